Context: an optimization exercise on an open-source flow, tuned for small area. The choices shown serve that exercise and are no tape-out recipe. Where RTL was checked, it was by simulation tests only, not by an equivalence proof against the original. Order is by start time. A run may have started before the one above it ended, and the first run may already hold edits. The series may have gaps, and a smaller design here may also do less where the tests do not look. Function not checked in runs 14, 16, 17 and 25: the RTL went through the layout flow alone. Power and IR drop assume default switching activity.

==> design/flow/design.v <==
`default_nettype none
package video_pkg;
	typedef struct packed {
		logic [5:0] r;
		logic [5:0] g;
		logic [5:0] b;
	} rgb666_t;
	typedef struct packed {
		logic [7:0] h;
		logic [7:0] s;
		logic [7:0] v;
	} hsv_t;
	typedef struct packed {
		logic [10:0] hcount;
		logic [9:0] vcount;
		logic hsync;
		logic vsync;
		logic blank;
	} raster_t;
	typedef enum logic [1:0] {
		MODE_VIDEO = 2'd0,
		MODE_TRACK = 2'd1,
		MODE_CURSOR = 2'd2,
		MODE_HSV = 2'd3
	} overlay_mode_e;
endpackage
`default_nettype wire
`default_nettype none
package track_pkg;
	typedef struct packed {
		logic [10:0] x;
		logic [9:0] y;
	} pos_t;
	typedef struct packed {
		logic up;
		logic down;
		logic left;
		logic right;
	} buttons_t;
	typedef struct packed {
		logic [7:0] hue;
		pos_t pos;
	} readout_t;
endpackage
`default_nettype wire
`default_nettype none
module debounce (
	input wire logic clk,
	input wire logic rst,
	input wire logic raw,
	output logic clean
);
	localparam int CNT_W = $clog2(16);
	localparam logic [CNT_W-1:0] CNT_LAST = CNT_W'(16 - 1);
	logic [CNT_W-1:0] cnt;
	always_ff @(posedge clk) begin
		if (rst) begin
			cnt <= '0;
			clean <= 1'b0;
		end else if (raw == clean) begin
			cnt <= '0;
		end else if (cnt == CNT_LAST) begin
			clean <= raw;
			cnt <= '0;
		end else begin
			cnt <= cnt + 1'b1;
		end
	end
endmodule
`default_nettype wire
`default_nettype none
module cursor_mover (
	input wire logic clk,
	input wire logic rst,
	input wire track_pkg::buttons_t buttons,
	output track_pkg::pos_t cursor
);
	logic [3-1:0] step_cnt;
	logic step;
	assign step = (step_cnt == '0);
	always_ff @(posedge clk) begin
		if (rst) begin
			step_cnt <= '0;
		end else begin
			step_cnt <= step_cnt + 1'b1;
		end
	end
	always_ff @(posedge clk) begin
		if (rst) begin
			cursor <= '0;
		end else if (step) begin
			if (buttons.down && cursor.y < 10'd768) begin
				cursor.y <= cursor.y + 10'd1;
			end else if (buttons.up && cursor.y > 10'd0) begin
				cursor.y <= cursor.y - 10'd1;
			end
			if (buttons.right && cursor.x < 11'd1024) begin
				cursor.x <= cursor.x + 11'd1;
			end else if (buttons.left && cursor.x > 11'd0) begin
				cursor.x <= cursor.x - 11'd1;
			end
		end
	end
endmodule
`default_nettype wire
`default_nettype none
module sync_delay #(
	parameter int DEPTH = 22
) (
	input wire logic clk,
	input wire logic rst,
	input wire video_pkg::raster_t raster,
	output video_pkg::raster_t raster_del
);
	logic [23:0] pipe [DEPTH];
	always_ff @(posedge clk) begin
		if (rst) begin
			for (int i = 0; i < DEPTH; i++) begin
				pipe[i] <= '0;
			end
		end else begin
			pipe[0] <= raster;
			for (int i = 1; i < DEPTH; i++) begin
				pipe[i] <= pipe[i-1];
			end
		end
	end
	assign raster_del = pipe[DEPTH-1];
endmodule
`default_nettype wire
`default_nettype none
module overlay_mixer (
	input wire logic clk,
	input wire logic rst,
	input wire video_pkg::overlay_mode_e mode,
	input wire video_pkg::raster_t raster,
	input wire video_pkg::raster_t raster_del,
	input wire video_pkg::rgb666_t pixel_in,
	input wire video_pkg::hsv_t hsv_in,
	input wire track_pkg::pos_t com_pos,
	input wire track_pkg::pos_t light_pos,
	input wire track_pkg::pos_t cursor,
	input wire logic com_ready,
	output video_pkg::rgb666_t pixel_out,
	output logic hsync_out,
	output logic vsync_out,
	output logic blank_out,
	output track_pkg::pos_t com_latched
);
	always_ff @(posedge clk) begin
		if (rst) begin
			com_latched <= '0;
		end else if (com_ready) begin
			com_latched <= com_pos;
		end
	end
	logic near_com;
	logic on_light;
	logic on_cursor;
	logic hue_ok;
	logic sv_ok;
	video_pkg::rgb666_t pixel_next;
	assign near_com =
		({1'b0, raster.hcount} + 12'(2) >= {1'b0, com_latched.x} &&
		 {1'b0, com_latched.x} + 12'(2) >= {1'b0, raster.hcount}) ||
		({1'b0, raster.vcount} + 11'(2) >= {1'b0, com_latched.y} &&
		 {1'b0, com_latched.y} + 11'(2) >= {1'b0, raster.vcount});
	assign on_light = (raster.hcount == light_pos.x) || (raster.vcount == light_pos.y);
	assign on_cursor = (raster.hcount == cursor.x) || (raster.vcount == cursor.y);
	assign hue_ok = (hsv_in.h >= 8'hEB) && (hsv_in.h <= 8'hFA);
	assign sv_ok = (hsv_in.s > 8'h88) && (hsv_in.v > 8'h88);
	always_comb begin
		pixel_next = pixel_in;
		case (mode)
			video_pkg::MODE_TRACK: begin
				if (near_com) pixel_next = 18'b000000_111111_000000;
				else if (on_light) pixel_next = 18'b000000_000000_111111;
			end
			video_pkg::MODE_CURSOR: begin
				if (on_cursor) pixel_next = 18'b000000_111111_000000;
				else if (on_light) pixel_next = 18'b000000_000000_111111;
			end
			video_pkg::MODE_HSV: begin
				if (hue_ok && sv_ok) pixel_next = 18'b111111_111111_111111;
				else if (hue_ok) pixel_next = 18'b111111_000000_000000;
				else if (sv_ok) pixel_next = 18'b000000_000000_111111;
				else pixel_next = 18'b000000_000000_000000;
			end
			default: pixel_next = pixel_in;
		endcase
	end
	always_ff @(posedge clk) begin
		if (rst) begin
			pixel_out <= '0;
			hsync_out <= 1'b0;
			vsync_out <= 1'b0;
			blank_out <= 1'b1;
		end else begin
			pixel_out <= pixel_next;
			if (mode == video_pkg::MODE_HSV) begin
				hsync_out <= raster_del.hsync;
				vsync_out <= raster_del.vsync;
				blank_out <= raster_del.blank;
			end else begin
				hsync_out <= raster.hsync;
				vsync_out <= raster.vsync;
				blank_out <= raster.blank;
			end
		end
	end
endmodule
`default_nettype wire
`default_nettype none
module readout_latch (
	input wire logic clk,
	input wire logic rst,
	input wire logic track_en,
	input wire video_pkg::raster_t raster_del,
	input wire video_pkg::hsv_t hsv_in,
	input wire track_pkg::pos_t com_latched,
	input wire track_pkg::pos_t cursor,
	output track_pkg::readout_t readout
);
	logic at_com;
	logic at_cursor;
	assign at_com = (raster_del.hcount == com_latched.x) &&
		(raster_del.vcount == com_latched.y);
	assign at_cursor = (raster_del.hcount == cursor.x) &&
		(raster_del.vcount == cursor.y);
	always_ff @(posedge clk) begin
		if (rst) begin
			readout <= '0;
		end else if (track_en && at_com) begin
			readout.hue <= hsv_in.h;
			readout.pos <= com_latched;
		end else if (at_cursor) begin
			readout.hue <= hsv_in.h;
			readout.pos <= cursor;
		end
	end
endmodule
`default_nettype wire
`default_nettype none
module video_overlay (
	input wire logic clk,
	input wire logic rst,
	input wire logic [1:0] switches,
	input wire track_pkg::buttons_t buttons,
	input wire video_pkg::raster_t raster,
	input wire video_pkg::rgb666_t pixel_in,
	input wire video_pkg::hsv_t hsv_in,
	input wire track_pkg::pos_t com_pos,
	input wire track_pkg::pos_t light_pos,
	input wire logic com_ready,
	output video_pkg::rgb666_t pixel_out,
	output logic hsync_out,
	output logic vsync_out,
	output logic blank_out,
	output track_pkg::readout_t readout
);
	video_pkg::overlay_mode_e mode;
	logic track_en;
	wire track_pkg::buttons_t buttons_db;
	track_pkg::pos_t cursor;
	track_pkg::pos_t com_latched;
	video_pkg::raster_t raster_del;
	assign mode = video_pkg::overlay_mode_e'(switches);
	assign track_en = switches[0];
	for (genvar i = 0; i < 4; i++) begin : g_db
		debounce u_debounce (
			.clk(clk),
			.rst(rst),
			.raw(buttons[i]),
			.clean(buttons_db[i])
		);
	end
	cursor_mover u_cursor_mover (
		.clk(clk),
		.rst(rst),
		.buttons(buttons_db),
		.cursor(cursor)
	);
	sync_delay u_sync_delay (
		.clk(clk),
		.rst(rst),
		.raster(raster),
		.raster_del(raster_del)
	);
	overlay_mixer u_overlay_mixer (
		.clk(clk),
		.rst(rst),
		.mode(mode),
		.raster(raster),
		.raster_del(raster_del),
		.pixel_in(pixel_in),
		.hsv_in(hsv_in),
		.com_pos(com_pos),
		.light_pos(light_pos),
		.cursor(cursor),
		.com_ready(com_ready),
		.pixel_out(pixel_out),
		.hsync_out(hsync_out),
		.vsync_out(vsync_out),
		.blank_out(blank_out),
		.com_latched(com_latched)
	);
	readout_latch u_readout_latch (
		.clk(clk),
		.rst(rst),
		.track_en(track_en),
		.raster_del(raster_del),
		.hsv_in(hsv_in),
		.com_latched(com_latched),
		.cursor(cursor),
		.readout(readout)
	);
endmodule
`default_nettype wire
==> design/flow/run.sh <==
#!/bin/bash
# synth_recipe.tcl (not shown) runs the flow's synth.tcl, then flattens the netlist and writes it again
# the make line also repeats each setting of config.mk as NAME=value (left out here)
make -C /OpenROAD-flow-scripts/flow DESIGN_CONFIG=/design/flow/config.mk WORK_HOME=/design/flow/orfs CLKGATE_MAP_FILE= SYNTH_SCRIPT=/design/flow/synth_recipe.tcl finish
==> design/flow/config.mk <==
export PLATFORM = sky130hd
export DESIGN_NAME = video_overlay
export DESIGN_NICKNAME = video_overlay
export VERILOG_FILES = /design/flow/design.v
export SDC_FILE = /design/flow/constraint.sdc
export NUM_CORES = 4
export LEC_CHECK = 0
export CAP_MARGIN = 20
export CORE_MARGIN = 2
export CORE_UTILIZATION = 40
export SLEW_MARGIN = 20
==> design/flow/constraint.sdc <==
create_clock -name core_clock -period 6.0 [get_ports {clk}]
set_input_delay 1.2000 -clock core_clock [delete_from_list [all_inputs] [get_ports {clk}]]
set_output_delay 1.2000 -clock core_clock [all_outputs]
set_load 0.01 [all_outputs]
==> results.py, run 1 <==
metrics = {
    "pwr": {
        "leakage_nw": 10.5,
        "powerDensity_nw_per_um2": 337,
        "vdd_drop_max_uv": 283,
    },
    "sta": {
        "relSlewSlack_pct": 19.4,
        "finalHoldViolations": 0,
        "worst_hold_slack_ns": 0.413,
        "timing.final.crit_share_pct": 68.0,
        "drv_slew": 0,
        "finalSetupViolCount": 0,
        "rsz0062_at_grt": "false",
        "fmax_mhz": 245,
        "skew_ns": 0.0297,
        "fin_crit_ns": 4.08,
        "setup_tns_ns": 0,
        "worst_pin_slew_ns": 1.21,
        "worst_slack_ns": 1.92,
    },
    "grt": {
        "top_usage_layer": "met2",
        "use_met1_pct": 21.9,
        "grt_usage_pct": 16.2,
        "grt_max_degree": 257,
        "use_met2_pct": 25.8,
        "antenna_found_initial": 0,
        "use_met3_pct": 3.25,
        "grt_remaining_overflow": 0,
        "grt_pass1_wl_um": 72100,
        "grt_pass1_vias": 13400,
    },
    "floorplanning": {
        "start_util_pct": 40.6,
        "fp.dieW_um": 238,
        "ioPinCount": 167,
        "rows": 85,
        "die_h_um": 238,
        "die_area_um2": 56600,
        "core_area_um2": 53900,
    },
    "setup_path": {
        "r2r_cells": 13,
        "crit_path_cell_trace": "clkdlybuf4s50_1, nand4_1, nor3_1, xnor2_1, ha_1, a21o_1, a21oi_1, o211ai_1, a21oi_1, o22ai_4, o41ai_4, o21a_1",
        "start_kind": "input pin",
        "path_max_fanout": 7,
        "required_ns": 6.55,
        "crit_top_cell": "a21oi_1",
        "r2r-end": "u_overlay_mixer.pixel_out[15]$_SDFF_PP0_",
        "rrSetupSlack_ns": 2.28,
        "slowest_stage": "clkdlybuf4s50_1",
        "cpPeakStageDelay_ns": 0.73,
        "cp.arrival_ns": 4.63,
        "reg2reg_from": "u_overlay_mixer.com_latched[12]$_SDFFE_PP0P_",
        "endpoint_kind": "register",
        "worstSetupPathType": "input pin to register",
    },
    "yosys": {
        "ys_top_cells_by_area": "dfxtp_1 (59%), nor2b_1 (15%), ha_1 (3.8%), xnor2_1 (3.2%), mux2i_1 (2.8%)",
        "async_flop_share_pct": 0,
        "syn_inst": 2015,
        "yosysWarnings": 6,
        "syn_area_um2": 21900,
        "syn_nets": 2201,
        "yosys.area.top_type": "dfxtp_1",
        "synth_ff_type": "dfxtp_1",
        "ys_ff_latch": 643,
        "synth_commonest_cells": "dfxtp_1 (643), nor2b_1 (510), nor2_1 (138)",
        "synth-seq-area-share_pct": 58.8,
        "synth.top_cell.area_share_pct": 58.8,
        "synth-edff-count": 0,
        "synth_cell_type_count": 66,
        "synth_most_common_cell": "dfxtp_1",
        "syn_avg_cell_area_um2": 10.9,
    },
    "clock_network": {
        "root_buffer": "clkbuf_16",
        "postCtsHoldBufs": 0,
        "postCtsSetupBuffers": 0,
        "cts_buffers": 61,
        "cts_buffer_depth": 3,
        "cts.clk_slew.worst_paths_ns": 0.06,
        "cts_tree": "done",
        "htreeDepth": 2,
        "cts_num_sinks": 643,
        "cts_resized": 0,
        "insertion_delay_ns": 0.63,
    },
    "layout": {
        "seqCellArea_um2": 12900,
        "multi_input_area_um2": 8350,
        "fill_cells": 4932,
        "finalNonFillerCells": 2898,
        "area_growth_pct": 20.0,
        "final_util_pct": 48.7,
        "antennaDiodeCount": 0,
        "drive_gt1_share_pct": 6.31,
        "nets": 2336,
    },
    "detailed_routing": {
        "drc": 0,
        "ant_nets": 0,
        "vias_per_cell": 4.61,
        "vias": 13400,
        "drt_pass1_iterations": 5,
        "drt-initial-drc-count": 664,
        "routed_wl_um": 45400,
        "detail_route.wl_per_cell_um": 15.7,
    },
    "run_status": {
        "status": "no timing/DRC/antenna violations",
    },
    "min_path": {
        "whs_path_depth": 1,
        "min_to": "u_sync_delay.pipe[18][21]$_SDFF_PP0_",
        "hold_class": "register to register",
        "min_from": "u_sync_delay.pipe[17][21]$_SDFF_PP0_",
    },
    "flow_run": {
        "cap_violations": 0,
    },
    "placement": {
        "globalplace.congestion": 0.892,
        "dp_hpwl_um": 31000,
        "dpl_worst_slack_ns": 1.23,
        "io_buffer_count": 166,
        "post-place-cells": 2783,
    },
}
[cell type report]
type                       instances  area share, %
inverter                          59          0.848
timing repair buffer             173           6.60
multi-input combinational       1212           31.8
clock inverter                    31           1.71
tap                              696           3.32
clock buffer                      84           6.68
sequential                       643           49.0
[routing by layer]
metal / up-vias / wire length, um
met3: 78 / 2300
met2: 244 / 20200
li1: 6742 / -
met5: - / 0
met1: 6298 / 21800
met4: 0 / 1060
[cells by family (layout without fill, tap and decap cells)]
logic type / Yosys count / count (layout) / share of synthesized area [%]
and+or+nand+nor: 805 / 805 / 21.0
DFF: 643 / 643 / 58.8
buffers and inverters: 160 / 347 / 3.01
xor gates and xnor gates: 144 / 144 / 5.76
AOI/OAI and AO/OA: 132 / 132 / 4.56
adders and majority gates: 69 / 69 / 4.01
muxes: 62 / 62 / 2.84
[flip-flops by register name, indices dropped and copies added, names as in the netlist]
register / cells
u_sync_delay.pipe: 528
u_readout_latch.readout: 29
u_overlay_mixer.hsync_out: 1
g_db.u_debounce.cnt: 16
u_overlay_mixer.blank_out: 1
u_overlay_mixer.pixel_out: 18
u_cursor_mover.step_cnt: 3
u_overlay_mixer.com_latched: 21
g_db.u_debounce.clean: 4
u_cursor_mover.cursor: 21
u_overlay_mixer.vsync_out: 1
[per-stage QoR]
stage                     power [mW]  cell area [um2]
final                           8.86            26300
after global routing            9.21            26300
after CTS                       8.99            26300
after detailed placement        4.89            24100
after global placement          4.89            24100
after floorplan                 4.69            21900
[where the power goes]
group	switching (mW)	leakage, nW	internal (mW)	total [mW]
logic	0.230	4.26	0.200	0.430
clock network	1.65	1.08	2.41	4.06
registers	0.0442	5.21	4.32	4.37
[critical path: cells and delay by family]
family | cells | cell delay [ns]
xor gates and xnor gates | 1 | 0.11
adders and majority gates | 1 | 0.18
and+or+nand+nor | 2 | 0.59
buffers and inverters | 1 | 0.73
AOI/OAI and AO/OA | 7 | 1.80
[layout by cell type (no fill, tap or decap), types with 22 or more instances in the layout]
master           Yosys  layout
ha_1                67      67
xor2_1              63      63
nor2_1             138     138
xnor2_1             81      81
mux2i_1             62      62
clkbuf_16            0      61
a211oi_1            22      22
dfxtp_1            643     643
nand2_1             41      41
a21oi_1             41      41
nor2b_1            510     510
nand3_1             30      30
clkdlybuf4s50_1      0     165
inv_1               54      54
[worst max path at each step]
stage          cells after the start        from  slack [ns]                                        to
2_1_floorplan                     11   raster[6]        2.64  u_overlay_mixer.pixel_out[12]$_SDFF_PP0_
3_3_place_gp                      12  raster[16]        1.28  u_overlay_mixer.pixel_out[15]$_SDFF_PP0_
3_5_place_dp                      12  raster[16]        1.23  u_overlay_mixer.pixel_out[16]$_SDFF_PP0_
4_1_cts                           12  raster[16]        1.89  u_overlay_mixer.pixel_out[16]$_SDFF_PP0_
5_1_grt                           13  raster[14]        1.63  u_overlay_mixer.pixel_out[15]$_SDFF_PP0_
6_report                          12  raster[16]        1.92  u_overlay_mixer.pixel_out[15]$_SDFF_PP0_
==> inputs of run 2 (changes only) <==
--- a/design/flow/design.v
+++ b/design/flow/design.v
@@ -52,14 +52,9 @@
 );
 	localparam int CNT_W = $clog2(16);
-	localparam logic [CNT_W-1:0] CNT_LAST = CNT_W'(16 - 1);
 	logic [CNT_W-1:0] cnt;
+	logic differ;
+	assign differ = raw ^ clean;
 	always_ff @(posedge clk) begin
-		if (rst) begin
-			cnt <= '0;
-			clean <= 1'b0;
-		end else if (raw == clean) begin
-			cnt <= '0;
-		end else if (cnt == CNT_LAST) begin
-			clean <= raw;
+		if (rst || !differ) begin
 			cnt <= '0;
 		end else begin
@@ -67,4 +62,11 @@
 		end
 	end
+	always_ff @(posedge clk) begin
+		if (rst) begin
+			clean <= 1'b0;
+		end else if (differ && (&cnt)) begin
+			clean <= raw;
+		end
+	end
 endmodule
 `default_nettype wire
@@ -73,31 +75,22 @@
 	input wire logic clk,
 	input wire logic rst,
+	input wire logic step,
 	input wire track_pkg::buttons_t buttons,
 	output track_pkg::pos_t cursor
 );
-	logic [3-1:0] step_cnt;
-	logic step;
-	assign step = (step_cnt == '0);
-	always_ff @(posedge clk) begin
-		if (rst) begin
-			step_cnt <= '0;
-		end else begin
-			step_cnt <= step_cnt + 1'b1;
-		end
-	end
+	logic y_at_max, x_at_max;
+	logic y_inc, y_dec, x_inc, x_dec;
+	assign y_at_max = cursor.y[9] & cursor.y[8];
+	assign x_at_max = cursor.x[10];
+	assign y_inc = buttons.down & ~y_at_max;
+	assign y_dec = ~y_inc & buttons.up & (|cursor.y);
+	assign x_inc = buttons.right & ~x_at_max;
+	assign x_dec = ~x_inc & buttons.left & (|cursor.x);
 	always_ff @(posedge clk) begin
 		if (rst) begin
 			cursor <= '0;
 		end else if (step) begin
-			if (buttons.down && cursor.y < 10'd768) begin
-				cursor.y <= cursor.y + 10'd1;
-			end else if (buttons.up && cursor.y > 10'd0) begin
-				cursor.y <= cursor.y - 10'd1;
-			end
-			if (buttons.right && cursor.x < 11'd1024) begin
-				cursor.x <= cursor.x + 11'd1;
-			end else if (buttons.left && cursor.x > 11'd0) begin
-				cursor.x <= cursor.x - 11'd1;
-			end
+			if (y_inc | y_dec) cursor.y <= cursor.y + {{9{y_dec}}, 1'b1};
+			if (x_inc | x_dec) cursor.x <= cursor.x + {{10{x_dec}}, 1'b1};
 		end
 	end
@@ -109,5 +102,4 @@
 ) (
 	input wire logic clk,
-	input wire logic rst,
 	input wire video_pkg::raster_t raster,
 	output video_pkg::raster_t raster_del
@@ -115,13 +107,7 @@
 	logic [23:0] pipe [DEPTH];
 	always_ff @(posedge clk) begin
-		if (rst) begin
-			for (int i = 0; i < DEPTH; i++) begin
-				pipe[i] <= '0;
-			end
-		end else begin
-			pipe[0] <= raster;
-			for (int i = 1; i < DEPTH; i++) begin
-				pipe[i] <= pipe[i-1];
-			end
+		pipe[0] <= raster;
+		for (int i = 1; i < DEPTH; i++) begin
+			pipe[i] <= pipe[i-1];
 		end
 	end
@@ -135,5 +121,5 @@
 	input wire video_pkg::overlay_mode_e mode,
 	input wire video_pkg::raster_t raster,
-	input wire video_pkg::raster_t raster_del,
+	input wire logic [2:0] syncs_del,
 	input wire video_pkg::rgb666_t pixel_in,
 	input wire video_pkg::hsv_t hsv_in,
@@ -155,4 +141,7 @@
 		end
 	end
+	logic [11:0] dx;
+	logic [10:0] dy;
+	logic near_x, near_y;
 	logic near_com;
 	logic on_light;
@@ -160,10 +149,11 @@
 	logic hue_ok;
 	logic sv_ok;
-	video_pkg::rgb666_t pixel_next;
-	assign near_com =
-		({1'b0, raster.hcount} + 12'(2) >= {1'b0, com_latched.x} &&
-		 {1'b0, com_latched.x} + 12'(2) >= {1'b0, raster.hcount}) ||
-		({1'b0, raster.vcount} + 11'(2) >= {1'b0, com_latched.y} &&
-		 {1'b0, com_latched.y} + 11'(2) >= {1'b0, raster.vcount});
+	logic use_pixel;
+	logic [5:0] c_r, c_g, c_b;
+	assign dx = {1'b0, raster.hcount} - {1'b0, com_latched.x};
+	assign dy = {1'b0, raster.vcount} - {1'b0, com_latched.y};
+	assign near_x = (dx[11:2] == '0 && dx[1:0] != 2'b11) || (dx[11:1] == '1);
+	assign near_y = (dy[10:2] == '0 && dy[1:0] != 2'b11) || (dy[10:1] == '1);
+	assign near_com = near_x | near_y;
 	assign on_light = (raster.hcount == light_pos.x) || (raster.vcount == light_pos.y);
 	assign on_cursor = (raster.hcount == cursor.x) || (raster.vcount == cursor.y);
@@ -171,21 +161,25 @@
 	assign sv_ok = (hsv_in.s > 8'h88) && (hsv_in.v > 8'h88);
 	always_comb begin
-		pixel_next = pixel_in;
+		use_pixel = 1'b0;
+		c_r = '0;
+		c_g = '0;
+		c_b = '0;
 		case (mode)
 			video_pkg::MODE_TRACK: begin
-				if (near_com) pixel_next = 18'b000000_111111_000000;
-				else if (on_light) pixel_next = 18'b000000_000000_111111;
+				if (near_com) c_g = '1;
+				else if (on_light) c_b = '1;
+				else use_pixel = 1'b1;
 			end
 			video_pkg::MODE_CURSOR: begin
-				if (on_cursor) pixel_next = 18'b000000_111111_000000;
-				else if (on_light) pixel_next = 18'b000000_000000_111111;
+				if (on_cursor) c_g = '1;
+				else if (on_light) c_b = '1;
+				else use_pixel = 1'b1;
 			end
 			video_pkg::MODE_HSV: begin
-				if (hue_ok && sv_ok) pixel_next = 18'b111111_111111_111111;
-				else if (hue_ok) pixel_next = 18'b111111_000000_000000;
-				else if (sv_ok) pixel_next = 18'b000000_000000_111111;
-				else pixel_next = 18'b000000_000000_000000;
+				c_r = {6{hue_ok}};
+				c_g = {6{hue_ok & sv_ok}};
+				c_b = {6{sv_ok}};
 			end
-			default: pixel_next = pixel_in;
+			default: use_pixel = 1'b1;
 		endcase
 	end
@@ -197,9 +191,7 @@
 			blank_out <= 1'b1;
 		end else begin
-			pixel_out <= pixel_next;
+			pixel_out <= (pixel_in & {18{use_pixel}}) | {c_r, c_g, c_b};
 			if (mode == video_pkg::MODE_HSV) begin
-				hsync_out <= raster_del.hsync;
-				vsync_out <= raster_del.vsync;
-				blank_out <= raster_del.blank;
+				{hsync_out, vsync_out, blank_out} <= syncs_del;
 			end else begin
 				hsync_out <= raster.hsync;
@@ -216,5 +208,5 @@
 	input wire logic rst,
 	input wire logic track_en,
-	input wire video_pkg::raster_t raster_del,
+	input wire track_pkg::pos_t pos_del,
 	input wire video_pkg::hsv_t hsv_in,
 	input wire track_pkg::pos_t com_latched,
@@ -224,17 +216,12 @@
 	logic at_com;
 	logic at_cursor;
-	assign at_com = (raster_del.hcount == com_latched.x) &&
-		(raster_del.vcount == com_latched.y);
-	assign at_cursor = (raster_del.hcount == cursor.x) &&
-		(raster_del.vcount == cursor.y);
+	assign at_com = (pos_del == com_latched);
+	assign at_cursor = (pos_del == cursor);
 	always_ff @(posedge clk) begin
 		if (rst) begin
 			readout <= '0;
-		end else if (track_en && at_com) begin
-			readout.hue <= hsv_in.h;
-			readout.pos <= com_latched;
-		end else if (at_cursor) begin
+		end else if ((track_en && at_com) || at_cursor) begin
 			readout.hue <= hsv_in.h;
-			readout.pos <= cursor;
+			readout.pos <= pos_del;
 		end
 	end
@@ -264,7 +251,21 @@
 	track_pkg::pos_t cursor;
 	track_pkg::pos_t com_latched;
+	video_pkg::raster_t raster_pipe;
 	video_pkg::raster_t raster_del;
 	assign mode = video_pkg::overlay_mode_e'(switches);
 	assign track_en = switches[0];
+	logic [2:0] step_cnt;
+	logic [1:0] age;
+	logic del_valid;
+	always_ff @(posedge clk) begin
+		if (rst) begin
+			step_cnt <= '0;
+			age <= '0;
+		end else begin
+			step_cnt <= step_cnt + 1'b1;
+			if ((&step_cnt) && !(&age)) age <= age + 1'b1;
+		end
+	end
+	assign del_valid = (&age) | (age[1] & step_cnt[2] & step_cnt[1]);
 	for (genvar i = 0; i < 4; i++) begin : g_db
 		debounce u_debounce (
@@ -278,4 +279,5 @@
 		.clk(clk),
 		.rst(rst),
+		.step(step_cnt == '0),
 		.buttons(buttons_db),
 		.cursor(cursor)
@@ -283,8 +285,8 @@
 	sync_delay u_sync_delay (
 		.clk(clk),
-		.rst(rst),
 		.raster(raster),
-		.raster_del(raster_del)
+		.raster_del(raster_pipe)
 	);
+	assign raster_del = raster_pipe & {24{del_valid}};
 	overlay_mixer u_overlay_mixer (
 		.clk(clk),
@@ -292,5 +294,5 @@
 		.mode(mode),
 		.raster(raster),
-		.raster_del(raster_del),
+		.syncs_del(raster_del[2:0]),
 		.pixel_in(pixel_in),
 		.hsv_in(hsv_in),
@@ -309,5 +311,5 @@
 		.rst(rst),
 		.track_en(track_en),
-		.raster_del(raster_del),
+		.pos_del(raster_del[23:3]),
 		.hsv_in(hsv_in),
 		.com_latched(com_latched),
==> results.py, run 2 <==
metrics = {
    "setup_path": {
        "slowest_stage": "nor4_1",
        "r2r_cells": 15,
        "cp.arrival_ns": 5.32,
        "required_ns": 6.44,
        "rrSetupSlack_ns": 2.01,
        "endpoint_kind": "register",
        "worstSetupPathType": "input pin to register",
        "crit_path_cell_trace": "clkdlybuf4s50_1, inv_1, ha_1, fa_1, nand2b_2, a21o_1, a32oi_2, xnor2_1, nand4_1, nor4_1, nor4_2, a211oi_4, o311ai_0",
        "path_max_fanout": 18,
        "reg2reg_from": "u_cursor_mover.cursor[14]$_SDFFE_PP0P_",
        "cpPeakStageDelay_ns": 0.76,
        "r2r-end": "u_cursor_mover.cursor[20]$_SDFFE_PP0P_",
        "start_kind": "input pin",
    },
    "yosys": {
        "yosys.area.top_type": "dfxtp_1",
        "synth_cell_type_count": 77,
        "synth-edff-count": 0,
        "yosysWarnings": 7,
        "synth_ff_type": "dfxtp_1",
        "syn_nets": 1648,
        "synth_commonest_cells": "dfxtp_1 (645), nor2_1 (132), inv_1 (65)",
        "syn_area_um2": 18400,
        "synth-seq-area-share_pct": 70.2,
        "ys_ff_latch": 645,
        "synth_most_common_cell": "dfxtp_1",
        "syn_inst": 1481,
        "synth.top_cell.area_share_pct": 70.2,
        "ys_top_cells_by_area": "dfxtp_1 (70%), ha_1 (3.1%), xnor2_1 (2.8%), nor2_1 (2.7%), mux2i_1 (2.2%)",
        "async_flop_share_pct": 0,
        "syn_avg_cell_area_um2": 12.4,
    },
    "grt": {
        "grt_usage_pct": 15.6,
        "antenna_found_initial": 0,
        "grt_pass1_wl_um": 56900,
        "grt_remaining_overflow": 0,
        "grt_max_degree": 65,
        "grt_pass1_vias": 10300,
    },
    "sta": {
        "fmax_mhz": 205,
        "finalSetupViolCount": 0,
        "rsz0062_at_grt": "false",
        "worst_pin_slew_ns": 1.12,
        "worst_hold_slack_ns": 0.308,
        "drv_slew": 0,
        "setup_tns_ns": 0,
        "finalHoldViolations": 0,
        "timing.final.crit_share_pct": 81.3,
        "fin_crit_ns": 4.88,
        "skew_ns": 0.0266,
        "relSlewSlack_pct": 24.8,
    },
    "placement": {
        "globalplace.congestion": 0.903,
        "post-place-cells": 2214,
        "io_buffer_count": 166,
        "dp_hpwl_um": 26300,
        "placed_cell_area_um2": 20700,
    },
    "clock_network": {
        "postCtsHoldBufs": 0,
        "cts_tree": "done",
        "cts.clk_slew.worst_paths_ns": 0.06,
        "cts_buffer_depth": 3,
        "cts_resized": 0,
        "cts_buffers": 61,
        "postCtsSetupBuffers": 0,
        "cts_num_sinks": 645,
        "root_buffer": "clkbuf_16",
        "insertion_delay_ns": 0.62,
        "htreeDepth": 2,
    },
    "floorplanning": {
        "die_area_um2": 47700,
        "start_util_pct": 40.5,
        "die_h_um": 218,
        "fp.dieW_um": 218,
        "rows": 78,
        "core_area_um2": 45400,
        "ioPinCount": 167,
    },
    "pwr": {
        "combPwrFrac_pct": 4.3,
        "powerDensity_nw_per_um2": 395,
        "power_frac_clock_pct": 45.3,
        "leakage_nw": 9.29,
        "sequentialPowerShare_pct": 50.4,
        "internal_power_mw": 7.23,
        "vdd_drop_max_uv": 241,
        "sw_frac_of_total_pct": 20.3,
        "p_switching_mw": 1.84,
    },
    "layout": {
        "seqCellArea_um2": 12900,
        "drive_gt1_share_pct": 8.22,
        "largest_register_ffs": 528,
        "multi_input_area_um2": 5070,
        "final_area_um2": 22900,
        "finalNonFillerCells": 2329,
        "largest_register": "u_sync_delay.pipe",
        "final_common_cell": "dfxtp_1",
        "nets": 1844,
        "fill_cells": 3992,
        "reg.largest.list": "u_sync_delay.pipe: 528 flops, u_readout_latch.readout: 29 flops",
        "layout_common_cells": "dfxtp_1 (645), clkdlybuf4s50_1 (165), nor2_1 (132), inv_1 (65), clkbuf_16 (61)",
        "area_growth_pct": 24.7,
    },
    "min_path": {
        "min_to": "u_sync_delay.pipe[20][8]$_DFF_P_",
        "min_from": "u_sync_delay.pipe[19][8]$_DFF_P_",
        "whs_path_depth": 0,
        "hold_class": "register to register",
    },
    "detailed_routing": {
        "detail_route.wl_per_cell_um": 15.9,
        "drt_pass1_iterations": 5,
        "vias_per_cell": 4.68,
        "drc": 0,
        "vias": 10900,
        "routed_wl_um": 37000,
        "drt-initial-drc-count": 653,
        "ant_nets": 0,
    },
    "run_status": {
        "status": "no timing/DRC/antenna violations",
    },
    "flow_run": {
        "cap_violations": 0,
    },
}
## run 2: cell count changes in the layout (fill, tap and decap cells not counted), sizes merged, moves of 19 or more
| cell | change |
|---|---|
| a31oi | +19 |
| ha | -21 |
| xnor2 | -23 |
| xor2 | -25 |
| nand3 | -19 |
| o32ai | +22 |
| mux2i | -21 |
| o21ai | +24 |
| nor2b | -496 |
## run 2: cells by family after synthesis
kind of cell / synth area share (%)
AO/OA/AOI/OAI: 7.68
XOR/XNOR: 4.57
adder cells (fa/ha/maj): 3.56
buffers and inverters: 2.37
flip-flops: 70.2
multiplexers: 2.29
AND/OR/NAND/NOR: 9.35
## run 2: how the worst max path moves through the flow
stage / end / slack, ns / cells past startpoint / startpoint
after detailed placement: u_overlay_mixer.pixel_out[7]$_SDFF_PP0_ / 0.40 / 13 / raster[13]
after CTS: u_overlay_mixer.pixel_out[7]$_SDFF_PP0_ / 1.06 / 13 / raster[13]
after floorplan: u_overlay_mixer.pixel_out[0]$_SDFF_PP0_ / 2.10 / 12 / raster[13]
after global routing: u_overlay_mixer.pixel_out[10]$_SDFF_PP0_ / 0.72 / 13 / raster[13]
after global placement: u_overlay_mixer.pixel_out[10]$_SDFF_PP0_ / 0.47 / 13 / raster[13]
final: u_overlay_mixer.pixel_out[7]$_SDFF_PP0_ / 1.12 / 13 / raster[13]
## run 2: worst max-delay path: cells and delay by family
| kind | cells | cell delay, ns |
|---|---|---|
| fa+ha+maj | 2 | 0.64 |
| simple gates | 4 | 1.27 |
| compound gates | 4 | 1.29 |
| buf+inv | 2 | 0.73 |
| xor+xnor | 1 | 0.18 |
## run 2: layout make-up
cell class	count	share of cell area [%]
clock buffers	84	7.68
well taps	600	3.27
inverters	65	1.06
flip-flops and latches	645	56.3
diodes	2	0.0218
multi-input cells	729	22.1
repair buffers	175	7.52
clock inverters	29	2.09
## run 2: stage by stage
step	setup WS (ns)	total power, mW	util [%]
6_report	1.12	9.08	50.6
5_1_grt	0.718	9.44	50.6
4_1_cts	1.06	9.20	50.6
3_5_place_dp	0.398	5.06	45.6
3_3_place_gp	0.474	5.05	45.6
2_1_floorplan	2.10	4.86	-
## run 2: metal layers
layer | GRT usage [%] | wire length, um
met4 | 5.71 | 886
met1 | 21.8 | 18000
met3 | 3.65 | 2410
met5 | 0 | 0
met2 | 23.3 | 15800
## run 2: power groups by stage
stage / Clock (mW) / Sequential (mW) / Combinational, mW
final: 4.11 / 4.58 / 0.387
after global routing: 4.42 / 4.60 / 0.426
after CTS: 4.23 / 4.58 / 0.391
after detailed placement: 0 / 4.67 / 0.388
after global placement: 0 / 4.67 / 0.384
after floorplan: 0 / 4.64 / 0.216
==> inputs of run 3 (changes only) <==
--- a/design/flow/config.mk
+++ b/design/flow/config.mk
@@ -9,3 +9,4 @@
 export CORE_MARGIN = 2
 export CORE_UTILIZATION = 40
+export CTS_BUF_LIST = sky130_fd_sc_hd__clkbuf_4 sky130_fd_sc_hd__clkbuf_2
 export SLEW_MARGIN = 20
==> results.py, run 3 <==
metrics = {
    "setup_path": {
        "slowest_stage": "nor4_1",
        "worstSetupPathType": "input pin to register",
        "start_kind": "input pin",
        "cpPeakStageDelay_ns": 0.74,
        "reg2reg_from": "u_overlay_mixer.com_latched[10]$_SDFFE_PP0P_",
        "path_max_fanout": 18,
        "required_ns": 6.68,
        "startpoint": "raster[13]",
        "cp_top_family": "compound AO/OA/AOI/OAI gates",
        "endpoint_kind": "register",
        "crit_path_cell_trace": "clkdlybuf4s50_1, inv_1, ha_1, fa_1, nand2b_2, a21boi_0, o21ai_0, a21oi_1, nand4_1, nor4_1, nor4_2, a211oi_4, o311ai_0",
        "cp.arrival_ns": 5.31,
        "cp.buffers_inverters": 2,
    },
    "clock_network": {
        "postCtsSetupBuffers": 0,
        "root_buffer": "clkbuf_4",
        "cts_resized": 0,
        "cts_buffers": 155,
        "postCtsHoldBufs": 0,
        "cts_buffer_depth": 3,
        "cts_num_sinks": 645,
        "cts_tree": "done",
        "htreeDepth": 4,
        "cts.clk_slew.worst_paths_ns": 0.06,
        "insertion_delay_ns": 0.87,
    },
    "yosys": {
        "yosys.area.top_type": "dfxtp_1",
        "synth_simple_gate_area_share_pct": 9.35,
        "synth_commonest_cells": "dfxtp_1 (645), nor2_1 (132), inv_1 (65)",
        "synth.area.mux_share_pct": 2.29,
        "yosysWarnings": 7,
        "synth_comb_area_leader": "simple AND/OR/NAND/NOR gates",
        "synth_compound_area_share_pct": 7.68,
        "synth_most_common_cell": "dfxtp_1",
        "synth-seq-area-share_pct": 70.2,
        "syn_inst": 1481,
        "syn_avg_cell_area_um2": 12.4,
        "synthXorXnorAreaFrac_pct": 4.57,
        "ys_top_cells_by_area": "dfxtp_1 (70%), ha_1 (3.1%), xnor2_1 (2.8%), nor2_1 (2.7%), mux2i_1 (2.2%)",
        "ys_ff_latch": 645,
        "synth-edff-count": 0,
        "async_flop_share_pct": 0,
        "synth.top_cell.area_share_pct": 70.2,
        "synth_ff_type": "dfxtp_1",
        "syn_area_um2": 18400,
        "syn_nets": 1648,
        "synthAdderAreaFrac_pct": 3.56,
        "synth_cell_type_count": 77,
    },
    "placement": {
        "dp_hpwl_um": 26300,
        "io_buffer_count": 166,
        "globalplace.congestion": 0.903,
        "dpl_worst_slack_ns": 0.398,
    },
    "sta": {
        "worst_pin_slew_ns": 1.12,
        "fin_crit_ns": 4.63,
        "setup_tns_ns": 0,
        "rsz0062_at_grt": "false",
        "worst_slack_ns": 1.37,
        "skew_ns": 0.0428,
        "timing.final.crit_share_pct": 77.2,
        "relSlewSlack_pct": 24.8,
        "finalHoldViolations": 0,
        "finalSetupViolCount": 0,
        "fmax_mhz": 216,
        "drv_slew": 0,
    },
    "detailed_routing": {
        "vias_per_cell": 4.60,
        "ant_nets": 0,
        "drt_pass1_iterations": 5,
        "vias": 11400,
        "routed_wl_um": 37500,
        "drc": 0,
        "detail_route.wl_per_cell_um": 15.1,
        "drt-initial-drc-count": 655,
    },
    "floorplanning": {
        "die_area_um2": 47700,
        "ioPinCount": 167,
        "fp.dieW_um": 218,
        "start_util_pct": 40.5,
        "die_h_um": 218,
        "core_area_um2": 45400,
        "rows": 78,
    },
    "pwr": {
        "powerDensity_nw_per_um2": 367,
        "vdd_drop_max_uv": 222,
        "leakage_nw": 9.30,
    },
    "grt": {
        "antenna_found_initial": 2,
        "grt_remaining_overflow": 0,
        "grt_max_degree": 65,
        "grt_usage_pct": 16.1,
        "grt_pass1_wl_um": 58300,
        "grt_pass1_vias": 11100,
    },
    "run_status": {
        "status": "no timing/DRC/antenna violations",
    },
    "layout": {
        "reg.largest.list": "u_sync_delay.pipe: 528 flops, u_readout_latch.readout: 29 flops",
        "final_common_cell": "dfxtp_1",
        "layout_common_cells": "dfxtp_1 (645), clkbuf_4 (225), clkdlybuf4s50_1 (165), nor2_1 (132), inv_1 (65)",
        "largest_register_ffs": 528,
        "area_growth_pct": 23.0,
        "largest_register": "u_sync_delay.pipe",
        "nets": 1938,
        "drive_gt1_share_pct": 14.9,
        "fill_cells": 4148,
    },
    "min_path": {
        "min_from": "u_sync_delay.pipe[8][17]$_DFF_P_",
        "hold_class": "register to register",
    },
    "flow_run": {
        "cap_violations": 0,
    },
}
==> run 3: cell counts after synthesis <==
No cell type changed its count.
==> run 3: layout make-up <==
cell class	instances	area (um2)	share of cell area [%]
multi-input cells	729	5070	22.4
flip-flops and latches	645	12900	57.1
clock buffers	225	1690	7.47
well taps	600	751	3.32
repair buffers	175	1730	7.63
inverters	65	244	1.08
diodes	5	12.5	0.0553
clock inverters	39	224	0.990
==> run 3: metal layers <==
metal	routed length, um	track usage (%)	vias up	part of all wire, %
li1	-	-	5705	-
met1	17700	21.4	5352	47
met2	16300	23.8	323	43
met3	3020	5.89	52	8.0
met4	564	5.90	0	1.5
met5	0	0	-	0
==> run 3: final timing paths <==
| check | cells past startpoint | slack (ns) | end |
|---|---|---|---|
| worst min register to register | 0 | 0.30 | u_sync_delay.pipe[9][17]$_DFF_P_ |
| worst min-delay path | 0 | 0.30 | u_sync_delay.pipe[9][17]$_DFF_P_ |
| worst max register to register | 11 | 2.04 | u_overlay_mixer.pixel_out[7]$_SDFF_PP0_ |
| worst max-delay path | 13 | 1.37 | u_overlay_mixer.pixel_out[7]$_SDFF_PP0_ |
==> run 3: per-stage QoR <==
| step | hold slack (ns) | utilization, % | power (mW) | cell area [um2] | cells |
|---|---|---|---|---|---|
| after global placement | 0.310 | 45.6 | 5.05 | 20700 | 2214 |
| after CTS | 0.280 | 49.8 | 8.47 | 22600 | 2478 |
| after floorplan | 0.310 | - | 4.86 | 18400 | 1481 |
| after global routing | 0.280 | 49.9 | 8.77 | 22600 | 2482 |
| after detailed placement | 0.312 | 45.6 | 5.06 | 20700 | 2214 |
| final | 0.296 | 49.9 | 8.30 | 22600 | 2483 |
==> run 3: cells by family (layout without fill, tap and decap cells) <==
kind of cell,Yosys count,after routing
AOI/OAI and AO/OA,202,202
xor gates and xnor gates,96,96
adders and majority gates,50,50
buffers and inverters,107,504
DFF,645,645
muxes,42,42
other,0,5
and+or+nand+nor,339,339
==> run 3: where the power goes <==
group          switching, mW  total, mW  internal (mW)
Sequential            0.0797       4.58           4.50
Combinational          0.188      0.387          0.199
Clock                   1.57       3.34           1.77
==> inputs of run 4 (changes only) <==
==> design/flow/flow/run.sh (new file) <==
#!/bin/bash
# standard layout, with minimum-size port buffers and a leaner clock tree
set -euo pipefail
export BUFFER_PORTS_ARGS="-buffer_cell sky130_fd_sc_hd__buf_1"
export CTS_ARGS="-sink_clustering_enable -repair_clock_nets -dont_use_dummy_load -buf_list sky130_fd_sc_hd__clkbuf_16 -sink_clustering_size 30 -sink_clustering_max_diameter 60"
bash standard.sh > standard_flow.log 2>&1
==> design/flow/standard.sh (new file) <==
#!/bin/bash
# synth_recipe.tcl (not shown) runs the flow's synth.tcl, then flattens the netlist and writes it again
# the make line also repeats each setting of config.mk as NAME=value (left out here)
make -C /OpenROAD-flow-scripts/flow DESIGN_CONFIG=/design/flow/config.mk WORK_HOME=/design/flow/orfs CLKGATE_MAP_FILE= SYNTH_SCRIPT=/design/flow/synth_recipe.tcl "${@:-finish}"
--- a/design/flow/config.mk
+++ b/design/flow/config.mk
@@ -6,7 +6,7 @@
 export NUM_CORES = 4
 export LEC_CHECK = 0
+export ABC_AREA = 1
 export CAP_MARGIN = 20
 export CORE_MARGIN = 2
 export CORE_UTILIZATION = 40
-export CTS_BUF_LIST = sky130_fd_sc_hd__clkbuf_4 sky130_fd_sc_hd__clkbuf_2
 export SLEW_MARGIN = 20
removed: design/flow/run.sh
==> results.py, run 4 <==
metrics = {
    "clock_network": {
        "cts_tree": "done",
        "postCtsSetupBuffers": 0,
        "postCtsHoldBufs": 0,
        "cts_resized": 0,
        "root_buffer": "clkbuf_16",
        "insertion_delay_ns": 0.57,
        "cts_num_sinks": 645,
        "cts_buffer_depth": 3,
        "cts_buffers": 36,
        "cts.clk_slew.worst_paths_ns": 0.10,
        "htreeDepth": 2,
    },
    "floorplanning": {
        "start_util_pct": 40.6,
        "core_area_um2": 45500,
        "die_h_um": 219,
        "fp.dieW_um": 219,
        "die_area_um2": 47900,
        "ioPinCount": 167,
        "rows": 78,
    },
    "detailed_routing": {
        "drc": 0,
        "routed_wl_um": 36200,
        "vias": 11200,
        "ant_nets": 0,
        "drt-initial-drc-count": 626,
        "vias_per_cell": 4.50,
        "drt_pass1_iterations": 4,
        "detail_route.wl_per_cell_um": 14.6,
    },
    "min_path": {
        "hold_class": "register to register",
    },
    "layout": {
        "final_common_cell": "dfxtp_1",
        "nets": 2054,
        "reg.largest.list": "u_sync_delay.pipe: 528 flops, u_readout_latch.readout: 29 flops",
        "drive_gt1_share_pct": 3.87,
        "antennaDiodeCount": 0,
        "largest_register": "u_sync_delay.pipe",
        "layout_common_cells": "dfxtp_1 (645), nand2_1 (248), buf_1 (166), inv_1 (149), nor2_1 (136)",
        "area_growth_pct": 11.6,
        "largest_register_ffs": 528,
    },
    "placement": {
        "io_buffer_count": 166,
        "dpl_worst_slack_ns": 1.93,
        "globalplace.congestion": 0.823,
        "dp_hpwl_um": 26300,
    },
    "yosys": {
        "async_flop_share_pct": 0,
        "syn_inst": 1707,
        "synth-seq-area-share_pct": 69.9,
        "ys_ff_latch": 645,
        "synth-edff-count": 0,
        "yosys.area.top_type": "dfxtp_1",
        "synth_cell_type_count": 37,
        "syn_area_um2": 18500,
        "syn_avg_cell_area_um2": 10.8,
        "syn_nets": 1874,
        "yosysWarnings": 7,
        "synth.top_cell.area_share_pct": 69.9,
        "synth_ff_type": "dfxtp_1",
        "ys_top_cells_by_area": "dfxtp_1 (70%), nand2_1 (5.0%), ha_1 (3.1%), inv_1 (3.0%), xor2_1 (3.0%)",
        "synth_most_common_cell": "dfxtp_1",
        "synth_commonest_cells": "dfxtp_1 (645), nand2_1 (248), inv_1 (150)",
    },
    "run_status": {
        "status": "no timing/DRC/antenna violations",
    },
    "sta": {
        "rsz0062_at_grt": "false",
        "skew_ns": 0.0649,
        "drv_slew": 0,
        "worst_slack_ns": 2.48,
        "fmax_mhz": 284,
        "finalSetupViolCount": 0,
        "fin_crit_ns": 3.52,
        "worst_pin_slew_ns": 0.887,
        "timing.final.crit_share_pct": 58.7,
        "relSlewSlack_pct": 40.9,
        "finalHoldViolations": 0,
        "setup_tns_ns": 0,
    },
    "setup_path": {
        "path_max_fanout": 6,
        "worstSetupPathType": "input pin to register",
        "required_ns": 6.41,
        "endpoint_kind": "register",
        "cp.arrival_ns": 3.94,
        "start_kind": "input pin",
    },
    "grt": {
        "antenna_found_initial": 0,
        "grt_max_degree": 52,
        "grt_remaining_overflow": 0,
        "grt_pass1_wl_um": 56600,
        "grt_usage_pct": 15.3,
        "grt_pass1_vias": 10700,
    },
    "pwr": {
        "vdd_drop_max_uv": 240,
        "leakage_nw": 8.89,
        "powerDensity_nw_per_um2": 350,
    },
    "flow_run": {
        "cap_violations": 0,
    },
}
-- run 4: metrics by stage --
stage / instance area (um2) / hold slack (ns) / total power [mW] / cells / util (%)
detailed placement: 19700 / 0.312 / 5.01 / 2449 / 43.3
global route: 20600 / 0.270 / 7.56 / 2485 / 45.3
finish: 20600 / 0.272 / 7.22 / 2485 / 45.3
floorplan: 18500 / 0.310 / 4.86 / 1707 / -
CTS: 20600 / 0.269 / 7.33 / 2485 / 45.3
global placement: 19700 / 0.310 / 5.00 / 2449 / 43.3
-- run 4: worst paths after layout --
kind | startpoint | end | slack, ns | cells after the start
hold / removal | u_sync_delay.pipe[1][14]$_DFF_P_ | u_sync_delay.pipe[2][14]$_DFF_P_ | 0.27 | 0
setup reg to reg | u_cursor_mover.cursor[1]$_SDFFE_PP0P_ | u_cursor_mover.cursor[9]$_SDFFE_PP0P_ | 2.70 | 14
hold reg to reg | u_sync_delay.pipe[1][14]$_DFF_P_ | u_sync_delay.pipe[2][14]$_DFF_P_ | 0.27 | 0
setup / recovery | raster[3] | u_overlay_mixer.pixel_out[3]$_SDFF_PP0_ | 2.48 | 18
-- run 4: final cells by class --
| class | instances | area [um2] |
|---|---|---|
| Sequential cell | 645 | 12900 |
| Clock buffer | 36 | 901 |
| Multi-Input combinational cell | 872 | 4780 |
| Fill cell | 4323 | 24900 |
| Timing Repair Buffer | 172 | 668 |
| Inverter | 160 | 601 |
| Tap cell | 600 | 751 |
-- run 4: logic make-up after synthesis --
group                    count (synthesis)  share of synthesized area [%]
AO/OA/AOI/OAI                          193                           5.43
XOR/XNOR                                79                           3.75
adder cells (fa/ha/maj)                 50                           3.55
buffers and inverters                  190                           4.20
flip-flops                             645                           69.9
AND/OR/NAND/NOR                        550                           13.2
-- run 4: routing by layer --
metal  part of all wire (%)  GRT usage [%]  vias to the layer above  wire length (um)
li1                       -              -                     5762                 -
met1                     49           21.8                     5138             17800
met2                     43           23.2                      232             15400
met3                    5.7           3.35                       58              2060
met4                    2.5           4.62                        0               889
met5                      0              0                        -                 0
-- run 4: worst max-delay path, cell delays in order --
cell	delay [ns]
buf_1	0.22
inv_1	0.10
ha_1	0.24
fa_1	0.39
inv_1	0.10
nand2_1	0.09
nand2_1	0.11
nand3_1	0.13
nand2_1	0.11
nand2_1	0.05
nand2_1	0.05
nand3_1	0.08
nor2_1	0.11
nand3_1	0.09
nand2_1	0.17
nor2_1	0.13
a21oi_1	0.40
a21oi_1	0.14
-- run 4: power by group --
group | internal (mW) | switching (mW)
logic | 0.125 | 0.234
registers | 4.49 | 0.0555
clock network | 1.07 | 1.24
==> inputs of run 5 (changes only) <==
==> design/flow/flow/run.sh (replaced) <==
#!/bin/bash
# standard layout, with minimum-size port buffers and a leaner clock tree
set -euo pipefail
export BUFFER_PORTS_ARGS="-buffer_cell sky130_fd_sc_hd__buf_1"
export CTS_ARGS="-sink_clustering_enable -repair_clock_nets -dont_use_dummy_load -buf_list sky130_fd_sc_hd__clkbuf_8 -sink_clustering_size 20 -sink_clustering_max_diameter 50"
bash standard.sh > standard_flow.log 2>&1
==> results.py, run 5 <==
metrics = {
    "run_status": {
        "status": "no timing/DRC/antenna violations",
    },
    "clock_network": {
        "cts.clk_slew.worst_paths_ns": 0.11,
        "cts_tree": "done",
        "cts_resized": 0,
        "cts_buffers": 47,
        "cts_num_sinks": 645,
        "cts_buffer_depth": 3,
        "root_buffer": "clkbuf_8",
        "postCtsSetupBuffers": 0,
        "postCtsHoldBufs": 0,
        "htreeDepth": 2,
        "insertion_delay_ns": 0.65,
    },
    "yosys": {
        "synth_ff_type": "dfxtp_1",
        "synth_compound_area_share_pct": 5.43,
        "syn_area_um2": 18500,
        "synth_simple_gate_area_share_pct": 13.2,
        "ys_ff_latch": 645,
        "synthAdderAreaFrac_pct": 3.55,
        "synth_cell_type_count": 37,
        "synth_comb_area_leader": "simple AND/OR/NAND/NOR gates",
        "synth_most_common_cell": "dfxtp_1",
        "synthXorXnorAreaFrac_pct": 3.75,
        "synth_commonest_cells": "dfxtp_1 (645), nand2_1 (248), inv_1 (150)",
        "synth-edff-count": 0,
        "synth-seq-area-share_pct": 69.9,
        "yosys.area.top_type": "dfxtp_1",
        "synth.area.mux_share_pct": 0,
        "syn_inst": 1707,
        "syn_avg_cell_area_um2": 10.8,
        "yosysWarnings": 7,
        "synth.top_cell.area_share_pct": 69.9,
        "async_flop_share_pct": 0,
        "ys_top_cells_by_area": "dfxtp_1 (70%), nand2_1 (5.0%), ha_1 (3.1%), inv_1 (3.0%), xor2_1 (3.0%)",
        "syn_nets": 1874,
    },
    "layout": {
        "area_growth_pct": 10.2,
        "final_util_pct": 44.8,
        "final_common_cell": "dfxtp_1",
        "largest_register": "u_sync_delay.pipe",
        "largest_register_ffs": 528,
        "layout_common_cells": "dfxtp_1 (645), nand2_1 (248), buf_1 (166), inv_1 (149), nor2_1 (136)",
        "drive_gt1_share_pct": 4.43,
        "reg.largest.list": "u_sync_delay.pipe: 528 flops, u_readout_latch.readout: 29 flops",
        "nets": 2065,
        "antennaDiodeCount": 0,
        "fill_cells": 4363,
    },
    "sta": {
        "setup_tns_ns": 0,
        "finalSetupViolCount": 0,
        "timing.final.crit_share_pct": 57.0,
        "worst_pin_slew_ns": 0.890,
        "skew_ns": 0.0908,
        "fin_crit_ns": 3.42,
        "relSlewSlack_pct": 40.7,
        "fmax_mhz": 292,
        "worst_slack_ns": 2.58,
        "rsz0062_at_grt": "false",
        "finalHoldViolations": 0,
        "drv_slew": 0,
    },
    "setup_path": {
        "worstSetupPathType": "input pin to register",
        "cp.arrival_ns": 3.90,
        "startpoint": "raster[3]",
        "endpoint_kind": "register",
        "reg2reg_from": "u_cursor_mover.cursor[1]$_SDFFE_PP0P_",
        "path_max_fanout": 6,
        "required_ns": 6.48,
        "r2r_cells": 14,
        "start_kind": "input pin",
    },
    "placement": {
        "globalplace.congestion": 0.823,
        "io_buffer_count": 166,
        "dpl_worst_slack_ns": 1.93,
        "dp_hpwl_um": 26300,
    },
    "floorplanning": {
        "core_area_um2": 45500,
        "rows": 78,
        "fp.dieW_um": 219,
        "ioPinCount": 167,
        "die_area_um2": 47900,
        "die_h_um": 219,
        "start_util_pct": 40.6,
    },
    "grt": {
        "grt_usage_pct": 15.3,
        "grt_remaining_overflow": 0,
        "grt_pass1_wl_um": 57000,
        "grt_pass1_vias": 10800,
        "grt_max_degree": 52,
        "antenna_found_initial": 0,
    },
    "min_path": {
        "whs_path_depth": 0,
        "hold_class": "register to register",
        "min_from": "u_sync_delay.pipe[3][11]$_DFF_P_",
    },
    "pwr": {
        "powerDensity_nw_per_um2": 335,
        "leakage_nw": 8.79,
        "total_power_mw": 6.81,
        "vdd_drop_max_uv": 235,
    },
    "detailed_routing": {
        "routed_wl_um": 36100,
        "vias_per_cell": 4.50,
        "ant_nets": 0,
        "drc": 0,
        "drt_pass1_iterations": 4,
        "drt-initial-drc-count": 614,
        "vias": 11200,
        "detail_route.wl_per_cell_um": 14.5,
    },
    "flow_run": {
        "cap_violations": 0,
    },
}
[run 5: cell counts after synthesis]
No cell type changed its count.
[run 5: critical path, cell delays in order]
cell	delay (ns)
buf_1	0.22
inv_1	0.10
ha_1	0.24
fa_1	0.39
inv_1	0.10
nand2_1	0.09
nand2_1	0.11
nand3_1	0.13
nand2_1	0.10
nand2_1	0.05
nand2_1	0.05
nand3_1	0.08
nor2_1	0.12
nand3_1	0.09
nand2_1	0.17
nor2_1	0.13
a21oi_1	0.40
a21oi_1	0.12
[run 5: through the flow]
step                      cells  hold slack [ns]  area [um2]
after floorplan            1707            0.310       18500
after global placement     2449            0.310       19700
after detailed placement   2449            0.312       19700
after CTS                  2496            0.259       20400
after global routing       2496            0.266       20400
final                      2496            0.256       20400
[run 5: layout make-up]
cell class	count	area, um2	area share [%]
multi-input combinational	872	4780	23.5
timing repair buffer	172	668	3.28
tap	600	751	3.69
inverter	160	601	2.95
clock buffer	47	647	3.18
sequential	645	12900	63.4
[run 5: cells by family (layout without fill, tap and decap cells)]
| group | Yosys count | after routing |
|---|---|---|
| DFF | 645 | 645 |
| xor gates and xnor gates | 79 | 79 |
| AOI/OAI and AO/OA | 193 | 193 |
| and+or+nand+nor | 550 | 550 |
| adders and majority gates | 50 | 50 |
| buffers and inverters | 190 | 379 |
[run 5: report_power, final]
part           internal (mW)  total [mW]  switching, mW
Combinational          0.125       0.359          0.234
Sequential              4.49        4.55         0.0551
Clock                  0.702        1.91           1.20
Total                   5.32        6.81           1.49
[run 5: layer usage]
layer / share of wire, % / track usage [%] / routed length (um) / up-vias
li1: - / - / - / 5779
met1: 50 / 21.8 / 17900 / 5174
met5: 0 / 0 / 0 / -
met4: 1.9 / 4.08 / 697 / 0
met2: 43 / 23.7 / 15500 / 223
met3: 5.3 / 3.30 / 1930 / 50
[run 5: worst paths after layout]
kind,endpoint,slack (ns)
max,u_overlay_mixer.pixel_out[0]$_SDFF_PP0_,2.58
min,u_sync_delay.pipe[4][11]$_DFF_P_,0.26
max reg2reg,u_cursor_mover.cursor[9]$_SDFFE_PP0P_,2.75
min reg2reg,u_sync_delay.pipe[4][11]$_DFF_P_,0.26
==> inputs of run 6 (changes only) <==
==> design/flow/flow/run.sh (replaced) <==
#!/bin/bash
# standard layout, with minimum-size port buffers and a leaner clock tree
set -euo pipefail
export BUFFER_PORTS_ARGS="-buffer_cell sky130_fd_sc_hd__buf_1"
export CTS_ARGS="-sink_clustering_enable -repair_clock_nets -dont_use_dummy_load -buf_list sky130_fd_sc_hd__clkbuf_4 -sink_clustering_size 12 -sink_clustering_max_diameter 40"
bash standard.sh > standard_flow.log 2>&1
--- a/design/flow/config.mk
+++ b/design/flow/config.mk
@@ -6,5 +6,4 @@
 export NUM_CORES = 4
 export LEC_CHECK = 0
-export ABC_AREA = 1
 export CAP_MARGIN = 20
 export CORE_MARGIN = 2
==> results.py, run 6 <==
metrics = {
    "detailed_routing": {
        "drt-initial-drc-count": 598,
        "drc": 0,
        "routed_wl_um": 36300,
        "vias": 10800,
        "detail_route.wl_per_cell_um": 15.8,
        "vias_per_cell": 4.72,
        "drt_pass1_iterations": 7,
        "ant_nets": 0,
    },
    "sta": {
        "timing.final.crit_share_pct": 70.9,
        "rsz0062_at_grt": "false",
        "fmax_mhz": 235,
        "fin_crit_ns": 4.26,
        "finalHoldViolations": 0,
        "setup_tns_ns": 0,
        "finalSetupViolCount": 0,
        "skew_ns": 0.0703,
        "worst_hold_slack_ns": 0.252,
        "relSlewSlack_pct": 30.0,
        "drv_slew": 0,
        "worst_pin_slew_ns": 1.04,
    },
    "yosys": {
        "synth.top_cell.area_share_pct": 70.2,
        "synth-edff-count": 0,
        "syn_area_um2": 18400,
        "yosys.area.top_type": "dfxtp_1",
        "ys_top_cells_by_area": "dfxtp_1 (70%), ha_1 (3.1%), xnor2_1 (2.8%), nor2_1 (2.7%), mux2i_1 (2.2%)",
        "async_flop_share_pct": 0,
        "yosysWarnings": 7,
        "synth_commonest_cells": "dfxtp_1 (645), nor2_1 (132), inv_1 (65)",
        "synth_cell_type_count": 77,
        "ys_ff_latch": 645,
        "syn_nets": 1648,
        "synth-seq-area-share_pct": 70.2,
        "syn_inst": 1481,
        "synth_ff_type": "dfxtp_1",
        "syn_avg_cell_area_um2": 12.4,
        "synth_most_common_cell": "dfxtp_1",
    },
    "placement": {
        "io_buffer_count": 166,
        "dp_hpwl_um": 26100,
        "placed_cell_area_um2": 19600,
        "post-place-cells": 2211,
        "globalplace.congestion": 0.859,
    },
    "grt": {
        "grt_max_degree": 69,
        "grt_remaining_overflow": 0,
        "grt_pass1_wl_um": 55300,
        "grt_pass1_vias": 10100,
        "antenna_found_initial": 2,
        "grt_usage_pct": 15.3,
    },
    "clock_network": {
        "cts_num_sinks": 645,
        "htreeDepth": 3,
        "cts_buffers": 78,
        "insertion_delay_ns": 0.81,
        "postCtsSetupBuffers": 0,
        "cts_resized": 0,
        "root_buffer": "clkbuf_4",
        "cts_tree": "done",
        "postCtsHoldBufs": 0,
        "cts.clk_slew.worst_paths_ns": 0.07,
        "cts_buffer_depth": 3,
    },
    "layout": {
        "finalNonFillerCells": 2293,
        "area_growth_pct": 10.1,
        "layout_common_cells": "dfxtp_1 (645), buf_1 (164), nor2_1 (132), clkbuf_4 (79), inv_1 (65)",
        "reg.largest.list": "u_sync_delay.pipe: 528 flops, u_readout_latch.readout: 29 flops",
        "final_area_um2": 20200,
        "fill_cells": 4261,
        "final_common_cell": "dfxtp_1",
        "drive_gt1_share_pct": 6.75,
        "nets": 1858,
        "largest_register_ffs": 528,
        "largest_register": "u_sync_delay.pipe",
    },
    "setup_path": {
        "cpPeakStageDelay_ns": 0.61,
        "path_depth": 14,
        "required_ns": 6.56,
        "r2r_cells": 15,
        "endpoint_kind": "register",
        "cp.buffers_inverters": 3,
        "worstSetupPathType": "input pin to register",
        "cp.arrival_ns": 4.82,
        "cp_top_family": "compound AO/OA/AOI/OAI gates",
        "path_max_fanout": 18,
        "start_kind": "input pin",
        "crit_path_cell_trace": "buf_1, inv_1, ha_1, fa_1, nand2b_2, a21o_1, a32oi_2, xnor2_1, nand4_1, nor4_1, buf_4, nor4_2, a211oi_4, o311ai_0",
        "slowest_stage": "a211oi_4",
    },
    "min_path": {
        "whs_path_depth": 0,
        "hold_class": "register to register",
    },
    "floorplanning": {
        "ioPinCount": 167,
        "rows": 78,
        "start_util_pct": 40.5,
        "core_area_um2": 45400,
        "die_area_um2": 47700,
        "fp.dieW_um": 218,
        "die_h_um": 218,
    },
    "pwr": {
        "powerDensity_nw_per_um2": 331,
        "vdd_drop_max_uv": 269,
        "leakage_nw": 8.10,
    },
    "run_status": {
        "status": "no timing/DRC/antenna violations",
    },
    "flow_run": {
        "cap_violations": 0,
    },
}
## run 6: changes by cell type after synthesis, moves of 14 or more
cell,change
inv_1,-85
nand2_1,-195
a31oi_1,+21
xnor2_1,+42
nand2b_1,+19
o21ai_0,-35
nand3_1,-58
a21oi_1,-57
mux2i_1,+41
o32ai_1,+21
nand3b_1,-15
xor2_1,-25
nor2b_1,+14
## run 6: per-stage QoR
step / setup WS [ns] / utilization, % / total power, mW
floorplan: 2.10 / - / 4.86
global placement: 1.09 / 43.3 / 4.99
detailed placement: 0.970 / 43.3 / 5.00
CTS: 1.81 / 44.6 / 6.84
global route: 1.58 / 44.6 / 7.07
finish: 1.74 / 44.6 / 6.71
## run 6: kinds of logic after synthesis
group	after synthesis	synth area share, %
adders and majority gates	50	3.56
AOI/OAI and AO/OA	202	7.68
buffers and inverters	107	2.37
xor gates and xnor gates	96	4.57
DFF	645	70.2
and+or+nand+nor	339	9.35
muxes	42	2.29
## run 6: area by class of cell
type                            instances  area, um2  share of cell area (%)
Sequential cell                       645      12900                    63.8
Inverter                               65        244                    1.20
Tap cell                              600        751                    3.71
Timing Repair Buffer                  172        673                    3.32
Antenna cell                            4       10.0                  0.0494
Clock buffer                           78        586                    2.89
Multi-Input combinational cell        729       5070                    25.1
## run 6: metal layers
metal	share of wire, %	GRT usage [%]
met1	48	21.3
met2	42	22.1
met3	7.0	4.43
met4	3.0	6.46
met5	0	0
## run 6: final timing paths
check / slack (ns) / end / start
worst min register to register: 0.25 / u_sync_delay.pipe[14][14]$_DFF_P_ / u_sync_delay.pipe[13][14]$_DFF_P_
worst max register to register: 2.07 / u_cursor_mover.cursor[20]$_SDFFE_PP0P_ / u_cursor_mover.cursor[15]$_SDFFE_PP0P_
worst max-delay path: 1.74 / u_overlay_mixer.pixel_out[9]$_SDFF_PP0_ / raster[13]
worst min-delay path: 0.25 / u_sync_delay.pipe[14][14]$_DFF_P_ / u_sync_delay.pipe[13][14]$_DFF_P_
## run 6: where the power goes
| group | internal, mW | switching [mW] |
|---|---|---|
| sequential | 4.49 | 0.0801 |
| combinational | 0.135 | 0.189 |
| clock | 0.599 | 1.22 |
| total | 5.23 | 1.49 |
==> inputs of run 7 (changes only) <==
--- a/design/flow/config.mk
+++ b/design/flow/config.mk
@@ -8,4 +8,4 @@
 export CAP_MARGIN = 20
 export CORE_MARGIN = 2
-export CORE_UTILIZATION = 40
+export CORE_UTILIZATION = 70
 export SLEW_MARGIN = 20
==> results.py, run 7 <==
metrics = {
    "pwr": {
        "power_frac_clock_pct": 25.7,
        "sw_frac_of_total_pct": 21.9,
        "vdd_drop_max_uv": 283,
        "powerDensity_nw_per_um2": 333,
        "leakage_nw": 8.05,
        "internal_power_mw": 5.15,
        "combPwrFrac_pct": 4.9,
        "sequentialPowerShare_pct": 69.3,
        "p_switching_mw": 1.45,
    },
    "min_path": {
        "hold_class": "register to register",
    },
    "detailed_routing": {
        "drc": 0,
        "vias_per_cell": 5.49,
        "drt-initial-drc-count": 934,
        "drt_pass1_iterations": 6,
        "ant_nets": 0,
        "routed_wl_um": 35100,
        "vias": 11100,
        "detail_route.wl_per_cell_um": 17.4,
    },
    "grt": {
        "grt_remaining_overflow": 0,
        "grt_pass1_vias": 10800,
        "antenna_found_initial": 1,
        "grt_max_degree": 89,
        "grt_pass1_wl_um": 54900,
        "grt_usage_pct": 25.3,
    },
    "sta": {
        "fmax_mhz": 228,
        "finalSetupViolCount": 0,
        "rsz0062_at_grt": "false",
        "worst_slack_ns": 1.61,
        "drv_slew": 0,
        "timing.final.crit_share_pct": 73.2,
        "setup_tns_ns": 0,
        "skew_ns": 0.101,
        "finalHoldViolations": 0,
        "worst_pin_slew_ns": 0.914,
        "relSlewSlack_pct": 38.5,
        "fin_crit_ns": 4.39,
    },
    "floorplanning": {
        "fp.dieW_um": 166,
        "die_area_um2": 27600,
        "die_h_um": 166,
        "ioPinCount": 167,
        "rows": 59,
        "start_util_pct": 71.0,
        "core_area_um2": 25900,
    },
    "placement": {
        "io_buffer_count": 166,
        "dpl_worst_slack_ns": 0.927,
        "placed_cell_area_um2": 19300,
        "globalplace.congestion": 0.924,
        "dp_hpwl_um": 25300,
        "post-place-cells": 1945,
    },
    "yosys": {
        "syn_nets": 1648,
        "yosysWarnings": 7,
        "syn_inst": 1481,
        "syn_avg_cell_area_um2": 12.4,
        "synth.top_cell.area_share_pct": 70.2,
        "synth_ff_type": "dfxtp_1",
        "async_flop_share_pct": 0,
        "yosys.area.top_type": "dfxtp_1",
        "synth_most_common_cell": "dfxtp_1",
        "ys_ff_latch": 645,
        "synth-seq-area-share_pct": 70.2,
        "synth_commonest_cells": "dfxtp_1 (645), nor2_1 (132), inv_1 (65)",
        "syn_area_um2": 18400,
        "synth_cell_type_count": 77,
        "ys_top_cells_by_area": "dfxtp_1 (70%), ha_1 (3.1%), xnor2_1 (2.8%), nor2_1 (2.7%), mux2i_1 (2.2%)",
        "synth-edff-count": 0,
    },
    "clock_network": {
        "cts_num_sinks": 645,
        "postCtsHoldBufs": 0,
        "cts_buffers": 68,
        "cts_resized": 0,
        "htreeDepth": 3,
        "cts.clk_slew.worst_paths_ns": 0.11,
        "insertion_delay_ns": 0.72,
        "cts_buffer_depth": 3,
        "cts_tree": "done",
        "postCtsSetupBuffers": 0,
        "root_buffer": "clkbuf_4",
    },
    "layout": {
        "drive_gt1_share_pct": 6.14,
        "final_area_um2": 19800,
        "finalNonFillerCells": 2015,
        "largest_register": "u_sync_delay.pipe",
        "final_common_cell": "dfxtp_1",
        "reg.largest.list": "u_sync_delay.pipe: 528 flops, u_readout_latch.readout: 29 flops",
        "layout_common_cells": "dfxtp_1 (645), buf_1 (164), nor2_1 (132), clkbuf_4 (69), inv_1 (65)",
        "largest_register_ffs": 528,
        "nets": 1847,
        "area_growth_pct": 7.77,
    },
    "setup_path": {
        "required_ns": 6.52,
        "cp.arrival_ns": 4.91,
        "cpPeakStageDelay_ns": 0.71,
        "endpoint_kind": "register",
        "slowest_stage": "nor4_1",
        "crit_path_cell_trace": "buf_1, inv_1, ha_1, fa_1, nand2b_2, a21o_1, a32oi_2, xnor2_1, nand4_1, nor4_1, nor4_2, a211oi_4, o311ai_0",
        "worstSetupPathType": "input pin to register",
        "start_kind": "input pin",
        "path_max_fanout": 18,
    },
    "run_status": {
        "status": "no timing/DRC/antenna violations",
    },
    "flow_run": {
        "cap_violations": 0,
    },
}
==> run 7: power groups by stage <==
stage | Combinational, mW | Sequential, mW | Clock (mW)
floorplan | 0.216 | 4.64 | 0
global placement | 0.311 | 4.66 | 0
detailed placement | 0.321 | 4.68 | 0
CTS | 0.323 | 4.58 | 1.75
global route | 0.359 | 4.60 | 1.91
finish | 0.327 | 4.58 | 1.70
==> run 7: layout make-up <==
class,count,area (um2)
diodes,2,5.00
fillers,1662,6080
well taps,335,419
inverters,65,244
repair buffers,171,666
flip-flops and latches,645,12900
clock buffers,68,510
multi-input cells,729,5070
==> run 7: routing by layer <==
layer,GRT usage (%),wire length (um)
met5,0,0
met3,5.46,2900
met4,9.57,1070
met2,40.4,15900
met1,34.3,15300
==> run 7: per-stage QoR <==
| stage | utilization, % | total power [mW] | hold WS [ns] |
|---|---|---|---|
| CTS | 76.5 | 6.66 | 0.245 |
| detailed placement | 74.5 | 5.00 | 0.312 |
| floorplan | - | 4.86 | 0.310 |
| global placement | 74.5 | 4.97 | 0.310 |
| global route | 76.5 | 6.87 | 0.224 |
| finish | 76.5 | 6.60 | 0.252 |
==> run 7: critical path: cells and delay by family <==
kind                       cells  cell delay (ns)
and+or+nand+nor                4             1.20
AOI/OAI and AO/OA              4             1.31
buffers and inverters          2             0.37
adders and majority gates      2             0.63
xor gates and xnor gates       1             0.18
==> run 7: path summary, 6_finish.rpt <==
path / startpoint / endpoint / slack (ns) / cells past startpoint
setup / recovery: raster[13] / u_overlay_mixer.pixel_out[8]$_SDFF_PP0_ / 1.61 / 13
hold reg to reg: u_sync_delay.pipe[6][6]$_DFF_P_ / u_sync_delay.pipe[7][6]$_DFF_P_ / 0.25 / 0
hold / removal: u_sync_delay.pipe[6][6]$_DFF_P_ / u_sync_delay.pipe[7][6]$_DFF_P_ / 0.25 / 0
setup reg to reg: u_cursor_mover.cursor[20]$_SDFFE_PP0P_ / u_cursor_mover.cursor[20]$_SDFFE_PP0P_ / 2.06 / 15
==> run 7: cells by family (layout without fill, tap and decap cells) <==
family | count (synthesis) | in the layout | synth area share, %
simple gates | 339 | 339 | 9.35
other cells | 0 | 2 | 0
xor+xnor | 96 | 96 | 4.57
mux | 42 | 42 | 2.29
fa+ha+maj | 50 | 50 | 3.56
flops | 645 | 645 | 70.2
buf+inv | 107 | 304 | 2.37
compound gates | 202 | 202 | 7.68
==> inputs of run 8 (changes only) <==
--- a/design/flow/design.v
+++ b/design/flow/design.v
@@ -79,18 +79,25 @@
 	output track_pkg::pos_t cursor
 );
-	logic y_at_max, x_at_max;
 	logic y_inc, y_dec, x_inc, x_dec;
-	assign y_at_max = cursor.y[9] & cursor.y[8];
-	assign x_at_max = cursor.x[10];
-	assign y_inc = buttons.down & ~y_at_max;
-	assign y_dec = ~y_inc & buttons.up & (|cursor.y);
-	assign x_inc = buttons.right & ~x_at_max;
-	assign x_dec = ~x_inc & buttons.left & (|cursor.x);
+	assign y_inc = step & buttons.down & ~(cursor.y[9] & cursor.y[8]);
+	assign y_dec = step & ~y_inc & buttons.up & (|cursor.y);
+	assign x_inc = step & buttons.right & ~cursor.x[10];
+	assign x_dec = step & ~x_inc & buttons.left & (|cursor.x);
+	logic [10:0] y_t;
+	logic [11:0] x_t;
+	assign y_t[0] = y_inc | y_dec;
+	assign x_t[0] = x_inc | x_dec;
+	for (genvar i = 0; i < 10; i++) begin : g_yt
+		assign y_t[i+1] = y_t[i] & (cursor.y[i] ^ y_dec);
+	end
+	for (genvar i = 0; i < 11; i++) begin : g_xt
+		assign x_t[i+1] = x_t[i] & (cursor.x[i] ^ x_dec);
+	end
 	always_ff @(posedge clk) begin
 		if (rst) begin
 			cursor <= '0;
-		end else if (step) begin
-			if (y_inc | y_dec) cursor.y <= cursor.y + {{9{y_dec}}, 1'b1};
-			if (x_inc | x_dec) cursor.x <= cursor.x + {{10{x_dec}}, 1'b1};
+		end else begin
+			cursor.y <= cursor.y ^ y_t[9:0];
+			cursor.x <= cursor.x ^ x_t[10:0];
 		end
 	end
@@ -141,6 +148,4 @@
 		end
 	end
-	logic [11:0] dx;
-	logic [10:0] dy;
 	logic near_x, near_y;
 	logic near_com;
@@ -151,8 +156,6 @@
 	logic use_pixel;
 	logic [5:0] c_r, c_g, c_b;
-	assign dx = {1'b0, raster.hcount} - {1'b0, com_latched.x};
-	assign dy = {1'b0, raster.vcount} - {1'b0, com_latched.y};
-	assign near_x = (dx[11:2] == '0 && dx[1:0] != 2'b11) || (dx[11:1] == '1);
-	assign near_y = (dy[10:2] == '0 && dy[1:0] != 2'b11) || (dy[10:1] == '1);
+	near2 #(.W(11)) u_near_x (.a(raster.hcount), .b(com_latched.x), .near(near_x));
+	near2 #(.W(10)) u_near_y (.a(raster.vcount), .b(com_latched.y), .near(near_y));
 	assign near_com = near_x | near_y;
 	assign on_light = (raster.hcount == light_pos.x) || (raster.vcount == light_pos.y);
@@ -202,4 +205,18 @@
 	end
 endmodule
+module near2 #(parameter int W = 11) (
+	input wire logic [W-1:0] a,
+	input wire logic [W-1:0] b,
+	output logic near
+);
+	logic [W:0] bw;
+	logic [W-1:0] d;
+	assign bw[0] = 1'b0;
+	for (genvar i = 0; i < W; i++) begin : g_b
+		assign d[i] = a[i] ^ b[i] ^ bw[i];
+		assign bw[i+1] = (~a[i] & b[i]) | (~(a[i] ^ b[i]) & bw[i]);
+	end
+	assign near = bw[W] ? (&d[W-1:1]) : ((d[W-1:2] == '0) && !(d[1] && d[0]));
+endmodule
 `default_nettype wire
 `default_nettype none
@@ -208,4 +225,5 @@
 	input wire logic rst,
 	input wire logic track_en,
+	input wire logic del_valid,
 	input wire track_pkg::pos_t pos_del,
 	input wire video_pkg::hsv_t hsv_in,
@@ -216,6 +234,6 @@
 	logic at_com;
 	logic at_cursor;
-	assign at_com = (pos_del == com_latched);
-	assign at_cursor = (pos_del == cursor);
+	assign at_com = del_valid ? (pos_del == com_latched) : (com_latched == '0);
+	assign at_cursor = del_valid ? (pos_del == cursor) : (cursor == '0);
 	always_ff @(posedge clk) begin
 		if (rst) begin
@@ -223,5 +241,5 @@
 		end else if ((track_en && at_com) || at_cursor) begin
 			readout.hue <= hsv_in.h;
-			readout.pos <= pos_del;
+			readout.pos <= pos_del & {21{del_valid}};
 		end
 	end
@@ -288,5 +306,5 @@
 		.raster_del(raster_pipe)
 	);
-	assign raster_del = raster_pipe & {24{del_valid}};
+	assign raster_del = {raster_pipe[23:3], raster_pipe[2:0] & {3{del_valid}}};
 	overlay_mixer u_overlay_mixer (
 		.clk(clk),
@@ -311,4 +329,5 @@
 		.rst(rst),
 		.track_en(track_en),
+		.del_valid(del_valid),
 		.pos_del(raster_del[23:3]),
 		.hsv_in(hsv_in),
--- a/design/flow/config.mk
+++ b/design/flow/config.mk
@@ -8,4 +8,4 @@
 export CAP_MARGIN = 20
 export CORE_MARGIN = 2
-export CORE_UTILIZATION = 70
+export CORE_UTILIZATION = 50
 export SLEW_MARGIN = 20
==> results.py, run 8 <==
metrics = {
    "pwr": {
        "power_frac_clock_pct": 26.5,
        "combPwrFrac_pct": 3.8,
        "total_power_mw": 6.55,
        "powerDensity_nw_per_um2": 352,
        "leakage_nw": 7.54,
        "p_switching_mw": 1.40,
        "vdd_drop_max_uv": 208,
        "sw_frac_of_total_pct": 21.3,
        "sequentialPowerShare_pct": 69.7,
        "internal_power_mw": 5.15,
    },
    "grt": {
        "grt_pass1_vias": 8627,
        "grt_usage_pct": 17.1,
        "grt_remaining_overflow": 0,
        "antenna_found_initial": 1,
        "use_met1_pct": 23.2,
        "use_met3_pct": 3.72,
        "grt_max_degree": 43,
        "grt_pass1_wl_um": 46400,
        "use_met2_pct": 26.6,
        "top_usage_layer": "met2",
    },
    "setup_path": {
        "crit_top_cell": "fa_1",
        "required_ns": 6.62,
        "slowest_stage": "fa_1",
        "cp.arrival_ns": 6.52,
        "cp_top_family": "adder cells",
        "start_kind": "input pin",
        "cp.buffers_inverters": 5,
        "endpoint_kind": "register",
        "worstSetupPathType": "input pin to register",
        "cpPeakStageDelay_ns": 0.43,
        "path_max_fanout": 9,
        "crit_path_cell_trace": "buf_1, inv_1, ha_1, inv_1, fa_1, fa_1, fa_2, fa_1, fa_2, fa_2, fa_2, fa_1, inv_1, fa_1, nor4b_1, nand3_1, o41ai_4, nor4_4, nand2_1, a221oi_4, buf_6, a21o_1",
    },
    "yosys": {
        "syn_avg_cell_area_um2": 14.2,
        "ys_top_cells_by_area": "dfxtp_1 (76%), xnor2_1 (4.9%), fa_1 (2.3%), mux2i_1 (2.1%), nor2_1 (1.8%)",
        "syn_area_um2": 16900,
        "synth-seq-area-share_pct": 76.5,
        "synth_most_common_cell": "dfxtp_1",
        "yosysWarnings": 7,
        "synth-edff-count": 0,
        "synth_ff_type": "dfxtp_1",
        "syn_inst": 1187,
        "synth_commonest_cells": "dfxtp_1 (645), xnor2_1 (94), nor2_1 (82)",
        "async_flop_share_pct": 0,
        "yosys.area.top_type": "dfxtp_1",
        "synth_cell_type_count": 62,
        "synth.top_cell.area_share_pct": 76.5,
        "syn_nets": 1333,
        "ys_ff_latch": 645,
    },
    "detailed_routing": {
        "drt_pass1_iterations": 4,
        "detail_route.wl_per_cell_um": 15.9,
        "drt-initial-drc-count": 403,
        "drc": 0,
        "ant_nets": 0,
        "routed_wl_um": 29400,
        "vias_per_cell": 4.67,
        "vias": 8665,
    },
    "sta": {
        "worst_pin_slew_ns": 1.01,
        "finalHoldViolations": 0,
        "finalSetupViolCount": 0,
        "skew_ns": 0.127,
        "timing.final.crit_share_pct": 98.4,
        "worst_hold_slack_ns": 0.272,
        "fmax_mhz": 169,
        "rsz0062_at_grt": "true",
        "fin_crit_ns": 5.90,
        "drv_slew": 0,
        "relSlewSlack_pct": 32.7,
    },
    "floorplanning": {
        "rows": 67,
        "core_area_um2": 33400,
        "start_util_pct": 50.6,
        "die_h_um": 188,
        "ioPinCount": 167,
        "die_area_um2": 35300,
        "fp.dieW_um": 188,
    },
    "layout": {
        "final_common_cell": "dfxtp_1",
        "area_growth_pct": 10.3,
        "reg.largest.list": "u_sync_delay.pipe: 528 flops, u_readout_latch.readout: 29 flops",
        "drive_gt1_share_pct": 8.88,
        "nets": 1555,
        "largest_register_ffs": 528,
        "largest_register": "u_sync_delay.pipe",
        "layout_common_cells": "dfxtp_1 (645), buf_1 (164), xnor2_1 (94), nor2_1 (82), clkbuf_4 (71)",
    },
    "clock_network": {
        "cts_buffers": 71,
        "root_buffer": "clkbuf_4",
        "cts.clk_slew.worst_paths_ns": 0.11,
        "htreeDepth": 3,
        "cts_num_sinks": 645,
        "cts_buffer_depth": 3,
        "cts_tree": "done",
        "postCtsSetupBuffers": 0,
        "insertion_delay_ns": 0.71,
    },
    "run_status": {
        "status": "no timing/DRC/antenna violations",
    },
    "placement": {
        "globalplace.congestion": 0.866,
        "dp_hpwl_um": 20900,
        "io_buffer_count": 166,
    },
    "flow_run": {
        "cap_violations": 0,
    },
    "min_path": {
        "hold_class": "register to register",
    },
}
[run 8: cell count changes in the layout (fill, tap and decap cells not counted), sizes merged, moves of 19 or more]
cell	before	now
nor2	132	83
a21oi	50	12
ha	46	10
xnor2	58	94
nand2	53	18
inv	65	33
o21ai	32	9
o32ai	22	0
a22o	0	21
a31oi	23	4
[run 8: logic make-up after synthesis]
| family | synth area share (%) |
|---|---|
| xor gates and xnor gates | 6.23 |
| DFF | 76.5 |
| and+or+nand+nor | 6.23 |
| buffers and inverters | 2.06 |
| adders and majority gates | 2.99 |
| AOI/OAI and AO/OA | 3.93 |
| muxes | 2.08 |
[run 8: routing by layer]
metal  up-vias  part of all wire [%]
li1       4312                     -
met1      4058                    46
met2       243                    45
met3        52                   6.4
met4         0                   2.5
met5         -                     0
[run 8: stage by stage]
| step | utilization [%] | setup slack (ns) | area, um2 | TNS [ns] | cells |
|---|---|---|---|---|---|
| 4_1_cts | 55.7 | 0.00392 | 18600 | 0 | 1854 |
| 3_5_place_dp | 54.1 | -0.754 | 18000 | -12.83 | 1783 |
| 3_3_place_gp | 54.1 | -0.654 | 18000 | -11.50 | 1783 |
| 5_1_grt | 55.8 | -0.0104 | 18600 | -0.0239 | 1856 |
| 2_1_floorplan | - | -0.246 | 16900 | -3.46 | 1187 |
| 6_report | 55.8 | 0.0976 | 18600 | 0 | 1856 |
[run 8: timing repair]
action	CTS	global route
gates resized for setup	0	8
hold buffers	0	0
endpoints found under the setup margin	0	18
[run 8: final cells by class]
cell class | instances | area, um2
antenna | 1 | 2.50
sequential | 645 | 12900
multi-input combinational | 471 | 3680
timing repair buffer | 187 | 791
inverter | 33 | 136
fill | 2917 | 14700
clock buffer | 71 | 533
tap | 448 | 561
[run 8: worst paths after layout]
path / end / slack [ns] / start / cells after the start
min reg2reg: u_sync_delay.pipe[18][19]$_DFF_P_ / 0.27 / u_sync_delay.pipe[17][19]$_DFF_P_ / 0
max reg2reg: u_overlay_mixer.pixel_out[14]$_SDFF_PP0_ / 0.35 / u_overlay_mixer.com_latched[10]$_SDFFE_PP0P_ / 22
max: u_overlay_mixer.pixel_out[14]$_SDFF_PP0_ / 0.1 / raster[3] / 22
min: u_sync_delay.pipe[18][19]$_DFF_P_ / 0.27 / u_sync_delay.pipe[17][19]$_DFF_P_ / 0
[run 8: worst register-to-register path, cell delays in order (launching register included)]
cell,delay [ns]
dfxtp_1,0.48
ha_4,0.17
inv_2,0.03
fa_2,0.35
fa_2,0.37
fa_2,0.34
fa_2,0.35
fa_2,0.35
fa_2,0.34
inv_2,0.06
fa_2,0.18
inv_2,0.04
fa_2,0.33
fa_2,0.34
fa_1,0.51
nor2_1,0.06
o2111ai_2,0.11
o41ai_4,0.14
nor4_4,0.26
nand2_1,0.15
a221oi_4,0.38
buf_6,0.18
a21o_1,0.12
[run 8: power by group through the flow]
| stage | clock (mW) | sequential [mW] | combinational [mW] |
|---|---|---|---|
| 6_report | 1.74 | 4.56 | 0.250 |
| 4_1_cts | 1.83 | 4.57 | 0.251 |
| 5_1_grt | 2.00 | 4.59 | 0.276 |
| 2_1_floorplan | 0 | 4.64 | 0.136 |
| 3_5_place_dp | 0 | 4.66 | 0.249 |
| 3_3_place_gp | 0 | 4.66 | 0.247 |
==> inputs of run 9 (changes only) <==
--- a/design/flow/config.mk
+++ b/design/flow/config.mk
@@ -8,4 +8,4 @@
 export CAP_MARGIN = 20
 export CORE_MARGIN = 2
-export CORE_UTILIZATION = 50
+export CORE_UTILIZATION = 70
 export SLEW_MARGIN = 20
==> results.py, run 9 <==
metrics = {
    "sta": {
        "relSlewSlack_pct": 27.2,
        "finalSetupViolCount": 0,
        "drv_slew": 0,
        "worst_hold_slack_ns": 0.281,
        "timing.final.crit_share_pct": 97.5,
        "worst_pin_slew_ns": 1.09,
        "finalHoldViolations": 0,
        "fmax_mhz": 171,
        "fin_crit_ns": 5.85,
        "rsz0062_at_grt": "false",
        "skew_ns": 0.0792,
    },
    "grt": {
        "grt_usage_pct": 23.9,
        "antenna_found_initial": 2,
        "grt_max_degree": 67,
        "grt_remaining_overflow": 0,
        "grt_pass1_vias": 8869,
        "grt_pass1_wl_um": 46900,
    },
    "min_path": {
        "hold_class": "register to register",
    },
    "pwr": {
        "internal_power_mw": 5.07,
        "leakage_nw": 7.46,
        "p_switching_mw": 1.35,
        "vdd_drop_max_uv": 228,
        "powerDensity_nw_per_um2": 350,
        "sequentialPowerShare_pct": 71.1,
        "sw_frac_of_total_pct": 21.1,
        "power_frac_clock_pct": 25.0,
        "combPwrFrac_pct": 3.9,
        "total_power_mw": 6.43,
    },
    "floorplanning": {
        "ioPinCount": 167,
        "die_area_um2": 25400,
        "rows": 56,
        "die_h_um": 159,
        "fp.dieW_um": 159,
        "start_util_pct": 71.7,
        "core_area_um2": 23500,
    },
    "layout": {
        "area_growth_pct": 8.73,
        "reg.largest.list": "u_sync_delay.pipe: 528 flops, u_readout_latch.readout: 29 flops",
        "layout_common_cells": "dfxtp_1 (645), buf_1 (163), xnor2_1 (94), nor2_1 (82), clkbuf_4 (61)",
        "largest_register_ffs": 528,
        "final_area_um2": 18400,
        "drive_gt1_share_pct": 8.04,
        "largest_register": "u_sync_delay.pipe",
        "nets": 1541,
        "final_common_cell": "dfxtp_1",
    },
    "yosys": {
        "syn_inst": 1187,
        "syn_avg_cell_area_um2": 14.2,
        "synth_ff_type": "dfxtp_1",
        "synth_cell_type_count": 62,
        "ys_top_cells_by_area": "dfxtp_1 (76%), xnor2_1 (4.9%), fa_1 (2.3%), mux2i_1 (2.1%), nor2_1 (1.8%)",
        "ys_ff_latch": 645,
        "syn_nets": 1333,
        "synth-seq-area-share_pct": 76.5,
        "yosys.area.top_type": "dfxtp_1",
        "async_flop_share_pct": 0,
        "synth_commonest_cells": "dfxtp_1 (645), xnor2_1 (94), nor2_1 (82)",
        "yosysWarnings": 7,
        "syn_area_um2": 16900,
        "synth_most_common_cell": "dfxtp_1",
        "synth-edff-count": 0,
        "synth.top_cell.area_share_pct": 76.5,
    },
    "run_status": {
        "status": "no timing/DRC/antenna violations",
    },
    "setup_path": {
        "cp_top_family": "adder cells",
        "cp.buffers_inverters": 7,
        "cpPeakStageDelay_ns": 0.42,
        "slowest_stage": "fa_1",
        "required_ns": 6.58,
        "path_max_fanout": 6,
        "crit_top_cell": "fa_1",
        "crit_path_cell_trace": "buf_1, inv_1, ha_1, inv_1, fa_1, fa_1, fa_1, fa_1, fa_2, fa_2, fa_2, fa_1, inv_1, fa_1, nand4b_1, nor3_1, buf_4, nor4_4, buf_4, a22oi_1, o22ai_1, buf_4, a21o_1",
        "worstSetupPathType": "input pin to register",
        "start_kind": "input pin",
        "cp.arrival_ns": 6.43,
        "endpoint_kind": "register",
    },
    "clock_network": {
        "root_buffer": "clkbuf_4",
        "htreeDepth": 2,
        "insertion_delay_ns": 0.73,
        "cts_num_sinks": 645,
        "cts_buffers": 61,
        "postCtsHoldBufs": 0,
        "cts.clk_slew.worst_paths_ns": 0.11,
        "cts_tree": "done",
        "cts_buffer_depth": 3,
    },
    "detailed_routing": {
        "vias_per_cell": 5.13,
        "vias": 8780,
        "routed_wl_um": 29300,
        "drt-initial-drc-count": 726,
        "ant_nets": 0,
        "drc": 0,
        "detail_route.wl_per_cell_um": 17.1,
        "drt_pass1_iterations": 4,
    },
    "placement": {
        "io_buffer_count": 166,
        "dp_hpwl_um": 20900,
        "placed_cell_area_um2": 17900,
        "globalplace.congestion": 0.894,
    },
    "flow_run": {
        "cap_violations": 0,
    },
}
[run 9: layer usage]
metal  part of all wire [%]  track usage (%)  vias to the layer above
met5                  0.044                0                        -
met3                    7.4             5.83                       60
met1                     45             32.8                     4127
met2                     46             38.1                      309
li1                       -                -                     4282
met4                    2.0             7.11                        2
[run 9: cell families (layout without fill, tap and decap cells)]
logic type | after synthesis | count (layout) | share of synthesized area [%]
flip-flops | 645 | 645 | 76.5
AND/OR/NAND/NOR | 204 | 204 | 6.23
XOR/XNOR | 120 | 120 | 6.23
AO/OA/AOI/OAI | 83 | 83 | 3.93
buffers and inverters | 71 | 277 | 2.06
multiplexers | 35 | 35 | 2.08
adder cells (fa/ha/maj) | 29 | 29 | 2.99
other | 0 | 1 | 0
[run 9: power groups by stage]
stage	sequential, mW	clock (mW)	combinational (mW)
2_1_floorplan	4.64	0	0.136
3_3_place_gp	4.66	0	0.243
3_5_place_dp	4.67	0	0.248
4_1_cts	4.57	1.66	0.250
5_1_grt	4.59	1.83	0.275
6_report	4.57	1.60	0.250
[run 9: per-stage QoR]
step / std cells / util (%) / setup WS, ns / TNS [ns]
after CTS: 1712 / 77.9 / 0.0238 / 0
after global placement: 1651 / 76.0 / -0.600 / -10.75
after detailed placement: 1651 / 76.0 / -0.737 / -13.08
after floorplan: 1187 / - / -0.246 / -3.46
final: 1713 / 78.0 / 0.152 / 0
after global routing: 1713 / 78.0 / 0.0126 / 0
[run 9: final timing paths]
path | start | to | slack [ns] | depth (start not counted)
min | u_sync_delay.pipe[7][19]$_DFF_P_ | u_sync_delay.pipe[8][19]$_DFF_P_ | 0.28 | 0
max reg2reg | u_overlay_mixer.com_latched[0]$_SDFFE_PP0P_ | u_overlay_mixer.pixel_out[5]$_SDFF_PP0_ | 0.31 | 21
min reg2reg | u_sync_delay.pipe[7][19]$_DFF_P_ | u_sync_delay.pipe[8][19]$_DFF_P_ | 0.28 | 0
max | raster[3] | u_overlay_mixer.pixel_out[5]$_SDFF_PP0_ | 0.15 | 23
[run 9: area by class of cell]
| class | instances | area [um2] |
|---|---|---|
| Sequential cell | 645 | 12900 |
| Fill cell | 1487 | 5190 |
| Multi-Input combinational cell | 471 | 3680 |
| Timing Repair Buffer | 183 | 767 |
| Clock buffer | 61 | 458 |
| Tap cell | 319 | 399 |
| Inverter | 33 | 136 |
| Antenna cell | 1 | 2.50 |
[run 9: repair_timing]
action / 4_1_cts / 5_1_grt
resized for setup: 0 / 2
setup buffers: 0 / 0
endpoints found under the setup margin: 0 / 18
==> inputs of run 10 (changes only) <==
==> design/flow/flow/run.sh (replaced) <==
#!/bin/bash
# standard layout, with minimum-size port buffers and a leaner clock tree
set -euo pipefail
export BUFFER_PORTS_ARGS="-buffer_cell sky130_fd_sc_hd__buf_1"
export CTS_ARGS="-sink_clustering_enable -repair_clock_nets -dont_use_dummy_load -buf_list sky130_fd_sc_hd__clkbuf_8 -sink_clustering_size 24 -sink_clustering_max_diameter 40"
bash standard.sh > standard_flow.log 2>&1
==> results.py, run 10 <==
metrics = {
    "layout": {
        "multi_input_area_um2": 3690,
        "drive_gt1_share_pct": 7.18,
        "nets": 1527,
        "final_common_cell": "dfxtp_1",
        "final_area_um2": 18500,
        "reg.largest.list": "u_sync_delay.pipe: 528 flops, u_readout_latch.readout: 29 flops",
        "largest_register_ffs": 528,
        "antennaDiodeCount": 0,
        "seqCellArea_um2": 12900,
        "area_growth_pct": 9.86,
        "fill_cells": 1458,
        "layout_common_cells": "dfxtp_1 (645), buf_1 (163), xnor2_1 (94), nor2_1 (82), clkbuf_8 (47)",
        "largest_register": "u_sync_delay.pipe",
        "final_util_pct": 78.8,
    },
    "grt": {
        "grt_pass1_vias": 8730,
        "antenna_found_initial": 1,
        "grt_remaining_overflow": 0,
        "grt_usage_pct": 23.6,
        "grt_max_degree": 67,
        "grt_pass1_wl_um": 46500,
    },
    "pwr": {
        "leakage_nw": 7.52,
        "total_power_mw": 6.68,
        "vdd_drop_max_uv": 377,
        "sw_frac_of_total_pct": 20.5,
        "power_frac_clock_pct": 27.8,
        "p_switching_mw": 1.37,
        "combPwrFrac_pct": 3.7,
        "sequentialPowerShare_pct": 68.4,
        "internal_power_mw": 5.31,
        "powerDensity_nw_per_um2": 360,
    },
    "yosys": {
        "syn_inst": 1187,
        "syn_area_um2": 16900,
        "ys_ff_latch": 645,
        "yosys.area.top_type": "dfxtp_1",
        "syn_nets": 1333,
        "synth-edff-count": 0,
        "synth-seq-area-share_pct": 76.5,
        "synth_most_common_cell": "dfxtp_1",
        "ys_top_cells_by_area": "dfxtp_1 (76%), xnor2_1 (4.9%), fa_1 (2.3%), mux2i_1 (2.1%), nor2_1 (1.8%)",
        "synth_cell_type_count": 62,
        "yosysWarnings": 7,
        "synth_commonest_cells": "dfxtp_1 (645), xnor2_1 (94), nor2_1 (82)",
        "synth.top_cell.area_share_pct": 76.5,
        "async_flop_share_pct": 0,
        "synth_ff_type": "dfxtp_1",
        "syn_avg_cell_area_um2": 14.2,
    },
    "sta": {
        "finalHoldViolations": 0,
        "drv_slew": 0,
        "worst_slack_ns": -0.0368,
        "fmax_mhz": 166,
        "rsz0062_at_grt": "true",
        "timing.final.crit_share_pct": 101,
        "finalSetupViolCount": 6,
        "fin_crit_ns": 6.04,
        "worst_pin_slew_ns": 1.08,
        "relSlewSlack_pct": 27.9,
        "skew_ns": 0.0632,
    },
    "detailed_routing": {
        "detail_route.wl_per_cell_um": 17.2,
        "vias_per_cell": 5.13,
        "vias": 8710,
        "routed_wl_um": 29200,
        "drt-initial-drc-count": 679,
        "ant_nets": 0,
        "drt_pass1_iterations": 5,
        "drc": 0,
    },
    "min_path": {
        "min_to": "u_sync_delay.pipe[10][13]$_DFF_P_",
        "hold_class": "register to register",
        "whs_path_depth": 0,
        "min_from": "u_sync_delay.pipe[9][13]$_DFF_P_",
    },
    "clock_network": {
        "cts_buffer_depth": 3,
        "cts_buffers": 47,
        "insertion_delay_ns": 0.58,
        "cts_tree": "done",
        "cts.clk_slew.worst_paths_ns": 0.13,
        "postCtsSetupBuffers": 0,
        "htreeDepth": 2,
        "root_buffer": "clkbuf_8",
        "cts_num_sinks": 645,
    },
    "placement": {
        "dp_hpwl_um": 20900,
        "placed_cell_area_um2": 17900,
        "io_buffer_count": 166,
        "dpl_worst_slack_ns": -0.737,
        "globalplace.congestion": 0.894,
    },
    "setup_path": {
        "rrSetupSlack_ns": 0.31,
        "reg2reg_from": "u_overlay_mixer.com_latched[0]$_SDFFE_PP0P_",
        "cp.arrival_ns": 6.45,
        "required_ns": 6.41,
        "path_max_fanout": 6,
        "endpoint_kind": "register",
        "r2r-end": "u_overlay_mixer.pixel_out[5]$_SDFF_PP0_",
        "worstSetupPathType": "input pin to register",
        "start_kind": "input pin",
        "r2r_cells": 21,
    },
    "run_status": {
        "so_faults": "negative setup slack",
        "status": "failed layout checks",
    },
    "floorplanning": {
        "die_h_um": 159,
        "die_area_um2": 25400,
        "ioPinCount": 167,
        "start_util_pct": 71.7,
        "fp.dieW_um": 159,
        "core_area_um2": 23500,
        "rows": 56,
    },
    "flow_run": {
        "cap_violations": 0,
    },
}
-- run 10: cell counts after synthesis --
No cell type changed its count.
-- run 10: per-stage QoR --
| stage | hold slack, ns | setup TNS (ns) | cells |
|---|---|---|---|
| global route | 0.290 | -2.34 | 1698 |
| finish | 0.287 | -0.170 | 1698 |
| detailed placement | 0.312 | -13.08 | 1651 |
| CTS | 0.293 | 0 | 1698 |
| global placement | 0.310 | -10.75 | 1651 |
| floorplan | 0.310 | -3.46 | 1187 |
-- run 10: worst max path at each step --
stage	startpoint	end	depth (start not counted)
after global placement	raster[13]	u_overlay_mixer.pixel_out[15]$_SDFF_PP0_	24
after global routing	raster[13]	u_overlay_mixer.pixel_out[3]$_SDFF_PP0_	24
after floorplan	raster[13]	u_overlay_mixer.pixel_out[12]$_SDFF_PP0_	23
final	raster[3]	u_overlay_mixer.pixel_out[5]$_SDFF_PP0_	23
after CTS	raster[3]	u_overlay_mixer.pixel_out[5]$_SDFF_PP0_	23
after detailed placement	raster[13]	u_overlay_mixer.pixel_out[8]$_SDFF_PP0_	24
-- run 10: cell type report --
class,instances,area share (%)
tap,319,2.15
timing repair buffer,183,4.14
clock buffer,47,3.49
inverter,33,0.735
sequential,645,69.6
multi-input combinational,471,19.9
-- run 10: timing repair --
action | CTS | global route
resized for setup | 1 | 2
pin swaps | 1 | 0
endpoints found under the setup margin | 18 | 18
hold buffers | 0 | 0
-- run 10: worst max-delay path, stage by stage --
cell     delay (ns)
buf_1          0.09
inv_1          0.05
ha_1           0.13
inv_1          0.05
fa_1           0.37
fa_1           0.39
fa_1           0.41
fa_1           0.40
fa_2           0.35
fa_2           0.34
fa_2           0.34
fa_1           0.36
inv_1          0.08
fa_1           0.17
nor4b_1        0.35
nand3_1        0.15
o41ai_2        0.39
nor4_4         0.08
buf_4          0.15
a22oi_1        0.17
o22ai_1        0.10
buf_4          0.19
a21o_1         0.15
-- run 10: layer usage --
metal  vias up  part of all wire [%]  GRT usage, %
li1       4228                     -             -
met1      4107                    44          32.6
met2       327                    46          38.3
met3        46                   8.1          5.63
met4         2                   1.7          5.83
met5         -                 0.044             0
-- run 10: cell families (layout without fill, tap and decap cells) --
logic type / after synthesis / count (layout) / synth area share [%]
flops: 645 / 645 / 76.5
simple gates: 204 / 204 / 6.23
xor+xnor: 120 / 120 / 6.23
compound gates: 83 / 83 / 3.93
buf+inv: 71 / 263 / 2.06
mux: 35 / 35 / 2.08
fa+ha+maj: 29 / 29 / 2.99
-- run 10: power groups by stage --
stage	Sequential (mW)	Clock [mW]	Combinational, mW
after floorplan	4.64	0	0.136
after global placement	4.66	0	0.243
after detailed placement	4.67	0	0.248
after CTS	4.57	1.91	0.250
after global routing	4.59	2.07	0.276
final	4.57	1.86	0.250
==> inputs of run 11 (changes only) <==
==> design/flow/flow/run.sh (replaced) <==
#!/bin/bash
# standard layout, with minimum-size port buffers and a leaner clock tree
set -euo pipefail
export BUFFER_PORTS_ARGS="-buffer_cell sky130_fd_sc_hd__buf_1"
export CTS_ARGS="-sink_clustering_enable -repair_clock_nets -dont_use_dummy_load -buf_list sky130_fd_sc_hd__clkbuf_16 -sink_clustering_size 40 -sink_clustering_max_diameter 50"
bash standard.sh > standard_flow.log 2>&1
==> results.py, run 11 <==
metrics = {
    "clock_network": {
        "cts_buffer_depth": 3,
        "root_buffer": "clkbuf_16",
        "cts_tree": "done",
        "cts.clk_slew.worst_paths_ns": 0.12,
        "insertion_delay_ns": 0.55,
        "cts_buffers": 36,
        "htreeDepth": 2,
        "cts_num_sinks": 645,
    },
    "sta": {
        "timing.final.crit_share_pct": 101,
        "drv_slew": 0,
        "finalSetupViolCount": 15,
        "fin_crit_ns": 6.04,
        "setup_tns_ns": -0.250,
        "relSlewSlack_pct": 25.8,
        "worst_slack_ns": -0.0360,
        "fmax_mhz": 166,
        "finalHoldViolations": 0,
        "worst_pin_slew_ns": 1.11,
        "rsz0062_at_grt": "true",
        "skew_ns": 0.0696,
    },
    "detailed_routing": {
        "ant_nets": 0,
        "detail_route.wl_per_cell_um": 18.2,
        "drt-initial-drc-count": 705,
        "drc": 0,
        "routed_wl_um": 30700,
        "drt_pass1_iterations": 5,
        "vias": 8703,
        "vias_per_cell": 5.15,
    },
    "yosys": {
        "async_flop_share_pct": 0,
        "synth_commonest_cells": "dfxtp_1 (645), xnor2_1 (94), nor2_1 (82)",
        "synth.top_cell.area_share_pct": 76.5,
        "synth_ff_type": "dfxtp_1",
        "ys_ff_latch": 645,
        "yosys.area.top_type": "dfxtp_1",
        "synth-seq-area-share_pct": 76.5,
        "yosysWarnings": 7,
        "syn_inst": 1187,
        "syn_nets": 1333,
        "synth_cell_type_count": 62,
        "ys_top_cells_by_area": "dfxtp_1 (76%), xnor2_1 (4.9%), fa_1 (2.3%), mux2i_1 (2.1%), nor2_1 (1.8%)",
        "syn_avg_cell_area_um2": 14.2,
        "synth_most_common_cell": "dfxtp_1",
        "synth-edff-count": 0,
        "syn_area_um2": 16900,
    },
    "layout": {
        "fill_cells": 1376,
        "layout_common_cells": "dfxtp_1 (645), buf_1 (163), xnor2_1 (94), nor2_1 (81), clkbuf_16 (36)",
        "drive_gt1_share_pct": 6.93,
        "largest_register_ffs": 528,
        "area_growth_pct": 11.9,
        "reg.largest.list": "u_sync_delay.pipe: 528 flops, u_readout_latch.readout: 29 flops",
        "final_util_pct": 80.3,
        "multi_input_area_um2": 3720,
        "largest_register": "u_sync_delay.pipe",
        "seqCellArea_um2": 12900,
        "nets": 1519,
        "final_common_cell": "dfxtp_1",
    },
    "grt": {
        "grt_remaining_overflow": 0,
        "grt_usage_pct": 24.6,
        "grt_pass1_vias": 8932,
        "grt_max_degree": 67,
        "grt_pass1_wl_um": 48400,
        "antenna_found_initial": 2,
    },
    "pwr": {
        "leakage_nw": 7.67,
        "vdd_drop_max_uv": 303,
        "total_power_mw": 7.12,
        "powerDensity_nw_per_um2": 377,
    },
    "setup_path": {
        "crit_top_cell": "fa_2",
        "cpPeakStageDelay_ns": 0.52,
        "path_max_fanout": 9,
        "worstSetupPathType": "input pin to register",
        "cp.arrival_ns": 6.49,
        "start_kind": "input pin",
        "required_ns": 6.45,
        "slowest_stage": "fa_1",
        "endpoint_kind": "register",
    },
    "run_status": {
        "status": "failed layout checks",
        "so_faults": "negative setup slack",
    },
    "floorplanning": {
        "rows": 56,
        "start_util_pct": 71.7,
        "fp.dieW_um": 159,
        "die_area_um2": 25400,
        "die_h_um": 159,
        "ioPinCount": 167,
        "core_area_um2": 23500,
    },
    "placement": {
        "io_buffer_count": 166,
        "dp_hpwl_um": 20900,
        "dpl_worst_slack_ns": -0.737,
        "globalplace.congestion": 0.894,
    },
    "flow_run": {
        "cap_violations": 0,
    },
    "min_path": {
        "hold_class": "register to register",
    },
}
-- run 11: cell type report --
class,instances,area share [%]
sequential,645,68.3
multi-input combinational,471,19.7
clock buffer,36,4.77
timing repair buffer,186,4.38
tap,319,2.11
inverter,33,0.722
antenna,1,0.0132
-- run 11: path summary, 6_finish.rpt --
kind | start | to | slack, ns | depth (start not counted)
setup / recovery | raster[13] | u_overlay_mixer.pixel_out[6]$_SDFF_PP0_ | -0.04 | 25
setup reg to reg | u_overlay_mixer.com_latched[10]$_SDFFE_PP0P_ | u_overlay_mixer.pixel_out[6]$_SDFF_PP0_ | 0.32 | 23
hold reg to reg | u_sync_delay.pipe[5][8]$_DFF_P_ | u_sync_delay.pipe[6][8]$_DFF_P_ | 0.27 | 0
hold / removal | u_sync_delay.pipe[5][8]$_DFF_P_ | u_sync_delay.pipe[6][8]$_DFF_P_ | 0.27 | 0
-- run 11: cell families (layout without fill, tap and decap cells) --
kind of cell,count (synthesis),count (layout),share of synthesized area (%)
muxes,35,35,2.08
xor gates and xnor gates,120,120,6.23
adders and majority gates,29,29,2.99
AOI/OAI and AO/OA,83,83,3.93
other,0,1,0
buffers and inverters,71,255,2.06
and+or+nand+nor,204,204,6.23
DFF,645,645,76.5
-- run 11: through the flow --
stage                     instance area (um2)  hold WS (ns)  cells
after CTS                               18900         0.267   1689
after detailed placement                17900         0.312   1651
final                                   18900         0.267   1691
after floorplan                         16900         0.310   1187
after global routing                    18900         0.263   1690
after global placement                  17900         0.310   1651
-- run 11: layer usage --
metal | track usage, % | part of all wire [%] | vias up
met5 | 0 | 0.042 | -
met4 | 6.16 | 2.0 | 2
met3 | 6.25 | 7.6 | 57
met2 | 41.2 | 47 | 307
met1 | 32.5 | 43 | 4114
li1 | - | - | 4223
-- run 11: power by group --
part           switching (mW)  total, mW  internal [mW]
sequential             0.0805       4.57           4.49
combinational           0.147      0.266          0.119
clock                    1.21       2.28           1.07
total                    1.44       7.12           5.68
-- run 11: timing repair --
action / 4_1_cts / 5_1_grt
endpoints found under the hold margin: 0 / 0
setup endpoints to repair: 18 / 18
setup buffers: 1 / 1
cloned: 1 / 0
hold buffers: 0 / 0
gates resized for setup: 9 / 6
pin swaps: 1 / 2
-- run 11: worst max-delay path, delay by kind of cell --
kind	cells	cell delay (ns)
adders and majority gates	11	3.57
and+or+nand+nor	3	0.42
AOI/OAI and AO/OA	4	0.67
buffers and inverters	7	0.58
==> inputs of run 12 (changes only) <==
==> design/flow/flow/run.sh (replaced) <==
#!/bin/bash
# standard layout, with an area-oriented ABC script, minimum-size port buffers and a leaner
# clock tree
set -euo pipefail
W=$(pwd)
export FLOW_WORK=$W
export FLOW_ABC_SCRIPT=$W/flow/abc_area_min.script
export BUFFER_PORTS_ARGS="-buffer_cell sky130_fd_sc_hd__buf_1"
export CTS_ARGS="-sink_clustering_enable -repair_clock_nets -dont_use_dummy_load -buf_list sky130_fd_sc_hd__clkbuf_4 -sink_clustering_size 12 -sink_clustering_max_diameter 40"
bash standard.sh SYNTH_SCRIPT=$W/flow/synth.tcl finish > standard_flow.log 2>&1
==> design/flow/flow/abc_area_min.script (new file) <==
strash
dc2
dch -f
map -a
topo
stime -c
==> design/flow/flow/synth.tcl (new file) <==
# The standard synthesis with one change: ABC maps for area (abc_area_min.script)
# instead of ORFS's speed script. Registers are mapped before ABC runs, so they are the same.
proc abc {args} {
  set i [lsearch -exact $args -script]
  if {$i >= 0} {
    lset args [expr {$i + 1}] $::env(FLOW_ABC_SCRIPT)
  }
  yosys abc {*}$args
}
source $::env(FLOW_WORK)/synth_recipe.tcl
==> results.py, run 12 <==
metrics = {
    "run_status": {
        "status": "no timing/DRC/antenna violations",
    },
    "setup_path": {
        "start_kind": "input pin",
        "cp.arrival_ns": 6.46,
        "endpoint_kind": "register",
        "worstSetupPathType": "input pin to register",
        "required_ns": 6.55,
        "path_max_fanout": 6,
    },
    "layout": {
        "nets": 1696,
        "largest_register": "u_sync_delay.pipe",
        "fill_cells": 1478,
        "reg.largest.list": "u_sync_delay.pipe: 528 flops, u_readout_latch.readout: 29 flops",
        "drive_gt1_share_pct": 8.46,
        "largest_register_ffs": 528,
        "layout_common_cells": "dfxtp_1 (645), buf_1 (163), nor2_1 (113), clkinv_1 (96), a21oi_1 (79)",
        "finalNonFillerCells": 1869,
        "area_growth_pct": 11.5,
        "final_common_cell": "dfxtp_1",
        "final_area_um2": 18500,
    },
    "clock_network": {
        "insertion_delay_ns": 0.68,
        "cts_num_sinks": 645,
        "htreeDepth": 3,
        "cts_tree": "done",
        "root_buffer": "clkbuf_4",
        "cts_buffers": 66,
        "cts.clk_slew.worst_paths_ns": 0.11,
        "cts_buffer_depth": 3,
    },
    "yosys": {
        "synth.top_cell.area_share_pct": 77.7,
        "yosysWarnings": 7,
        "synth_commonest_cells": "dfxtp_1 (645), nor2_1 (113), clkinv_1 (101)",
        "syn_area_um2": 16600,
        "synth_cell_type_count": 31,
        "syn_avg_cell_area_um2": 12.8,
        "async_flop_share_pct": 0,
        "synth_ff_type": "dfxtp_1",
        "synth_most_common_cell": "dfxtp_1",
        "yosys.area.top_type": "dfxtp_1",
        "syn_nets": 1441,
        "ys_ff_latch": 645,
        "synth-seq-area-share_pct": 77.7,
        "syn_inst": 1295,
        "ys_top_cells_by_area": "dfxtp_1 (78%), xor2_1 (2.6%), nor2_1 (2.6%), a21oi_1 (2.5%), fa_1 (2.3%)",
        "synth-edff-count": 0,
    },
    "sta": {
        "timing.final.crit_share_pct": 98.4,
        "rsz0062_at_grt": "true",
        "setup_tns_ns": 0,
        "worst_pin_slew_ns": 1.06,
        "finalHoldViolations": 0,
        "drv_slew": 0,
        "worst_slack_ns": 0.0956,
        "fin_crit_ns": 5.90,
        "finalSetupViolCount": 0,
        "skew_ns": 0.0953,
        "worst_hold_slack_ns": 0.251,
        "relSlewSlack_pct": 28.6,
        "fmax_mhz": 169,
    },
    "floorplanning": {
        "ioPinCount": 167,
        "start_util_pct": 71.1,
        "die_h_um": 158,
        "rows": 56,
        "fp.dieW_um": 158,
        "core_area_um2": 23400,
        "die_area_um2": 25000,
    },
    "detailed_routing": {
        "detail_route.wl_per_cell_um": 17.2,
        "drt-initial-drc-count": 728,
        "drc": 0,
        "vias_per_cell": 5.24,
        "ant_nets": 0,
        "drt_pass1_iterations": 5,
        "vias": 9790,
        "routed_wl_um": 32100,
    },
    "grt": {
        "antenna_found_initial": 2,
        "grt_remaining_overflow": 0,
        "grt_pass1_wl_um": 48500,
        "grt_pass1_vias": 9523,
        "grt_usage_pct": 25.7,
        "grt_max_degree": 71,
    },
    "placement": {
        "globalplace.congestion": 0.888,
        "dp_hpwl_um": 22800,
        "io_buffer_count": 166,
        "post-place-cells": 1797,
        "placed_cell_area_um2": 17900,
        "dpl_worst_slack_ns": -0.857,
    },
    "pwr": {
        "leakage_nw": 7.38,
        "vdd_drop_max_uv": 253,
        "powerDensity_nw_per_um2": 351,
    },
    "flow_run": {
        "cap_violations": 0,
    },
    "min_path": {
        "hold_class": "register to register",
    },
}
[run 12: cell count changes after synthesis, sizes merged, moves of 35 or more]
cell    delta
a21oi     +72
clkinv   +101
nand2     +56
o21ai     +35
xnor2     -80
[run 12: critical path: stages]
cell and delay, ns:
buf_6 0.11, clkinv_8 0.04, ha_4 0.12, inv_4 0.03
fa_2 0.32, fa_2 0.35, fa_2 0.35, fa_2 0.34
fa_2 0.35, fa_2 0.35, clkinv_2 0.06, fa_2 0.19
clkinv_2 0.05, fa_2 0.33, fa_2 0.35, fa_2 0.55
inv_2 0.04, nand2_2 0.07, nor4_4 0.06, a31oi_4 0.17
o311ai_4 0.15, o31ai_4 0.31, buf_4 0.16, buf_4 0.09
a21boi_2 0.04, buf_4 0.16, a21oi_1 0.13
[run 12: layout make-up]
| type | instances | area (um2) | area share (%) |
|---|---|---|---|
| flip-flops and latches | 645 | 12900 | 69.7 |
| multi-input cells | 552 | 3560 | 19.2 |
| repair buffers | 184 | 768 | 4.15 |
| clock buffers | 66 | 495 | 2.67 |
| well taps | 319 | 399 | 2.15 |
| inverters | 101 | 397 | 2.14 |
| diodes | 2 | 5.00 | 0.0270 |
[run 12: where the power goes]
part           switching, mW  internal [mW]  total, mW
clock network           1.16          0.512       1.68
logic                  0.166          0.105      0.271
registers             0.0755           4.49       4.57
total                   1.40           5.11       6.51
[run 12: kinds of logic after synthesis]
kind of cell    count (synthesis)  synth area share [%]
compound gates                189                  6.63
xor+xnor                       63                  3.32
fa+ha+maj                      29                  3.04
buf+inv                       101                  2.28
flops                         645                  77.7
mux                             2                 0.120
simple gates                  266                  6.96
[run 12: timing repair]
item                                    CTS  global route
endpoints found under the setup margin   18            18
gates cloned                              3             0
hold buffers                              0             0
setup buffers                             2             0
gates resized for setup                  11            20
pin swaps                                 5             5
[run 12: routing by layer]
| layer | GRT usage (%) | wire (um) |
|---|---|---|
| met1 | 33.6 | 13900 |
| met2 | 42.6 | 15400 |
| met3 | 5.01 | 1790 |
| met4 | 10.4 | 1020 |
| met5 | 0 | 0 |
[run 12: final timing paths]
kind,start,to,slack [ns],depth (start not counted)
min,u_sync_delay.pipe[2][11]$_DFF_P_,u_sync_delay.pipe[3][11]$_DFF_P_,0.25,0
max reg2reg,u_overlay_mixer.com_latched[10]$_SDFFE_PP0P_,u_overlay_mixer.pixel_out[2]$_SDFF_PP0_,0.32,25
max,raster[13],u_overlay_mixer.pixel_out[2]$_SDFF_PP0_,0.1,27
min reg2reg,u_sync_delay.pipe[2][11]$_DFF_P_,u_sync_delay.pipe[3][11]$_DFF_P_,0.25,0
[run 12: metrics by stage]
step | util [%] | total power, mW
5_1_grt | 79.2 | 6.76
3_3_place_gp | 76.3 | 4.89
2_1_floorplan | - | 4.76
3_5_place_dp | 76.3 | 4.91
6_report | 79.2 | 6.51
4_1_cts | 78.8 | 6.56
==> inputs of run 13 (changes only) <==
==> design/flow/flow/run.sh (replaced) <==
#!/bin/bash
# standard layout, with minimum-size port buffers and a leaner clock tree
set -euo pipefail
export BUFFER_PORTS_ARGS="-buffer_cell sky130_fd_sc_hd__buf_1"
export CTS_ARGS="-sink_clustering_enable -repair_clock_nets -dont_use_dummy_load -buf_list sky130_fd_sc_hd__clkbuf_4 -sink_clustering_size 12 -sink_clustering_max_diameter 40"
bash standard.sh > standard_flow.log 2>&1
--- a/design/flow/config.mk
+++ b/design/flow/config.mk
@@ -9,3 +9,4 @@
 export CORE_MARGIN = 2
 export CORE_UTILIZATION = 70
+export SETUP_SLACK_MARGIN = 0.2
 export SLEW_MARGIN = 20
removed: design/flow/flow/abc_area_min.script
removed: design/flow/flow/synth.tcl
==> results.py, run 13 <==
metrics = {
    "clock_network": {
        "postCtsHoldBufs": 0,
        "cts_tree": "done",
        "cts_buffer_depth": 3,
        "insertion_delay_ns": 0.74,
        "postCtsSetupBuffers": 0,
        "cts_num_sinks": 645,
        "htreeDepth": 2,
        "cts.clk_slew.worst_paths_ns": 0.11,
        "cts_buffers": 61,
        "root_buffer": "clkbuf_4",
    },
    "setup_path": {
        "crit_path_cell_trace": "buf_1, inv_1, ha_1, inv_1, fa_1, fa_1, fa_1, fa_1, fa_2, fa_2, fa_2, fa_1, inv_1, fa_1, nor4b_1, nand3_1, o41ai_2, nor4_4, buf_4, a22oi_1, o22ai_1, buf_4, a21o_1",
        "cp.buffers_inverters": 6,
        "crit_top_cell": "fa_1",
        "cp.arrival_ns": 6.40,
        "cpPeakStageDelay_ns": 0.40,
        "cp_top_family": "adder cells",
        "required_ns": 6.58,
        "slowest_stage": "fa_1",
        "endpoint_kind": "register",
        "path_max_fanout": 6,
        "worstSetupPathType": "input pin to register",
        "start_kind": "input pin",
    },
    "detailed_routing": {
        "drc": 0,
        "drt_pass1_iterations": 5,
        "drt-initial-drc-count": 670,
        "ant_nets": 0,
        "routed_wl_um": 29300,
        "detail_route.wl_per_cell_um": 17.1,
        "vias_per_cell": 5.15,
        "vias": 8826,
    },
    "grt": {
        "grt_pass1_vias": 8869,
        "grt_remaining_overflow": 0,
        "antenna_found_initial": 2,
        "grt_pass1_wl_um": 46900,
        "grt_max_degree": 67,
        "grt_usage_pct": 23.9,
    },
    "yosys": {
        "synth-edff-count": 0,
        "syn_nets": 1333,
        "synth_commonest_cells": "dfxtp_1 (645), xnor2_1 (94), nor2_1 (82)",
        "syn_avg_cell_area_um2": 14.2,
        "synth_most_common_cell": "dfxtp_1",
        "yosys.area.top_type": "dfxtp_1",
        "syn_inst": 1187,
        "yosysWarnings": 7,
        "ys_ff_latch": 645,
        "syn_area_um2": 16900,
        "synth-seq-area-share_pct": 76.5,
        "synth.top_cell.area_share_pct": 76.5,
        "async_flop_share_pct": 0,
        "synth_cell_type_count": 62,
        "ys_top_cells_by_area": "dfxtp_1 (76%), xnor2_1 (4.9%), fa_1 (2.3%), mux2i_1 (2.1%), nor2_1 (1.8%)",
        "synth_ff_type": "dfxtp_1",
    },
    "pwr": {
        "p_switching_mw": 1.36,
        "sequentialPowerShare_pct": 71.1,
        "internal_power_mw": 5.07,
        "combPwrFrac_pct": 3.9,
        "vdd_drop_max_uv": 231,
        "powerDensity_nw_per_um2": 350,
        "power_frac_clock_pct": 25.0,
        "sw_frac_of_total_pct": 21.1,
        "leakage_nw": 7.46,
        "total_power_mw": 6.43,
    },
    "floorplanning": {
        "die_h_um": 159,
        "die_area_um2": 25400,
        "ioPinCount": 167,
        "core_area_um2": 23500,
        "rows": 56,
        "fp.dieW_um": 159,
        "start_util_pct": 71.7,
    },
    "min_path": {
        "hold_class": "register to register",
    },
    "run_status": {
        "status": "no timing/DRC/antenna violations",
    },
    "layout": {
        "drive_gt1_share_pct": 8.11,
        "largest_register": "u_sync_delay.pipe",
        "area_growth_pct": 8.76,
        "nets": 1541,
        "layout_common_cells": "dfxtp_1 (645), buf_1 (163), xnor2_1 (94), nor2_1 (82), clkbuf_4 (61)",
        "reg.largest.list": "u_sync_delay.pipe: 528 flops, u_readout_latch.readout: 29 flops",
        "largest_register_ffs": 528,
        "final_common_cell": "dfxtp_1",
    },
    "sta": {
        "skew_ns": 0.0826,
        "setup_tns_ns": 0,
        "relSlewSlack_pct": 28.3,
        "timing.final.crit_share_pct": 96.9,
        "drv_slew": 0,
        "finalSetupViolCount": 0,
        "fin_crit_ns": 5.81,
        "fmax_mhz": 172,
        "rsz0062_at_grt": "true",
        "worst_pin_slew_ns": 1.07,
        "finalHoldViolations": 0,
    },
    "placement": {
        "globalplace.congestion": 0.894,
        "dp_hpwl_um": 20900,
        "io_buffer_count": 166,
    },
    "flow_run": {
        "cap_violations": 0,
    },
}
run 13: through the flow:
stage          setup WS, ns  utilization (%)  hold WS (ns)  cells  instance area, um2
5_1_grt              0.0393             78.0         0.285   1713               18400
3_3_place_gp         -0.600             76.0         0.310   1651               17900
6_report              0.186             78.0         0.282   1713               18400
2_1_floorplan        -0.246                -         0.310   1187               16900
3_5_place_dp         -0.737             76.0         0.312   1651               17900
4_1_cts               0.237             77.9         0.291   1712               18300
run 13: cell families (layout without fill, tap and decap cells):
logic type      Yosys count  in the layout  synth area share (%)
xor+xnor                120            120                  6.23
other cells               0              1                     0
mux                      35             35                  2.08
buf+inv                  71            277                  2.06
compound gates           83             83                  3.93
fa+ha+maj                29             29                  2.99
simple gates            204            204                  6.23
flops                   645            645                  76.5
run 13: worst paths after layout:
path	startpoint	to	slack [ns]	cells past startpoint
worst max-delay path	raster[3]	u_overlay_mixer.pixel_out[5]$_SDFF_PP0_	0.19	23
worst min-delay path	u_sync_delay.pipe[7][19]$_DFF_P_	u_sync_delay.pipe[8][19]$_DFF_P_	0.28	0
worst max register to register	u_overlay_mixer.com_latched[0]$_SDFFE_PP0P_	u_overlay_mixer.pixel_out[5]$_SDFF_PP0_	0.35	21
worst min register to register	u_sync_delay.pipe[7][19]$_DFF_P_	u_sync_delay.pipe[8][19]$_DFF_P_	0.28	0
run 13: repair_timing:
item	CTS	global route
pin swaps	1	0
gates resized for setup	1	2
endpoints found under the setup margin	18	18
run 13: power by group through the flow:
stage | Sequential (mW) | Combinational [mW] | Clock, mW
floorplan | 4.64 | 0.136 | 0
global placement | 4.66 | 0.243 | 0
detailed placement | 4.67 | 0.248 | 0
CTS | 4.57 | 0.250 | 1.66
global route | 4.59 | 0.276 | 1.83
finish | 4.57 | 0.250 | 1.61
run 13: area by class of cell:
| type | count | area [um2] |
|---|---|---|
| flip-flops and latches | 645 | 12900 |
| fillers | 1486 | 5180 |
| multi-input cells | 471 | 3690 |
| repair buffers | 183 | 767 |
| clock buffers | 61 | 458 |
| well taps | 319 | 399 |
| inverters | 33 | 136 |
| diodes | 1 | 2.50 |
run 13: routing by layer:
metal  global-route usage [%]  share of wire (%)  vias up
met5                        0              0.044        -
met4                     7.11                2.0        2
met3                     5.83                8.0       60
met2                     38.1                 46      342
met1                     32.8                 44     4139
li1                         -                  -     4283
==> inputs of run 14 (changes only) <==
--- a/design/flow/design.v
+++ b/design/flow/design.v
@@ -77,5 +77,6 @@
 	input wire logic step,
 	input wire track_pkg::buttons_t buttons,
-	output track_pkg::pos_t cursor
+	output track_pkg::pos_t cursor,
+	output track_pkg::pos_t cursor_next
 );
 	logic y_inc, y_dec, x_inc, x_dec;
@@ -94,11 +95,7 @@
 		assign x_t[i+1] = x_t[i] & (cursor.x[i] ^ x_dec);
 	end
+	assign cursor_next = rst ? '0 : {cursor.x ^ x_t[10:0], cursor.y ^ y_t[9:0]};
 	always_ff @(posedge clk) begin
-		if (rst) begin
-			cursor <= '0;
-		end else begin
-			cursor.y <= cursor.y ^ y_t[9:0];
-			cursor.x <= cursor.x ^ x_t[10:0];
-		end
+		cursor <= cursor_next;
 	end
 endmodule
@@ -110,14 +107,16 @@
 	input wire logic clk,
 	input wire video_pkg::raster_t raster,
-	output video_pkg::raster_t raster_del
+	output video_pkg::raster_t raster_early,
+	output logic [2:0] syncs_del
 );
-	logic [23:0] pipe [DEPTH];
+	logic [23:0] pipe [DEPTH-1];
 	always_ff @(posedge clk) begin
 		pipe[0] <= raster;
-		for (int i = 1; i < DEPTH; i++) begin
+		for (int i = 1; i < DEPTH - 1; i++) begin
 			pipe[i] <= pipe[i-1];
 		end
+		syncs_del <= pipe[DEPTH-2][2:0];
 	end
-	assign raster_del = pipe[DEPTH-1];
+	assign raster_early = pipe[DEPTH-2];
 endmodule
 `default_nettype wire
@@ -139,12 +138,10 @@
 	output logic vsync_out,
 	output logic blank_out,
-	output track_pkg::pos_t com_latched
+	output track_pkg::pos_t com_latched,
+	output track_pkg::pos_t com_next
 );
+	assign com_next = rst ? '0 : (com_ready ? com_pos : com_latched);
 	always_ff @(posedge clk) begin
-		if (rst) begin
-			com_latched <= '0;
-		end else if (com_ready) begin
-			com_latched <= com_pos;
-		end
+		com_latched <= com_next;
 	end
 	logic near_x, near_y;
@@ -225,21 +222,28 @@
 	input wire logic rst,
 	input wire logic track_en,
-	input wire logic del_valid,
-	input wire track_pkg::pos_t pos_del,
+	input wire logic valid_next,
+	input wire track_pkg::pos_t pos_early,
 	input wire video_pkg::hsv_t hsv_in,
 	input wire track_pkg::pos_t com_latched,
+	input wire track_pkg::pos_t com_next,
 	input wire track_pkg::pos_t cursor,
+	input wire track_pkg::pos_t cursor_next,
 	output track_pkg::readout_t readout
 );
 	logic at_com;
 	logic at_cursor;
-	assign at_com = del_valid ? (pos_del == com_latched) : (com_latched == '0);
-	assign at_cursor = del_valid ? (pos_del == cursor) : (cursor == '0);
+	always_ff @(posedge clk) begin
+		at_com <= valid_next ? (pos_early == com_next) : (com_next == '0);
+		at_cursor <= valid_next ? (pos_early == cursor_next) : (cursor_next == '0);
+	end
 	always_ff @(posedge clk) begin
 		if (rst) begin
 			readout <= '0;
-		end else if ((track_en && at_com) || at_cursor) begin
+		end else if (track_en && at_com) begin
+			readout.hue <= hsv_in.h;
+			readout.pos <= com_latched;
+		end else if (at_cursor) begin
 			readout.hue <= hsv_in.h;
-			readout.pos <= pos_del & {21{del_valid}};
+			readout.pos <= cursor;
 		end
 	end
@@ -269,6 +273,9 @@
 	track_pkg::pos_t cursor;
 	track_pkg::pos_t com_latched;
-	video_pkg::raster_t raster_pipe;
-	video_pkg::raster_t raster_del;
+	track_pkg::pos_t cursor_next;
+	track_pkg::pos_t com_next;
+	video_pkg::raster_t raster_early;
+	logic [2:0] syncs_pipe;
+	logic [2:0] syncs_del;
 	assign mode = video_pkg::overlay_mode_e'(switches);
 	assign track_en = switches[0];
@@ -276,4 +283,5 @@
 	logic [1:0] age;
 	logic del_valid;
+	logic valid_next;
 	always_ff @(posedge clk) begin
 		if (rst) begin
@@ -286,4 +294,5 @@
 	end
 	assign del_valid = (&age) | (age[1] & step_cnt[2] & step_cnt[1]);
+	assign valid_next = ~rst & ((&age) | (age[1] & step_cnt[2] & (step_cnt[1] | step_cnt[0])));
 	for (genvar i = 0; i < 4; i++) begin : g_db
 		debounce u_debounce (
@@ -299,12 +308,14 @@
 		.step(step_cnt == '0),
 		.buttons(buttons_db),
-		.cursor(cursor)
+		.cursor(cursor),
+		.cursor_next(cursor_next)
 	);
 	sync_delay u_sync_delay (
 		.clk(clk),
 		.raster(raster),
-		.raster_del(raster_pipe)
+		.raster_early(raster_early),
+		.syncs_del(syncs_pipe)
 	);
-	assign raster_del = {raster_pipe[23:3], raster_pipe[2:0] & {3{del_valid}}};
+	assign syncs_del = syncs_pipe & {3{del_valid}};
 	overlay_mixer u_overlay_mixer (
 		.clk(clk),
@@ -312,5 +323,5 @@
 		.mode(mode),
 		.raster(raster),
-		.syncs_del(raster_del[2:0]),
+		.syncs_del(syncs_del),
 		.pixel_in(pixel_in),
 		.hsv_in(hsv_in),
@@ -323,5 +334,6 @@
 		.vsync_out(vsync_out),
 		.blank_out(blank_out),
-		.com_latched(com_latched)
+		.com_latched(com_latched),
+		.com_next(com_next)
 	);
 	readout_latch u_readout_latch (
@@ -329,9 +341,11 @@
 		.rst(rst),
 		.track_en(track_en),
-		.del_valid(del_valid),
-		.pos_del(raster_del[23:3]),
+		.valid_next(valid_next),
+		.pos_early(raster_early[23:3]),
 		.hsv_in(hsv_in),
 		.com_latched(com_latched),
+		.com_next(com_next),
 		.cursor(cursor),
+		.cursor_next(cursor_next),
 		.readout(readout)
 	);
==> results.py, run 14 <==
metrics = {
    "run_status": {
        "status": "no timing/DRC/antenna violations",
    },
    "clock_network": {
        "cts_resized": 0,
        "cts_tree": "done",
        "cts.clk_slew.worst_paths_ns": 0.12,
        "cts_num_sinks": 626,
        "cts_buffers": 61,
        "cts_buffer_depth": 3,
        "postCtsHoldBufs": 0,
        "htreeDepth": 2,
        "postCtsSetupBuffers": 0,
        "root_buffer": "clkbuf_4",
        "insertion_delay_ns": 0.73,
    },
    "grt": {
        "antenna_found_initial": 1,
        "top_usage_layer": "met2",
        "use_met2_pct": 42.6,
        "use_met1_pct": 35.7,
        "use_met3_pct": 6.51,
        "grt_usage_pct": 26.5,
        "grt_max_degree": 68,
        "grt_pass1_wl_um": 52800,
        "grt_remaining_overflow": 0,
        "grt_pass1_vias": 9907,
    },
    "yosys": {
        "yosysWarnings": 7,
        "synthAdderAreaFrac_pct": 2.94,
        "synth.area.mux_share_pct": 3.28,
        "async_flop_share_pct": 0,
        "syn_inst": 1335,
        "synthXorXnorAreaFrac_pct": 5.24,
        "synth_cell_type_count": 65,
        "yosys.area.top_type": "dfxtp_1",
        "synth_simple_gate_area_share_pct": 8.35,
        "synth_compound_area_share_pct": 5.19,
        "ys_top_cells_by_area": "dfxtp_1 (73%), xor2_1 (3.7%), mux2i_1 (3.0%), nor2_1 (2.4%), fa_1 (2.2%)",
        "synth-seq-area-share_pct": 72.8,
        "syn_avg_cell_area_um2": 12.9,
        "synth-edff-count": 0,
        "syn_nets": 1481,
        "synth.top_cell.area_share_pct": 72.8,
        "syn_area_um2": 17200,
        "synth_comb_area_leader": "simple AND/OR/NAND/NOR gates",
        "synth_most_common_cell": "dfxtp_1",
        "synth_commonest_cells": "dfxtp_1 (626), nor2_1 (108), xor2_1 (72)",
        "synth_ff_type": "dfxtp_1",
        "ys_ff_latch": 626,
    },
    "layout": {
        "largest_register_ffs": 504,
        "reg.largest.list": "u_sync_delay.pipe: 504 flops, u_readout_latch.readout: 29 flops",
        "final_common_cell": "dfxtp_1",
        "nets": 1678,
        "final_util_pct": 77.2,
        "layout_common_cells": "dfxtp_1 (626), buf_1 (164), nor2_1 (108), xor2_1 (72), clkbuf_4 (62)",
        "area_growth_pct": 8.76,
        "drive_gt1_share_pct": 7.65,
        "largest_register": "u_sync_delay.pipe",
    },
    "setup_path": {
        "cp_top_family": "adder cells",
        "startpoint": "raster[13]",
        "cp.arrival_ns": 6.31,
        "reg2reg_from": "u_overlay_mixer.com_latched[0]$_DFF_P_",
        "crit_top_cell": "fa_2",
        "required_ns": 6.59,
        "slowest_stage": "fa_1",
        "crit_path_cell_trace": "buf_1, inv_12, ha_4, inv_2, fa_2, fa_2, fa_2, fa_2, fa_2, fa_2, inv_2, fa_2, inv_2, fa_2, fa_2, fa_1, a211oi_1, nand3_1, nand4_1, o22ai_2, nand2b_2, o21ai_4, nand2_1, a21oi_1",
        "worstSetupPathType": "input pin to register",
        "start_kind": "input pin",
        "endpoint_kind": "register",
        "path_max_fanout": 9,
        "cp.buffers_inverters": 5,
        "cpPeakStageDelay_ns": 0.47,
    },
    "sta": {
        "skew_ns": 0.0707,
        "drv_slew": 0,
        "finalSetupViolCount": 0,
        "setup_tns_ns": 0,
        "fin_crit_ns": 5.72,
        "worst_pin_slew_ns": 0.895,
        "finalHoldViolations": 0,
        "relSlewSlack_pct": 40.4,
        "rsz0062_at_grt": "false",
        "fmax_mhz": 175,
        "timing.final.crit_share_pct": 95.4,
    },
    "detailed_routing": {
        "drc": 0,
        "vias": 9899,
        "routed_wl_um": 34200,
        "ant_nets": 0,
        "detail_route.wl_per_cell_um": 18.4,
        "vias_per_cell": 5.34,
        "drt-initial-drc-count": 583,
        "drt_pass1_iterations": 5,
    },
    "floorplanning": {
        "core_area_um2": 24200,
        "ioPinCount": 167,
        "die_h_um": 161,
        "start_util_pct": 71.0,
        "fp.dieW_um": 161,
        "rows": 57,
        "die_area_um2": 25900,
    },
    "pwr": {
        "leakage_nw": 7.71,
        "powerDensity_nw_per_um2": 337,
        "vdd_drop_max_uv": 242,
    },
    "placement": {
        "globalplace.congestion": 0.945,
        "io_buffer_count": 166,
        "dp_hpwl_um": 24300,
    },
    "min_path": {
        "min_from": "u_sync_delay.pipe[2][11]$_DFF_P_",
        "hold_class": "register to register",
    },
    "flow_run": {
        "cap_violations": 0,
    },
}
[run 14: changes by cell type in the layout (fill, tap and decap cells not counted), sizes merged, moves of 7 or more]
cell | before | now
a211oi | 0 | 27
a21o | 19 | 1
a21oi | 12 | 50
a22o | 21 | 1
dfxtp | 645 | 626
inv | 33 | 44
mux2i | 35 | 52
nand2 | 18 | 58
nand4 | 28 | 15
nor2 | 83 | 108
nor3 | 8 | 20
or3 | 3 | 10
xnor2 | 94 | 31
xor2 | 26 | 72
[run 14: per-stage QoR]
step / setup slack [ns] / hold WS [ns] / area [um2] / power, mW / cells
2_1_floorplan: 0.119 / 0.310 / 17300 / 4.65 / 1335
3_5_place_dp: -0.402 / 0.312 / 18200 / 4.79 / 1791
3_3_place_gp: -0.277 / 0.309 / 18200 / 4.77 / 1791
5_1_grt: 0.142 / 0.262 / 18700 / 6.56 / 1855
4_1_cts: 0.396 / 0.266 / 18700 / 6.35 / 1852
6_report: 0.278 / 0.261 / 18700 / 6.31 / 1855
[run 14: path summary, 6_finish.rpt]
path                                              to  cells past startpoint  slack, ns
max reg2reg  u_overlay_mixer.pixel_out[9]$_SDFF_PP0_                     22       0.52
min                 u_sync_delay.pipe[3][11]$_DFF_P_                      0       0.26
max          u_overlay_mixer.pixel_out[9]$_SDFF_PP0_                     24       0.28
min reg2reg         u_sync_delay.pipe[3][11]$_DFF_P_                      0       0.26
[run 14: kinds of logic (layout without fill, tap and decap cells)]
group / after synthesis / in the layout
xor gates and xnor gates: 103 / 103
AOI/OAI and AO/OA: 133 / 135
other: 0 / 1
muxes: 56 / 56
adders and majority gates: 29 / 29
buffers and inverters: 91 / 284
DFF: 626 / 626
and+or+nand+nor: 297 / 297
[run 14: layer usage]
metal | vias to the layer above | share of wire (%)
met3 | 76 | 8.4
met2 | 401 | 46
li1 | 4811 | -
met4 | 0 | 2.6
met1 | 4611 | 43
met5 | - | 0
[run 14: area by class of cell]
class,instances,area (um2)
Tap cell,324,405
Fill cell,1548,5520
Inverter,44,178
Multi-Input combinational cell,620,4420
Sequential cell,626,12500
Timing Repair Buffer,179,726
Clock buffer,61,458
Antenna cell,1,2.50
[run 14: report_power, final]
part | switching, mW | internal [mW]
registers | 0.0711 | 4.36
clock network | 1.13 | 0.467
logic | 0.166 | 0.107
==> inputs of run 15 (changes only) <==
==> design/flow/design.v: back to that of run 8 <==
==> design/flow/flow/run.sh (replaced) <==
#!/bin/bash
# The standard layout (standard.sh) with three changes: an area-oriented ABC script in
# synthesis, minimum-size port buffers, and a clock tree of small buffers without dummy loads.
# The tools' output goes to standard_flow.log here; ORFS keeps each step's log under orfs/logs.
set -euo pipefail
W=$(pwd)
export FLOW_WORK=$W
export FLOW_ABC_SCRIPT=$W/flow/abc_area.script
export BUFFER_PORTS_ARGS="-buffer_cell sky130_fd_sc_hd__buf_1"
export CTS_ARGS="-sink_clustering_enable -repair_clock_nets -dont_use_dummy_load -buf_list sky130_fd_sc_hd__clkbuf_4 -sink_clustering_size 12 -sink_clustering_max_diameter 40"
bash standard.sh SYNTH_SCRIPT=$W/flow/synth.tcl finish > standard_flow.log 2>&1
==> design/flow/flow/abc_area.script (new file) <==
&get -n
&st
&dch
&nf -R 1000 -p
&put
==> design/flow/flow/synth.tcl (new file) <==
# The standard synthesis (synth_recipe.tcl) with one change: ABC maps with
# flow/abc_area.script, an area-oriented script, instead of ORFS's speed script.
# Flip-flops are mapped before ABC runs, so the registers are the standard ones.
proc abc {args} {
  set i [lsearch -exact $args -script]
  if {$i >= 0} {
    lset args [expr {$i + 1}] $::env(FLOW_ABC_SCRIPT)
  }
  yosys abc {*}$args
}
source $::env(FLOW_WORK)/synth_recipe.tcl
==> results.py, run 15 <==
metrics = {
    "sta": {
        "rsz0062_at_grt": "true",
        "worst_pin_slew_ns": 1.13,
        "setup_tns_ns": 0,
        "finalSetupViolCount": 0,
        "worst_hold_slack_ns": 0.271,
        "worst_slack_ns": 0.215,
        "skew_ns": 0.0586,
        "finalHoldViolations": 0,
        "fin_crit_ns": 5.79,
        "fmax_mhz": 173,
        "drv_slew": 0,
        "timing.final.crit_share_pct": 96.4,
        "relSlewSlack_pct": 23.8,
    },
    "placement": {
        "io_buffer_count": 166,
        "globalplace.congestion": 0.843,
        "dp_hpwl_um": 18800,
        "dpl_worst_slack_ns": -0.666,
    },
    "grt": {
        "antenna_found_initial": 1,
        "grt_pass1_wl_um": 42300,
        "grt_remaining_overflow": 0,
        "grt_usage_pct": 22.2,
        "grt_pass1_vias": 8537,
        "grt_max_degree": 73,
    },
    "layout": {
        "largest_register_ffs": 528,
        "layout_common_cells": "dfxtp_1 (645), buf_1 (163), nor2_1 (94), xnor2_1 (75), clkbuf_4 (67)",
        "largest_register": "u_sync_delay.pipe",
        "nets": 1577,
        "drive_gt1_share_pct": 7.91,
        "reg.largest.list": "u_sync_delay.pipe: 528 flops, u_readout_latch.readout: 29 flops",
        "final_common_cell": "dfxtp_1",
        "area_growth_pct": 10.8,
    },
    "clock_network": {
        "htreeDepth": 3,
        "cts_buffers": 66,
        "cts.clk_slew.worst_paths_ns": 0.11,
        "cts_tree": "done",
        "postCtsHoldBufs": 0,
        "cts_num_sinks": 645,
        "cts_buffer_depth": 3,
        "postCtsSetupBuffers": 0,
        "insertion_delay_ns": 0.68,
        "root_buffer": "clkbuf_4",
    },
    "yosys": {
        "synth_simple_gate_area_share_pct": 6.89,
        "synthXorXnorAreaFrac_pct": 6.86,
        "synthAdderAreaFrac_pct": 3.04,
        "syn_nets": 1329,
        "synth_ff_type": "dfxtp_1",
        "syn_area_um2": 16600,
        "async_flop_share_pct": 0,
        "yosys.area.top_type": "dfxtp_1",
        "synth-edff-count": 0,
        "synth.area.mux_share_pct": 2.17,
        "yosysWarnings": 7,
        "synth_cell_type_count": 33,
        "synth_commonest_cells": "dfxtp_1 (645), nor2_1 (94), xnor2_1 (75)",
        "synth.top_cell.area_share_pct": 77.8,
        "synth_compound_area_share_pct": 2.58,
        "syn_avg_cell_area_um2": 14.0,
        "ys_ff_latch": 645,
        "synth_comb_area_leader": "simple AND/OR/NAND/NOR gates",
        "syn_inst": 1183,
        "ys_top_cells_by_area": "dfxtp_1 (78%), xnor2_1 (4.0%), xor2_1 (2.9%), fa_1 (2.3%), mux2i_1 (2.2%)",
        "synth_most_common_cell": "dfxtp_1",
        "synth-seq-area-share_pct": 77.8,
    },
    "detailed_routing": {
        "vias": 8726,
        "detail_route.wl_per_cell_um": 15.5,
        "vias_per_cell": 4.99,
        "ant_nets": 0,
        "routed_wl_um": 27200,
        "drc": 0,
        "drt-initial-drc-count": 428,
        "drt_pass1_iterations": 4,
    },
    "floorplanning": {
        "ioPinCount": 167,
        "rows": 56,
        "start_util_pct": 70.9,
        "core_area_um2": 23400,
        "die_h_um": 158,
        "die_area_um2": 25000,
        "fp.dieW_um": 158,
    },
    "min_path": {
        "min_from": "u_sync_delay.pipe[4][18]$_DFF_P_",
        "hold_class": "register to register",
    },
    "setup_path": {
        "rrSetupSlack_ns": 0.38,
        "path_max_fanout": 6,
        "worstSetupPathType": "input pin to register",
        "endpoint_kind": "register",
        "start_kind": "input pin",
        "reg2reg_from": "u_overlay_mixer.com_latched[10]$_SDFFE_PP0P_",
        "required_ns": 6.53,
        "crit_path_cell_trace": "buf_6, clkinv_8, ha_4, inv_4, fa_2, fa_2, fa_2, fa_2, fa_2, fa_2, clkinv_2, fa_2, clkinv_2, fa_2, fa_2, fa_1, a2111oi_2, a21oi_2, nand2_4, o21ai_4, buf_4, a21oi_4, a21oi_1",
        "slowest_stage": "fa_1",
        "crit_top_cell": "fa_2",
        "cp_top_family": "adder cells",
        "cpPeakStageDelay_ns": 0.52,
        "cp.buffers_inverters": 6,
        "cp.arrival_ns": 6.32,
        "startpoint": "raster[13]",
    },
    "pwr": {
        "total_power_mw": 6.47,
        "vdd_drop_max_uv": 290,
        "leakage_nw": 7.42,
        "powerDensity_nw_per_um2": 352,
    },
    "run_status": {
        "status": "no timing/DRC/antenna violations",
    },
    "flow_run": {
        "cap_violations": 0,
    },
}
[run 15: timing repair]
action,CTS,global route
setup endpoints to repair,18,18
pin swaps,0,6
cloned,0,1
gates resized for setup,3,19
[run 15: cells by family (layout without fill, tap and decap cells)]
kind of cell,after synthesis,after routing
flops,645,645
mux,36,36
fa+ha+maj,29,29
compound gates,69,70
xor+xnor,130,130
other cells,0,1
simple gates,244,244
buf+inv,30,275
[run 15: worst paths after layout]
path                                                                end  cells after the start
worst max-delay path            u_overlay_mixer.pixel_out[0]$_SDFF_PP0_                     23
worst min-delay path                   u_sync_delay.pipe[5][18]$_DFF_P_                      0
worst max register to register  u_overlay_mixer.pixel_out[0]$_SDFF_PP0_                     21
worst min register to register         u_sync_delay.pipe[5][18]$_DFF_P_                      0
[run 15: layout make-up]
class / count / area, um2
repair buffers: 179 / 737
well taps: 319 / 399
clock buffers: 66 / 495
diodes: 1 / 2.50
flip-flops and latches: 645 / 12900
multi-input cells: 509 / 3720
fillers: 1491 / 5010
inverters: 30 / 130
[run 15: metrics by stage]
step	instances	util (%)	instance area (um2)
after CTS	1747	78.2	18300
after detailed placement	1681	76.1	17800
after global routing	1749	78.6	18400
after global placement	1681	76.1	17800
after floorplan	1183	-	16700
final	1749	78.6	18400
[run 15: power breakdown]
| group | switching (mW) | internal [mW] |
|---|---|---|
| registers | 0.0751 | 4.49 |
| clock network | 1.15 | 0.512 |
| logic | 0.132 | 0.105 |
[run 15: per-layer routing]
metal | up-vias | GRT usage [%] | wire (um)
met5 | - | 0 | 0
met4 | 0 | 9.18 | 843
met3 | 70 | 4.33 | 1800
met2 | 255 | 34.4 | 12000
met1 | 4042 | 31.2 | 12500
li1 | 4359 | - | -
==> inputs of run 16 (changes only) <==
--- a/design/flow/design.v
+++ b/design/flow/design.v
@@ -77,5 +77,7 @@
 	input wire logic step,
 	input wire track_pkg::buttons_t buttons,
-	output track_pkg::pos_t cursor
+	output track_pkg::pos_t cursor,
+	output track_pkg::pos_t cursor_flip,
+	output logic cursor_next_zero
 );
 	logic y_inc, y_dec, x_inc, x_dec;
@@ -94,10 +96,16 @@
 		assign x_t[i+1] = x_t[i] & (cursor.x[i] ^ x_dec);
 	end
+	assign cursor_flip = {x_t[10:0], y_t[9:0]};
+	logic x_is0, y_is0, x_is1, y_is1;
+	assign x_is0 = ~(|cursor.x);
+	assign y_is0 = ~(|cursor.y);
+	assign x_is1 = (cursor.x == 11'd1);
+	assign y_is1 = (cursor.y == 10'd1);
+	assign cursor_next_zero = ((x_is0 & ~x_inc) | (x_is1 & x_dec)) & ((y_is0 & ~y_inc) | (y_is1 & y_dec));
 	always_ff @(posedge clk) begin
 		if (rst) begin
 			cursor <= '0;
 		end else begin
-			cursor.y <= cursor.y ^ y_t[9:0];
-			cursor.x <= cursor.x ^ x_t[10:0];
+			cursor <= cursor ^ cursor_flip;
 		end
 	end
@@ -110,14 +118,16 @@
 	input wire logic clk,
 	input wire video_pkg::raster_t raster,
-	output video_pkg::raster_t raster_del
+	output video_pkg::raster_t raster_early,
+	output logic [2:0] syncs_del
 );
-	logic [23:0] pipe [DEPTH];
+	logic [23:0] pipe [DEPTH-1];
 	always_ff @(posedge clk) begin
 		pipe[0] <= raster;
-		for (int i = 1; i < DEPTH; i++) begin
+		for (int i = 1; i < DEPTH - 1; i++) begin
 			pipe[i] <= pipe[i-1];
 		end
+		syncs_del <= pipe[DEPTH-2][2:0];
 	end
-	assign raster_del = pipe[DEPTH-1];
+	assign raster_early = pipe[DEPTH-2];
 endmodule
 `default_nettype wire
@@ -139,12 +149,10 @@
 	output logic vsync_out,
 	output logic blank_out,
-	output track_pkg::pos_t com_latched
+	output track_pkg::pos_t com_latched,
+	output track_pkg::pos_t com_next
 );
+	assign com_next = rst ? '0 : (com_ready ? com_pos : com_latched);
 	always_ff @(posedge clk) begin
-		if (rst) begin
-			com_latched <= '0;
-		end else if (com_ready) begin
-			com_latched <= com_pos;
-		end
+		com_latched <= com_next;
 	end
 	logic near_x, near_y;
@@ -225,21 +233,29 @@
 	input wire logic rst,
 	input wire logic track_en,
-	input wire logic del_valid,
-	input wire track_pkg::pos_t pos_del,
+	input wire logic valid_next,
+	input wire track_pkg::pos_t pos_early,
 	input wire video_pkg::hsv_t hsv_in,
 	input wire track_pkg::pos_t com_latched,
+	input wire track_pkg::pos_t com_next,
 	input wire track_pkg::pos_t cursor,
+	input wire track_pkg::pos_t cursor_flip,
+	input wire logic cursor_next_zero,
 	output track_pkg::readout_t readout
 );
 	logic at_com;
 	logic at_cursor;
-	assign at_com = del_valid ? (pos_del == com_latched) : (com_latched == '0);
-	assign at_cursor = del_valid ? (pos_del == cursor) : (cursor == '0);
+	always_ff @(posedge clk) begin
+		at_com <= valid_next ? (pos_early == com_next) : (com_next == '0);
+		at_cursor <= rst | (valid_next ? ((pos_early ^ cursor_flip) == cursor) : cursor_next_zero);
+	end
 	always_ff @(posedge clk) begin
 		if (rst) begin
 			readout <= '0;
-		end else if ((track_en && at_com) || at_cursor) begin
+		end else if (track_en && at_com) begin
 			readout.hue <= hsv_in.h;
-			readout.pos <= pos_del & {21{del_valid}};
+			readout.pos <= com_latched;
+		end else if (at_cursor) begin
+			readout.hue <= hsv_in.h;
+			readout.pos <= cursor;
 		end
 	end
@@ -269,6 +285,10 @@
 	track_pkg::pos_t cursor;
 	track_pkg::pos_t com_latched;
-	video_pkg::raster_t raster_pipe;
-	video_pkg::raster_t raster_del;
+	track_pkg::pos_t cursor_flip;
+	logic cursor_next_zero;
+	track_pkg::pos_t com_next;
+	video_pkg::raster_t raster_early;
+	logic [2:0] syncs_pipe;
+	logic [2:0] syncs_del;
 	assign mode = video_pkg::overlay_mode_e'(switches);
 	assign track_en = switches[0];
@@ -276,4 +296,5 @@
 	logic [1:0] age;
 	logic del_valid;
+	logic valid_next;
 	always_ff @(posedge clk) begin
 		if (rst) begin
@@ -286,4 +307,5 @@
 	end
 	assign del_valid = (&age) | (age[1] & step_cnt[2] & step_cnt[1]);
+	assign valid_next = ~rst & ((&age) | (age[1] & step_cnt[2] & (step_cnt[1] | step_cnt[0])));
 	for (genvar i = 0; i < 4; i++) begin : g_db
 		debounce u_debounce (
@@ -299,12 +321,15 @@
 		.step(step_cnt == '0),
 		.buttons(buttons_db),
-		.cursor(cursor)
+		.cursor(cursor),
+		.cursor_flip(cursor_flip),
+		.cursor_next_zero(cursor_next_zero)
 	);
 	sync_delay u_sync_delay (
 		.clk(clk),
 		.raster(raster),
-		.raster_del(raster_pipe)
+		.raster_early(raster_early),
+		.syncs_del(syncs_pipe)
 	);
-	assign raster_del = {raster_pipe[23:3], raster_pipe[2:0] & {3{del_valid}}};
+	assign syncs_del = syncs_pipe & {3{del_valid}};
 	overlay_mixer u_overlay_mixer (
 		.clk(clk),
@@ -312,5 +337,5 @@
 		.mode(mode),
 		.raster(raster),
-		.syncs_del(raster_del[2:0]),
+		.syncs_del(syncs_del),
 		.pixel_in(pixel_in),
 		.hsv_in(hsv_in),
@@ -323,5 +348,6 @@
 		.vsync_out(vsync_out),
 		.blank_out(blank_out),
-		.com_latched(com_latched)
+		.com_latched(com_latched),
+		.com_next(com_next)
 	);
 	readout_latch u_readout_latch (
@@ -329,9 +355,12 @@
 		.rst(rst),
 		.track_en(track_en),
-		.del_valid(del_valid),
-		.pos_del(raster_del[23:3]),
+		.valid_next(valid_next),
+		.pos_early(raster_early[23:3]),
 		.hsv_in(hsv_in),
 		.com_latched(com_latched),
+		.com_next(com_next),
 		.cursor(cursor),
+		.cursor_flip(cursor_flip),
+		.cursor_next_zero(cursor_next_zero),
 		.readout(readout)
 	);
==> results.py, run 16 <==
metrics = {
    "grt": {
        "antenna_found_initial": 2,
        "grt_max_degree": 67,
        "grt_pass1_wl_um": 47700,
        "grt_usage_pct": 25.4,
        "grt_remaining_overflow": 0,
        "grt_pass1_vias": 9357,
    },
    "sta": {
        "finalSetupViolCount": 0,
        "timing.final.crit_share_pct": 96.9,
        "skew_ns": 0.123,
        "drv_slew": 0,
        "fmax_mhz": 172,
        "relSlewSlack_pct": 34.7,
        "finalHoldViolations": 0,
        "rsz0062_at_grt": "true",
        "fin_crit_ns": 5.81,
        "worst_pin_slew_ns": 0.979,
    },
    "detailed_routing": {
        "wl_met3_um": 1790,
        "met2WireLength_um": 14700,
        "highest_layer": "met4",
        "ant_nets": 0,
        "routed_wl_um": 31100,
        "vias": 9146,
        "drt-initial-drc-count": 478,
        "drt_pass1_iterations": 5,
        "drc": 0,
        "vias_per_cell": 5.15,
        "detail_route.wl_per_cell_um": 17.5,
        "met1Wirelength_um": 13700,
    },
    "setup_path": {
        "start_kind": "input pin",
        "cp.buffers_inverters": 6,
        "crit_top_cell": "fa_2",
        "endpoint_kind": "register",
        "required_ns": 6.58,
        "slowest_stage": "fa_1",
        "worstSetupPathType": "input pin to register",
        "path_max_fanout": 5,
        "cpPeakStageDelay_ns": 0.50,
        "cp.arrival_ns": 6.40,
        "cp_top_family": "adder cells",
    },
    "layout": {
        "largest_register_ffs": 504,
        "nets": 1609,
        "largest_register": "u_sync_delay.pipe",
        "reg.largest.list": "u_sync_delay.pipe: 504 flops, u_readout_latch.readout: 29 flops",
        "area_growth_pct": 11.1,
        "final_common_cell": "dfxtp_1",
        "layout_common_cells": "dfxtp_1 (626), buf_1 (163), nor2_1 (88), nand2_1 (80), xnor2_1 (72)",
        "final_area_um2": 18200,
        "drive_gt1_share_pct": 8.08,
        "final_util_pct": 79.8,
    },
    "clock_network": {
        "root_buffer": "clkbuf_4",
        "htreeDepth": 2,
        "postCtsHoldBufs": 0,
        "cts.clk_slew.worst_paths_ns": 0.11,
        "insertion_delay_ns": 0.75,
        "cts_tree": "done",
        "cts_num_sinks": 626,
        "cts_buffer_depth": 3,
        "cts_buffers": 60,
    },
    "yosys": {
        "synth_most_common_cell": "dfxtp_1",
        "synth_cell_type_count": 35,
        "syn_avg_cell_area_um2": 13.5,
        "ys_ff_latch": 626,
        "synth-edff-count": 0,
        "synth_ff_type": "dfxtp_1",
        "async_flop_share_pct": 0,
        "yosys.area.top_type": "dfxtp_1",
        "syn_nets": 1360,
        "synth_commonest_cells": "dfxtp_1 (626), nor2_1 (89), nand2_1 (83)",
        "syn_area_um2": 16400,
        "syn_inst": 1214,
        "ys_top_cells_by_area": "dfxtp_1 (77%), xnor2_1 (3.9%), xor2_1 (2.8%), fa_1 (2.3%), nor2_1 (2.0%)",
        "yosysWarnings": 7,
        "synth-seq-area-share_pct": 76.6,
        "synth.top_cell.area_share_pct": 76.6,
    },
    "floorplanning": {
        "fp.dieW_um": 157,
        "start_util_pct": 71.8,
        "core_area_um2": 22800,
        "ioPinCount": 167,
        "rows": 55,
        "die_h_um": 157,
        "die_area_um2": 24600,
    },
    "min_path": {
        "hold_class": "register to register",
    },
    "flow_run": {
        "cap_violations": 0,
    },
    "pwr": {
        "leakage_nw": 7.11,
        "powerDensity_nw_per_um2": 345,
        "total_power_mw": 6.28,
        "vdd_drop_max_uv": 265,
    },
    "placement": {
        "globalplace.congestion": 0.835,
        "dp_hpwl_um": 21700,
        "placed_cell_area_um2": 17600,
        "io_buffer_count": 166,
    },
    "run_status": {
        "status": "no timing/DRC/antenna violations",
    },
}
[run 16: kinds of logic after synthesis]
logic type | after synthesis | share of synthesized area (%)
DFF | 626 | 76.6
and+or+nand+nor | 290 | 8.18
adders and majority gates | 29 | 3.09
AOI/OAI and AO/OA | 86 | 3.13
muxes | 27 | 1.65
buffers and inverters | 32 | 0.734
xor gates and xnor gates | 124 | 6.64
[run 16: routing by layer]
layer  GRT usage (%)  vias to the layer above
met3            5.04                       75
li1                -                     4472
met5               0                        -
met2            41.0                      277
met1            33.8                     4322
met4            10.9                        0
[run 16: path summary, 6_finish.rpt]
check | from | end | slack [ns] | cells past startpoint
worst min-delay path | u_sync_delay.pipe[0][15]$_DFF_P_ | u_sync_delay.pipe[1][15]$_DFF_P_ | 0.28 | 0
worst max-delay path | raster[13] | u_overlay_mixer.pixel_out[7]$_SDFF_PP0_ | 0.19 | 25
worst min register to register | u_sync_delay.pipe[0][15]$_DFF_P_ | u_sync_delay.pipe[1][15]$_DFF_P_ | 0.28 | 0
worst max register to register | u_overlay_mixer.com_latched[10]$_DFF_P_ | u_overlay_mixer.pixel_out[7]$_SDFF_PP0_ | 0.40 | 23
[run 16: power by group]
group | switching, mW | internal, mW
Clock | 1.12 | 0.459
Combinational | 0.159 | 0.112
Sequential | 0.0668 | 4.36
Total | 1.35 | 4.93
[run 16: area by class of cell]
cell class	count	area, um2
diodes	2	5.00
repair buffers	184	774
well taps	313	392
inverters	32	138
flip-flops and latches	626	12500
clock buffers	60	450
fillers	1355	4590
multi-input cells	559	3890
[run 16: timing repair]
item                       CTS  global route
gates resized for setup      9            12
setup endpoints to repair   18            18
pin swaps                    6             9
gates cloned                 2             1
setup buffers                1             1
[run 16: metrics by stage]
step                      setup WS, ns  hold slack, ns  TNS [ns]  std cells
after detailed placement        -0.788           0.312    -13.73       1709
final                            0.188           0.278         0       1776
after CTS                        0.191           0.279         0       1772
after global placement          -0.539           0.310     -9.62       1709
after floorplan                 0.0173           0.310         0       1214
after global routing             0.136           0.276         0       1776
==> inputs of run 17 (changes only) <==
--- a/design/flow/design.v
+++ b/design/flow/design.v
@@ -78,6 +78,5 @@
 	input wire track_pkg::buttons_t buttons,
 	output track_pkg::pos_t cursor,
-	output track_pkg::pos_t cursor_flip,
-	output logic cursor_next_zero
+	output track_pkg::pos_t cursor_next
 );
 	logic y_inc, y_dec, x_inc, x_dec;
@@ -96,17 +95,7 @@
 		assign x_t[i+1] = x_t[i] & (cursor.x[i] ^ x_dec);
 	end
-	assign cursor_flip = {x_t[10:0], y_t[9:0]};
-	logic x_is0, y_is0, x_is1, y_is1;
-	assign x_is0 = ~(|cursor.x);
-	assign y_is0 = ~(|cursor.y);
-	assign x_is1 = (cursor.x == 11'd1);
-	assign y_is1 = (cursor.y == 10'd1);
-	assign cursor_next_zero = ((x_is0 & ~x_inc) | (x_is1 & x_dec)) & ((y_is0 & ~y_inc) | (y_is1 & y_dec));
+	assign cursor_next = rst ? '0 : {cursor.x ^ x_t[10:0], cursor.y ^ y_t[9:0]};
 	always_ff @(posedge clk) begin
-		if (rst) begin
-			cursor <= '0;
-		end else begin
-			cursor <= cursor ^ cursor_flip;
-		end
+		cursor <= cursor_next;
 	end
 endmodule
@@ -152,5 +141,5 @@
 	output track_pkg::pos_t com_next
 );
-	assign com_next = rst ? '0 : (com_ready ? com_pos : com_latched);
+	assign com_next = ({21{~rst & com_ready}} & com_pos) | ({21{~rst & ~com_ready}} & com_latched);
 	always_ff @(posedge clk) begin
 		com_latched <= com_next;
@@ -239,6 +228,5 @@
 	input wire track_pkg::pos_t com_next,
 	input wire track_pkg::pos_t cursor,
-	input wire track_pkg::pos_t cursor_flip,
-	input wire logic cursor_next_zero,
+	input wire track_pkg::pos_t cursor_next,
 	output track_pkg::readout_t readout
 );
@@ -247,16 +235,14 @@
 	always_ff @(posedge clk) begin
 		at_com <= valid_next ? (pos_early == com_next) : (com_next == '0);
-		at_cursor <= rst | (valid_next ? ((pos_early ^ cursor_flip) == cursor) : cursor_next_zero);
+		at_cursor <= valid_next ? (pos_early == cursor_next) : (cursor_next == '0);
 	end
+	logic take_com, take_cursor, hold;
+	assign take_com = ~rst & track_en & at_com;
+	assign take_cursor = ~rst & ~(track_en & at_com) & at_cursor;
+	assign hold = ~rst & ~(track_en & at_com) & ~at_cursor;
 	always_ff @(posedge clk) begin
-		if (rst) begin
-			readout <= '0;
-		end else if (track_en && at_com) begin
-			readout.hue <= hsv_in.h;
-			readout.pos <= com_latched;
-		end else if (at_cursor) begin
-			readout.hue <= hsv_in.h;
-			readout.pos <= cursor;
-		end
+		readout.hue <= ({8{take_com | take_cursor}} & hsv_in.h) | ({8{hold}} & readout.hue);
+		readout.pos <= ({21{take_com}} & com_latched) | ({21{take_cursor}} & cursor) |
+			({21{hold}} & readout.pos);
 	end
 endmodule
@@ -285,6 +271,5 @@
 	track_pkg::pos_t cursor;
 	track_pkg::pos_t com_latched;
-	track_pkg::pos_t cursor_flip;
-	logic cursor_next_zero;
+	track_pkg::pos_t cursor_next;
 	track_pkg::pos_t com_next;
 	video_pkg::raster_t raster_early;
@@ -322,6 +307,5 @@
 		.buttons(buttons_db),
 		.cursor(cursor),
-		.cursor_flip(cursor_flip),
-		.cursor_next_zero(cursor_next_zero)
+		.cursor_next(cursor_next)
 	);
 	sync_delay u_sync_delay (
@@ -361,6 +345,5 @@
 		.com_next(com_next),
 		.cursor(cursor),
-		.cursor_flip(cursor_flip),
-		.cursor_next_zero(cursor_next_zero),
+		.cursor_next(cursor_next),
 		.readout(readout)
 	);
==> results.py, run 17 <==
metrics = {
    "placement": {
        "placed_cell_area_um2": 17400,
        "dp_hpwl_um": 21200,
        "globalplace.congestion": 0.873,
        "io_buffer_count": 166,
    },
    "floorplanning": {
        "ioPinCount": 167,
        "fp.dieW_um": 156,
        "start_util_pct": 71.4,
        "core_area_um2": 22600,
        "die_area_um2": 24300,
        "rows": 55,
        "die_h_um": 156,
    },
    "setup_path": {
        "cpPeakStageDelay_ns": 0.49,
        "start_kind": "input pin",
        "cp_top_family": "adder cells",
        "crit_top_cell": "fa_2",
        "cp.buffers_inverters": 5,
        "path_max_fanout": 5,
        "reg2reg_from": "u_overlay_mixer.com_latched[10]$_DFF_P_",
        "worstSetupPathType": "input pin to register",
        "slowest_stage": "fa_1",
        "cp.arrival_ns": 6.50,
        "required_ns": 6.50,
        "startpoint": "raster[13]",
        "endpoint_kind": "register",
    },
    "layout": {
        "final_area_um2": 17900,
        "largest_register": "u_sync_delay.pipe",
        "largest_register_ffs": 504,
        "drive_gt1_share_pct": 8.28,
        "nets": 1549,
        "final_common_cell": "dfxtp_1",
        "final_util_pct": 79.3,
        "fill_cells": 1373,
        "reg.largest.list": "u_sync_delay.pipe: 504 flops, u_readout_latch.readout: 29 flops",
        "area_growth_pct": 11.0,
        "layout_common_cells": "dfxtp_1 (626), buf_1 (164), xnor2_1 (78), clkbuf_4 (60), clkinv_1 (56)",
        "multi_input_area_um2": 3590,
        "seqCellArea_um2": 12500,
    },
    "sta": {
        "rsz0062_at_grt": "true",
        "worst_pin_slew_ns": 0.748,
        "setup_tns_ns": -0.00306,
        "timing.final.crit_share_pct": 100,
        "relSlewSlack_pct": 49.7,
        "fin_crit_ns": 6.00,
        "finalSetupViolCount": 1,
        "fmax_mhz": 167,
        "drv_slew": 0,
        "worst_slack_ns": -0.00306,
        "finalHoldViolations": 0,
        "skew_ns": 0.128,
    },
    "clock_network": {
        "cts.clk_slew.worst_paths_ns": 0.11,
        "cts_buffer_depth": 3,
        "root_buffer": "clkbuf_4",
        "cts_tree": "done",
        "cts_buffers": 60,
        "insertion_delay_ns": 0.75,
        "htreeDepth": 2,
        "cts_num_sinks": 626,
    },
    "yosys": {
        "syn_avg_cell_area_um2": 14.0,
        "syn_nets": 1302,
        "synth_commonest_cells": "dfxtp_1 (626), xnor2_1 (78), clkinv_1 (60)",
        "ys_ff_latch": 626,
        "synth_most_common_cell": "dfxtp_1",
        "syn_area_um2": 16200,
        "async_flop_share_pct": 0,
        "ys_top_cells_by_area": "dfxtp_1 (78%), xnor2_1 (4.2%), xor2_1 (2.8%), fa_1 (2.4%), clkinv_1 (1.4%)",
        "synth-seq-area-share_pct": 77.5,
        "synth-edff-count": 0,
        "yosysWarnings": 7,
        "synth.top_cell.area_share_pct": 77.5,
        "synth_cell_type_count": 39,
        "synth_ff_type": "dfxtp_1",
        "syn_inst": 1156,
        "yosys.area.top_type": "dfxtp_1",
    },
    "pwr": {
        "powerDensity_nw_per_um2": 349,
        "vdd_drop_max_uv": 255,
        "leakage_nw": 7.10,
        "total_power_mw": 6.27,
    },
    "detailed_routing": {
        "vias": 8832,
        "drt_pass1_iterations": 6,
        "ant_nets": 0,
        "detail_route.wl_per_cell_um": 17.8,
        "drc": 0,
        "vias_per_cell": 5.24,
        "drt-initial-drc-count": 603,
        "routed_wl_um": 30000,
    },
    "grt": {
        "grt_max_degree": 60,
        "grt_pass1_wl_um": 46600,
        "antenna_found_initial": 1,
        "grt_usage_pct": 25.0,
        "grt_remaining_overflow": 0,
        "grt_pass1_vias": 9103,
    },
    "run_status": {
        "so_faults": "negative setup slack",
        "status": "failed layout checks",
    },
    "min_path": {
        "hold_class": "register to register",
        "min_from": "u_sync_delay.pipe[19][2]$_DFF_P_",
    },
    "flow_run": {
        "cap_violations": 0,
    },
}
==> run 17: cell count changes after synthesis, moves of 6 or more <==
| cell | change |
|---|---|
| xnor2_1 | +6 |
| a31oi_1 | -22 |
| nand4_1 | +7 |
| clkinv_1 | +28 |
| mux2i_1 | -21 |
| o21ai_0 | -7 |
| nor2_1 | -37 |
| a22oi_1 | +25 |
| a22o_1 | +13 |
| nor3_1 | -6 |
| a222oi_1 | +12 |
| nand2_1 | -31 |
| nand3_1 | -18 |
==> run 17: final cells by class <==
cell class	count	area share (%)
Sequential cell	626	69.8
Inverter	60	1.37
Antenna cell	1	0.0139
Timing Repair Buffer	183	4.29
Clock buffer	60	2.51
Tap cell	285	1.99
Multi-Input combinational cell	472	20.0
==> run 17: where the power goes <==
group	internal (mW)	total, mW	leakage [nW]	switching, mW
clock network	0.460	1.58	0.276	1.12
registers	4.36	4.42	5.25	0.0647
logic	0.109	0.265	1.57	0.156
==> run 17: routing by layer <==
layer / vias to the layer above / track usage (%) / wire length [um]
li1: 4303 / - / -
met1: 4173 / 32.7 / 13200
met2: 293 / 40.9 / 14100
met3: 63 / 5.86 / 1960
met4: 0 / 9.61 / 793
met5: - / 0 / 0
==> run 17: kinds of logic after synthesis <==
kind of cell | share of synthesized area [%]
flip-flops | 77.5
XOR/XNOR | 7.04
AO/OA/AOI/OAI | 4.44
adder cells (fa/ha/maj) | 3.13
multiplexers | 0.371
AND/OR/NAND/NOR | 6.12
buffers and inverters | 1.39
==> run 17: final timing paths <==
| kind | slack, ns | end | depth (start not counted) |
|---|---|---|---|
| setup / recovery | -0.003 | u_overlay_mixer.pixel_out[7]$_SDFF_PP0_ | 25 |
| hold / removal | 0.29 | u_sync_delay.pipe[20][2]$_DFF_P_ | 0 |
| setup reg to reg | 0.09 | u_overlay_mixer.pixel_out[7]$_SDFF_PP0_ | 23 |
| hold reg to reg | 0.29 | u_sync_delay.pipe[20][2]$_DFF_P_ | 0 |
==> run 17: metrics by stage <==
stage	setup slack, ns	hold slack (ns)	instances
floorplan	-0.0599	0.310	1156
global placement	-0.570	0.310	1622
detailed placement	-0.773	0.312	1622
CTS	0.0961	0.289	1684
global route	-0.116	0.271	1687
finish	-0.00306	0.295	1687
==> run 17: timing repair <==
action,4_1_cts,5_1_grt
resized for setup,10,6
setup buffers,0,1
hold buffers,0,0
cloned,2,0
pin swaps,3,2
setup endpoints to repair,18,18
==> run 17: worst register-to-register path, stage by stage (launching register included) <==
cell and delay [ns]:
dfxtp_1 0.47, ha_4 0.19, clkinv_4 0.05, fa_2 0.33, fa_2 0.35, fa_2 0.38, fa_2 0.35, fa_2 0.36
fa_2 0.35, clkinv_2 0.06, fa_2 0.19, clkinv_2 0.06, fa_2 0.34, fa_2 0.37, fa_1 0.49, nor4b_2 0.27
o2111ai_1 0.19, nand3_2 0.14, nor3_2 0.04, a31oi_1 0.20, nand2b_4 0.21, o21ai_4 0.11, nand2_1 0.12, a21oi_1 0.07
==> inputs of run 18 (changes only) <==
--- a/design/flow/design.v
+++ b/design/flow/design.v
@@ -207,12 +207,14 @@
 	output logic near
 );
-	logic [W:0] bw;
-	logic [W-1:0] d;
-	assign bw[0] = 1'b0;
-	for (genvar i = 0; i < W; i++) begin : g_b
-		assign d[i] = a[i] ^ b[i] ^ bw[i];
-		assign bw[i+1] = (~a[i] & b[i]) | (~(a[i] ^ b[i]) & bw[i]);
+	logic [W:1] z, p, m;
+	assign z[W] = 1'b1;
+	assign p[W] = 1'b0;
+	assign m[W] = 1'b0;
+	for (genvar i = W - 1; i >= 1; i--) begin : g_s
+		assign z[i] = z[i+1] & ~(a[i] ^ b[i]);
+		assign p[i] = (z[i+1] & a[i] & ~b[i]) | (p[i+1] & ~a[i] & b[i]);
+		assign m[i] = (z[i+1] & ~a[i] & b[i]) | (m[i+1] & a[i] & ~b[i]);
 	end
-	assign near = bw[W] ? (&d[W-1:1]) : ((d[W-1:2] == '0) && !(d[1] && d[0]));
+	assign near = z[1] | (p[1] & ~(a[0] & ~b[0])) | (m[1] & ~(~a[0] & b[0]));
 endmodule
 `default_nettype wire
--- a/design/flow/flow/run.sh
+++ b/design/flow/flow/run.sh
@@ -8,4 +8,4 @@
 export FLOW_ABC_SCRIPT=$W/flow/abc_area.script
 export BUFFER_PORTS_ARGS="-buffer_cell sky130_fd_sc_hd__buf_1"
-export CTS_ARGS="-sink_clustering_enable -repair_clock_nets -dont_use_dummy_load -buf_list sky130_fd_sc_hd__clkbuf_4 -sink_clustering_size 12 -sink_clustering_max_diameter 40"
+export CTS_ARGS="-sink_clustering_enable -repair_clock_nets -dont_use_dummy_load -buf_list sky130_fd_sc_hd__clkbuf_4 -sink_clustering_size 12 -sink_clustering_max_diameter 30"
 bash standard.sh SYNTH_SCRIPT=$W/flow/synth.tcl finish > standard_flow.log 2>&1
--- a/design/flow/config.mk
+++ b/design/flow/config.mk
@@ -9,4 +9,3 @@
 export CORE_MARGIN = 2
 export CORE_UTILIZATION = 70
-export SETUP_SLACK_MARGIN = 0.2
 export SLEW_MARGIN = 20
==> results.py, run 18 <==
metrics = {
    "layout": {
        "seqCellArea_um2": 12500,
        "drive_gt1_share_pct": 5.91,
        "nets": 1586,
        "area_growth_pct": 9.93,
        "reg.largest.list": "u_sync_delay.pipe: 504 flops, u_readout_latch.readout: 29 flops",
        "final_area_um2": 17900,
        "layout_common_cells": "dfxtp_1 (626), buf_1 (165), clkbuf_4 (78), xnor2_1 (75), nor2_1 (57)",
        "multi_input_area_um2": 3600,
        "largest_register": "u_sync_delay.pipe",
        "final_common_cell": "dfxtp_1",
        "largest_register_ffs": 504,
        "fill_cells": 1372,
    },
    "grt": {
        "antenna_found_initial": 1,
        "grt_max_degree": 32,
        "grt_pass1_wl_um": 45100,
        "grt_pass1_vias": 9130,
        "grt_usage_pct": 24.4,
        "grt_remaining_overflow": 0,
    },
    "yosys": {
        "ys_ff_latch": 626,
        "synth.top_cell.area_share_pct": 76.9,
        "synth-seq-area-share_pct": 76.9,
        "yosys.area.top_type": "dfxtp_1",
        "syn_inst": 1207,
        "ys_top_cells_by_area": "dfxtp_1 (77%), xnor2_1 (4.0%), xor2_1 (2.8%), a22oi_1 (1.3%), nor2_1 (1.3%)",
        "synth_most_common_cell": "dfxtp_1",
        "syn_nets": 1336,
        "syn_area_um2": 16300,
        "synth_cell_type_count": 36,
        "synth_commonest_cells": "dfxtp_1 (626), xnor2_1 (75), nor2_1 (58)",
        "synth-edff-count": 0,
        "synth_ff_type": "dfxtp_1",
        "syn_avg_cell_area_um2": 13.5,
        "yosysWarnings": 7,
        "async_flop_share_pct": 0,
    },
    "setup_path": {
        "cp.arrival_ns": 5.18,
        "rrSetupSlack_ns": 1.38,
        "slowest_stage": "nand4_1",
        "path_depth": 15,
        "startpoint": "step_cnt[0]$_SDFF_PP0_",
        "r2r_cells": 15,
        "crit_top_cell": "or4_1",
        "cp.buffers_inverters": 1,
        "crit_path_cell_trace": "clkinv_1, ha_1, nor2b_1, nand3b_1, nand4_1, o21ai_0, nand2_1, nor3_1, and2_0, xnor2_1, nor2_1, or4_1, or4_1, or4_1, o21ai_0",
        "r2r-end": "u_readout_latch.at_cursor$_DFF_P_",
        "worstSetupPathType": "register to register",
        "start_kind": "register",
        "endpoint_kind": "register",
        "reg2reg_from": "step_cnt[0]$_SDFF_PP0_",
        "endpoint": "u_readout_latch.at_cursor$_DFF_P_",
        "path_max_fanout": 11,
        "cp_top_family": "simple AND/OR/NAND/NOR gates",
        "cpPeakStageDelay_ns": 0.57,
        "required_ns": 6.56,
    },
    "detailed_routing": {
        "ant_nets": 0,
        "detail_route.wl_per_cell_um": 17.1,
        "drc": 0,
        "drt_pass1_iterations": 5,
        "vias_per_cell": 5.30,
        "routed_wl_um": 29700,
        "drt-initial-drc-count": 609,
        "vias": 9221,
    },
    "placement": {
        "dp_hpwl_um": 21000,
        "placed_cell_area_um2": 17300,
        "globalplace.congestion": 0.891,
        "io_buffer_count": 166,
    },
    "floorplanning": {
        "core_area_um2": 22700,
        "die_h_um": 157,
        "ioPinCount": 167,
        "start_util_pct": 71.7,
        "die_area_um2": 24500,
        "rows": 55,
        "fp.dieW_um": 157,
    },
    "clock_network": {
        "cts_buffers": 78,
        "postCtsSetupBuffers": 0,
        "cts_num_sinks": 626,
        "postCtsHoldBufs": 0,
        "insertion_delay_ns": 0.69,
        "root_buffer": "clkbuf_4",
        "cts_tree": "done",
        "htreeDepth": 3,
        "cts_resized": 0,
        "cts.clk_slew.worst_paths_ns": 0.10,
        "cts_buffer_depth": 3,
    },
    "pwr": {
        "sw_frac_of_total_pct": 21.0,
        "p_switching_mw": 1.34,
        "powerDensity_nw_per_um2": 356,
        "internal_power_mw": 5.04,
        "leakage_nw": 7.17,
        "sequentialPowerShare_pct": 69.4,
        "power_frac_clock_pct": 27.3,
        "combPwrFrac_pct": 3.3,
        "vdd_drop_max_uv": 272,
        "total_power_mw": 6.38,
    },
    "sta": {
        "fin_crit_ns": 4.62,
        "worst_hold_slack_ns": 0.284,
        "finalSetupViolCount": 0,
        "timing.final.crit_share_pct": 77.0,
        "rsz0062_at_grt": "false",
        "worst_pin_slew_ns": 1.09,
        "relSlewSlack_pct": 27.3,
        "fmax_mhz": 216,
        "drv_slew": 0,
        "finalHoldViolations": 0,
        "setup_tns_ns": 0,
        "skew_ns": 0.0637,
    },
    "flow_run": {
        "cap_violations": 0,
    },
    "min_path": {
        "hold_class": "register to register",
    },
    "run_status": {
        "status": "no timing/DRC/antenna violations",
    },
}
-- run 18: logic make-up after synthesis --
group / after synthesis / share of synthesized area, %
muxes: 5 / 0.307
DFF: 626 / 76.9
buffers and inverters: 47 / 1.08
adders and majority gates: 12 / 0.922
AOI/OAI and AO/OA: 143 / 6.22
xor gates and xnor gates: 127 / 6.83
and+or+nand+nor: 247 / 7.69
-- run 18: metrics by stage --
stage | worst slack [ns] | instances | util [%]
after floorplan | 1.74 | 1207 | -
after global placement | 1.16 | 1662 | 76.2
after detailed placement | 1.01 | 1662 | 76.2
after CTS | 1.39 | 1740 | 78.8
after global routing | 0.965 | 1741 | 78.8
final | 1.38 | 1741 | 78.8
-- run 18: worst min path at each step --
stage / from / to / slack (ns) / cells after the start
after floorplan: u_sync_delay.pipe[9][0]$_DFF_P_ / u_sync_delay.pipe[10][0]$_DFF_P_ / 0.31 / 0
after global placement: u_sync_delay.pipe[19][12]$_DFF_P_ / u_sync_delay.pipe[20][12]$_DFF_P_ / 0.31 / 0
after detailed placement: u_sync_delay.pipe[1][11]$_DFF_P_ / u_sync_delay.pipe[2][11]$_DFF_P_ / 0.31 / 0
after CTS: u_sync_delay.pipe[12][0]$_DFF_P_ / u_sync_delay.pipe[13][0]$_DFF_P_ / 0.28 / 0
after global routing: u_sync_delay.pipe[18][1]$_DFF_P_ / u_sync_delay.pipe[19][1]$_DFF_P_ / 0.28 / 0
final: u_sync_delay.pipe[19][23]$_DFF_P_ / u_sync_delay.pipe[20][23]$_DFF_P_ / 0.28 / 0
-- run 18: power groups by stage --
stage               clock network [mW]  registers, mW  logic (mW)
floorplan                            0           4.50       0.111
global placement                     0           4.51       0.203
detailed placement                   0           4.52       0.211
CTS                               1.80           4.43       0.213
global route                      1.97           4.45       0.235
finish                            1.74           4.43       0.214
-- run 18: metal layers --
| layer | up-vias | share of wire (%) | track usage (%) | wire length (um) |
|---|---|---|---|---|
| met3 | 72 | 6.9 | 6.34 | 2040 |
| li1 | 4564 | - | - | - |
| met4 | 0 | 3.2 | 11.5 | 945 |
| met1 | 4234 | 43 | 30.1 | 12700 |
| met2 | 351 | 47 | 40.3 | 14000 |
| met5 | - | 0 | 0 | 0 |
-- run 18: area by class of cell --
cell class | instances | area share (%)
clock buffers | 78 | 3.27
repair buffers | 170 | 3.66
well taps | 285 | 1.99
multi-input cells | 534 | 20.1
diodes | 1 | 0.0140
inverters | 47 | 0.985
flip-flops and latches | 626 | 70.0
==> inputs of run 19 (changes only) <==
--- a/design/flow/flow/run.sh
+++ b/design/flow/flow/run.sh
@@ -8,4 +8,4 @@
 export FLOW_ABC_SCRIPT=$W/flow/abc_area.script
 export BUFFER_PORTS_ARGS="-buffer_cell sky130_fd_sc_hd__buf_1"
-export CTS_ARGS="-sink_clustering_enable -repair_clock_nets -dont_use_dummy_load -buf_list sky130_fd_sc_hd__clkbuf_4 -sink_clustering_size 12 -sink_clustering_max_diameter 30"
+export CTS_ARGS="-sink_clustering_enable -repair_clock_nets -dont_use_dummy_load -buf_list sky130_fd_sc_hd__clkbuf_4 -sink_clustering_size 10 -sink_clustering_max_diameter 40"
 bash standard.sh SYNTH_SCRIPT=$W/flow/synth.tcl finish > standard_flow.log 2>&1
==> results.py, run 19 <==
metrics = {
    "sta": {
        "skew_ns": 0.0774,
        "relSlewSlack_pct": 26.8,
        "drv_slew": 0,
        "setup_tns_ns": 0,
        "fmax_mhz": 216,
        "timing.final.crit_share_pct": 77.1,
        "rsz0062_at_grt": "false",
        "worst_pin_slew_ns": 1.09,
        "finalHoldViolations": 0,
        "finalSetupViolCount": 0,
        "fin_crit_ns": 4.63,
    },
    "floorplanning": {
        "core_area_um2": 22700,
        "die_area_um2": 24500,
        "fp.dieW_um": 157,
        "rows": 55,
        "die_h_um": 157,
        "ioPinCount": 167,
        "start_util_pct": 71.7,
    },
    "yosys": {
        "synth-seq-area-share_pct": 76.9,
        "ys_ff_latch": 626,
        "synth_ff_type": "dfxtp_1",
        "ys_top_cells_by_area": "dfxtp_1 (77%), xnor2_1 (4.0%), xor2_1 (2.8%), a22oi_1 (1.3%), nor2_1 (1.3%)",
        "yosys.area.top_type": "dfxtp_1",
        "syn_avg_cell_area_um2": 13.5,
        "async_flop_share_pct": 0,
        "synth_most_common_cell": "dfxtp_1",
        "synth_commonest_cells": "dfxtp_1 (626), xnor2_1 (75), nor2_1 (58)",
        "syn_area_um2": 16300,
        "synth-edff-count": 0,
        "syn_inst": 1207,
        "syn_nets": 1336,
        "yosysWarnings": 7,
        "synth_cell_type_count": 36,
        "synth.top_cell.area_share_pct": 76.9,
    },
    "layout": {
        "reg.largest.list": "u_sync_delay.pipe: 504 flops, u_readout_latch.readout: 29 flops",
        "largest_register": "u_sync_delay.pipe",
        "fill_cells": 1374,
        "final_util_pct": 78.7,
        "largest_register_ffs": 504,
        "multi_input_area_um2": 3600,
        "layout_common_cells": "dfxtp_1 (626), buf_1 (165), xnor2_1 (75), clkbuf_4 (73), nor2_1 (57)",
        "seqCellArea_um2": 12500,
        "area_growth_pct": 9.70,
        "drive_gt1_share_pct": 5.59,
        "final_common_cell": "dfxtp_1",
        "nets": 1581,
    },
    "setup_path": {
        "worstSetupPathType": "register to register",
        "r2r_cells": 15,
        "start_kind": "register",
        "endpoint_kind": "register",
        "cp.arrival_ns": 5.19,
        "path_max_fanout": 11,
        "required_ns": 6.57,
    },
    "pwr": {
        "sw_frac_of_total_pct": 21.1,
        "vdd_drop_max_uv": 287,
        "powerDensity_nw_per_um2": 355,
        "combPwrFrac_pct": 3.4,
        "sequentialPowerShare_pct": 69.7,
        "power_frac_clock_pct": 26.9,
        "internal_power_mw": 5.01,
        "p_switching_mw": 1.34,
        "leakage_nw": 7.15,
    },
    "clock_network": {
        "cts.clk_slew.worst_paths_ns": 0.10,
        "insertion_delay_ns": 0.69,
        "cts_num_sinks": 626,
        "cts_buffer_depth": 3,
        "cts_resized": 0,
        "postCtsHoldBufs": 0,
        "root_buffer": "clkbuf_4",
        "cts_tree": "done",
        "htreeDepth": 3,
        "postCtsSetupBuffers": 0,
        "cts_buffers": 73,
    },
    "flow_run": {
        "cap_violations": 0,
    },
    "placement": {
        "dp_hpwl_um": 21000,
        "globalplace.congestion": 0.891,
        "io_buffer_count": 166,
    },
    "grt": {
        "grt_pass1_vias": 9164,
        "grt_pass1_wl_um": 45200,
        "grt_usage_pct": 24.4,
        "antenna_found_initial": 1,
        "grt_max_degree": 32,
        "grt_remaining_overflow": 0,
    },
    "min_path": {
        "hold_class": "register to register",
        "whs_path_depth": 0,
    },
    "detailed_routing": {
        "drt-initial-drc-count": 569,
        "detail_route.wl_per_cell_um": 17.2,
        "ant_nets": 0,
        "routed_wl_um": 29900,
        "vias_per_cell": 5.30,
        "drc": 0,
        "drt_pass1_iterations": 6,
        "vias": 9204,
    },
    "run_status": {
        "status": "no timing/DRC/antenna violations",
    },
}
run 19: cell count changes in the layout (fill, tap and decap cells not counted):
cell,change
clkbuf_4,-5
run 19: per-layer routing:
| metal | vias up | wire, um | global-route usage (%) |
|---|---|---|---|
| met3 | 89 | 1840 | 5.37 |
| met2 | 330 | 14000 | 40.8 |
| met1 | 4227 | 12800 | 30.1 |
| met5 | - | 0 | 0 |
| li1 | 4558 | - | - |
| met4 | 0 | 1150 | 11.8 |
run 19: final timing paths:
kind | startpoint | end | slack, ns
setup reg to reg | step_cnt[0]$_SDFF_PP0_ | u_readout_latch.at_cursor$_DFF_P_ | 1.37
setup / recovery | step_cnt[0]$_SDFF_PP0_ | u_readout_latch.at_cursor$_DFF_P_ | 1.37
hold / removal | u_sync_delay.pipe[14][23]$_DFF_P_ | u_sync_delay.pipe[15][23]$_DFF_P_ | 0.29
hold reg to reg | u_sync_delay.pipe[14][23]$_DFF_P_ | u_sync_delay.pipe[15][23]$_DFF_P_ | 0.29
run 19: cell families after synthesis:
logic type,Yosys count,share of synthesized area [%]
flip-flops,626,76.9
AND/OR/NAND/NOR,247,7.69
AO/OA/AOI/OAI,143,6.22
buffers and inverters,47,1.08
adder cells (fa/ha/maj),12,0.922
XOR/XNOR,127,6.83
multiplexers,5,0.307
run 19: final cells by class:
type / instances / share of cell area (%)
flip-flops and latches: 626 / 70.1
multi-input cells: 534 / 20.1
repair buffers: 170 / 3.66
clock buffers: 73 / 3.07
well taps: 285 / 2.00
inverters: 47 / 0.987
diodes: 1 / 0.0140
run 19: worst max-delay path, stage by stage (launching register included):
cell      delay, ns
dfxtp_1        0.37
clkinv_1       0.08
ha_1           0.20
nor2b_1        0.19
nand3b_1       0.14
nand4_1        0.56
o21ai_0        0.52
nand2_1        0.16
nor3_1         0.36
and2_0         0.20
xnor2_1        0.12
nor2_1         0.09
or4_1          0.55
or4_1          0.39
or4_1          0.46
o21ai_0        0.17
run 19: metrics by stage:
step / worst slack, ns / hold WS (ns) / std cells / total power [mW] / cell area [um2]
floorplan: 1.74 / 0.310 / 1207 / 4.61 / 16300
global placement: 1.16 / 0.310 / 1662 / 4.71 / 17300
detailed placement: 1.01 / 0.312 / 1662 / 4.73 / 17300
CTS: 1.36 / 0.269 / 1735 / 6.41 / 17900
global route: 0.956 / 0.263 / 1736 / 6.60 / 17900
finish: 1.37 / 0.285 / 1736 / 6.35 / 17900
run 19: power groups by stage:
stage / clock network [mW] / logic, mW / registers (mW)
global route: 1.91 / 0.235 / 4.45
floorplan: 0 / 0.111 / 4.50
detailed placement: 0 / 0.211 / 4.52
global placement: 0 / 0.203 / 4.51
CTS: 1.77 / 0.213 / 4.43
finish: 1.71 / 0.213 / 4.43
==> inputs of run 20 (changes only) <==
--- a/design/flow/flow/run.sh
+++ b/design/flow/flow/run.sh
@@ -8,4 +8,4 @@
 export FLOW_ABC_SCRIPT=$W/flow/abc_area.script
 export BUFFER_PORTS_ARGS="-buffer_cell sky130_fd_sc_hd__buf_1"
-export CTS_ARGS="-sink_clustering_enable -repair_clock_nets -dont_use_dummy_load -buf_list sky130_fd_sc_hd__clkbuf_4 -sink_clustering_size 10 -sink_clustering_max_diameter 40"
+export CTS_ARGS="-sink_clustering_enable -repair_clock_nets -dont_use_dummy_load -buf_list sky130_fd_sc_hd__clkbuf_4 -sink_clustering_size 11 -sink_clustering_max_diameter 40"
 bash standard.sh SYNTH_SCRIPT=$W/flow/synth.tcl finish > standard_flow.log 2>&1
--- a/design/flow/config.mk
+++ b/design/flow/config.mk
@@ -8,4 +8,4 @@
 export CAP_MARGIN = 20
 export CORE_MARGIN = 2
-export CORE_UTILIZATION = 70
+export CORE_UTILIZATION = 80
 export SLEW_MARGIN = 20
==> results.py, run 20 <==
metrics = {
    "run_status": {
        "status": "no timing/DRC/antenna violations",
    },
    "layout": {
        "final_area_um2": 17800,
        "nets": 1576,
        "drive_gt1_share_pct": 5.19,
        "largest_register": "u_sync_delay.pipe",
        "finalNonFillerCells": 1716,
        "final_common_cell": "dfxtp_1",
        "final_util_pct": 88.6,
        "reg.largest.list": "u_sync_delay.pipe: 504 flops, u_readout_latch.readout: 29 flops",
        "layout_common_cells": "dfxtp_1 (626), buf_1 (165), xnor2_1 (75), clkbuf_4 (67), nor2_1 (57)",
        "largest_register_ffs": 504,
        "area_growth_pct": 9.33,
    },
    "grt": {
        "use_met1_pct": 40.0,
        "grt_pass1_vias": 10500,
        "grt_max_degree": 32,
        "grt_remaining_overflow": 0,
        "grt_usage_pct": 34.9,
        "use_met2_pct": 60.3,
        "antenna_found_initial": 1,
        "use_met3_pct": 7.69,
        "top_usage_layer": "met2",
        "grt_pass1_wl_um": 56700,
    },
    "sta": {
        "rsz0062_at_grt": "false",
        "worst_slack_ns": 1.00,
        "fmax_mhz": 200,
        "finalSetupViolCount": 0,
        "skew_ns": 0.0803,
        "relSlewSlack_pct": 18.4,
        "drv_slew": 0,
        "fin_crit_ns": 5.00,
        "finalHoldViolations": 0,
        "setup_tns_ns": 0,
        "worst_hold_slack_ns": 0.302,
        "worst_pin_slew_ns": 1.22,
        "timing.final.crit_share_pct": 83.3,
    },
    "pwr": {
        "powerDensity_nw_per_um2": 358,
        "vdd_drop_max_uv": 295,
        "power_frac_clock_pct": 26.7,
        "combPwrFrac_pct": 3.7,
        "leakage_nw": 7.13,
        "internal_power_mw": 4.96,
        "sequentialPowerShare_pct": 69.6,
        "total_power_mw": 6.38,
        "sw_frac_of_total_pct": 22.1,
        "p_switching_mw": 1.41,
    },
    "clock_network": {
        "cts_num_sinks": 626,
        "cts_buffer_depth": 3,
        "postCtsHoldBufs": 0,
        "insertion_delay_ns": 0.72,
        "cts_tree": "done",
        "postCtsSetupBuffers": 0,
        "htreeDepth": 3,
        "root_buffer": "clkbuf_4",
        "cts_buffers": 67,
        "cts_resized": 0,
        "cts.clk_slew.worst_paths_ns": 0.11,
    },
    "setup_path": {
        "endpoint_kind": "register",
        "required_ns": 6.51,
        "r2r_cells": 14,
        "startpoint": "raster[23]",
        "crit_path_cell_trace": "buf_1, ha_1, nor3b_1, nand2_1, nor4_1, nand2_1, or4_1, o41a_1, nand3_1, nor3_1, nand4_1, nand2_1, nand2_1, a21oi_1",
        "worstSetupPathType": "input pin to register",
        "crit_top_cell": "nand2_1",
        "start_kind": "input pin",
        "path_depth": 14,
        "endpoint": "u_overlay_mixer.pixel_out[4]$_SDFF_PP0_",
        "cp.arrival_ns": 5.50,
        "rrSetupSlack_ns": 1.14,
        "path_max_fanout": 18,
        "cp_top_family": "simple AND/OR/NAND/NOR gates",
        "reg2reg_from": "u_overlay_mixer.com_latched[20]$_DFF_P_",
        "cpPeakStageDelay_ns": 0.70,
        "slowest_stage": "nor4_1",
        "cp.buffers_inverters": 1,
        "r2r-end": "u_overlay_mixer.pixel_out[4]$_SDFF_PP0_",
    },
    "placement": {
        "dp_hpwl_um": 24200,
        "dpl_worst_slack_ns": 0.799,
        "globalplace.congestion": 0.868,
        "post-place-cells": 1648,
        "placed_cell_area_um2": 17300,
        "io_buffer_count": 166,
    },
    "yosys": {
        "ys_ff_latch": 626,
        "syn_nets": 1336,
        "synth_ff_type": "dfxtp_1",
        "ys_top_cells_by_area": "dfxtp_1 (77%), xnor2_1 (4.0%), xor2_1 (2.8%), a22oi_1 (1.3%), nor2_1 (1.3%)",
        "synth_commonest_cells": "dfxtp_1 (626), xnor2_1 (75), nor2_1 (58)",
        "yosys.area.top_type": "dfxtp_1",
        "yosysWarnings": 7,
        "syn_inst": 1207,
        "async_flop_share_pct": 0,
        "synth_most_common_cell": "dfxtp_1",
        "syn_area_um2": 16300,
        "synth-edff-count": 0,
        "synth.top_cell.area_share_pct": 76.9,
        "syn_avg_cell_area_um2": 13.5,
        "synth-seq-area-share_pct": 76.9,
        "synth_cell_type_count": 36,
    },
    "floorplanning": {
        "ioPinCount": 167,
        "fp.dieW_um": 147,
        "rows": 52,
        "die_h_um": 147,
        "core_area_um2": 20100,
        "start_util_pct": 81.0,
        "die_area_um2": 21500,
    },
    "detailed_routing": {
        "ant_nets": 0,
        "drt-initial-drc-count": 958,
        "vias_per_cell": 5.87,
        "vias": 10100,
        "routed_wl_um": 37500,
        "drt_pass1_iterations": 6,
        "drc": 0,
        "detail_route.wl_per_cell_um": 21.9,
    },
    "min_path": {
        "hold_class": "register to register",
    },
    "flow_run": {
        "cap_violations": 0,
    },
}
## run 20: cell counts after synthesis
Identical to the previous run, type by type.
## run 20: worst min path at each step
stage / start / cells past startpoint / slack (ns) / end
2_1_floorplan: u_sync_delay.pipe[9][0]$_DFF_P_ / 0 / 0.31 / u_sync_delay.pipe[10][0]$_DFF_P_
3_3_place_gp: u_sync_delay.pipe[1][17]$_DFF_P_ / 0 / 0.31 / u_sync_delay.pipe[2][17]$_DFF_P_
3_5_place_dp: u_sync_delay.pipe[11][20]$_DFF_P_ / 0 / 0.31 / u_sync_delay.pipe[12][20]$_DFF_P_
4_1_cts: u_sync_delay.pipe[0][12]$_DFF_P_ / 0 / 0.29 / u_sync_delay.pipe[1][12]$_DFF_P_
5_1_grt: u_sync_delay.pipe[2][12]$_DFF_P_ / 0 / 0.31 / u_sync_delay.pipe[3][12]$_DFF_P_
6_report: u_sync_delay.pipe[2][12]$_DFF_P_ / 0 / 0.30 / u_sync_delay.pipe[3][12]$_DFF_P_
## run 20: layout make-up
class	count	area, um2
Sequential cell	626	12500
Multi-Input combinational cell	534	3590
Fill cell	829	2300
Timing Repair Buffer	171	662
Clock buffer	67	503
Tap cell	270	338
Inverter	47	176
Antenna cell	1	2.50
## run 20: logic make-up after synthesis
group           synth area share [%]
flops                           76.9
simple gates                    7.69
compound gates                  6.22
xor+xnor                        6.83
buf+inv                         1.08
fa+ha+maj                      0.922
mux                            0.307
## run 20: routing by layer
metal	up-vias	share of wire (%)
li1	4536	-
met1	4772	36
met2	600	50
met3	169	7.5
met4	0	5.9
met5	-	0
## run 20: power groups by stage
stage               logic (mW)  clock network, mW  registers, mW
global route             0.253               1.86           4.45
CTS                      0.232               1.72           4.44
detailed placement       0.221                  0           4.53
floorplan                0.111                  0           4.50
global placement         0.201                  0           4.51
finish                   0.237               1.70           4.44
==> inputs of run 21 (changes only) <==
--- a/design/flow/config.mk
+++ b/design/flow/config.mk
@@ -8,4 +8,4 @@
 export CAP_MARGIN = 20
 export CORE_MARGIN = 2
-export CORE_UTILIZATION = 80
+export CORE_UTILIZATION = 60
 export SLEW_MARGIN = 20
==> results.py, run 21 <==
metrics = {
    "yosys": {
        "synth-seq-area-share_pct": 76.9,
        "synth_most_common_cell": "dfxtp_1",
        "yosysWarnings": 7,
        "syn_avg_cell_area_um2": 13.5,
        "ys_top_cells_by_area": "dfxtp_1 (77%), xnor2_1 (4.0%), xor2_1 (2.8%), a22oi_1 (1.3%), nor2_1 (1.3%)",
        "synth.area.mux_share_pct": 0.307,
        "syn_area_um2": 16300,
        "yosys.area.top_type": "dfxtp_1",
        "synthAdderAreaFrac_pct": 0.922,
        "synth_comb_area_leader": "simple AND/OR/NAND/NOR gates",
        "synth_cell_type_count": 36,
        "ys_ff_latch": 626,
        "synth_commonest_cells": "dfxtp_1 (626), xnor2_1 (75), nor2_1 (58)",
        "syn_nets": 1336,
        "synth_compound_area_share_pct": 6.22,
        "async_flop_share_pct": 0,
        "synth_ff_type": "dfxtp_1",
        "synthXorXnorAreaFrac_pct": 6.83,
        "synth-edff-count": 0,
        "syn_inst": 1207,
        "synth.top_cell.area_share_pct": 76.9,
        "synth_simple_gate_area_share_pct": 7.69,
    },
    "sta": {
        "relSlewSlack_pct": 29.2,
        "skew_ns": 0.0796,
        "fmax_mhz": 217,
        "fin_crit_ns": 4.60,
        "rsz0062_at_grt": "false",
        "setup_tns_ns": 0,
        "worst_slack_ns": 1.40,
        "finalHoldViolations": 0,
        "drv_slew": 0,
        "finalSetupViolCount": 0,
        "worst_pin_slew_ns": 1.06,
        "timing.final.crit_share_pct": 76.7,
    },
    "setup_path": {
        "slowest_stage": "nand4_1",
        "crit_top_cell": "o21ai_0",
        "worstSetupPathType": "register to register",
        "cpPeakStageDelay_ns": 0.53,
        "start_kind": "register",
        "endpoint_kind": "register",
        "cp.buffers_inverters": 2,
        "cp.arrival_ns": 5.16,
        "cp_top_family": "simple AND/OR/NAND/NOR gates",
        "crit_path_cell_trace": "clkinv_1, ha_1, nor2b_1, nand3b_1, nand4_1, o21ai_0, nand2_1, nor3_1, and3_1, nand2_1, o21ai_0, clkinv_1, or4_1, or4_1, o21ai_0",
        "path_max_fanout": 11,
        "required_ns": 6.56,
    },
    "grt": {
        "grt_remaining_overflow": 0,
        "grt_usage_pct": 20.4,
        "grt_pass1_wl_um": 44700,
        "grt_pass1_vias": 8790,
        "antenna_found_initial": 1,
        "grt_max_degree": 33,
    },
    "floorplanning": {
        "ioPinCount": 167,
        "die_area_um2": 28500,
        "fp.dieW_um": 169,
        "core_area_um2": 26800,
        "rows": 60,
        "start_util_pct": 60.8,
        "die_h_um": 169,
    },
    "clock_network": {
        "htreeDepth": 3,
        "cts_buffer_depth": 3,
        "cts_resized": 0,
        "cts_num_sinks": 626,
        "cts_tree": "done",
        "postCtsSetupBuffers": 0,
        "cts.clk_slew.worst_paths_ns": 0.10,
        "postCtsHoldBufs": 0,
        "insertion_delay_ns": 0.70,
        "root_buffer": "clkbuf_4",
        "cts_buffers": 70,
    },
    "placement": {
        "dpl_worst_slack_ns": 0.990,
        "globalplace.congestion": 0.799,
        "io_buffer_count": 166,
        "dp_hpwl_um": 19900,
    },
    "layout": {
        "final_common_cell": "dfxtp_1",
        "largest_register": "u_sync_delay.pipe",
        "largest_register_ffs": 504,
        "layout_common_cells": "dfxtp_1 (626), buf_1 (165), xnor2_1 (75), clkbuf_4 (70), nor2_1 (56)",
        "nets": 1579,
        "drive_gt1_share_pct": 5.52,
        "reg.largest.list": "u_sync_delay.pipe: 504 flops, u_readout_latch.readout: 29 flops",
        "area_growth_pct": 10.1,
    },
    "detailed_routing": {
        "vias_per_cell": 5.05,
        "drt-initial-drc-count": 504,
        "ant_nets": 0,
        "met2WireLength_um": 12700,
        "vias": 9040,
        "drc": 0,
        "highest_layer": "met4",
        "detail_route.wl_per_cell_um": 16.1,
        "drt_pass1_iterations": 8,
        "wl_met3_um": 1670,
        "met1Wirelength_um": 13500,
        "routed_wl_um": 28700,
    },
    "run_status": {
        "status": "no timing/DRC/antenna violations",
    },
    "flow_run": {
        "cap_violations": 0,
    },
    "pwr": {
        "powerDensity_nw_per_um2": 352,
        "leakage_nw": 7.15,
        "vdd_drop_max_uv": 242,
    },
    "min_path": {
        "hold_class": "register to register",
    },
}
## run 21: area by class of cell
| cell class | instances | area, um2 |
|---|---|---|
| flip-flops and latches | 626 | 12500 |
| fillers | 2046 | 8870 |
| multi-input cells | 534 | 3600 |
| repair buffers | 171 | 666 |
| clock buffers | 70 | 526 |
| well taps | 341 | 427 |
| inverters | 47 | 176 |
| diodes | 1 | 2.50 |
## run 21: power by group
group	internal [mW]	switching [mW]
Sequential	4.36	0.0620
Clock	0.541	1.14
Combinational	0.0843	0.128
## run 21: logic make-up after synthesis
logic type | Yosys count
AO/OA/AOI/OAI | 143
multiplexers | 5
XOR/XNOR | 127
adder cells (fa/ha/maj) | 12
flip-flops | 626
buffers and inverters | 47
AND/OR/NAND/NOR | 247
## run 21: layer usage
metal | vias to the layer above | track usage, %
met3 | 65 | 4.40
met4 | 0 | 8.96
met2 | 278 | 32.0
met1 | 4161 | 27.4
li1 | 4536 | -
met5 | - | 0
## run 21: worst paths after layout
| check | startpoint | endpoint | slack (ns) | cells after the start |
|---|---|---|---|---|
| setup reg to reg | step_cnt[0]$_SDFF_PP0_ | u_readout_latch.at_cursor$_DFF_P_ | 1.40 | 15 |
| setup / recovery | step_cnt[0]$_SDFF_PP0_ | u_readout_latch.at_cursor$_DFF_P_ | 1.40 | 15 |
| hold / removal | u_sync_delay.pipe[4][7]$_DFF_P_ | u_sync_delay.pipe[5][7]$_DFF_P_ | 0.26 | 0 |
| hold reg to reg | u_sync_delay.pipe[4][7]$_DFF_P_ | u_sync_delay.pipe[5][7]$_DFF_P_ | 0.26 | 0 |
## run 21: per-stage QoR
stage / utilization, % / cells / cell area (um2) / total power [mW] / hold WS, ns
6_report: 66.9 / 1790 / 17900 / 6.31 / 0.261
5_1_grt: 66.9 / 1790 / 17900 / 6.60 / 0.250
4_1_cts: 66.8 / 1788 / 17900 / 6.41 / 0.254
3_5_place_dp: 64.9 / 1718 / 17400 / 4.73 / 0.312
3_3_place_gp: 64.9 / 1718 / 17400 / 4.72 / 0.310
2_1_floorplan: - / 1207 / 16300 / 4.61 / 0.310
==> inputs of run 22 (changes only) <==
--- a/design/flow/flow/run.sh
+++ b/design/flow/flow/run.sh
@@ -8,4 +8,4 @@
 export FLOW_ABC_SCRIPT=$W/flow/abc_area.script
 export BUFFER_PORTS_ARGS="-buffer_cell sky130_fd_sc_hd__buf_1"
-export CTS_ARGS="-sink_clustering_enable -repair_clock_nets -dont_use_dummy_load -buf_list sky130_fd_sc_hd__clkbuf_4 -sink_clustering_size 11 -sink_clustering_max_diameter 40"
+export CTS_ARGS="-sink_clustering_enable -repair_clock_nets -dont_use_dummy_load -buf_list sky130_fd_sc_hd__clkbuf_4 -sink_clustering_buffer sky130_fd_sc_hd__clkbuf_16 -sink_clustering_size 40 -sink_clustering_max_diameter 45"
 bash standard.sh SYNTH_SCRIPT=$W/flow/synth.tcl finish > standard_flow.log 2>&1
--- a/design/flow/config.mk
+++ b/design/flow/config.mk
@@ -8,4 +8,4 @@
 export CAP_MARGIN = 20
 export CORE_MARGIN = 2
-export CORE_UTILIZATION = 60
+export CORE_UTILIZATION = 70
 export SLEW_MARGIN = 20
==> results.py, run 22 <==
metrics = {
    "detailed_routing": {
        "ant_nets": 0,
        "vias_per_cell": 5.42,
        "vias": 9229,
        "detail_route.wl_per_cell_um": 18.6,
        "drt_pass1_iterations": 6,
        "drc": 0,
        "routed_wl_um": 31700,
        "drt-initial-drc-count": 596,
    },
    "sta": {
        "rsz0062_at_grt": "false",
        "timing.final.crit_share_pct": 77.3,
        "worst_pin_slew_ns": 1.08,
        "finalHoldViolations": 0,
        "fin_crit_ns": 4.64,
        "worst_slack_ns": 1.36,
        "skew_ns": 0.0722,
        "finalSetupViolCount": 0,
        "drv_slew": 0,
        "fmax_mhz": 216,
        "setup_tns_ns": 0,
        "relSlewSlack_pct": 27.8,
    },
    "placement": {
        "io_buffer_count": 166,
        "dp_hpwl_um": 21000,
        "globalplace.congestion": 0.891,
        "post-place-cells": 1662,
        "placed_cell_area_um2": 17300,
        "dpl_worst_slack_ns": 1.01,
    },
    "pwr": {
        "combPwrFrac_pct": 3.2,
        "total_power_mw": 6.87,
        "sw_frac_of_total_pct": 20.4,
        "p_switching_mw": 1.40,
        "internal_power_mw": 5.46,
        "powerDensity_nw_per_um2": 377,
        "power_frac_clock_pct": 32.3,
        "sequentialPowerShare_pct": 64.5,
        "vdd_drop_max_uv": 384,
        "leakage_nw": 7.26,
    },
    "grt": {
        "top_usage_layer": "met2",
        "grt_pass1_wl_um": 47600,
        "use_met3_pct": 5.68,
        "use_met1_pct": 31.3,
        "use_met2_pct": 43.7,
        "grt_remaining_overflow": 0,
        "antenna_found_initial": 1,
        "grt_pass1_vias": 9190,
        "grt_usage_pct": 25.8,
        "grt_max_degree": 35,
    },
    "layout": {
        "layout_common_cells": "dfxtp_1 (626), buf_1 (165), xnor2_1 (75), nor2_1 (57), xor2_1 (52)",
        "finalNonFillerCells": 1702,
        "drive_gt1_share_pct": 3.32,
        "final_common_cell": "dfxtp_1",
        "reg.largest.list": "u_sync_delay.pipe: 504 flops, u_readout_latch.readout: 29 flops",
        "multi_input_area_um2": 3600,
        "area_growth_pct": 11.8,
        "seqCellArea_um2": 12500,
        "fill_cells": 1291,
        "nets": 1547,
        "final_area_um2": 18200,
        "largest_register": "u_sync_delay.pipe",
        "largest_register_ffs": 504,
    },
    "yosys": {
        "synth_most_common_cell": "dfxtp_1",
        "syn_avg_cell_area_um2": 13.5,
        "synth_cell_type_count": 36,
        "synth.area.mux_share_pct": 0.307,
        "yosys.area.top_type": "dfxtp_1",
        "synth-seq-area-share_pct": 76.9,
        "synth-edff-count": 0,
        "synth_simple_gate_area_share_pct": 7.69,
        "synthAdderAreaFrac_pct": 0.922,
        "synthXorXnorAreaFrac_pct": 6.83,
        "syn_area_um2": 16300,
        "synth_comb_area_leader": "simple AND/OR/NAND/NOR gates",
        "synth_ff_type": "dfxtp_1",
        "synth_commonest_cells": "dfxtp_1 (626), xnor2_1 (75), nor2_1 (58)",
        "yosysWarnings": 7,
        "ys_top_cells_by_area": "dfxtp_1 (77%), xnor2_1 (4.0%), xor2_1 (2.8%), a22oi_1 (1.3%), nor2_1 (1.3%)",
        "async_flop_share_pct": 0,
        "syn_inst": 1207,
        "synth_compound_area_share_pct": 6.22,
        "ys_ff_latch": 626,
        "synth.top_cell.area_share_pct": 76.9,
        "syn_nets": 1336,
    },
    "clock_network": {
        "cts.clk_slew.worst_paths_ns": 0.11,
        "root_buffer": "clkbuf_4",
        "cts_buffer_depth": 3,
        "cts_buffers": 39,
        "htreeDepth": 2,
        "insertion_delay_ns": 0.79,
        "cts_resized": 0,
        "cts_tree": "done",
        "postCtsHoldBufs": 0,
        "cts_num_sinks": 626,
        "postCtsSetupBuffers": 0,
    },
    "floorplanning": {
        "die_h_um": 157,
        "core_area_um2": 22700,
        "fp.dieW_um": 157,
        "start_util_pct": 71.7,
        "ioPinCount": 167,
        "rows": 55,
        "die_area_um2": 24500,
    },
    "setup_path": {
        "required_ns": 6.65,
        "worstSetupPathType": "register to register",
        "crit_path_cell_trace": "clkinv_1, ha_1, nor2b_1, nand3b_1, nand4_1, o21ai_0, nand2_1, nor3_1, and2_0, xnor2_1, nor2_1, or4_1, or4_1, or4_1, o21ai_0",
        "cp.arrival_ns": 5.29,
        "reg2reg_from": "step_cnt[1]$_SDFF_PP0_",
        "crit_top_cell": "or4_1",
        "start_kind": "register",
        "slowest_stage": "nand4_1",
        "endpoint_kind": "register",
        "cpPeakStageDelay_ns": 0.57,
        "cp_top_family": "simple AND/OR/NAND/NOR gates",
        "path_max_fanout": 11,
        "cp.buffers_inverters": 1,
        "startpoint": "step_cnt[1]$_SDFF_PP0_",
    },
    "min_path": {
        "hold_class": "register to register",
        "min_from": "u_sync_delay.pipe[6][4]$_DFF_P_",
    },
    "flow_run": {
        "cap_violations": 0,
    },
    "run_status": {
        "status": "no timing/DRC/antenna violations",
    },
}
## run 22: cell counts after synthesis
Identical to the previous run, type by type.
## run 22: per-stage QoR
step	hold WS (ns)	utilization, %
final	0.271	80.2
after floorplan	0.310	-
after CTS	0.273	80.2
after detailed placement	0.312	76.2
after global routing	0.267	80.2
after global placement	0.310	76.2
## run 22: worst paths after layout
| path | end | slack, ns | cells after the start |
|---|---|---|---|
| worst min-delay path | u_sync_delay.pipe[7][4]$_DFF_P_ | 0.27 | 0 |
| worst max register to register | u_readout_latch.at_cursor$_DFF_P_ | 1.36 | 15 |
| worst min register to register | u_sync_delay.pipe[7][4]$_DFF_P_ | 0.27 | 0 |
| worst max-delay path | u_readout_latch.at_cursor$_DFF_P_ | 1.36 | 15 |
## run 22: per-layer routing
metal  routed length (um)  part of all wire [%]
met2                15200                    48
met1                13100                    41
met5                    0                     0
met3                 2080                   6.6
met4                 1340                   4.2
## run 22: kinds of logic (layout without fill, tap and decap cells)
group           count (synthesis)  after routing
xor+xnor                      127            127
compound gates                143            143
simple gates                  247            247
mux                             5              5
flops                         626            626
other cells                     0              1
buf+inv                        47            256
fa+ha+maj                      12             12
## run 22: final cells by class
type                            count  area share, %
Timing Repair Buffer              170           3.59
Clock buffer                       39           4.88
Tap cell                          285           1.96
Inverter                           47          0.969
Sequential cell                   626           68.8
Antenna cell                        1         0.0137
Multi-Input combinational cell    534           19.8
## run 22: power by group through the flow
stage / clock [mW] / sequential, mW / combinational [mW]
after floorplan: 0 / 4.50 / 0.111
after global placement: 0 / 4.51 / 0.203
after detailed placement: 0 / 4.52 / 0.211
after CTS: 2.26 / 4.43 / 0.218
after global routing: 2.39 / 4.45 / 0.240
final: 2.21 / 4.43 / 0.219
## run 22: worst register-to-register path: stages (launching register included)
cell and delay (ns):
dfxtp_1 0.34, clkinv_1 0.10, ha_1 0.20, nor2b_1 0.20, nand3b_1 0.15, nand4_1 0.57
o21ai_0 0.53, nand2_1 0.16, nor3_1 0.37, and2_0 0.20, xnor2_1 0.12, nor2_1 0.10
or4_1 0.55, or4_1 0.39, or4_1 0.46, o21ai_0 0.15
==> inputs of run 23 (changes only) <==
--- a/design/flow/flow/run.sh
+++ b/design/flow/flow/run.sh
@@ -8,4 +8,4 @@
 export FLOW_ABC_SCRIPT=$W/flow/abc_area.script
 export BUFFER_PORTS_ARGS="-buffer_cell sky130_fd_sc_hd__buf_1"
-export CTS_ARGS="-sink_clustering_enable -repair_clock_nets -dont_use_dummy_load -buf_list sky130_fd_sc_hd__clkbuf_4 -sink_clustering_buffer sky130_fd_sc_hd__clkbuf_16 -sink_clustering_size 40 -sink_clustering_max_diameter 45"
+export CTS_ARGS="-sink_clustering_enable -repair_clock_nets -dont_use_dummy_load -buf_list sky130_fd_sc_hd__clkbuf_4 -sink_clustering_buffer sky130_fd_sc_hd__clkbuf_8 -sink_clustering_size 22 -sink_clustering_max_diameter 40"
 bash standard.sh SYNTH_SCRIPT=$W/flow/synth.tcl finish > standard_flow.log 2>&1
==> results.py, run 23 <==
metrics = {
    "placement": {
        "dp_hpwl_um": 21000,
        "io_buffer_count": 166,
        "globalplace.congestion": 0.891,
    },
    "yosys": {
        "syn_inst": 1207,
        "syn_nets": 1336,
        "synth_commonest_cells": "dfxtp_1 (626), xnor2_1 (75), nor2_1 (58)",
        "yosysWarnings": 7,
        "syn_avg_cell_area_um2": 13.5,
        "ys_top_cells_by_area": "dfxtp_1 (77%), xnor2_1 (4.0%), xor2_1 (2.8%), a22oi_1 (1.3%), nor2_1 (1.3%)",
        "yosys.area.top_type": "dfxtp_1",
        "synth.top_cell.area_share_pct": 76.9,
        "synth_most_common_cell": "dfxtp_1",
        "synth-seq-area-share_pct": 76.9,
        "synth_ff_type": "dfxtp_1",
        "ys_ff_latch": 626,
        "syn_area_um2": 16300,
        "synth-edff-count": 0,
        "synth_cell_type_count": 36,
        "async_flop_share_pct": 0,
    },
    "grt": {
        "grt_pass1_wl_um": 45800,
        "antenna_found_initial": 2,
        "grt_usage_pct": 24.6,
        "grt_pass1_vias": 8996,
        "grt_remaining_overflow": 0,
        "grt_max_degree": 32,
    },
    "clock_network": {
        "postCtsSetupBuffers": 0,
        "postCtsHoldBufs": 0,
        "insertion_delay_ns": 0.73,
        "htreeDepth": 2,
        "cts_num_sinks": 626,
        "cts.clk_slew.worst_paths_ns": 0.11,
        "cts_buffers": 45,
        "root_buffer": "clkbuf_4",
        "cts_tree": "done",
        "cts_buffer_depth": 3,
        "cts_resized": 0,
    },
    "setup_path": {
        "cp.arrival_ns": 5.27,
        "crit_path_cell_trace": "clkinv_1, ha_1, nor2b_1, nand3b_1, nand4_1, o21ai_0, nand2_1, nor3_1, and2_0, xnor2_1, nor2_1, or4_1, or4_1, or4_1, o21ai_0",
        "r2r_cells": 15,
        "crit_top_cell": "or4_1",
        "r2r-end": "u_readout_latch.at_cursor$_DFF_P_",
        "reg2reg_from": "step_cnt[0]$_SDFF_PP0_",
        "required_ns": 6.62,
        "endpoint_kind": "register",
        "worstSetupPathType": "register to register",
        "start_kind": "register",
        "path_max_fanout": 11,
        "rrSetupSlack_ns": 1.35,
        "cpPeakStageDelay_ns": 0.56,
        "slowest_stage": "nand4_1",
    },
    "detailed_routing": {
        "detail_route.wl_per_cell_um": 17.7,
        "drc": 0,
        "routed_wl_um": 30300,
        "vias": 9041,
        "drt_pass1_iterations": 6,
        "drt-initial-drc-count": 640,
        "ant_nets": 0,
        "vias_per_cell": 5.29,
    },
    "layout": {
        "fill_cells": 1339,
        "largest_register_ffs": 504,
        "area_growth_pct": 9.94,
        "nets": 1553,
        "drive_gt1_share_pct": 3.73,
        "largest_register": "u_sync_delay.pipe",
        "layout_common_cells": "dfxtp_1 (626), buf_1 (165), xnor2_1 (75), nor2_1 (57), xor2_1 (52)",
        "final_common_cell": "dfxtp_1",
        "reg.largest.list": "u_sync_delay.pipe: 504 flops, u_readout_latch.readout: 29 flops",
    },
    "pwr": {
        "total_power_mw": 6.41,
        "vdd_drop_max_uv": 336,
        "leakage_nw": 7.13,
        "powerDensity_nw_per_um2": 358,
    },
    "min_path": {
        "min_from": "u_sync_delay.pipe[14][6]$_DFF_P_",
        "min_to": "u_sync_delay.pipe[15][6]$_DFF_P_",
        "hold_class": "register to register",
        "whs_path_depth": 0,
    },
    "floorplanning": {
        "core_area_um2": 22700,
        "die_area_um2": 24500,
        "ioPinCount": 167,
        "fp.dieW_um": 157,
        "start_util_pct": 71.7,
        "die_h_um": 157,
        "rows": 55,
    },
    "run_status": {
        "status": "no timing/DRC/antenna violations",
    },
    "sta": {
        "fin_crit_ns": 4.65,
        "fmax_mhz": 215,
        "finalSetupViolCount": 0,
        "finalHoldViolations": 0,
        "relSlewSlack_pct": 26.3,
        "rsz0062_at_grt": "false",
        "skew_ns": 0.0916,
        "setup_tns_ns": 0,
        "timing.final.crit_share_pct": 77.5,
        "worst_pin_slew_ns": 1.09,
        "drv_slew": 0,
    },
    "flow_run": {
        "cap_violations": 0,
    },
}
-- run 23: layer usage --
metal	vias up	track usage [%]	share of wire [%]	wire length [um]
met5	-	0	0	0
met4	0	10.6	3.8	1160
met3	81	4.76	6.3	1920
met2	318	41.5	47	14200
met1	4175	31.2	43	13000
li1	4467	-	-	-
-- run 23: kinds of logic (layout without fill, tap and decap cells) --
kind of cell | count (synthesis) | after routing | share of synthesized area [%]
compound gates | 143 | 143 | 6.22
xor+xnor | 127 | 127 | 6.83
fa+ha+maj | 12 | 12 | 0.922
buf+inv | 47 | 262 | 1.08
flops | 626 | 626 | 76.9
mux | 5 | 5 | 0.307
other cells | 0 | 1 | 0
simple gates | 247 | 247 | 7.69
-- run 23: per-stage QoR --
stage / instance area [um2] / setup slack (ns) / hold slack [ns] / util (%) / cells
floorplan: 16300 / 1.74 / 0.310 / - / 1207
global placement: 17300 / 1.16 / 0.310 / 76.2 / 1662
detailed placement: 17300 / 1.01 / 0.312 / 76.2 / 1662
CTS: 17900 / 1.35 / 0.248 / 78.8 / 1707
global route: 17900 / 0.942 / 0.254 / 78.8 / 1708
finish: 17900 / 1.35 / 0.244 / 78.8 / 1708
-- run 23: worst max-delay path, delay by kind of cell, from the launching register on --
| family | cells | cell delay (ns) |
|---|---|---|
| AND/OR/NAND/NOR | 10 | 3.12 |
| buffers and inverters | 1 | 0.08 |
| flip-flops | 1 | 0.36 |
| XOR/XNOR | 1 | 0.12 |
| adder cells (fa/ha/maj) | 1 | 0.20 |
| AO/OA/AOI/OAI | 2 | 0.69 |
-- run 23: report_power, final --
part | switching (mW) | internal (mW)
Clock | 1.14 | 0.629
Combinational | 0.131 | 0.0837
Sequential | 0.0691 | 4.36
-- run 23: final cells by class --
class,count,area [um2],area share [%]
Antenna cell,1,2.50,0.0140
Clock buffer,45,588,3.28
Inverter,47,176,0.985
Multi-Input combinational cell,534,3600,20.1
Sequential cell,626,12500,70.0
Tap cell,285,357,1.99
Timing Repair Buffer,170,654,3.65
-- run 23: worst max path at each step --
| stage | from | to | slack (ns) | depth (start not counted) |
|---|---|---|---|---|
| after floorplan | raster[23] | u_overlay_mixer.pixel_out[10]$_SDFF_PP0_ | 1.74 | 13 |
| after global placement | raster[23] | u_overlay_mixer.pixel_out[11]$_SDFF_PP0_ | 1.16 | 14 |
| after detailed placement | raster[23] | u_overlay_mixer.pixel_out[9]$_SDFF_PP0_ | 1.01 | 14 |
| after CTS | step_cnt[1]$_SDFF_PP0_ | u_readout_latch.at_cursor$_DFF_P_ | 1.35 | 14 |
| after global routing | step_cnt[0]$_SDFF_PP0_ | u_readout_latch.at_cursor$_DFF_P_ | 0.94 | 15 |
| final | step_cnt[0]$_SDFF_PP0_ | u_readout_latch.at_cursor$_DFF_P_ | 1.35 | 15 |
==> inputs of run 24 (changes only) <==
--- a/design/flow/flow/run.sh
+++ b/design/flow/flow/run.sh
@@ -8,4 +8,4 @@
 export FLOW_ABC_SCRIPT=$W/flow/abc_area.script
 export BUFFER_PORTS_ARGS="-buffer_cell sky130_fd_sc_hd__buf_1"
-export CTS_ARGS="-sink_clustering_enable -repair_clock_nets -dont_use_dummy_load -buf_list sky130_fd_sc_hd__clkbuf_4 -sink_clustering_buffer sky130_fd_sc_hd__clkbuf_8 -sink_clustering_size 22 -sink_clustering_max_diameter 40"
+export CTS_ARGS="-sink_clustering_enable -repair_clock_nets -dont_use_dummy_load -buf_list sky130_fd_sc_hd__clkbuf_4 -sink_clustering_size 11 -sink_clustering_max_diameter 40"
 bash standard.sh SYNTH_SCRIPT=$W/flow/synth.tcl finish > standard_flow.log 2>&1
==> results.py, run 24 <==
metrics = {
    "yosys": {
        "ys_top_cells_by_area": "dfxtp_1 (77%), xnor2_1 (4.0%), xor2_1 (2.8%), a22oi_1 (1.3%), nor2_1 (1.3%)",
        "synth_commonest_cells": "dfxtp_1 (626), xnor2_1 (75), nor2_1 (58)",
        "async_flop_share_pct": 0,
        "yosys.area.top_type": "dfxtp_1",
        "synth-edff-count": 0,
        "synth_most_common_cell": "dfxtp_1",
        "synth-seq-area-share_pct": 76.9,
        "syn_inst": 1207,
        "synth.top_cell.area_share_pct": 76.9,
        "syn_nets": 1336,
        "yosysWarnings": 7,
        "synth_cell_type_count": 36,
        "syn_area_um2": 16300,
        "ys_ff_latch": 626,
        "synth_ff_type": "dfxtp_1",
        "syn_avg_cell_area_um2": 13.5,
    },
    "run_status": {
        "status": "no timing/DRC/antenna violations",
    },
    "floorplanning": {
        "die_area_um2": 24500,
        "rows": 55,
        "die_h_um": 157,
        "ioPinCount": 167,
        "start_util_pct": 71.7,
        "fp.dieW_um": 157,
        "core_area_um2": 22700,
    },
    "layout": {
        "final_common_cell": "dfxtp_1",
        "drive_gt1_share_pct": 5.19,
        "layout_common_cells": "dfxtp_1 (626), buf_1 (165), xnor2_1 (75), clkbuf_4 (67), nor2_1 (57)",
        "seqCellArea_um2": 12500,
        "multi_input_area_um2": 3600,
        "final_util_pct": 78.5,
        "largest_register_ffs": 504,
        "final_area_um2": 17800,
        "fill_cells": 1365,
        "nets": 1575,
        "reg.largest.list": "u_sync_delay.pipe: 504 flops, u_readout_latch.readout: 29 flops",
        "largest_register": "u_sync_delay.pipe",
        "area_growth_pct": 9.42,
    },
    "setup_path": {
        "cpPeakStageDelay_ns": 0.57,
        "cp.arrival_ns": 5.20,
        "worstSetupPathType": "register to register",
        "r2r_cells": 15,
        "startpoint": "step_cnt[0]$_SDFF_PP0_",
        "start_kind": "register",
        "r2r-end": "u_readout_latch.at_cursor$_DFF_P_",
        "reg2reg_from": "step_cnt[0]$_SDFF_PP0_",
        "endpoint_kind": "register",
        "path_max_fanout": 11,
        "cp.buffers_inverters": 1,
        "crit_top_cell": "or4_1",
        "rrSetupSlack_ns": 1.36,
        "crit_path_cell_trace": "clkinv_1, ha_1, nor2b_1, nand3b_1, nand4_1, o21ai_0, nand2_1, nor3_1, and2_0, xnor2_1, nor2_1, or4_1, or4_1, or4_1, o21ai_0",
        "cp_top_family": "simple AND/OR/NAND/NOR gates",
        "slowest_stage": "nand4_1",
        "required_ns": 6.56,
    },
    "clock_network": {
        "cts_num_sinks": 626,
        "cts_buffers": 67,
        "cts.clk_slew.worst_paths_ns": 0.10,
        "htreeDepth": 3,
        "postCtsHoldBufs": 0,
        "root_buffer": "clkbuf_4",
        "cts_tree": "done",
        "cts_resized": 0,
        "insertion_delay_ns": 0.69,
        "cts_buffer_depth": 3,
        "postCtsSetupBuffers": 0,
    },
    "detailed_routing": {
        "detail_route.wl_per_cell_um": 17.7,
        "vias": 9203,
        "routed_wl_um": 30700,
        "vias_per_cell": 5.32,
        "drc": 0,
        "drt-initial-drc-count": 645,
        "drt_pass1_iterations": 5,
        "ant_nets": 0,
    },
    "placement": {
        "io_buffer_count": 166,
        "dpl_worst_slack_ns": 1.01,
        "globalplace.congestion": 0.891,
        "dp_hpwl_um": 21000,
        "placed_cell_area_um2": 17300,
    },
    "pwr": {
        "leakage_nw": 7.12,
        "vdd_drop_max_uv": 292,
        "powerDensity_nw_per_um2": 354,
    },
    "grt": {
        "antenna_found_initial": 1,
        "grt_max_degree": 32,
        "grt_usage_pct": 25.2,
        "grt_pass1_wl_um": 46700,
        "grt_pass1_vias": 9280,
        "grt_remaining_overflow": 0,
    },
    "sta": {
        "finalSetupViolCount": 0,
        "fin_crit_ns": 4.64,
        "rsz0062_at_grt": "false",
        "skew_ns": 0.0566,
        "timing.final.crit_share_pct": 77.3,
        "drv_slew": 0,
        "setup_tns_ns": 0,
        "worst_pin_slew_ns": 1.10,
        "finalHoldViolations": 0,
        "worst_hold_slack_ns": 0.304,
        "fmax_mhz": 216,
        "worst_slack_ns": 1.36,
        "relSlewSlack_pct": 26.8,
    },
    "flow_run": {
        "cap_violations": 0,
    },
    "min_path": {
        "min_to": "u_sync_delay.pipe[15][6]$_DFF_P_",
        "whs_path_depth": 0,
        "min_from": "u_sync_delay.pipe[14][6]$_DFF_P_",
        "hold_class": "register to register",
    },
}
==> run 24: cell count changes in the layout (fill, tap and decap cells not counted), sizes merged <==
| cell | before | now |
|---|---|---|
| clkbuf | 46 | 68 |
==> run 24: cells by family (layout without fill, tap and decap cells) <==
kind of cell / after synthesis / count (layout) / synth area share [%]
AO/OA/AOI/OAI: 143 / 143 / 6.22
XOR/XNOR: 127 / 127 / 6.83
adder cells (fa/ha/maj): 12 / 12 / 0.922
multiplexers: 5 / 5 / 0.307
buffers and inverters: 47 / 284 / 1.08
flip-flops: 626 / 626 / 76.9
AND/OR/NAND/NOR: 247 / 247 / 7.69
other: 0 / 1 / 0
==> run 24: metrics by stage <==
step                      power, mW  cells
after detailed placement       4.73   1662
after CTS                      6.37   1729
after global placement         4.71   1662
after global routing           6.56   1730
after floorplan                4.61   1207
final                          6.31   1730
==> run 24: worst register-to-register path: cells and delay by family, from the launching register on <==
kind	cells	cell delay (ns)
buffers and inverters	1	0.08
adders and majority gates	1	0.21
and+or+nand+nor	10	3.12
AOI/OAI and AO/OA	2	0.69
xor gates and xnor gates	1	0.12
DFF	1	0.37
==> run 24: worst max-delay path by stage <==
stage / end / cells after the start
2_1_floorplan: u_overlay_mixer.pixel_out[10]$_SDFF_PP0_ / 13
3_3_place_gp: u_overlay_mixer.pixel_out[11]$_SDFF_PP0_ / 14
3_5_place_dp: u_overlay_mixer.pixel_out[9]$_SDFF_PP0_ / 14
4_1_cts: u_readout_latch.at_cursor$_DFF_P_ / 15
5_1_grt: u_readout_latch.at_cursor$_DFF_P_ / 15
6_report: u_readout_latch.at_cursor$_DFF_P_ / 15
==> run 24: routing by layer <==
layer | up-vias | global-route usage, % | part of all wire [%]
met2 | 351 | 41.9 | 47
met1 | 4213 | 30.8 | 42
li1 | 4541 | - | -
met4 | 0 | 13.8 | 4.4
met5 | - | 0 | 0
met3 | 98 | 5.68 | 6.8
==> run 24: report_power, final <==
| part | switching (mW) | leakage (nW) | total [mW] | internal (mW) |
|---|---|---|---|---|
| logic | 0.131 | 1.57 | 0.215 | 0.0838 |
| registers | 0.0697 | 5.25 | 4.43 | 4.36 |
| clock network | 1.14 | 0.308 | 1.66 | 0.520 |
==> run 24: final cells by class <==
class                      instances  share of cell area, %
multi-input combinational        534                   20.2
sequential                       626                   70.3
antenna                            1                 0.0140
tap                              285                   2.00
timing repair buffer             170                   3.67
clock buffer                      67                   2.82
inverter                          47                  0.990
==> inputs of run 25 (changes only) <==
--- a/design/flow/design.v
+++ b/design/flow/design.v
@@ -145,5 +145,7 @@
 		com_latched <= com_next;
 	end
+	track_pkg::pos_t mark;
 	logic near_x, near_y;
+	logic eq_x, eq_y;
 	logic near_com;
 	logic on_light;
@@ -153,9 +155,12 @@
 	logic use_pixel;
 	logic [5:0] c_r, c_g, c_b;
-	near2 #(.W(11)) u_near_x (.a(raster.hcount), .b(com_latched.x), .near(near_x));
-	near2 #(.W(10)) u_near_y (.a(raster.vcount), .b(com_latched.y), .near(near_y));
+	logic switches_cursor;
+	assign switches_cursor = mode[1];
+	assign mark = switches_cursor ? cursor : com_latched;
+	near2 #(.W(11)) u_near_x (.a(raster.hcount), .b(mark.x), .near(near_x), .eq(eq_x));
+	near2 #(.W(10)) u_near_y (.a(raster.vcount), .b(mark.y), .near(near_y), .eq(eq_y));
 	assign near_com = near_x | near_y;
+	assign on_cursor = eq_x | eq_y;
 	assign on_light = (raster.hcount == light_pos.x) || (raster.vcount == light_pos.y);
-	assign on_cursor = (raster.hcount == cursor.x) || (raster.vcount == cursor.y);
 	assign hue_ok = (hsv_in.h >= 8'hEB) && (hsv_in.h <= 8'hFA);
 	assign sv_ok = (hsv_in.s > 8'h88) && (hsv_in.v > 8'h88);
@@ -205,5 +210,6 @@
 	input wire logic [W-1:0] a,
 	input wire logic [W-1:0] b,
-	output logic near
+	output logic near,
+	output logic eq
 );
 	logic [W:1] z, p, m;
@@ -217,4 +223,5 @@
 	end
 	assign near = z[1] | (p[1] & ~(a[0] & ~b[0])) | (m[1] & ~(~a[0] & b[0]));
+	assign eq = z[1] & ~(a[0] ^ b[0]);
 endmodule
 `default_nettype wire
==> results.py, run 25 <==
metrics = {
    "detailed_routing": {
        "detail_route.wl_per_cell_um": 19.0,
        "drt-initial-drc-count": 599,
        "drc": 0,
        "vias": 9362,
        "drt_pass1_iterations": 5,
        "routed_wl_um": 33000,
        "vias_per_cell": 5.39,
        "ant_nets": 0,
    },
    "min_path": {
        "min_from": "u_sync_delay.pipe[1][4]$_DFF_P_",
        "min_to": "u_sync_delay.pipe[2][4]$_DFF_P_",
        "hold_class": "register to register",
        "whs_path_depth": 0,
    },
    "setup_path": {
        "endpoint_kind": "register",
        "path_max_fanout": 11,
        "cpPeakStageDelay_ns": 0.39,
        "reg2reg_from": "step_cnt[0]$_SDFF_PP0_",
        "crit_top_cell": "nand2_1",
        "cp.buffers_inverters": 2,
        "worstSetupPathType": "register to register",
        "slowest_stage": "dfxtp_1",
        "r2r-end": "u_readout_latch.at_cursor$_DFF_P_",
        "startpoint": "step_cnt[0]$_SDFF_PP0_",
        "rrSetupSlack_ns": 1.51,
        "cp_top_family": "simple AND/OR/NAND/NOR gates",
        "cp.arrival_ns": 5.02,
        "required_ns": 6.54,
        "start_kind": "register",
        "crit_path_cell_trace": "clkinv_1, ha_1, nor2b_1, nand3b_1, nand4_1, buf_4, o21ai_0, nand2_1, nor2_1, nand2_1, nor3_1, nand2_1, nor2_1, nand2_1, xor2_1, nor2_1, xor2_1, nor4_1, nand3_1, o21ai_0",
        "r2r_cells": 20,
    },
    "sta": {
        "drv_slew": 0,
        "worst_pin_slew_ns": 0.768,
        "timing.final.crit_share_pct": 74.8,
        "worst_slack_ns": 1.51,
        "setup_tns_ns": 0,
        "rsz0062_at_grt": "false",
        "fin_crit_ns": 4.49,
        "relSlewSlack_pct": 48.3,
        "skew_ns": 0.0935,
        "finalSetupViolCount": 0,
        "finalHoldViolations": 0,
        "fmax_mhz": 223,
    },
    "yosys": {
        "synth-seq-area-share_pct": 77.1,
        "synth_most_common_cell": "dfxtp_1",
        "syn_nets": 1340,
        "syn_inst": 1207,
        "syn_avg_cell_area_um2": 13.5,
        "ys_top_cells_by_area": "dfxtp_1 (77%), xnor2_1 (3.1%), xor2_1 (2.6%), nor2_1 (2.2%), mux2i_1 (1.6%)",
        "syn_area_um2": 16300,
        "yosysWarnings": 7,
        "synth.top_cell.area_share_pct": 77.1,
        "synth_cell_type_count": 36,
        "synth_commonest_cells": "dfxtp_1 (626), nor2_1 (95), xnor2_1 (58)",
        "async_flop_share_pct": 0,
        "synth-edff-count": 0,
        "ys_ff_latch": 626,
        "synth_ff_type": "dfxtp_1",
        "yosys.area.top_type": "dfxtp_1",
    },
    "clock_network": {
        "root_buffer": "clkbuf_4",
        "cts_num_sinks": 626,
        "cts_resized": 0,
        "cts_buffer_depth": 3,
        "htreeDepth": 3,
        "postCtsSetupBuffers": 0,
        "cts.clk_slew.worst_paths_ns": 0.10,
        "cts_buffers": 70,
        "insertion_delay_ns": 0.68,
        "cts_tree": "done",
        "postCtsHoldBufs": 0,
    },
    "flow_run": {
        "cap_violations": 0,
    },
    "pwr": {
        "vdd_drop_max_uv": 397,
        "leakage_nw": 7.21,
        "powerDensity_nw_per_um2": 356,
    },
    "layout": {
        "area_growth_pct": 9.84,
        "finalNonFillerCells": 1737,
        "largest_register_ffs": 504,
        "reg.largest.list": "u_sync_delay.pipe: 504 flops, u_readout_latch.readout: 29 flops",
        "largest_register": "u_sync_delay.pipe",
        "final_area_um2": 17900,
        "final_util_pct": 78.7,
        "final_common_cell": "dfxtp_1",
        "nets": 1586,
        "drive_gt1_share_pct": 5.79,
        "layout_common_cells": "dfxtp_1 (626), buf_1 (164), nor2_1 (93), clkbuf_4 (70), xnor2_1 (58)",
    },
    "floorplanning": {
        "die_area_um2": 24500,
        "core_area_um2": 22700,
        "start_util_pct": 71.6,
        "ioPinCount": 167,
        "rows": 55,
        "die_h_um": 156,
        "fp.dieW_um": 156,
    },
    "placement": {
        "dpl_worst_slack_ns": 0.969,
        "post-place-cells": 1666,
        "globalplace.congestion": 0.917,
        "io_buffer_count": 166,
        "dp_hpwl_um": 22100,
        "placed_cell_area_um2": 17300,
    },
    "grt": {
        "grt_pass1_vias": 9666,
        "antenna_found_initial": 2,
        "grt_remaining_overflow": 0,
        "grt_pass1_wl_um": 50500,
        "grt_usage_pct": 27.6,
        "grt_max_degree": 48,
    },
    "run_status": {
        "status": "no timing/DRC/antenna violations",
    },
}
run 25: cell count changes after synthesis, moves of 9 or more:
cell / before / now
nand4_1: 25 / 16
mux2i_1: 5 / 26
nor2b_1: 29 / 11
nand2b_1: 15 / 5
nor2_1: 58 / 95
xnor2_1: 75 / 58
run 25: worst max path at each step:
| stage | slack, ns | endpoint | cells past startpoint |
|---|---|---|---|
| after global routing | 1.06 | u_readout_latch.at_cursor$_DFF_P_ | 20 |
| final | 1.51 | u_readout_latch.at_cursor$_DFF_P_ | 20 |
| after detailed placement | 0.97 | u_overlay_mixer.pixel_out[2]$_SDFF_PP0_ | 19 |
| after CTS | 1.54 | u_readout_latch.at_cursor$_DFF_P_ | 20 |
| after global placement | 1.15 | u_overlay_mixer.pixel_out[2]$_SDFF_PP0_ | 18 |
| after floorplan | 1.71 | u_overlay_mixer.pixel_out[0]$_SDFF_PP0_ | 17 |
run 25: final cells by class:
| type | instances | area [um2] |
|---|---|---|
| multi-input cells | 541 | 3610 |
| fillers | 1329 | 4840 |
| diodes | 1 | 2.50 |
| flip-flops and latches | 626 | 12500 |
| clock buffers | 70 | 526 |
| repair buffers | 174 | 686 |
| inverters | 40 | 150 |
| well taps | 285 | 357 |
run 25: metrics by stage:
stage          hold WS (ns)  power [mW]
5_1_grt               0.265        6.61
3_5_place_dp          0.312        4.74
2_1_floorplan         0.310        4.61
3_3_place_gp          0.310        4.72
4_1_cts               0.275        6.42
6_report              0.279        6.36
run 25: where the power goes:
part	switching, mW	internal [mW]
registers	0.0695	4.36
logic	0.141	0.0838
clock network	1.17	0.542
total	1.38	4.99
run 25: kinds of logic after synthesis:
logic type      share of synthesized area (%)
xor+xnor                                 5.71
flops                                    77.1
fa+ha+maj                                1.23
compound gates                           6.21
simple gates                             7.28
mux                                      1.60
buf+inv                                 0.923
run 25: metal layers:
layer	GRT usage (%)	share of wire, %	wire [um]
met2	47.4	49	16100
met5	0	0	0
met1	33.4	42	13700
met3	6.20	6.4	2110
met4	12.3	3.3	1090

-- afterwards: timing with drivers on the ports --
Ports are ideal in the flow. The routed layouts listed here were re-timed in OpenROAD.
Step 1: set_driving_cell puts a clkbuf_16 on clk and a buf_2 on each other input, an assumption about the parent block.
Step 2, shift: input delay + t, output delay - t, t = (earliest + latest rising clock arrival at the registers) / 2. This alone moves slack from input paths to output paths.
Three values: ideal, step 1, step 2; two values: the first two.
run | t, ns | setup WS [ns] | hold WS [ns] | latest minus earliest clock arrival (ns)
run 1 | 0.675 | 1.917 / 1.946 / 1.271 | 0.413 / 0.413 / 0.413 | 0.039 / 0.039
run 2 | 0.655 | 1.123 / 1.150 / 0.495 | 0.308 / 0.308 / 0.308 | 0.027 / 0.027
run 3 | 0.895 | 1.368 / 1.392 / 0.497 | 0.296 / 0.296 / 0.296 | 0.049 / 0.049
run 4 | 0.594 | 2.479 / 2.508 / 1.914 | 0.272 / 0.272 / 0.272 | 0.072 / 0.072
run 5 | 0.650 | 2.579 / 2.604 / 1.954 | 0.256 / 0.256 / 0.256 | 0.093 / 0.093
run 6 | 0.812 | 1.745 / 1.773 / 0.961 | 0.252 / 0.252 / 0.252 | 0.105 / 0.105
run 7 | 0.712 | 1.608 / 1.634 / 0.922 | 0.252 / 0.252 / 0.252 | 0.111 / 0.112
run 8 | 0.695 | 0.098 / 0.120 / -0.574 | 0.272 / 0.272 / 0.272 | 0.127 / 0.127
run 9 | 0.741 | 0.152 / 0.123 / -0.618 | 0.281 / 0.281 / 0.281 | 0.079 / 0.080
run 10 | 0.595 | -0.037 / -0.074 / -0.669 | 0.287 / 0.287 / 0.287 | 0.079 / 0.079
run 11 | 0.560 | -0.036 / -0.035 / -0.595 | 0.267 / 0.267 / 0.267 | 0.070 / 0.070
run 12 | 0.676 | 0.096 / 0.103 / -0.573 | 0.251 / 0.251 / 0.251 | 0.096 / 0.096
run 13 | 0.744 | 0.186 / 0.155 / -0.589 | 0.282 / 0.282 / 0.282 | 0.083 / 0.082
run 14 | 0.744 | 0.278 / 0.272 / -0.472 | 0.261 / 0.261 / 0.261 | 0.081 / 0.082
run 15 | 0.691 | 0.215 / 0.225 / -0.466 | 0.271 / 0.271 / 0.271 | 0.061 / 0.062
run 16 | 0.733 | 0.188 / 0.190 / -0.543 | 0.278 / 0.278 / 0.278 | 0.123 / 0.123
run 17 | 0.731 | -0.003 / -0.004 / -0.735 | 0.295 / 0.295 / 0.295 | 0.129 / 0.129
run 18 | 0.698 | 1.379 / 1.379 / 0.892 | 0.284 / 0.284 / 0.284 | 0.093 / 0.092
run 19 | 0.694 | 1.374 / 1.374 / 0.924 | 0.285 / 0.285 / 0.285 | 0.081 / 0.081
run 20 | 0.723 | 1.003 / 1.022 / 0.300 | 0.302 / 0.302 / 0.302 | 0.085 / 0.085
run 21 | 0.708 | 1.396 / 1.396 / 0.974 | 0.261 / 0.261 / 0.261 | 0.084 / 0.084
run 22 | 0.792 | 1.362 / 1.362 / 0.688 | 0.271 / 0.271 / 0.271 | 0.096 / 0.097
run 23 | 0.736 | 1.347 / 1.347 / 0.962 | 0.244 / 0.244 / 0.244 | 0.109 / 0.108
run 24 | 0.688 | 1.363 / 1.363 / 0.909 | 0.304 / 0.304 / 0.304 | 0.091 / 0.091
run 25 | 0.691 | 1.515 / 1.515 / 0.898 | 0.279 / 0.279 / 0.279 | 0.126 / 0.126
With both steps, setup timing fails in 7 of these runs, where it was met with ideal ports. For run 3, which loses most, drivers alone change the setup slack by +0.024 ns; drivers and shift together by -0.871 ns.
